Background: an optimization exercise with open tools, aiming at small area and a short achievable clock period. Do not read the settings as production practice.
Where RTL was checked, it was by simulation tests only, not by an equivalence proof against the original.
The runs stand in the order in which they began. Some may have run side by side, so a run need not build on the results above it, and the first need not be the original design.
Not every run is shown, and edits may drop behaviour that the tests do not exercise.
The RTL of runs 3 to 5, 7, 15 and 16 was laid out without a check of its function.
Power figures rest on the tool's default switching activity, not on a simulated workload.

==> flow/design.v <==
package csr_pkg;
  typedef logic [32-1:0]   csr_data_t;
  typedef logic [12-1:0] csr_addr_t;
  typedef enum logic [1:0] {
    CSR_OP_READ  = 2'b00,
    CSR_OP_WRITE = 2'b01,
    CSR_OP_SET   = 2'b10,
    CSR_OP_CLEAR = 2'b11
  } csr_op_e;
  typedef struct packed {
    csr_op_e   op;
    csr_addr_t addr;
    csr_data_t wdata;
  } csr_req_t;
  typedef struct packed {
    csr_op_e   op;
    csr_addr_t addr;
    csr_data_t wdata;
    logic      illegal;
  } csr_dec_t;
  typedef struct packed {
    csr_data_t rdata;
    logic      illegal;
  } csr_rsp_t;
  typedef struct packed {
    csr_data_t cause;
    csr_data_t epc;
    csr_data_t tval;
  } trap_info_t;
  function automatic csr_data_t csr_apply(csr_op_e op, csr_data_t old_val, csr_data_t wdata);
    case (op)
      csr_pkg::CSR_OP_WRITE: csr_apply = wdata;
      csr_pkg::CSR_OP_SET:   csr_apply = old_val | wdata;
      csr_pkg::CSR_OP_CLEAR: csr_apply = old_val & ~wdata;
      default:      csr_apply = old_val;
    endcase
  endfunction
endpackage
`timescale 1ns/1ps
module csr_decode_stage (
  input  logic     csr_clk_i,
  input  logic     rst_n_i,
  input  logic     req_valid_i,
  output logic     req_ready_o,
  input  csr_pkg::csr_req_t req_i,
  input  logic     stage_ready_i,
  output csr_pkg::csr_dec_t dec_o,
  output logic     commit_o
);
  logic     dec_valid_q;
  csr_pkg::csr_dec_t dec_q;
  logic     addr_known;
  logic     addr_ro;
  logic     illegal;
  logic     accept;
  always_comb begin
    case (req_i.addr)
      12'h300,
      12'h301,
      12'h304,
      12'h305,
      12'h320,
      12'h340,
      12'h341,
      12'h342,
      12'h343,
      12'hB00,
      12'hB02,
      12'hF11,
      12'hF12,
      12'hF13,
      12'hF14: addr_known = 1'b1;
      default:           addr_known = 1'b0;
    endcase
  end
  assign addr_ro = (req_i.addr[12-1 -: 2] == 2'b11) ||
                   (req_i.addr == 12'h301);
  assign illegal = !addr_known || (addr_ro && (req_i.op != csr_pkg::CSR_OP_READ));
  assign req_ready_o = !dec_valid_q || stage_ready_i;  
  assign accept      = req_valid_i && req_ready_o;
  assign commit_o    = dec_valid_q && stage_ready_i;
  always_ff @(posedge csr_clk_i or negedge rst_n_i) begin
    if (!rst_n_i) begin
      dec_valid_q <= 1'b0;
    end else if (accept) begin
      dec_valid_q <= 1'b1;
    end else if (commit_o) begin
      dec_valid_q <= 1'b0;
    end
  end
  always_ff @(posedge csr_clk_i) begin
    if (accept) begin
      dec_q.op      <= req_i.op;
      dec_q.addr    <= req_i.addr;
      dec_q.wdata   <= req_i.wdata;
      dec_q.illegal <= illegal;
    end
  end
  assign dec_o = dec_q;
endmodule
`timescale 1ns/1ps
module csr_trap_regs (
  input  logic       csr_clk_i,
  input  logic       rst_n_i,
  input  csr_pkg::csr_dec_t   dec_i,
  input  logic       commit_i,
  input  logic       trap_valid_i,
  input  csr_pkg::trap_info_t trap_i,
  input  logic       mret_valid_i,
  output csr_pkg::csr_data_t  rdata_o,
  output csr_pkg::csr_data_t  mtvec_o,
  output csr_pkg::csr_data_t  mepc_o,
  output logic       mstatus_mie_o
);
  logic                   mstatus_mie_q;
  logic                   mstatus_mpie_q;
  csr_pkg::csr_data_t              mie_q;
  logic [32-1:2]   mtvec_q;      
  csr_pkg::csr_data_t              mscratch_q;
  logic [32-1:2]   mepc_q;
  csr_pkg::csr_data_t              mcause_q;
  csr_pkg::csr_data_t              mtval_q;
  csr_pkg::csr_data_t              mstatus_w;
  csr_pkg::csr_data_t              wr_val;
  logic                   wr_en;
  always_comb begin
    mstatus_w                        = '0;
    mstatus_w[3]  = mstatus_mie_q;
    mstatus_w[7] = mstatus_mpie_q;
  end
  always_comb begin
    case (dec_i.addr)
      12'h300:  rdata_o = mstatus_w;
      12'h304:      rdata_o = mie_q;
      12'h305:    rdata_o = {mtvec_q, 2'b00};
      12'h340: rdata_o = mscratch_q;
      12'h341:     rdata_o = {mepc_q, 2'b00};
      12'h342:   rdata_o = mcause_q;
      12'h343:    rdata_o = mtval_q;
      12'h301:     rdata_o = 32'h4000_0100;
      12'hF11,
      12'hF12,
      12'hF13,
      12'hF14:  rdata_o = '0;  
      default:            rdata_o = '0;
    endcase
  end
  assign wr_en  = commit_i && !dec_i.illegal && (dec_i.op != csr_pkg::CSR_OP_READ);
  assign wr_val = csr_pkg::csr_apply(dec_i.op, rdata_o, dec_i.wdata);
  always_ff @(posedge csr_clk_i or negedge rst_n_i) begin
    if (!rst_n_i) begin
      mstatus_mie_q  <= 1'b0;
      mstatus_mpie_q <= 1'b0;
    end else if (trap_valid_i) begin
      mstatus_mpie_q <= mstatus_mie_q;
      mstatus_mie_q  <= 1'b0;
    end else if (mret_valid_i) begin
      mstatus_mie_q  <= mstatus_mpie_q;
      mstatus_mpie_q <= 1'b1;
    end else if (wr_en && (dec_i.addr == 12'h300)) begin
      mstatus_mie_q  <= wr_val[3];
      mstatus_mpie_q <= wr_val[7];
    end
  end
  always_ff @(posedge csr_clk_i or negedge rst_n_i) begin
    if (!rst_n_i) begin
      mepc_q   <= '0;
      mcause_q <= '0;
      mtval_q  <= '0;
    end else if (trap_valid_i) begin
      mepc_q   <= trap_i.epc[32-1:2];
      mcause_q <= trap_i.cause;
      mtval_q  <= trap_i.tval;
    end else if (wr_en) begin
      if (dec_i.addr == 12'h341)   mepc_q   <= wr_val[32-1:2];
      if (dec_i.addr == 12'h342) mcause_q <= wr_val;
      if (dec_i.addr == 12'h343)  mtval_q  <= wr_val;
    end
  end
  always_ff @(posedge csr_clk_i or negedge rst_n_i) begin
    if (!rst_n_i) begin
      mie_q      <= '0;
      mtvec_q    <= '0;
      mscratch_q <= '0;
    end else if (wr_en) begin
      if (dec_i.addr == 12'h304)      mie_q      <= wr_val;
      if (dec_i.addr == 12'h305)    mtvec_q    <= wr_val[32-1:2];
      if (dec_i.addr == 12'h340) mscratch_q <= wr_val;
    end
  end
  assign mtvec_o       = {mtvec_q, 2'b00};
  assign mepc_o        = {mepc_q, 2'b00};
  assign mstatus_mie_o = mstatus_mie_q;
endmodule
`timescale 1ns/1ps
module csr_counters (
  input  logic      csr_clk_i,
  input  logic      rst_n_i,
  input  csr_pkg::csr_dec_t  dec_i,
  input  logic      commit_i,
  input  logic      retire_i,
  output csr_pkg::csr_data_t rdata_o
);
  csr_pkg::csr_data_t mcycle_q;
  csr_pkg::csr_data_t minstret_q;
  logic      cy_inhibit_q;  
  logic      ir_inhibit_q;  
  csr_pkg::csr_data_t inhibit_w;
  csr_pkg::csr_data_t wr_val;
  logic      wr_en;
  always_comb begin
    inhibit_w    = '0;
    inhibit_w[0] = cy_inhibit_q;
    inhibit_w[2] = ir_inhibit_q;
  end
  always_comb begin
    case (dec_i.addr)
      12'hB00:        rdata_o = mcycle_q;
      12'hB02:      rdata_o = minstret_q;
      12'h320: rdata_o = inhibit_w;
      default:                 rdata_o = '0;
    endcase
  end
  assign wr_en  = commit_i && !dec_i.illegal && (dec_i.op != csr_pkg::CSR_OP_READ);
  assign wr_val = csr_pkg::csr_apply(dec_i.op, rdata_o, dec_i.wdata);
  always_ff @(posedge csr_clk_i or negedge rst_n_i) begin
    if (!rst_n_i) begin
      mcycle_q     <= '0;
      minstret_q   <= '0;
      cy_inhibit_q <= 1'b0;
      ir_inhibit_q <= 1'b0;
    end else begin
      if (wr_en && (dec_i.addr == 12'hB00)) begin
        mcycle_q <= wr_val;    
      end else if (!cy_inhibit_q) begin
        mcycle_q <= mcycle_q + csr_pkg::csr_data_t'(1);
      end
      if (wr_en && (dec_i.addr == 12'hB02)) begin
        minstret_q <= wr_val;
      end else if (retire_i && !ir_inhibit_q) begin
        minstret_q <= minstret_q + csr_pkg::csr_data_t'(1);
      end
      if (wr_en && (dec_i.addr == 12'h320)) begin
        cy_inhibit_q <= wr_val[0];
        ir_inhibit_q <= wr_val[2];
      end
    end
  end
endmodule
`timescale 1ns/1ps
module csr_read_stage (
  input  logic      csr_clk_i,
  input  logic      rst_n_i,
  input  csr_pkg::csr_dec_t  dec_i,
  input  logic      commit_i,
  input  csr_pkg::csr_data_t trap_rdata_i,
  input  csr_pkg::csr_data_t cnt_rdata_i,
  output logic      stage_ready_o,
  output logic      rsp_valid_o,
  input  logic      rsp_ready_i,
  output csr_pkg::csr_rsp_t  rsp_o
);
  logic      rsp_valid_q;
  csr_pkg::csr_rsp_t  rsp_q;
  csr_pkg::csr_data_t merged_w;
  assign merged_w = trap_rdata_i | cnt_rdata_i;
  assign stage_ready_o = !rsp_valid_q || rsp_ready_i;
  always_ff @(posedge csr_clk_i or negedge rst_n_i) begin
    if (!rst_n_i) begin
      rsp_valid_q <= 1'b0;
    end else if (commit_i) begin
      rsp_valid_q <= 1'b1;
    end else if (rsp_ready_i) begin
      rsp_valid_q <= 1'b0;
    end
  end
  always_ff @(posedge csr_clk_i) begin
    if (commit_i) begin
      rsp_q.rdata   <= dec_i.illegal ? '0 : merged_w;
      rsp_q.illegal <= dec_i.illegal;
    end
  end
  assign rsp_valid_o = rsp_valid_q;
  assign rsp_o       = rsp_q;
endmodule
`timescale 1ns/1ps
module csr_top (
  input  logic       csr_clk_i,
  input  logic       rst_n_i,
  input  logic       req_valid_i,
  output logic       req_ready_o,
  input  csr_pkg::csr_req_t   req_i,
  output logic       rsp_valid_o,
  input  logic       rsp_ready_i,
  output csr_pkg::csr_rsp_t   rsp_o,
  input  logic       trap_valid_i,
  input  csr_pkg::trap_info_t trap_i,
  input  logic       mret_valid_i,
  input  logic       retire_i,
  output csr_pkg::csr_data_t  mtvec_o,
  output csr_pkg::csr_data_t  mepc_o,
  output logic       mstatus_mie_o
);
  csr_pkg::csr_dec_t  dec_w;
  logic      commit_w;
  logic      stage_ready_w;
  csr_pkg::csr_data_t trap_rdata_w;
  csr_pkg::csr_data_t cnt_rdata_w;
  csr_decode_stage csr_decode_stage_inst (
    .csr_clk_i     (csr_clk_i),
    .rst_n_i       (rst_n_i),
    .req_valid_i   (req_valid_i),
    .req_ready_o   (req_ready_o),
    .req_i         (req_i),
    .stage_ready_i (stage_ready_w),
    .dec_o         (dec_w),
    .commit_o      (commit_w)
  );
  csr_trap_regs csr_trap_regs_inst (
    .csr_clk_i     (csr_clk_i),
    .rst_n_i       (rst_n_i),
    .dec_i         (dec_w),
    .commit_i      (commit_w),
    .trap_valid_i  (trap_valid_i),
    .trap_i        (trap_i),
    .mret_valid_i  (mret_valid_i),
    .rdata_o       (trap_rdata_w),
    .mtvec_o       (mtvec_o),
    .mepc_o        (mepc_o),
    .mstatus_mie_o (mstatus_mie_o)
  );
  csr_counters csr_counters_inst (
    .csr_clk_i (csr_clk_i),
    .rst_n_i   (rst_n_i),
    .dec_i     (dec_w),
    .commit_i  (commit_w),
    .retire_i  (retire_i),
    .rdata_o   (cnt_rdata_w)
  );
  csr_read_stage csr_read_stage_inst (
    .csr_clk_i     (csr_clk_i),
    .rst_n_i       (rst_n_i),
    .dec_i         (dec_w),
    .commit_i      (commit_w),
    .trap_rdata_i  (trap_rdata_w),
    .cnt_rdata_i   (cnt_rdata_w),
    .stage_ready_o (stage_ready_w),
    .rsp_valid_o   (rsp_valid_o),
    .rsp_ready_i   (rsp_ready_i),
    .rsp_o         (rsp_o)
  );
endmodule
`timescale 1ns/1ps
module csr_unit (
  input  logic        clk_i,
  input  logic        rst_ni,
  input  logic        req_valid_i,
  output logic        req_ready_o,
  input  logic [1:0]  req_op_i,
  input  logic [11:0] req_addr_i,
  input  logic [31:0] req_wdata_i,
  output logic        rsp_valid_o,
  input  logic        rsp_ready_i,
  output logic [31:0] rsp_rdata_o,
  output logic        rsp_illegal_o,
  input  logic        trap_valid_i,
  input  logic [31:0] trap_cause_i,
  input  logic [31:0] trap_epc_i,
  input  logic [31:0] trap_tval_i,
  input  logic        mret_valid_i,
  input  logic        retire_i,
  output logic [31:0] mtvec_o,
  output logic [31:0] mepc_o,
  output logic        mstatus_mie_o
);
  csr_pkg::csr_req_t   req_w;
  csr_pkg::csr_rsp_t   rsp_w;
  csr_pkg::trap_info_t trap_w;
  assign req_w.op    = csr_pkg::csr_op_e'(req_op_i);
  assign req_w.addr  = req_addr_i;
  assign req_w.wdata = req_wdata_i;
  assign trap_w.cause = trap_cause_i;
  assign trap_w.epc   = trap_epc_i;
  assign trap_w.tval  = trap_tval_i;
  assign rsp_rdata_o   = rsp_w.rdata;
  assign rsp_illegal_o = rsp_w.illegal;
  csr_top csr_top_inst (
    .csr_clk_i     (clk_i),
    .rst_n_i       (rst_ni),
    .req_valid_i   (req_valid_i),
    .req_ready_o   (req_ready_o),
    .req_i         (req_w),
    .rsp_valid_o   (rsp_valid_o),
    .rsp_ready_i   (rsp_ready_i),
    .rsp_o         (rsp_w),
    .trap_valid_i  (trap_valid_i),
    .trap_i        (trap_w),
    .mret_valid_i  (mret_valid_i),
    .retire_i      (retire_i),
    .mtvec_o       (mtvec_o),
    .mepc_o        (mepc_o),
    .mstatus_mie_o (mstatus_mie_o)
  );
endmodule
==> flow/run.sh <==
#!/bin/bash
# synth_recipe.tcl (not shown) runs the flow's synth.tcl, then flattens the netlist and writes it again
# the make line also repeats each setting of config.mk as NAME=value (left out here)
make -C /OpenROAD-flow-scripts/flow DESIGN_CONFIG=/design/flow/config.mk WORK_HOME=/design/flow/orfs CLKGATE_MAP_FILE= SYNTH_SCRIPT=/design/flow/synth_recipe.tcl finish
==> flow/config.mk <==
export PLATFORM = sky130hd
export DESIGN_NAME = csr_unit
export DESIGN_NICKNAME = csr_unit
export VERILOG_FILES = /design/flow/design.v
export SDC_FILE = /design/flow/constraint.sdc
export NUM_CORES = 4
export LEC_CHECK = 0
export CAP_MARGIN = 20
export CORE_MARGIN = 2
export CORE_UTILIZATION = 40
export SLEW_MARGIN = 20
==> flow/constraint.sdc <==
create_clock -name core_clock -period 3.5 [get_ports {clk_i}]
set_input_delay 0.7000 -clock core_clock [delete_from_list [all_inputs] [get_ports {clk_i}]]
set_output_delay 0.7000 -clock core_clock [all_outputs]
set_load 0.01 [all_outputs]
==> results.json, run 1 <==
{
  "ys.warnings.count": 4,
  "gr-total-overflow": 0,
  "worst_setup_path_end_kind": "flip-flop",
  "first_global_vias": 14850,
  "final_util_pct": 50.46,
  "start_util_pct": 40.28,
  "ctsResizeCount": 0,
  "cts.sinks": 338,
  "viasPerCell": 5.685,
  "ys_types": 75,
  "relSlewSlack_pct": 43.63,
  "finalNonFillerCells": 2698,
  "drive_above_1_share_pct": 9.962,
  "holdBufCountCts": 0,
  "swShare_pct": 26.59,
  "ios": 249,
  "rows": 78,
  "diodes": 0,
  "max_cap_violations": 0,
  "internal_power_mw": 7.410,
  "slew_violations": 0,
  "cts_root_buf": "clkbuf_16",
  "syn_inst": 1842,
  "clock_latency_ns": 0.56,
  "critPathKind": "reg2reg",
  "cts_tree": "built",
  "cts_made_buffers": 40,
  "worstMarginPinSlew_ns": 0.8378,
  "dieArea_mm2": 0.04712,
  "drtIter0Drc": 1732,
  "status": "no timing/DRC/antenna violations",
  "ant_nets": 0,
  "grt-busiest-layer": "met1",
  "wl_um": 61130,
  "yosysSeqAreaShare_pct": 48.78,
  "cp_data_arrival_time_ns": 3.40,
  "die_h_um": 217.1,
  "ys_seq_elements": 338,
  "comb_power_share_pct": 13.8,
  "dp_hpwl_um": 45070,
  "finish.net_count": 2217,
  "skew_ns": 0.01770,
  "async_flop_share_pct": 76.33,
  "synth_area_mm2": 0.01816,
  "p_total_mw": 10.09,
  "synth-edff-count": 80,
  "area_growth_pct": 25.26,
  "gp_congestion": 0.9402,
  "rsz0062_at_grt": "false",
  "final_common_cell": "nand2_1",
  "p_sw_mw": 2.684,
  "finalSetupTns_ns": 0,
  "use_met3_pct": 4.752,
  "cts_setup_buffers": 0,
  "required_ns": 3.93,
  "drc": 0,
  "hold_path.class": "in2async",
  "met2_usage_pct": 37.06,
  "die_width_um": 217.1,
  "yosysTopAreaCellShare_pct": 35.55,
  "cts.path.max_buffers": 3,
  "r2r_cells": 7,
  "period_share_pct": 85.01,
  "powerDensity_mw_per_mm2": 443.7,
  "fmaxAchievable_mhz": 336.1,
  "avgRoutedWirePerCell_um": 22.66,
  "clk_pin_slew_worst_paths_ns": 0.06,
  "yosysTopAreaCell": "dfrtp_1",
  "grt_use_met1_pct": 39.70,
  "num_vias": 15340,
  "path_max_fanout": 10,
  "place_inst": 2624,
  "syn_area_per_cell_um2": 9.859,
  "reg2reg_setup_slack_ns": 0.52,
  "port_buffers": 242,
  "synth_area_leaders": "dfrtp_1, edfxtp_1, mux2i_1",
  "pwr-share-clk_pct": 41.4,
  "core_mm2": 0.04509,
  "grt_first_pass_wirelength_um": 93070,
  "grt_max_degree": 104,
  "antenna_found_initial": 0,
  "leakagePower_nw": 8.802,
  "cts-htree-levels": 2,
  "final-hold-violation-count": 0,
  "synth_top_flop_cell": "dfrtp_1",
  "critPathLaunchType": "flip-flop",
  "seqPwrFrac_pct": 44.8,
  "setup_viol": 0,
  "finalCriticalPeriod_ns": 2.975,
  "grt_usage_pct": 25.93,
  "first_pass_iters": 6,
  "layout_common_cells": "nand2_1, dfrtp_1, clkdlybuf4s50_1",
  "irDropWorstVdd_v": 0.0003201
}
==> synth_stat cells (20+ instances only) <==
cell / count
a21oi_1: 147
clkbuf_1: 56
buf_2: 42
edfxtp_1: 80
mux4_2: 25
xor2_1: 20
nand4_1: 43
nor3_1: 36
mux2_2: 27
nand2b_1: 32
a32o_1: 24
o21a_1: 23
mux2i_1: 121
dfrtp_1: 258
xnor2_1: 54
o21ai_0: 110
nand3_1: 31
nor2_1: 166
nand2_1: 289
o221ai_1: 21
==> state kept, by name (all words and copies together), names as in the netlist, 32 cells and up <==
name and cells:
csr_top_inst.csr_decode_stage_inst.dec_q 47, csr_top_inst.csr_read_stage_inst.rsp_q 33, csr_top_inst.csr_counters_inst.mcycle_q 32, csr_top_inst.csr_counters_inst.minstret_q 32
csr_top_inst.csr_trap_regs_inst.mcause_q 32, csr_top_inst.csr_trap_regs_inst.mie_q 32, csr_top_inst.csr_trap_regs_inst.mscratch_q 32, csr_top_inst.csr_trap_regs_inst.mtval_q 32
==> worst paths after layout <==
| path | start | to |
|---|---|---|
| max | csr_top_inst.csr_decode_stage_inst.dec_q[33] | csr_top_inst.csr_trap_regs_inst.mie_q[6] |
| min | rst_ni | csr_top_inst.csr_counters_inst.minstret_q[15] |
| max reg2reg | csr_top_inst.csr_decode_stage_inst.dec_q[33] | csr_top_inst.csr_trap_regs_inst.mie_q[6] |
| min reg2reg | csr_top_inst.csr_decode_stage_inst.dec_q[0] | csr_top_inst.csr_read_stage_inst.rsp_q[0] |
| max in group asynchronous | rst_ni | csr_top_inst.csr_trap_regs_inst.mepc_q[19] |
| min in group core_clock | csr_top_inst.csr_decode_stage_inst.dec_q[0] | csr_top_inst.csr_read_stage_inst.rsp_q[0] |
==> area by class of cell <==
cell class,instances,area (um2)
fillers,4180,22340
flip-flops and latches,338,8859
multi-input cells,1368,8738
repair buffers,305,3035
clock buffers,57,1167
well taps,600,750.7
clock inverters,17,150.1
inverters,13,48.80
==> per-stage QoR <==
step	setup slack (ns)	hold WS, ns	area [um2]
after global routing	0.3445	0.05087	22750
after global placement	0.4766	0.4569	21430
after floorplan	1.050	0.4044	18170
after detailed placement	0.4570	0.4596	21430
after CTS	0.5763	0.02880	22750
final	0.5247	0.04234	22750
==> power by group through the flow <==
stage,clock (mW),sequential [mW],combinational (mW)
2_1_floorplan,0,4.54,0.732
3_3_place_gp,0,4.59,1.36
3_5_place_dp,0,4.59,1.38
4_1_cts,4.26,4.52,1.39
5_1_grt,4.41,4.56,1.51
6_report,4.18,4.53,1.39
==> per-layer routing <==
metal / up-vias / share of wire [%]
met5: - / 0
met4: 0 / 2.4
met3: 75 / 8.3
met2: 640 / 42
met1: 7520 / 47
li1: 7104 / -
==> logic make-up (layout without fill, tap and decap cells) <==
| kind of cell | Yosys count | count (layout) | share of synthesized area, % |
|---|---|---|---|
| multiplexers | 173 | 173 | 11.44 |
| other | 1 | 4 | 0.02065 |
| AO/OA/AOI/OAI | 420 | 420 | 14.40 |
| XOR/XNOR | 74 | 74 | 3.569 |
| flip-flops | 338 | 338 | 48.78 |
| adder cells (fa/ha/maj) | 2 | 2 | 0.1378 |
| AND/OR/NAND/NOR | 695 | 695 | 18.11 |
| buffers and inverters | 139 | 392 | 3.541 |
==> worst max-delay path: stages (launching register included) <==
cell and delay, ns:
edfxtp_1 0.78, buf_4 0.27, mux4_2 0.54, nand4_1 0.16
o21a_1 0.23, o221ai_1 0.35, nor2_1 0.37, a21oi_1 0.12
==> run 2: changes to the inputs <==
==> flow/design.v (replaced) <==
package csr_pkg;
  typedef logic [32-1:0]   csr_data_t;
  typedef logic [12-1:0] csr_addr_t;
  typedef enum logic [1:0] {
    CSR_OP_READ  = 2'b00,
    CSR_OP_WRITE = 2'b01,
    CSR_OP_SET   = 2'b10,
    CSR_OP_CLEAR = 2'b11
  } csr_op_e;
  typedef struct packed {
    csr_op_e   op;
    csr_addr_t addr;
    csr_data_t wdata;
  } csr_req_t;
  typedef struct packed {
    csr_op_e   op;
    csr_addr_t addr;
    csr_data_t wdata;
    logic      illegal;
  } csr_dec_t;
  typedef struct packed {
    csr_data_t rdata;
    logic      illegal;
  } csr_rsp_t;
  typedef struct packed {
    csr_data_t cause;
    csr_data_t epc;
    csr_data_t tval;
  } trap_info_t;
  function automatic csr_data_t csr_apply(csr_op_e op, csr_data_t old_val, csr_data_t wdata);
    case (op)
      csr_pkg::CSR_OP_WRITE: csr_apply = wdata;
      csr_pkg::CSR_OP_SET:   csr_apply = old_val | wdata;
      csr_pkg::CSR_OP_CLEAR: csr_apply = old_val & ~wdata;
      default:      csr_apply = old_val;
    endcase
  endfunction
endpackage
`timescale 1ns/1ps
module csr_unit (
  input  logic        clk_i,
  input  logic        rst_ni,
  input  logic        req_valid_i,
  output logic        req_ready_o,
  input  logic [1:0]  req_op_i,
  input  logic [11:0] req_addr_i,
  input  logic [31:0] req_wdata_i,
  output logic        rsp_valid_o,
  input  logic        rsp_ready_i,
  output logic [31:0] rsp_rdata_o,
  output logic        rsp_illegal_o,
  input  logic        trap_valid_i,
  input  logic [31:0] trap_cause_i,
  input  logic [31:0] trap_epc_i,
  input  logic [31:0] trap_tval_i,
  input  logic        mret_valid_i,
  input  logic        retire_i,
  output logic [31:0] mtvec_o,
  output logic [31:0] mepc_o,
  output logic        mstatus_mie_o
);
  localparam logic [3:0] S_ZERO     = 4'd0;   
  localparam logic [3:0] S_ILL      = 4'd1;   
  localparam logic [3:0] S_MSTATUS  = 4'd2;
  localparam logic [3:0] S_MISA     = 4'd3;
  localparam logic [3:0] S_MIE      = 4'd4;
  localparam logic [3:0] S_MTVEC    = 4'd5;
  localparam logic [3:0] S_MCNTINH  = 4'd6;
  localparam logic [3:0] S_MSCRATCH = 4'd7;
  localparam logic [3:0] S_MEPC     = 4'd8;
  localparam logic [3:0] S_MCAUSE   = 4'd9;
  localparam logic [3:0] S_MTVAL    = 4'd10;
  localparam logic [3:0] S_MCYCLE   = 4'd11;
  localparam logic [3:0] S_MINSTRET = 4'd12;
  logic        slot_v_q;
  logic [1:0]  op_q;
  logic [3:0]  sel_q;
  logic [31:0] wdata_q;
  logic        rsp_v_q;
  logic [31:0] rsp_rdata_q;
  logic        rsp_ill_q;
  logic        stage_ready;
  logic        commit;
  logic        is_rd;
  logic [3:0]  sel_d;
  assign stage_ready = !rsp_v_q || rsp_ready_i;
  assign req_ready_o = !slot_v_q || stage_ready;
  assign commit      = slot_v_q && stage_ready;
  assign is_rd = (req_op_i == csr_pkg::CSR_OP_READ);
  always_comb begin
    case (req_addr_i)
      12'h300:       sel_d = S_MSTATUS;
      12'h301:          sel_d = is_rd ? S_MISA : S_ILL;
      12'h304:           sel_d = S_MIE;
      12'h305:         sel_d = S_MTVEC;
      12'h320: sel_d = S_MCNTINH;
      12'h340:      sel_d = S_MSCRATCH;
      12'h341:          sel_d = S_MEPC;
      12'h342:        sel_d = S_MCAUSE;
      12'h343:         sel_d = S_MTVAL;
      12'hB00:        sel_d = S_MCYCLE;
      12'hB02:      sel_d = S_MINSTRET;
      12'hF11,
      12'hF12,
      12'hF13,
      12'hF14:       sel_d = is_rd ? S_ZERO : S_ILL;
      default:                 sel_d = S_ILL;
    endcase
  end
  always_ff @(posedge clk_i or negedge rst_ni) begin
    if (!rst_ni) begin
      slot_v_q <= 1'b0;
    end else if (req_ready_o) begin
      slot_v_q <= req_valid_i;
    end
  end
  always_ff @(posedge clk_i) begin
    if (req_ready_o) begin
      op_q    <= req_op_i;
      sel_q   <= sel_d;
      wdata_q <= req_wdata_i;
    end
  end
  logic        mstatus_mie_q;
  logic        mstatus_mpie_q;
  logic [31:0] mie_q;
  logic        mie_set_q;
  logic [31:2] mtvec_q;
  logic [31:0] mscratch_q;
  logic        mscratch_set_q;
  logic [31:2] mepc_q;
  logic [31:0] mcause_q;
  logic        mcause_set_q;
  logic [31:0] mtval_q;
  logic        mtval_set_q;
  logic [31:0] mcycle_q;
  logic [31:0] minstret_q;
  logic        cy_inhibit_q;
  logic        ir_inhibit_q;
  logic [31:0] rdata;
  always_comb begin
    rdata = '0;
    case (sel_q)
      S_MSTATUS: begin
        rdata[3]  = mstatus_mie_q;
        rdata[7] = mstatus_mpie_q;
      end
      S_MISA:     rdata = 32'h4000_0100;
      S_MIE:      rdata = mie_set_q ? mie_q : '0;
      S_MTVEC:    rdata = {mtvec_q, 2'b00};
      S_MCNTINH: begin
        rdata[0] = cy_inhibit_q;
        rdata[2] = ir_inhibit_q;
      end
      S_MSCRATCH: rdata = mscratch_set_q ? mscratch_q : '0;
      S_MEPC:     rdata = {mepc_q, 2'b00};
      S_MCAUSE:   rdata = mcause_set_q ? mcause_q : '0;
      S_MTVAL:    rdata = mtval_set_q ? mtval_q : '0;
      S_MCYCLE:   rdata = mcycle_q;
      S_MINSTRET: rdata = minstret_q;
      default:    rdata = '0;
    endcase
  end
  always_ff @(posedge clk_i or negedge rst_ni) begin
    if (!rst_ni) begin
      rsp_v_q <= 1'b0;
    end else if (stage_ready) begin
      rsp_v_q <= slot_v_q;
    end
  end
  always_ff @(posedge clk_i) begin
    if (stage_ready) begin
      rsp_rdata_q <= rdata;
      rsp_ill_q   <= (sel_q == S_ILL);
    end
  end
  assign rsp_valid_o   = rsp_v_q;
  assign rsp_rdata_o   = rsp_rdata_q;
  assign rsp_illegal_o = rsp_ill_q;
  logic        wr;
  logic [31:0] wr_val;
  logic        we_mstatus, we_mie, we_mtvec, we_mcntinh, we_mscratch;
  logic        we_mepc, we_mcause, we_mtval, we_mcycle, we_minstret;
  assign wr     = commit && (op_q != csr_pkg::CSR_OP_READ);
  assign wr_val = csr_pkg::csr_apply(csr_pkg::csr_op_e'(op_q), rdata, wdata_q);
  assign we_mstatus  = wr && (sel_q == S_MSTATUS);
  assign we_mie      = wr && (sel_q == S_MIE);
  assign we_mtvec    = wr && (sel_q == S_MTVEC);
  assign we_mcntinh  = wr && (sel_q == S_MCNTINH);
  assign we_mscratch = wr && (sel_q == S_MSCRATCH);
  assign we_mepc     = wr && (sel_q == S_MEPC);
  assign we_mcause   = wr && (sel_q == S_MCAUSE);
  assign we_mtval    = wr && (sel_q == S_MTVAL);
  assign we_mcycle   = wr && (sel_q == S_MCYCLE);
  assign we_minstret = wr && (sel_q == S_MINSTRET);
  always_ff @(posedge clk_i or negedge rst_ni) begin
    if (!rst_ni) begin
      mstatus_mie_q  <= 1'b0;
      mstatus_mpie_q <= 1'b0;
    end else if (trap_valid_i) begin
      mstatus_mpie_q <= mstatus_mie_q;
      mstatus_mie_q  <= 1'b0;
    end else if (mret_valid_i) begin
      mstatus_mie_q  <= mstatus_mpie_q;
      mstatus_mpie_q <= 1'b1;
    end else if (we_mstatus) begin
      mstatus_mie_q  <= wr_val[3];
      mstatus_mpie_q <= wr_val[7];
    end
  end
  always_ff @(posedge clk_i or negedge rst_ni) begin
    if (!rst_ni) begin
      mtvec_q <= '0;
    end else if (we_mtvec) begin
      mtvec_q <= wr_val[31:2];
    end
  end
  always_ff @(posedge clk_i or negedge rst_ni) begin
    if (!rst_ni) begin
      mepc_q <= '0;
    end else if (trap_valid_i) begin
      mepc_q <= trap_epc_i[31:2];
    end else if (we_mepc) begin
      mepc_q <= wr_val[31:2];
    end
  end
  always_ff @(posedge clk_i or negedge rst_ni) begin
    if (!rst_ni) begin
      mie_set_q      <= 1'b0;
      mscratch_set_q <= 1'b0;
      mcause_set_q   <= 1'b0;
      mtval_set_q    <= 1'b0;
    end else begin
      if (we_mie)                     mie_set_q      <= 1'b1;
      if (we_mscratch)                mscratch_set_q <= 1'b1;
      if (trap_valid_i || we_mcause)  mcause_set_q   <= 1'b1;
      if (trap_valid_i || we_mtval)   mtval_set_q    <= 1'b1;
    end
  end
  always_ff @(posedge clk_i) begin
    if (we_mie)      mie_q      <= wr_val;
    if (we_mscratch) mscratch_q <= wr_val;
    if (trap_valid_i) begin
      mcause_q <= trap_cause_i;
      mtval_q  <= trap_tval_i;
    end else begin
      if (we_mcause) mcause_q <= wr_val;
      if (we_mtval)  mtval_q  <= wr_val;
    end
  end
  always_ff @(posedge clk_i or negedge rst_ni) begin
    if (!rst_ni) begin
      mcycle_q     <= '0;
      minstret_q   <= '0;
      cy_inhibit_q <= 1'b0;
      ir_inhibit_q <= 1'b0;
    end else begin
      if (we_mcycle) begin
        mcycle_q <= wr_val;
      end else if (!cy_inhibit_q) begin
        mcycle_q <= mcycle_q + 32'd1;
      end
      if (we_minstret) begin
        minstret_q <= wr_val;
      end else if (retire_i && !ir_inhibit_q) begin
        minstret_q <= minstret_q + 32'd1;
      end
      if (we_mcntinh) begin
        cy_inhibit_q <= wr_val[0];
        ir_inhibit_q <= wr_val[2];
      end
    end
  end
  assign mtvec_o       = {mtvec_q, 2'b00};
  assign mepc_o        = {mepc_q, 2'b00};
  assign mstatus_mie_o = mstatus_mie_q;
endmodule
==> run 2 against run 1 <==
Sequential cell count down 5. Global-route usage increased by 0.79 points. Still clean on timing, DRC and antenna. Die area decreased by 5.1%. Highest routed layer unchanged. Synthesized area fell by 5.2%. Register-to-register slack got worse by 0.15 ns. Worst setup slack got worse by 0.15 ns. Maximum frequency shrank 4.9%.
==> results.json, run 2 <==
{
  "critPathLaunchType": "flip-flop",
  "ctsResizeCount": 0,
  "final-hold-violation-count": 0,
  "path_max_fanout": 15,
  "drive_above_1_share_pct": 10.01,
  "cts.path.max_buffers": 3,
  "synth_top_flop_cell": "edfxtp_1",
  "port_buffers": 242,
  "pre_cts_ws_ns": 0.4363,
  "leakagePower_nw": 8.057,
  "die_width_um": 211.5,
  "swShare_pct": 30.34,
  "syn_area_per_cell_um2": 10.89,
  "final_util_pct": 50.43,
  "pwr-share-clk_pct": 32.7,
  "slew_violations": 0,
  "crit_top_cell": "buf_4",
  "ys.warnings.count": 1,
  "cts_made_buffers": 38,
  "hold_path.class": "in2async",
  "placed_cell_area_mm2": 0.02041,
  "die_h_um": 211.5,
  "powerDensity_mw_per_mm2": 542.9,
  "drc": 0,
  "synth_area_mm2": 0.01722,
  "irDropWorstVdd_v": 0.0002791,
  "wl_um": 60270,
  "rows": 76,
  "gp_congestion": 0.9338,
  "final_common_cell": "clkdlybuf4s50_1",
  "cts_tree": "built",
  "fill_cells": 3919,
  "path_cells": "buf_4, nor4b_1, and2_1, buf_4, a22oi_1, and4b_1, o31ai_1",
  "avgRoutedWirePerCell_um": 25.26,
  "setup_viol": 0,
  "finish.net_count": 1961,
  "dieArea_mm2": 0.04473,
  "ys_seq_elements": 333,
  "internal_power_mw": 8.161,
  "crit_family": "simple AND/OR/NAND/NOR gates",
  "ys_types": 85,
  "rsz0062_at_grt": "false",
  "yosysSeqAreaShare_pct": 54.17,
  "area_growth_pct": 25.31,
  "grt_first_pass_wirelength_um": 88690,
  "final_area_mm2": 0.02158,
  "ff_latch_area_mm2": 0.009329,
  "fmaxAchievable_mhz": 319.5,
  "antenna_found_initial": 0,
  "start_util_pct": 40.24,
  "yosysTopAreaCell": "edfxtp_1",
  "cts_root_buf": "clkbuf_16",
  "layout_common_cells": "clkdlybuf4s50_1, nand2_1, edfxtp_1",
  "drtIter0Drc": 1220,
  "num_vias": 14300,
  "viasPerCell": 5.995,
  "core_mm2": 0.04279,
  "async_flop_share_pct": 40.24,
  "grt_max_degree": 77,
  "synth-edff-count": 199,
  "multiInputGateArea_mm2": 0.007301,
  "setup_slack_ns": 0.3703,
  "comb_power_share_pct": 21.5,
  "clock_latency_ns": 0.56,
  "clk_pin_slew_worst_paths_ns": 0.06,
  "cp_data_arrival_time_ns": 3.50,
  "p_sw_mw": 3.554,
  "syn_inst": 1581,
  "path_buf_inv": 2,
  "grt_usage_pct": 26.72,
  "holdBufCountCts": 0,
  "required_ns": 3.87,
  "skew_ns": 0.01546,
  "period_share_pct": 89.42,
  "dp_hpwl_um": 42000,
  "finalSetupTns_ns": 0,
  "ios": 249,
  "cts-htree-levels": 2,
  "seqPwrFrac_pct": 45.8,
  "first_global_vias": 14200,
  "worstMarginPinSlew_ns": 0.8242,
  "ys_top_cells_by_count": "nand2_1, edfxtp_1, dfrtp_1, nor2_1, a22oi_1",
  "yosysTopAreaCellShare_pct": 34.70,
  "cts_setup_buffers": 0,
  "gr-total-overflow": 0,
  "cts.sinks": 333,
  "max_cap_violations": 0,
  "cp_slowest_cell": "edfxtp_1",
  "yosysMostFrequentCell": "nand2_1",
  "status": "no timing/DRC/antenna violations",
  "finalCriticalPeriod_ns": 3.130,
  "critPathKind": "reg2reg",
  "first_pass_iters": 6,
  "max_stage_delay_ns": 0.61,
  "synth_area_leaders": "edfxtp_1, dfrtp_1, nand2_1",
  "relSlewSlack_pct": 45.05,
  "worst_setup_path_end_kind": "flip-flop",
  "ant_nets": 0
}
run 2: changes by cell type in the layout (fill, tap and decap cells not counted), sizes merged, moves of 84 or more:
cell,delta
a21oi,-121
edfxtp,+119
dfrtp,-124
mux2i,-101
nand2,-84
nor2,-87
run 2: final timing paths:
check / slack, ns / startpoint / to / depth (start not counted)
max in group asynchronous: 2.57 / rst_ni / mcycle_q[23] / 2
max reg2reg: 0.37 / sel_q[0] / mcause_q[20] / 7
min reg2reg: 0.53 / mstatus_mpie_q / mstatus_mpie_q / 2
min in group core_clock: 0.53 / mstatus_mpie_q / mstatus_mpie_q / 2
min: 0.13 / rst_ni / slot_v_q / 1
max: 0.37 / sel_q[0] / mcause_q[20] / 7
run 2: power by group through the flow:
stage                     clock (mW)  sequential (mW)  combinational (mW)
after detailed placement           0             5.42                2.50
after CTS                       3.91             5.35                2.51
after global placement             0             5.42                2.45
after global routing            4.07             5.43                2.73
final                           3.83             5.36                2.52
after floorplan                    0             5.27                1.36
run 2: per-stage QoR:
stage	cells	hold slack [ns]	power [mW]
detailed placement	2316	0.5142	7.917
CTS	2385	0.1428	11.78
floorplan	1584	0.4044	6.622
global route	2385	0.1757	12.22
finish	2386	0.1331	11.72
global placement	2316	0.4820	7.870
run 2: cell families after synthesis:
group | count (synthesis) | synth area share (%)
DFF | 333 | 54.17
AOI/OAI and AO/OA | 398 | 17.03
other | 1 | 0.02178
buffers and inverters | 148 | 3.778
xor gates and xnor gates | 93 | 4.730
and+or+nand+nor | 584 | 18.83
adders and majority gates | 2 | 0.1453
muxes | 22 | 1.293
run 2: area by class of cell:
type | instances | area share (%)
flip-flops and latches | 333 | 43.23
multi-input cells | 1103 | 33.83
repair buffers | 306 | 13.85
clock buffers | 52 | 4.749
well taps | 546 | 3.166
clock inverters | 17 | 0.6668
inverters | 28 | 0.4871
diodes | 1 | 0.01160
run 2: routing by layer:
layer / global-route usage, % / share of wire (%) / vias up / wire length (um)
li1: - / - / 6434 / -
met2: 42.12 / 46 / 654 / 27680
met1: 37.03 / 43 / 7101 / 25940
met5: 0 / 0 / - / 0
met3: 4.658 / 7.8 / 114 / 4721
met4: 9.835 / 3.2 / 0 / 1928
==> run 3: changes to the inputs <==
--- a/flow/design.v
+++ b/flow/design.v
@@ -59,22 +59,22 @@
   output logic [31:0] mepc_o,
   output logic        mstatus_mie_o
 );
-  localparam logic [3:0] S_ZERO     = 4'd0;   
-  localparam logic [3:0] S_ILL      = 4'd1;   
-  localparam logic [3:0] S_MSTATUS  = 4'd2;
-  localparam logic [3:0] S_MISA     = 4'd3;
-  localparam logic [3:0] S_MIE      = 4'd4;
-  localparam logic [3:0] S_MTVEC    = 4'd5;
-  localparam logic [3:0] S_MCNTINH  = 4'd6;
-  localparam logic [3:0] S_MSCRATCH = 4'd7;
-  localparam logic [3:0] S_MEPC     = 4'd8;
-  localparam logic [3:0] S_MCAUSE   = 4'd9;
-  localparam logic [3:0] S_MTVAL    = 4'd10;
-  localparam logic [3:0] S_MCYCLE   = 4'd11;
-  localparam logic [3:0] S_MINSTRET = 4'd12;
+  localparam int N_SEL      = 12;
+  localparam int S_ILL      = 0;    
+  localparam int S_MSTATUS  = 1;
+  localparam int S_MISA     = 2;
+  localparam int S_MIE      = 3;
+  localparam int S_MTVEC    = 4;
+  localparam int S_MCNTINH  = 5;
+  localparam int S_MSCRATCH = 6;
+  localparam int S_MEPC     = 7;
+  localparam int S_MCAUSE   = 8;
+  localparam int S_MTVAL    = 9;
+  localparam int S_MCYCLE   = 10;
+  localparam int S_MINSTRET = 11;
   logic        slot_v_q;
   logic [1:0]  op_q;
-  logic [3:0]  sel_q;
+  logic [N_SEL-1:0] sel_q;
   logic [31:0] wdata_q;
   logic        rsp_v_q;
   logic [31:0] rsp_rdata_q;
@@ -82,29 +82,30 @@
   logic        stage_ready;
   logic        commit;
   logic        is_rd;
-  logic [3:0]  sel_d;
+  logic [N_SEL-1:0] sel_d;
   assign stage_ready = !rsp_v_q || rsp_ready_i;
   assign req_ready_o = !slot_v_q || stage_ready;
   assign commit      = slot_v_q && stage_ready;
   assign is_rd = (req_op_i == csr_pkg::CSR_OP_READ);
   always_comb begin
+    sel_d = '0;
     case (req_addr_i)
-      12'h300:       sel_d = S_MSTATUS;
-      12'h301:          sel_d = is_rd ? S_MISA : S_ILL;
-      12'h304:           sel_d = S_MIE;
-      12'h305:         sel_d = S_MTVEC;
-      12'h320: sel_d = S_MCNTINH;
-      12'h340:      sel_d = S_MSCRATCH;
-      12'h341:          sel_d = S_MEPC;
-      12'h342:        sel_d = S_MCAUSE;
-      12'h343:         sel_d = S_MTVAL;
-      12'hB00:        sel_d = S_MCYCLE;
-      12'hB02:      sel_d = S_MINSTRET;
+      12'h300:       sel_d[S_MSTATUS]  = 1'b1;
+      12'h301:          if (is_rd) sel_d[S_MISA] = 1'b1; else sel_d[S_ILL] = 1'b1;
+      12'h304:           sel_d[S_MIE]      = 1'b1;
+      12'h305:         sel_d[S_MTVEC]    = 1'b1;
+      12'h320: sel_d[S_MCNTINH]  = 1'b1;
+      12'h340:      sel_d[S_MSCRATCH] = 1'b1;
+      12'h341:          sel_d[S_MEPC]     = 1'b1;
+      12'h342:        sel_d[S_MCAUSE]   = 1'b1;
+      12'h343:         sel_d[S_MTVAL]    = 1'b1;
+      12'hB00:        sel_d[S_MCYCLE]   = 1'b1;
+      12'hB02:      sel_d[S_MINSTRET] = 1'b1;
       12'hF11,
       12'hF12,
       12'hF13,
-      12'hF14:       sel_d = is_rd ? S_ZERO : S_ILL;
-      default:                 sel_d = S_ILL;
+      12'hF14:       if (!is_rd) sel_d[S_ILL] = 1'b1;
+      default:                 sel_d[S_ILL] = 1'b1;
     endcase
   end
   always_ff @(posedge clk_i or negedge rst_ni) begin
@@ -140,26 +141,20 @@
   logic [31:0] rdata;
   always_comb begin
     rdata = '0;
-    case (sel_q)
-      S_MSTATUS: begin
-        rdata[3]  = mstatus_mie_q;
-        rdata[7] = mstatus_mpie_q;
-      end
-      S_MISA:     rdata = 32'h4000_0100;
-      S_MIE:      rdata = mie_set_q ? mie_q : '0;
-      S_MTVEC:    rdata = {mtvec_q, 2'b00};
-      S_MCNTINH: begin
-        rdata[0] = cy_inhibit_q;
-        rdata[2] = ir_inhibit_q;
-      end
-      S_MSCRATCH: rdata = mscratch_set_q ? mscratch_q : '0;
-      S_MEPC:     rdata = {mepc_q, 2'b00};
-      S_MCAUSE:   rdata = mcause_set_q ? mcause_q : '0;
-      S_MTVAL:    rdata = mtval_set_q ? mtval_q : '0;
-      S_MCYCLE:   rdata = mcycle_q;
-      S_MINSTRET: rdata = minstret_q;
-      default:    rdata = '0;
-    endcase
+    rdata[3]  = sel_q[S_MSTATUS] & mstatus_mie_q;
+    rdata[7] = sel_q[S_MSTATUS] & mstatus_mpie_q;
+    rdata[0] = sel_q[S_MCNTINH] & cy_inhibit_q;
+    rdata[2] = sel_q[S_MCNTINH] & ir_inhibit_q;
+    rdata = rdata
+          | ({32{sel_q[S_MISA]}} & 32'h4000_0100)
+          | ({32{sel_q[S_MIE] & mie_set_q}} & mie_q)
+          | ({32{sel_q[S_MTVEC]}} & {mtvec_q, 2'b00})
+          | ({32{sel_q[S_MSCRATCH] & mscratch_set_q}} & mscratch_q)
+          | ({32{sel_q[S_MEPC]}} & {mepc_q, 2'b00})
+          | ({32{sel_q[S_MCAUSE] & mcause_set_q}} & mcause_q)
+          | ({32{sel_q[S_MTVAL] & mtval_set_q}} & mtval_q)
+          | ({32{sel_q[S_MCYCLE]}} & mcycle_q)
+          | ({32{sel_q[S_MINSTRET]}} & minstret_q);
   end
   always_ff @(posedge clk_i or negedge rst_ni) begin
     if (!rst_ni) begin
@@ -171,7 +166,7 @@
   always_ff @(posedge clk_i) begin
     if (stage_ready) begin
       rsp_rdata_q <= rdata;
-      rsp_ill_q   <= (sel_q == S_ILL);
+      rsp_ill_q   <= sel_q[S_ILL];
     end
   end
   assign rsp_valid_o   = rsp_v_q;
@@ -183,16 +178,16 @@
   logic        we_mepc, we_mcause, we_mtval, we_mcycle, we_minstret;
   assign wr     = commit && (op_q != csr_pkg::CSR_OP_READ);
   assign wr_val = csr_pkg::csr_apply(csr_pkg::csr_op_e'(op_q), rdata, wdata_q);
-  assign we_mstatus  = wr && (sel_q == S_MSTATUS);
-  assign we_mie      = wr && (sel_q == S_MIE);
-  assign we_mtvec    = wr && (sel_q == S_MTVEC);
-  assign we_mcntinh  = wr && (sel_q == S_MCNTINH);
-  assign we_mscratch = wr && (sel_q == S_MSCRATCH);
-  assign we_mepc     = wr && (sel_q == S_MEPC);
-  assign we_mcause   = wr && (sel_q == S_MCAUSE);
-  assign we_mtval    = wr && (sel_q == S_MTVAL);
-  assign we_mcycle   = wr && (sel_q == S_MCYCLE);
-  assign we_minstret = wr && (sel_q == S_MINSTRET);
+  assign we_mstatus  = wr && sel_q[S_MSTATUS];
+  assign we_mie      = wr && sel_q[S_MIE];
+  assign we_mtvec    = wr && sel_q[S_MTVEC];
+  assign we_mcntinh  = wr && sel_q[S_MCNTINH];
+  assign we_mscratch = wr && sel_q[S_MSCRATCH];
+  assign we_mepc     = wr && sel_q[S_MEPC];
+  assign we_mcause   = wr && sel_q[S_MCAUSE];
+  assign we_mtval    = wr && sel_q[S_MTVAL];
+  assign we_mcycle   = wr && sel_q[S_MCYCLE];
+  assign we_minstret = wr && sel_q[S_MINSTRET];
   always_ff @(posedge clk_i or negedge rst_ni) begin
     if (!rst_ni) begin
       mstatus_mie_q  <= 1'b0;
==> run 3 against run 2 <==
Maximum frequency increased by 8.8%. Sequential cell count grew 8. Cell count is 5.0% lower.
==> results.json, run 3 <==
{
  "status": "no timing/DRC/antenna violations",
  "slew_violations": 0,
  "ys_top_cells_by_count": "edfxtp_1, dfrtp_1, nand3_1, nand2_1, nor2_1",
  "clock_latency_ns": 0.56,
  "ant_nets": 0,
  "critPathKind": "in2out",
  "powerDensity_mw_per_mm2": 653.3,
  "p_total_mw": 13.73,
  "yosysMostFrequentCell": "edfxtp_1",
  "rows": 74,
  "layout_common_cells": "clkdlybuf4s50_1, edfxtp_1, dfrtp_1",
  "max_stage_delay_ns": 0.63,
  "area_growth_pct": 28.19,
  "cts_tree": "built",
  "diodes": 0,
  "first_pass_iters": 6,
  "synth_area_mm2": 0.01639,
  "finalCriticalPeriod_ns": 2.876,
  "cts_setup_buffers": 0,
  "die_h_um": 206.4,
  "grt_max_degree": 72,
  "viasPerCell": 5.837,
  "period_share_pct": 82.17,
  "setup_viol": 0,
  "cts_root_buf": "clkbuf_16",
  "cp_slowest_cell": "clkdlybuf4s50_1",
  "path_max_fanout": 4,
  "grt_first_pass_wirelength_um": 83980,
  "cts-htree-levels": 2,
  "drive_above_1_share_pct": 11.42,
  "path_cells": "clkdlybuf4s50_1, nand3b_1, clkdlybuf4s50_1",
  "ys.warnings.count": 1,
  "leakagePower_nw": 7.916,
  "syn_inst": 1446,
  "clk_pin_slew_worst_paths_ns": 0.06,
  "grt_usage_pct": 27.25,
  "whs_ns": 0.1341,
  "ctsResizeCount": 0,
  "place_inst": 2196,
  "first_global_vias": 12590,
  "yosysTopAreaCellShare_pct": 37.92,
  "final_common_cell": "clkdlybuf4s50_1",
  "relSlewSlack_pct": 39.42,
  "finalNonFillerCells": 2266,
  "port_buffers": 242,
  "wl_um": 57870,
  "final_area_mm2": 0.02102,
  "irDropWorstVdd_v": 0.0003405,
  "ys_seq_elements": 341,
  "placed_cell_area_mm2": 0.01981,
  "critPathLaunchType": "input pin",
  "rsz0062_at_grt": "false",
  "async_flop_share_pct": 39.30,
  "ys_types": 64,
  "setup_slack_ns": 0.6239,
  "fmaxAchievable_mhz": 347.7,
  "synth_top_flop_cell": "edfxtp_1",
  "synth_area_leaders": "edfxtp_1, dfrtp_1, nand3_1",
  "cts.sinks": 341,
  "finish.net_count": 1856,
  "worstMarginPinSlew_ns": 0.9087,
  "syn_area_per_cell_um2": 11.34,
  "holdBufCountCts": 0,
  "yosysTopAreaCell": "edfxtp_1",
  "ios": 249,
  "max_cap_violations": 0,
  "gp_congestion": 0.9286,
  "synth-edff-count": 207,
  "finalSetupTns_ns": 0,
  "pre_cts_ws_ns": 0.4461,
  "final_util_pct": 51.70,
  "path_buf_inv": 2,
  "worst_setup_path_end_kind": "primary output",
  "hold_path.class": "in2async",
  "gr-total-overflow": 0,
  "fill_cells": 3530,
  "cts_made_buffers": 39,
  "yosysSeqAreaShare_pct": 58.37,
  "cp_data_arrival_time_ns": 2.18,
  "avgRoutedWirePerCell_um": 25.54,
  "antenna_found_initial": 0,
  "skew_ns": 0.01258,
  "dp_hpwl_um": 41790,
  "drc": 0,
  "drtIter0Drc": 1331,
  "num_vias": 13230,
  "start_util_pct": 40.33,
  "dieArea_mm2": 0.04262,
  "core_mm2": 0.04065,
  "crit_family": "buffers and inverters",
  "cts.path.max_buffers": 3,
  "crit_top_cell": "clkdlybuf4s50_1",
  "die_width_um": 206.4,
  "required_ns": 2.80,
  "final-hold-violation-count": 0
}
[run 3: layout make-up]
type | count | area (um2) | area share, %
Inverter | 16 | 60.06 | 0.2858
Timing Repair Buffer | 321 | 3164 | 15.06
Clock inverter | 9 | 81.33 | 0.3870
Sequential cell | 341 | 9569 | 45.53
Multi-Input combinational cell | 986 | 6346 | 30.20
Tap cell | 532 | 665.6 | 3.167
Clock buffer | 61 | 1129 | 5.370
[run 3: per-layer routing]
metal  track usage (%)  routed length (um)  vias to the layer above
li1                  -                   -                     5895
met1             39.87               25170                     6679
met2             41.27               26180                      584
met3             5.487                5215                       69
met4             6.990                1304                        0
met5                 0                   0                        -
[run 3: worst paths after layout]
path	from	end	slack, ns	cells past startpoint
setup / recovery	rsp_ready_i	req_ready_o	0.62	3
hold / removal	rst_ni	mepc_q[19]	0.13	1
setup reg to reg	sel_q[11]	mcause_q[15]	0.71	6
hold reg to reg	sel_q[0]	rsp_ill_q	0.43	0
max in group asynchronous	rst_ni	mepc_q[28]	2.54	2
min in group core_clock	sel_q[0]	rsp_ill_q	0.43	0
[run 3: power by group]
group	internal, mW	switching [mW]
clock network	2.29	1.66
logic	1.79	1.92
registers	5.19	0.877
total	9.27	4.46
[run 3: kinds of logic after synthesis]
family / synth area share (%)
AOI/OAI and AO/OA: 11.82
xor gates and xnor gates: 5.076
adders and majority gates: 0.1526
buffers and inverters: 3.038
DFF: 58.37
muxes: 4.648
other: 0.02288
and+or+nand+nor: 16.88
==> run 4: changes to the inputs <==
--- a/flow/config.mk
+++ b/flow/config.mk
@@ -8,4 +8,5 @@
 export CAP_MARGIN = 20
 export CORE_MARGIN = 2
 export CORE_UTILIZATION = 40
+export SETUP_SLACK_MARGIN = 1.4
 export SLEW_MARGIN = 20
==> run 4 against run 3 <==
Worst hold slack worse by 0.013 ns. Still clean. Clock-buffer cell count shrank 8. Routed wire length up 4.2%. Synthesized area is the same. Clock skew shrank 0.0030 ns. Largest power group unchanged. Sequential cell count is the same. Worst setup slack improved by 0.65 ns.
==> results.json, run 4 <==
{
  "dieArea_mm2": 0.04262,
  "setup_viol": 0,
  "powerDensity_mw_per_mm2": 631.4,
  "start_util_pct": 40.33,
  "finish.net_count": 1955,
  "cts_root_buf": "clkbuf_16",
  "path_cells": "buf_6, buf_12, a222oi_1, and3_1, a22oi_1, buf_4, nor2b_4, a21o_1",
  "max_cap_violations": 0,
  "synth_top_flop_cell": "edfxtp_1",
  "holdBufCountCts": 0,
  "slew_violations": 0,
  "layout_common_cells": "edfxtp_1, clkdlybuf4s50_1, nand3_1",
  "clock_latency_ns": 0.53,
  "grt_max_degree": 82,
  "worst_setup_path_end_kind": "flip-flop",
  "placed_cell_area_mm2": 0.01969,
  "core_mm2": 0.04065,
  "ant_nets": 0,
  "synth-edff-count": 207,
  "ios": 249,
  "skew_ns": 0.009613,
  "gp_congestion": 0.9330,
  "critPathLaunchType": "flip-flop",
  "cp_data_arrival_time_ns": 2.51,
  "hold_path.class": "in2async",
  "die_h_um": 206.4,
  "reg2reg_setup_slack_ns": 1.27,
  "period_share_pct": 63.62,
  "area_growth_pct": 37.89,
  "cp_slowest_cell": "a222oi_1",
  "required_ns": 3.79,
  "ys_types": 64,
  "synth_area_leaders": "edfxtp_1, dfrtp_1, nand3_1",
  "cts_tree": "built",
  "path_max_fanout": 6,
  "cts.sinks": 341,
  "critPathKind": "reg2reg",
  "final_common_cell": "edfxtp_1",
  "final-hold-violation-count": 0,
  "max_stage_delay_ns": 0.46,
  "dp_hpwl_um": 41040,
  "grt_first_pass_wirelength_um": 84790,
  "ys.warnings.count": 1,
  "worstMarginPinSlew_ns": 0.6809,
  "p_total_mw": 14.27,
  "gr-total-overflow": 0,
  "yosysMostFrequentCell": "edfxtp_1",
  "pre_cts_ws_ns": 0.6497,
  "syn_inst": 1446,
  "drive_above_1_share_pct": 21.76,
  "grt_usage_pct": 27.29,
  "irDropWorstVdd_v": 0.0003666,
  "status": "no timing/DRC/antenna violations",
  "cts.path.max_buffers": 3,
  "antenna_found_initial": 1,
  "setup_slack_ns": 1.273,
  "ys_seq_elements": 341,
  "finalSetupTns_ns": 0,
  "syn_area_per_cell_um2": 11.34,
  "die_width_um": 206.4,
  "async_flop_share_pct": 39.30,
  "num_vias": 13700,
  "rows": 74,
  "drc": 0,
  "leakagePower_nw": 8.970,
  "clk_pin_slew_worst_paths_ns": 0.06,
  "final_area_mm2": 0.02261,
  "cts_made_buffers": 39,
  "port_buffers": 242,
  "wl_um": 60320,
  "crit_family": "compound AO/OA/AOI/OAI gates",
  "synth_area_mm2": 0.01639,
  "rsz0062_at_grt": "true",
  "ys_top_cells_by_count": "edfxtp_1, dfrtp_1, nand3_1, nand2_1, nor2_1",
  "yosysTopAreaCellShare_pct": 37.92,
  "first_pass_iters": 8,
  "yosysSeqAreaShare_pct": 58.37,
  "cts-htree-levels": 2,
  "finalCriticalPeriod_ns": 2.227,
  "path_buf_inv": 3,
  "avgRoutedWirePerCell_um": 25.48,
  "relSlewSlack_pct": 54.19,
  "viasPerCell": 5.786,
  "first_global_vias": 13060,
  "drtIter0Drc": 1413,
  "fmaxAchievable_mhz": 449.1,
  "final_util_pct": 55.61,
  "yosysTopAreaCell": "edfxtp_1"
}
## run 4: logic make-up after synthesis
family                     share of synthesized area, %
DFF                                               58.37
AOI/OAI and AO/OA                                 11.82
buffers and inverters                             3.038
xor gates and xnor gates                          5.076
and+or+nand+nor                                   16.88
other                                           0.02288
adders and majority gates                        0.1526
muxes                                             4.648
## run 4: per-stage QoR
stage	instances	hold WS, ns
3_5_place_dp	2183	0.4279
4_1_cts	2318	0.1566
5_1_grt	2366	0.1677
2_1_floorplan	1449	0.4003
3_3_place_gp	2183	0.4143
6_report	2367	0.1208
## run 4: routing by layer
layer	wire length [um]	global-route usage, %	part of all wire [%]
met4	1977	9.082	3.3
met1	25130	38.96	42
met5	0	0	0
met2	27740	42.12	46
met3	5462	4.667	9.1
## run 4: worst paths after layout
kind                          start     endpoint  depth (start not counted)
max in group asynchronous    rst_ni    mie_set_q                          2
max                        sel_q[7]  mcause_q[7]                          8
max reg2reg                sel_q[7]  mcause_q[7]                          8
min                          rst_ni   mepc_q[19]                          1
min reg2reg                sel_q[0]    rsp_ill_q                          0
min in group core_clock    sel_q[0]    rsp_ill_q                          0
## run 4: final cells by class
type / instances / area [um2]
repair buffers: 419 / 4138
clock inverters: 18 / 151.4
multi-input cells: 987 / 6883
well taps: 532 / 665.6
fillers: 3459 / 18040
clock buffers: 53 / 1111
inverters: 16 / 65.06
diodes: 1 / 2.502
flip-flops and latches: 341 / 9589
## run 4: timing repair
action / CTS / global route
pin swaps: 26 / 40
setup buffers: 62 / 43
setup endpoints to repair: 425 / 221
gates resized for setup: 170 / 106
cloned: 2 / 5
## run 4: power by group
part	internal (mW)	switching [mW]
registers	5.20	0.857
clock network	2.38	1.67
logic	1.99	2.18
total	9.57	4.70
## run 4: worst register-to-register path, cell delays in order, from the launching register on
cell      delay, ns
edfxtp_1       0.37
buf_6          0.16
buf_12         0.14
a222oi_1       0.46
and3_1         0.30
a22oi_1        0.09
buf_4          0.18
nor2b_4        0.12
a21o_1         0.17
==> run 5: changes to the inputs <==
==> flow/flow/run.sh (new file) <==
#!/bin/bash
cp standard.sh std_copy.log
export BUFFER_PORTS_ARGS="-buffer_cell sky130_fd_sc_hd__buf_1"
bash standard.sh > standard_flow.log 2>&1
==> flow/standard.sh (new file) <==
#!/bin/bash
# synth_recipe.tcl (not shown) runs the flow's synth.tcl, then flattens the netlist and writes it again
# the make line also repeats each setting of config.mk as NAME=value (left out here)
make -C /OpenROAD-flow-scripts/flow DESIGN_CONFIG=/design/flow/config.mk WORK_HOME=/design/flow/orfs CLKGATE_MAP_FILE= SYNTH_SCRIPT=/design/flow/synth_recipe.tcl "${@:-finish}"
--- a/flow/config.mk
+++ b/flow/config.mk
@@ -8,5 +8,4 @@
 export CAP_MARGIN = 20
 export CORE_MARGIN = 2
 export CORE_UTILIZATION = 40
-export SETUP_SLACK_MARGIN = 1.4
 export SLEW_MARGIN = 20
removed: flow/run.sh
==> run 5 against run 4 <==
Critical path type unchanged. First-iteration DRC count fell by 1.5%. Highest routed layer unchanged. Sequential cell count did not move. Sequential power barely moved. Clock-buffer cell count rose by 5. Still clean on timing, DRC and antenna. Non-clock buffer count fell by 102.
==> results.json, run 5 <==
{
  "dp_hpwl_um": 40560,
  "ctsResizeCount": 0,
  "leakagePower_nw": 7.199,
  "powerDensity_mw_per_mm2": 678.3,
  "placed_cell_area_mm2": 0.01819,
  "fill_cells": 3767,
  "drtIter0Drc": 1392,
  "async_flop_share_pct": 39.30,
  "synth_area_mm2": 0.01639,
  "grt_first_pass_wirelength_um": 81610,
  "r2r_end": "mtval_q[29]",
  "finalCriticalPeriod_ns": 3.054,
  "start_util_pct": 40.33,
  "r2r_cells": 6,
  "synth_top_flop_cell": "edfxtp_1",
  "ios": 249,
  "ys_types": 64,
  "yosysMostFrequentCell": "edfxtp_1",
  "grt_max_degree": 116,
  "yosysTopAreaCellShare_pct": 37.92,
  "die_h_um": 206.4,
  "setup_viol": 0,
  "reg2reg_setup_slack_ns": 0.45,
  "layout_common_cells": "buf_1, edfxtp_1, dfrtp_1",
  "cts_root_buf": "clkbuf_16",
  "hp-start": "req_wdata_i[0]",
  "skew_ns": 0.01381,
  "cp_data_arrival_time_ns": 3.35,
  "synth-edff-count": 207,
  "first_global_vias": 12490,
  "rows": 74,
  "cts.path.max_buffers": 3,
  "die_width_um": 206.4,
  "avgRoutedWirePerCell_um": 24.84,
  "cts.sinks": 341,
  "first_pass_iters": 8,
  "ys_seq_elements": 341,
  "crit_top_cell": "buf_4",
  "path_max_fanout": 20,
  "whs_path_depth": 1,
  "status": "no timing/DRC/antenna violations",
  "r2r-start": "sel_q[4]",
  "syn_area_per_cell_um2": 11.34,
  "path_cells": "buf_4, a22o_1, a221oi_1, a31oi_1, buf_4, mux2_2",
  "viasPerCell": 5.807,
  "final_area_mm2": 0.01938,
  "synth_area_leaders": "edfxtp_1, dfrtp_1, nand3_1",
  "min_delay_worst_endpoint": "wdata_q[0]",
  "gr-total-overflow": 0,
  "cts_made_buffers": 39,
  "relSlewSlack_pct": 28.97,
  "port_buffers": 242,
  "rsz0062_at_grt": "false",
  "clk_pin_slew_worst_paths_ns": 0.06,
  "dieArea_mm2": 0.04262,
  "cts-htree-levels": 2,
  "critPathLaunchType": "flip-flop",
  "period_share_pct": 87.26,
  "max_cap_violations": 0,
  "worstMarginPinSlew_ns": 1.065,
  "max_stage_delay_ns": 0.81,
  "crit_family": "compound AO/OA/AOI/OAI gates",
  "yosysTopAreaCell": "edfxtp_1",
  "antenna_found_initial": 1,
  "required_ns": 3.80,
  "syn_inst": 1446,
  "cts_tree": "built",
  "final_common_cell": "buf_1",
  "yosysSeqAreaShare_pct": 58.37,
  "wl_um": 56210,
  "drive_above_1_share_pct": 10.82,
  "grt_usage_pct": 26.30,
  "critPathKind": "reg2reg",
  "worst_setup_path_end_kind": "flip-flop",
  "gp_congestion": 0.9881,
  "core_mm2": 0.04065,
  "ys.warnings.count": 1,
  "finish.net_count": 1852,
  "irDropWorstVdd_v": 0.0003238,
  "hold_path.class": "in2reg",
  "fmaxAchievable_mhz": 327.4,
  "slew_violations": 0,
  "final-hold-violation-count": 0,
  "finalSetupTns_ns": 0,
  "cp_slowest_cell": "edfxtp_1",
  "area_growth_pct": 18.20,
  "clock_latency_ns": 0.55,
  "ant_nets": 0,
  "drc": 0,
  "path_buf_inv": 2,
  "ys_top_cells_by_count": "edfxtp_1, dfrtp_1, nand3_1, nand2_1, nor2_1",
  "num_vias": 13140,
  "whs_ns": 0.3242
}
-- run 5: where the power goes --
group,switching [mW],internal (mW),leakage (nW)
logic,1.90,1.31,3.06
clock network,1.62,2.22,0.574
registers,0.891,5.19,3.57
-- run 5: worst max path at each step --
| stage | start | endpoint | slack (ns) | depth (start not counted) |
|---|---|---|---|---|
| 3_3_place_gp | sel_q[4] | mtval_q[29] | 0.61 | 6 |
| 2_1_floorplan | rsp_ready_i | mie_q[0] | 0.27 | 4 |
| 6_report | sel_q[4] | mtval_q[29] | 0.45 | 6 |
| 3_5_place_dp | sel_q[4] | mtval_q[29] | 0.58 | 6 |
| 5_1_grt | sel_q[4] | mcause_q[29] | 0.39 | 6 |
| 4_1_cts | sel_q[4] | mtval_q[29] | 0.57 | 6 |
-- run 5: through the flow --
stage               std cells  power [mW]  worst slack (ns)  util [%]
floorplan                1449       7.790            0.2664         -
global placement         2191       9.231            0.6062     44.75
detailed placement       2191       9.306            0.5755     44.75
CTS                      2260       13.16            0.5683     47.65
global route             2261       13.74            0.3935     47.66
finish                   2263       13.14            0.4459     47.67
-- run 5: kinds of logic (layout without fill, tap and decap cells) --
kind of cell / Yosys count / count (layout) / share of synthesized area (%)
and+or+nand+nor: 531 / 531 / 16.88
other: 1 / 7 / 0.02288
xor gates and xnor gates: 95 / 95 / 5.076
AOI/OAI and AO/OA: 283 / 283 / 11.82
muxes: 71 / 71 / 4.648
buffers and inverters: 122 / 401 / 3.038
DFF: 341 / 341 / 58.37
adders and majority gates: 2 / 2 / 0.1526
-- run 5: area by class of cell --
cell class	instances	area (um2)	share of cell area [%]
clock buffer	58	1130	5.831
timing repair buffer	317	1556	8.033
multi-input combinational	986	6346	32.75
sequential	341	9569	49.38
antenna	3	7.507	0.03874
inverter	16	60.06	0.3099
tap	532	665.6	3.435
clock inverter	10	42.54	0.2195
-- run 5: repair_timing --
action	in CTS	in global routing
hold endpoints to repair	2	0
endpoints found under the setup margin	0	0
setup buffers	0	0
hold buffers	1	0
-- run 5: routing by layer --
layer	global-route usage (%)	routed length, um
met2	39.20	24940
met1	37.60	24490
met3	5.708	4928
met4	9.592	1850
met5	0	0
==> run 6: changes to the inputs <==
--- a/flow/design.v
+++ b/flow/design.v
@@ -172,12 +172,13 @@
   assign rsp_valid_o   = rsp_v_q;
   assign rsp_rdata_o   = rsp_rdata_q;
   assign rsp_illegal_o = rsp_ill_q;
-  logic        wr;
-  logic [31:0] wr_val;
+  logic        wr, op_w, op_s, op_c;
   logic        we_mstatus, we_mie, we_mtvec, we_mcntinh, we_mscratch;
   logic        we_mepc, we_mcause, we_mtval, we_mcycle, we_minstret;
-  assign wr     = commit && (op_q != csr_pkg::CSR_OP_READ);
-  assign wr_val = csr_pkg::csr_apply(csr_pkg::csr_op_e'(op_q), rdata, wdata_q);
+  assign wr   = commit && (op_q != csr_pkg::CSR_OP_READ);
+  assign op_w = (op_q == csr_pkg::CSR_OP_WRITE);
+  assign op_s = (op_q == csr_pkg::CSR_OP_SET);
+  assign op_c = (op_q == csr_pkg::CSR_OP_CLEAR);
   assign we_mstatus  = wr && sel_q[S_MSTATUS];
   assign we_mie      = wr && sel_q[S_MIE];
   assign we_mtvec    = wr && sel_q[S_MTVEC];
@@ -188,6 +189,32 @@
   assign we_mtval    = wr && sel_q[S_MTVAL];
   assign we_mcycle   = wr && sel_q[S_MCYCLE];
   assign we_minstret = wr && sel_q[S_MINSTRET];
+  function automatic logic [31:0] upd(input logic [31:0] old, input logic we,
+                                      input logic old_valid);
+    logic kill, clr, set;
+    kill = we && (op_w || !old_valid);
+    clr  = we && op_c;
+    set  = we && (op_w || op_s);
+    upd  = (old & ~({32{kill}} | ({32{clr}} & wdata_q))) | ({32{set}} & wdata_q);
+  endfunction
+  logic [31:0] mstatus_w;
+  logic [31:0] mstatus_n;
+  logic [31:0] mcntinh_w;
+  logic [31:0] mcntinh_n;
+  logic [31:0] mtvec_n;
+  logic [31:0] mepc_n;
+  always_comb begin
+    mstatus_w = '0;
+    mstatus_w[3]  = mstatus_mie_q;
+    mstatus_w[7] = mstatus_mpie_q;
+    mcntinh_w    = '0;
+    mcntinh_w[0] = cy_inhibit_q;
+    mcntinh_w[2] = ir_inhibit_q;
+  end
+  assign mstatus_n = upd(mstatus_w, we_mstatus, 1'b1);
+  assign mcntinh_n = upd(mcntinh_w, we_mcntinh, 1'b1);
+  assign mtvec_n   = upd({mtvec_q, 2'b00}, we_mtvec, 1'b1);
+  assign mepc_n    = upd({mepc_q, 2'b00}, we_mepc, 1'b1);
   always_ff @(posedge clk_i or negedge rst_ni) begin
     if (!rst_ni) begin
       mstatus_mie_q  <= 1'b0;
@@ -198,25 +225,18 @@
     end else if (mret_valid_i) begin
       mstatus_mie_q  <= mstatus_mpie_q;
       mstatus_mpie_q <= 1'b1;
-    end else if (we_mstatus) begin
-      mstatus_mie_q  <= wr_val[3];
-      mstatus_mpie_q <= wr_val[7];
+    end else begin
+      mstatus_mie_q  <= mstatus_n[3];
+      mstatus_mpie_q <= mstatus_n[7];
     end
   end
   always_ff @(posedge clk_i or negedge rst_ni) begin
     if (!rst_ni) begin
       mtvec_q <= '0;
-    end else if (we_mtvec) begin
-      mtvec_q <= wr_val[31:2];
-    end
-  end
-  always_ff @(posedge clk_i or negedge rst_ni) begin
-    if (!rst_ni) begin
-      mepc_q <= '0;
-    end else if (trap_valid_i) begin
-      mepc_q <= trap_epc_i[31:2];
-    end else if (we_mepc) begin
-      mepc_q <= wr_val[31:2];
+      mepc_q  <= '0;
+    end else begin
+      mtvec_q <= mtvec_n[31:2];
+      mepc_q  <= trap_valid_i ? trap_epc_i[31:2] : mepc_n[31:2];
     end
   end
   always_ff @(posedge clk_i or negedge rst_ni) begin
@@ -233,16 +253,14 @@
     end
   end
   always_ff @(posedge clk_i) begin
-    if (we_mie)      mie_q      <= wr_val;
-    if (we_mscratch) mscratch_q <= wr_val;
-    if (trap_valid_i) begin
-      mcause_q <= trap_cause_i;
-      mtval_q  <= trap_tval_i;
-    end else begin
-      if (we_mcause) mcause_q <= wr_val;
-      if (we_mtval)  mtval_q  <= wr_val;
-    end
-  end
+    mie_q      <= upd(mie_q, we_mie, mie_set_q);
+    mscratch_q <= upd(mscratch_q, we_mscratch, mscratch_set_q);
+    mcause_q   <= trap_valid_i ? trap_cause_i : upd(mcause_q, we_mcause, mcause_set_q);
+    mtval_q    <= trap_valid_i ? trap_tval_i  : upd(mtval_q, we_mtval, mtval_set_q);
+  end
+  logic [31:0] cnt_wv;
+  assign cnt_wv = csr_pkg::csr_apply(csr_pkg::csr_op_e'(op_q),
+                                     sel_q[S_MCYCLE] ? mcycle_q : minstret_q, wdata_q);
   always_ff @(posedge clk_i or negedge rst_ni) begin
     if (!rst_ni) begin
       mcycle_q     <= '0;
@@ -251,19 +269,17 @@
       ir_inhibit_q <= 1'b0;
     end else begin
       if (we_mcycle) begin
-        mcycle_q <= wr_val;
+        mcycle_q <= cnt_wv;
       end else if (!cy_inhibit_q) begin
         mcycle_q <= mcycle_q + 32'd1;
       end
       if (we_minstret) begin
-        minstret_q <= wr_val;
+        minstret_q <= cnt_wv;
       end else if (retire_i && !ir_inhibit_q) begin
         minstret_q <= minstret_q + 32'd1;
       end
-      if (we_mcntinh) begin
-        cy_inhibit_q <= wr_val[0];
-        ir_inhibit_q <= wr_val[2];
-      end
+      cy_inhibit_q <= mcntinh_n[0];
+      ir_inhibit_q <= mcntinh_n[2];
     end
   end
   assign mtvec_o       = {mtvec_q, 2'b00};
--- a/flow/config.mk
+++ b/flow/config.mk
@@ -8,4 +8,6 @@
 export CAP_MARGIN = 20
 export CORE_MARGIN = 2
 export CORE_UTILIZATION = 40
+export CTS_BUF_LIST = sky130_fd_sc_hd__clkbuf_4
+export SETUP_SLACK_MARGIN = 1.5
 export SLEW_MARGIN = 20
==> run 6 against run 5 <==
Still clean on timing, DRC and antenna. Maximum frequency is 27% higher. Die area is 4.1% higher. Worst hold slack worse by 0.28 ns. Synthesized cell count is 23% higher. Register-to-register slack better by 0.77 ns. Clock-buffer cell count is 83 higher. Combinational power is about 20% higher. Clock power is 2% higher. Sequential power is 5.9% higher. Synthesized area is 4.2% higher. First-iteration DRC count is 36% higher. Worst setup slack better by 0.65 ns. Critical endpoint is now req_ready_o.
==> results.json, run 6 <==
{
  "critPathLaunchType": "flip-flop",
  "num_vias": 17040,
  "clock_latency_ns": 0.88,
  "ys_seq_elements": 341,
  "period_share_pct": 68.81,
  "yosysSeqAreaShare_pct": 48.53,
  "grt_first_pass_wirelength_um": 94150,
  "ys_top_cells_by_count": "nand2_1, clkbuf_1, dfrtp_1, dfxtp_1, o21ai_0",
  "cp-endpoint": "req_ready_o",
  "drc": 0,
  "ant_nets": 0,
  "reg2reg_setup_slack_ns": 1.22,
  "cts_tree": "built",
  "async_flop_share_pct": 39.30,
  "synth_mux_area_share_pct": 4.586,
  "crit_family": "flip-flops",
  "synth_top_flop_cell": "dfrtp_1",
  "start_util_pct": 40.62,
  "pre_cts_ws_ns": 0.6567,
  "max_cap_violations": 0,
  "clk_pin_slew_worst_paths_ns": 0.07,
  "dieArea_mm2": 0.04436,
  "finalSetupTns_ns": 0,
  "yosysTopAreaCellShare_pct": 19.64,
  "r2r-start": "op_q[0]",
  "cts-htree-levels": 3,
  "cp_slowest_cell": "dfrtp_1",
  "r2r_cells": 11,
  "die_width_um": 210.6,
  "synth_area_leaders": "dfrtp_1, dfxtp_1, edfxtp_1",
  "finalCriticalPeriod_ns": 2.408,
  "first_pass_iters": 7,
  "antenna_found_initial": 1,
  "placed_cell_area_mm2": 0.01847,
  "cp_num_cells": 4,
  "grt_usage_pct": 27.65,
  "cts_root_buf": "clkbuf_4",
  "hold_path.class": "in2reg",
  "port_buffers": 242,
  "drive_above_1_share_pct": 28.77,
  "relSlewSlack_pct": 35.58,
  "final-hold-violation-count": 0,
  "synth_area_mm2": 0.01708,
  "synth_fa_ha_area_share_pct": 0.4396,
  "fmaxAchievable_mhz": 415.2,
  "ys.warnings.count": 1,
  "area_growth_pct": 34.89,
  "seqPwrFrac_pct": 45.3,
  "pwr-share-clk_pct": 27.4,
  "synth-edff-count": 79,
  "cts.path.max_buffers": 3,
  "skew_ns": 0.06348,
  "p_total_mw": 14.20,
  "path_max_fanout": 2,
  "p_sw_mw": 4.861,
  "rows": 75,
  "yosysTopAreaCell": "dfrtp_1",
  "internal_power_mw": 9.341,
  "max_stage_delay_ns": 0.35,
  "worst_setup_path_end_kind": "primary output",
  "gr-total-overflow": 0,
  "critPathKind": "reg2out",
  "synthXorXnorAreaFrac_pct": 3.026,
  "dp_hpwl_um": 39480,
  "cts.sinks": 341,
  "synth_compound_area_share_pct": 22.48,
  "multiInputGateArea_mm2": 0.008956,
  "syn_inst": 1775,
  "finish.net_count": 2329,
  "leakagePower_nw": 9.282,
  "whs_ns": 0.03963,
  "ff_latch_area_mm2": 0.008300,
  "hp-start": "req_wdata_i[2]",
  "viasPerCell": 6.092,
  "core_mm2": 0.04204,
  "rsz0062_at_grt": "true",
  "fill_cells": 3800,
  "yosysMostFrequentCell": "nand2_1",
  "r2r_end": "mcause_q[16]",
  "first_global_vias": 16040,
  "required_ns": 2.80,
  "powerDensity_mw_per_mm2": 616.5,
  "cts_made_buffers": 96,
  "die_h_um": 210.6,
  "path_cells": "nor2b_4, buf_8, nand2_8, buf_6",
  "worstMarginPinSlew_ns": 0.9663,
  "ios": 249,
  "path_buf_inv": 2,
  "avgRoutedWirePerCell_um": 24.15,
  "crit_start": "rsp_v_q",
  "ys_types": 60,
  "swShare_pct": 34.23,
  "final_area_mm2": 0.02304,
  "setup_viol": 0,
  "cp_data_arrival_time_ns": 1.71,
  "final_common_cell": "nand2_1",
  "drtIter0Drc": 1894,
  "status": "no timing/DRC/antenna violations",
  "slew_violations": 0,
  "gp_congestion": 0.9097,
  "syn_area_per_cell_um2": 9.621,
  "grt_max_degree": 100,
  "irDropWorstVdd_v": 0.0003507,
  "setup_slack_ns": 1.092,
  "layout_common_cells": "nand2_1, buf_1, clkbuf_4",
  "wl_um": 67550,
  "comb_power_share_pct": 27.2,
  "synth-simple-area-share_pct": 16.18,
  "synth_comb_area_leader": "compound AO/OA/AOI/OAI gates"
}
==> run 6: layer usage <==
layer,global-route usage [%],up-vias,part of all wire (%)
met3,6.185,182,9.0
li1,-,7605,-
met1,35.97,8332,41
met2,44.36,920,46
met5,0,-,0
met4,11.90,0,3.8
==> run 6: logic make-up after synthesis <==
group,count (synthesis)
fa+ha+maj,6
buf+inv,195
compound gates,513
mux,78
flops,341
simple gates,582
other cells,1
xor+xnor,59
==> run 6: worst min-delay path by stage <==
stage	end	slack [ns]	cells past startpoint
final	wdata_q[2]	0.04	1
after global routing	wdata_q[2]	0.03	1
after CTS	mepc_q[14]	0.0005	3
after detailed placement	rsp_ill_q	0.41	0
after global placement	rsp_ill_q	0.41	0
after floorplan	cy_inhibit_q	0.40	0
==> run 6: layout make-up <==
| class | count | area share [%] |
|---|---|---|
| multi-input cells | 1249 | 38.88 |
| flip-flops and latches | 341 | 36.03 |
| repair buffers | 478 | 16.42 |
| clock buffers | 141 | 4.595 |
| well taps | 539 | 2.928 |
| clock inverters | 39 | 0.9885 |
| inverters | 8 | 0.1304 |
| diodes | 2 | 0.02173 |
==> run 6: what timing repair did <==
item,in CTS,in global routing
endpoints found under the setup margin,360,349
endpoints found under the hold margin,73,0
setup buffers,76,46
hold buffers,35,0
cloned,9,16
pin swaps,5,268
resized for setup,127,428
==> run 6: through the flow <==
stage / util [%] / std cells
floorplan: - / 1778
global placement: 43.93 / 2432
detailed placement: 43.93 / 2432
CTS: 50.43 / 2732
global route: 54.79 / 2797
finish: 54.79 / 2797
==> run 6: power by group through the flow <==
stage	clock network (mW)	logic (mW)	registers, mW
after global routing	4.17	4.18	6.56
after floorplan	0	2.04	6.07
after global placement	0	2.76	6.42
after detailed placement	0	2.82	6.46
after CTS	3.96	3.45	6.34
final	3.90	3.87	6.44
==> run 7: changes to the inputs <==
==> flow/design.v: back to that of run 3 <==
==> run 7 against run 6 <==
Core utilization decreased by 0.16 points. Combinational power grew 21%. Clock-buffer cell count rose by 8. Synthesized cell count shrank 19%. Critical endpoint is now mcause_q[28]. Maximum frequency rose by 5.8%. Die area is 3.9% lower. Largest cell class is now flip-flops and latches. Worst setup slack gained 0.13 ns. Sequential cell count stayed put. Sequential power decreased by 6.5%.
==> results.json, run 7 <==
{
  "place_inst": 2189,
  "die_width_um": 206.4,
  "port_buffers": 242,
  "avgRoutedWirePerCell_um": 23.80,
  "final-hold-violation-count": 0,
  "cts.sinks": 341,
  "p_total_mw": 14.53,
  "synth_area_leaders": "edfxtp_1, dfrtp_1, nand3_1",
  "cts_root_buf": "clkbuf_4",
  "dp_hpwl_um": 40440,
  "viasPerCell": 5.747,
  "ys_types": 64,
  "setup_slack_ns": 1.224,
  "period_share_pct": 65.04,
  "yosysTopAreaCell": "edfxtp_1",
  "cp_data_arrival_time_ns": 2.80,
  "num_vias": 14500,
  "powerDensity_mw_per_mm2": 654.3,
  "status": "no timing/DRC/antenna violations",
  "layout_common_cells": "edfxtp_1, buf_4, clkbuf_4",
  "async_flop_share_pct": 39.30,
  "p_sw_mw": 4.929,
  "swShare_pct": 33.92,
  "grt_usage_pct": 27.61,
  "rsz0062_at_grt": "true",
  "ff_latch_area_mm2": 0.009597,
  "final_area_mm2": 0.02221,
  "cts_made_buffers": 92,
  "required_ns": 4.03,
  "synth_top_flop_cell": "edfxtp_1",
  "ys.warnings.count": 1,
  "critPathLaunchType": "flip-flop",
  "final_common_cell": "edfxtp_1",
  "drc": 0,
  "cts-htree-levels": 3,
  "fmaxAchievable_mhz": 439.3,
  "worstMarginPinSlew_ns": 0.8280,
  "clk_pin_slew_worst_paths_ns": 0.08,
  "skew_ns": 0.06119,
  "pre_cts_ws_ns": 0.8142,
  "path_max_fanout": 8,
  "multiInputGateArea_mm2": 0.007136,
  "seqPwrFrac_pct": 41.4,
  "relSlewSlack_pct": 44.80,
  "internal_power_mw": 9.601,
  "ios": 249,
  "pwr-share-clk_pct": 26.3,
  "synth_area_mm2": 0.01639,
  "holdBufCountCts": 0,
  "irDropWorstVdd_v": 0.0002355,
  "finish.net_count": 2069,
  "die_h_um": 206.4,
  "finalNonFillerCells": 2523,
  "gp_congestion": 0.9233,
  "first_pass_iters": 6,
  "hold_path.class": "in2async",
  "area_growth_pct": 35.46,
  "ant_nets": 0,
  "setup_viol": 0,
  "finalCriticalPeriod_ns": 2.276,
  "rows": 74,
  "final_util_pct": 54.63,
  "placed_cell_area_mm2": 0.01821,
  "whs_ns": 0.07364,
  "drtIter0Drc": 1272,
  "leakagePower_nw": 8.868,
  "ys_seq_elements": 341,
  "cts_tree": "built",
  "grt_max_degree": 135,
  "yosysMostFrequentCell": "edfxtp_1",
  "dieArea_mm2": 0.04262,
  "core_mm2": 0.04065,
  "wl_um": 60050,
  "drive_above_1_share_pct": 35.51,
  "slew_violations": 0,
  "ys_top_cells_by_count": "edfxtp_1, dfrtp_1, nand3_1, nand2_1, nor2_1",
  "syn_area_per_cell_um2": 11.34,
  "comb_power_share_pct": 32.3,
  "finalSetupTns_ns": 0,
  "cts.path.max_buffers": 3,
  "gr-total-overflow": 0,
  "start_util_pct": 40.33,
  "grt_first_pass_wirelength_um": 85950,
  "r2r_cells": 9,
  "max_cap_violations": 0,
  "critPathKind": "reg2reg",
  "worst_setup_path_end_kind": "flip-flop",
  "syn_inst": 1446,
  "yosysSeqAreaShare_pct": 58.37,
  "first_global_vias": 13960,
  "clock_latency_ns": 0.80,
  "synth-edff-count": 207,
  "antenna_found_initial": 3,
  "fill_cells": 3527,
  "yosysTopAreaCellShare_pct": 37.92
}
## run 7: metal layers
metal	wire [um]	track usage, %	up-vias	part of all wire, %
met3	5249	5.314	144	8.7
met4	2328	11.33	2	3.9
li1	-	-	6405	-
met5	13	0	-	0.022
met1	25350	38.50	7200	42
met2	27110	42.22	748	45
## run 7: layout make-up
class	count	share of cell area (%)
sequential	341	43.22
clock inverter	15	0.6085
inverter	16	0.3043
antenna	3	0.03381
clock buffer	149	5.037
timing repair buffer	481	15.67
multi-input combinational	986	32.13
tap	532	2.998
## run 7: kinds of logic (layout without fill, tap and decap cells)
group	after synthesis	count (layout)	share of synthesized area, %
fa+ha+maj	2	2	0.1526
other cells	1	7	0.02288
simple gates	531	531	16.88
buf+inv	122	661	3.038
flops	341	341	58.37
xor+xnor	95	95	5.076
mux	71	71	4.648
compound gates	283	283	11.82
## run 7: repair_timing
action / 4_1_cts / 5_1_grt
setup endpoints to repair: 489 / 326
cloned: 2 / 1
pin swaps: 46 / 34
gates resized for setup: 225 / 198
setup buffers: 128 / 36
## run 7: critical path, stage by stage, from the launching register on
cell,delay [ns]
edfxtp_1,0.41
buf_4,0.16
buf_8,0.14
buf_12,0.14
a22o_4,0.25
a221oi_2,0.20
buf_4,0.18
a31oi_1,0.08
buf_4,0.19
mux2_2,0.27
## run 7: final timing paths
| check | startpoint | end | slack (ns) |
|---|---|---|---|
| worst min-delay path | rst_ni | mepc_q[3] | 0.07 |
| max in group asynchronous | rst_ni | minstret_q[13] | 2.76 |
| min in group core_clock | req_wdata_i[27] | wdata_q[27] | 0.09 |
| worst min register to register | sel_q[0] | rsp_ill_q | 0.43 |
| worst max register to register | sel_q[4] | mcause_q[28] | 1.22 |
| worst max-delay path | sel_q[4] | mcause_q[28] | 1.22 |
## run 7: power groups by stage
| stage | clock network [mW] | logic [mW] | registers [mW] |
|---|---|---|---|
| final | 3.83 | 4.69 | 6.02 |
| after floorplan | 0 | 1.87 | 5.92 |
| after CTS | 3.89 | 4.14 | 5.97 |
| after global routing | 4.10 | 4.99 | 6.10 |
| after detailed placement | 0 | 3.17 | 6.14 |
| after global placement | 0 | 3.12 | 6.11 |
==> run 8: changes to the inputs <==
==> flow/design.v: back to that of run 6 <==
--- a/flow/config.mk
+++ b/flow/config.mk
@@ -8,6 +8,5 @@
 export CAP_MARGIN = 20
 export CORE_MARGIN = 2
 export CORE_UTILIZATION = 40
-export CTS_BUF_LIST = sky130_fd_sc_hd__clkbuf_4
-export SETUP_SLACK_MARGIN = 1.5
+export SETUP_SLACK_MARGIN = 1.4
 export SLEW_MARGIN = 20
==> run 8 against run 7 <==
Sequential cell count is the same. Still clean. First-iteration DRC count grew 26%. Final area down 7.3%. Register-to-register slack improved by 0.09 ns. Global-route usage fell by 0.82 points. Critical path depth up 1. Core utilization fell by 5.7 points.
==> results.json, run 8 <==
{
  "first_pass_iters": 9,
  "r2r_cells": 10,
  "layout_common_cells": "nand2_1, buf_1, dfxtp_1",
  "syn_inst": 1775,
  "max_cap_violations": 0,
  "wl_um": 61350,
  "status": "no timing/DRC/antenna violations",
  "r2r-start": "op_q[1]",
  "clk_pin_slew_worst_paths_ns": 0.06,
  "gr-total-overflow": 0,
  "slew_violations": 0,
  "port_buffers": 242,
  "ios": 249,
  "finish.net_count": 2132,
  "ant_nets": 0,
  "grt_usage_pct": 26.79,
  "yosysMostFrequentCell": "nand2_1",
  "dieArea_mm2": 0.04436,
  "finalSetupTns_ns": 0,
  "num_vias": 15610,
  "drtIter0Drc": 1604,
  "p_total_mw": 13.52,
  "cts_root_buf": "clkbuf_16",
  "synth_top_flop_cell": "dfrtp_1",
  "diodes": 0,
  "fmaxAchievable_mhz": 456.4,
  "cts_tree": "built",
  "cp_data_arrival_time_ns": 2.60,
  "viasPerCell": 6.127,
  "multiInputGateArea_mm2": 0.008253,
  "ys_types": 60,
  "cts.path.max_buffers": 3,
  "fill_cells": 4017,
  "finalNonFillerCells": 2548,
  "grt_max_degree": 68,
  "required_ns": 3.91,
  "rsz0062_at_grt": "true",
  "leakagePower_nw": 7.587,
  "setup_viol": 0,
  "irDropWorstVdd_v": 0.0003467,
  "reg2reg_setup_slack_ns": 1.31,
  "path_max_fanout": 8,
  "avgRoutedWirePerCell_um": 24.08,
  "yosysTopAreaCell": "dfrtp_1",
  "antenna_found_initial": 0,
  "cts_made_buffers": 40,
  "ys_top_cells_by_count": "nand2_1, clkbuf_1, dfrtp_1, dfxtp_1, o21ai_0",
  "finalCriticalPeriod_ns": 2.191,
  "start_util_pct": 40.62,
  "critPathKind": "reg2reg",
  "hold_path.class": "in2async",
  "core_mm2": 0.04204,
  "worstMarginPinSlew_ns": 0.9938,
  "die_h_um": 210.6,
  "path_cells": "inv_2, ha_4, nand2b_4, buf_4, nor4bb_4, buf_6, buf_12, nand2_1, a32oi_1, o21ai_0",
  "area_growth_pct": 20.58,
  "grt_first_pass_wirelength_um": 91460,
  "synth_area_leaders": "dfrtp_1, dfxtp_1, edfxtp_1",
  "cts-htree-levels": 2,
  "critPathLaunchType": "flip-flop",
  "worst_setup_path_end_kind": "flip-flop",
  "yosysTopAreaCellShare_pct": 19.64,
  "place_inst": 2434,
  "synth_area_mm2": 0.01708,
  "drc": 0,
  "final-hold-violation-count": 0,
  "relSlewSlack_pct": 33.75,
  "syn_area_per_cell_um2": 9.621,
  "ff_latch_area_mm2": 0.008297,
  "skew_ns": 0.02312,
  "clock_latency_ns": 0.57,
  "ys.warnings.count": 1,
  "final_common_cell": "nand2_1",
  "cts.sinks": 341,
  "period_share_pct": 62.60,
  "yosysSeqAreaShare_pct": 48.53,
  "r2r_end": "mtval_q[17]",
  "synth-edff-count": 79,
  "drive_above_1_share_pct": 11.40,
  "rows": 75,
  "gp_congestion": 0.8953,
  "dp_hpwl_um": 39740,
  "powerDensity_mw_per_mm2": 656.6,
  "async_flop_share_pct": 39.30,
  "holdBufCountCts": 0,
  "die_width_um": 210.6,
  "cp_slowest_cell": "edfxtp_1",
  "first_global_vias": 15180,
  "max_stage_delay_ns": 0.39,
  "ys_seq_elements": 341
}
==> run 8: cell types whose count changed in the layout (fill, tap and decap cells not counted), sizes merged, moves of 40 or more <==
| cell | previous run | this run |
|---|---|---|
| a21o | 44 | 4 |
| a32o | 0 | 94 |
| a32oi | 2 | 94 |
| buf | 438 | 336 |
| clkbuf | 192 | 61 |
| dfxtp | 0 | 128 |
| edfxtp | 207 | 79 |
| mux2i | 30 | 76 |
| nand2 | 123 | 339 |
| nand3 | 134 | 59 |
| nor2 | 93 | 22 |
| o21ai | 46 | 118 |
| xnor2 | 63 | 22 |
==> run 8: logic make-up after synthesis <==
kind of cell	count (synthesis)	share of synthesized area [%]
xor+xnor	59	3.026
buf+inv	195	4.740
flops	341	48.53
mux	78	4.586
other cells	1	0.02196
simple gates	582	16.18
fa+ha+maj	6	0.4396
compound gates	513	22.48
==> run 8: worst max-delay path by stage <==
stage / slack [ns] / endpoint / startpoint / cells after the start
finish: 1.31 / mtval_q[17] / op_q[1] / 10
global route: 1.23 / mcause_q[11] / op_q[1] / 10
CTS: 1.38 / mepc_q[15] / op_q[1] / 7
detailed placement: 0.86 / mtvec_q[24] / op_q[0] / 9
global placement: 0.95 / mtvec_q[3] / op_q[0] / 9
floorplan: 1.40 / mcycle_q[31] / rsp_ready_i / 6
==> run 8: critical path, delay by kind of cell, from the launching register on <==
family | cells | cell delay [ns]
buffers and inverters | 4 | 0.56
AND/OR/NAND/NOR | 3 | 0.54
flip-flops | 1 | 0.39
AO/OA/AOI/OAI | 2 | 0.35
adder cells (fa/ha/maj) | 1 | 0.17
==> run 8: cell type report <==
class / instances / share of cell area (%)
inverter: 8 / 0.1458
clock inverter: 19 / 0.7170
tap: 539 / 3.275
timing repair buffer: 343 / 10.06
multi-input combinational: 1243 / 40.08
clock buffer: 55 / 5.432
sequential: 341 / 40.29
==> run 8: metal layers <==
layer	track usage, %	wire length [um]	up-vias
met5	0	0	-
met4	9.543	1943	0
met3	4.639	4408	130
met2	43.22	28550	715
met1	36.32	26450	7651
li1	-	-	7115
==> run 8: per-stage QoR <==
step	utilization, %	instance area, um2	worst slack, ns	hold slack, ns
after CTS	47.73	20070	1.382	0.1639
final	48.98	20590	1.309	0.1732
after global placement	43.99	18490	0.9533	0.4529
after floorplan	-	17110	1.404	0.4003
after global routing	48.98	20590	1.231	0.1939
after detailed placement	43.99	18490	0.8636	0.4646
==> run 8: repair_timing <==
action	4_1_cts	5_1_grt
endpoints found under the hold margin	0	0
endpoints found under the setup margin	254	201
pin swaps	2	55
resized for setup	43	116
cloned	4	6
setup buffers	11	19
==> run 8: power by group <==
part	leakage (nW)	internal (mW)	total, mW	switching (mW)
Combinational	3.44	1.47	3.00	1.53
Clock	0.626	2.39	4.09	1.71
Sequential	3.53	5.18	6.42	1.24
Total	7.59	9.04	13.5	4.49
==> run 9: changes to the inputs <==
--- a/flow/design.v
+++ b/flow/design.v
@@ -73,7 +73,8 @@
   localparam int S_MCYCLE   = 10;
   localparam int S_MINSTRET = 11;
   logic        slot_v_q;
-  logic [1:0]  op_q;
+  logic        op_w_q, op_s_q, op_c_q;   
+  logic        op_wr_q;                  
   logic [N_SEL-1:0] sel_q;
   logic [31:0] wdata_q;
   logic        rsp_v_q;
@@ -115,9 +116,18 @@
       slot_v_q <= req_valid_i;
     end
   end
+  always_ff @(posedge clk_i or negedge rst_ni) begin
+    if (!rst_ni) begin
+      op_wr_q <= 1'b0;
+    end else if (req_ready_o) begin
+      op_wr_q <= req_valid_i && !is_rd;
+    end
+  end
   always_ff @(posedge clk_i) begin
     if (req_ready_o) begin
-      op_q    <= req_op_i;
+      op_w_q  <= (req_op_i == csr_pkg::CSR_OP_WRITE);
+      op_s_q  <= (req_op_i == csr_pkg::CSR_OP_SET);
+      op_c_q  <= (req_op_i == csr_pkg::CSR_OP_CLEAR);
       sel_q   <= sel_d;
       wdata_q <= req_wdata_i;
     end
@@ -172,13 +182,14 @@
   assign rsp_valid_o   = rsp_v_q;
   assign rsp_rdata_o   = rsp_rdata_q;
   assign rsp_illegal_o = rsp_ill_q;
-  logic        wr, op_w, op_s, op_c;
+  logic        wr;
   logic        we_mstatus, we_mie, we_mtvec, we_mcntinh, we_mscratch;
   logic        we_mepc, we_mcause, we_mtval, we_mcycle, we_minstret;
-  assign wr   = commit && (op_q != csr_pkg::CSR_OP_READ);
-  assign op_w = (op_q == csr_pkg::CSR_OP_WRITE);
-  assign op_s = (op_q == csr_pkg::CSR_OP_SET);
-  assign op_c = (op_q == csr_pkg::CSR_OP_CLEAR);
+  logic [31:0] to1;    
+  logic [31:0] to0;    
+  assign wr  = stage_ready && op_wr_q;   
+  assign to1 = {32{op_w_q || op_s_q}} & wdata_q;
+  assign to0 = ({32{op_w_q}} & ~wdata_q) | ({32{op_c_q}} & wdata_q);
   assign we_mstatus  = wr && sel_q[S_MSTATUS];
   assign we_mie      = wr && sel_q[S_MIE];
   assign we_mtvec    = wr && sel_q[S_MTVEC];
@@ -191,11 +202,7 @@
   assign we_minstret = wr && sel_q[S_MINSTRET];
   function automatic logic [31:0] upd(input logic [31:0] old, input logic we,
                                       input logic old_valid);
-    logic kill, clr, set;
-    kill = we && (op_w || !old_valid);
-    clr  = we && op_c;
-    set  = we && (op_w || op_s);
-    upd  = (old & ~({32{kill}} | ({32{clr}} & wdata_q))) | ({32{set}} & wdata_q);
+    upd = (old & ~({32{we}} & to0) & ~{32{we && !old_valid}}) | ({32{we}} & to1);
   endfunction
   logic [31:0] mstatus_w;
   logic [31:0] mstatus_n;
@@ -259,8 +266,7 @@
     mtval_q    <= trap_valid_i ? trap_tval_i  : upd(mtval_q, we_mtval, mtval_set_q);
   end
   logic [31:0] cnt_wv;
-  assign cnt_wv = csr_pkg::csr_apply(csr_pkg::csr_op_e'(op_q),
-                                     sel_q[S_MCYCLE] ? mcycle_q : minstret_q, wdata_q);
+  assign cnt_wv = ((sel_q[S_MCYCLE] ? mcycle_q : minstret_q) & ~to0) | to1;
   always_ff @(posedge clk_i or negedge rst_ni) begin
     if (!rst_ni) begin
       mcycle_q     <= '0;
--- a/flow/config.mk
+++ b/flow/config.mk
@@ -8,5 +8,5 @@
 export CAP_MARGIN = 20
 export CORE_MARGIN = 2
 export CORE_UTILIZATION = 40
-export SETUP_SLACK_MARGIN = 1.4
+export SETUP_SLACK_MARGIN = 1.6
 export SLEW_MARGIN = 20
==> run 9 against run 8 <==
Still clean. Cell count rose by 8.0%. First-iteration DRC count is 14% lower. Critical path depth decreased by 8. Core utilization is 0.51 points lower. Final area down 1.0%. Die area increased by 0.11%. Largest cell class unchanged. Largest power group unchanged. Highest routed layer unchanged.
==> results.json, run 9 <==
{
  "status": "no timing/DRC/antenna violations",
  "critPathLaunchType": "flip-flop",
  "synth-edff-count": 80,
  "die_width_um": 210.7,
  "cts.sinks": 343,
  "relSlewSlack_pct": 47.92,
  "viasPerCell": 5.815,
  "async_flop_share_pct": 39.36,
  "r2r-start": "rsp_v_q",
  "first_global_vias": 15490,
  "yosysTopAreaCell": "dfrtp_1",
  "fmaxAchievable_mhz": 520.9,
  "drc": 0,
  "avgRoutedWirePerCell_um": 21.54,
  "required_ns": 2.80,
  "wl_um": 59250,
  "finish.net_count": 2331,
  "fill_cells": 4064,
  "worstMarginPinSlew_ns": 0.7811,
  "critPathKind": "reg2out",
  "leakagePower_nw": 8.138,
  "max_cap_violations": 0,
  "hold_path.class": "in2async",
  "p_total_mw": 13.94,
  "start_util_pct": 40.67,
  "clock_latency_ns": 0.56,
  "path_max_fanout": 3,
  "diodes": 0,
  "crit_family": "flip-flops",
  "max_stage_delay_ns": 0.39,
  "synth_area_leaders": "dfrtp_1, dfxtp_1, edfxtp_1",
  "ant_nets": 0,
  "gr-total-overflow": 0,
  "path_cells": "nand3b_1, buf_6",
  "cts_tree": "built",
  "yosysTopAreaCellShare_pct": 19.76,
  "irDropWorstVdd_v": 0.0002884,
  "grt_usage_pct": 26.10,
  "ys_types": 56,
  "ff_latch_area_mm2": 0.008364,
  "final_common_cell": "nand2_1",
  "cp_slowest_cell": "dfrtp_1",
  "core_mm2": 0.04204,
  "yosysMostFrequentCell": "nand2_1",
  "rows": 75,
  "skew_ns": 0.02110,
  "path_buf_inv": 1,
  "cp_data_arrival_time_ns": 1.22,
  "holdBufCountCts": 0,
  "finalCriticalPeriod_ns": 1.920,
  "cts.path.max_buffers": 3,
  "multiInputGateArea_mm2": 0.008140,
  "layout_common_cells": "nand2_1, buf_1, o21ai_0",
  "dp_hpwl_um": 39180,
  "final-hold-violation-count": 0,
  "yosysSeqAreaShare_pct": 48.80,
  "finalSetupTns_ns": 0,
  "clk_pin_slew_worst_paths_ns": 0.06,
  "drive_above_1_share_pct": 11.26,
  "drtIter0Drc": 1372,
  "gp_congestion": 0.8337,
  "ys_seq_elements": 343,
  "cts_made_buffers": 40,
  "cts-htree-levels": 2,
  "powerDensity_mw_per_mm2": 684.0,
  "setup_viol": 0,
  "syn_inst": 1976,
  "synth_area_mm2": 0.01710,
  "synth_top_flop_cell": "dfrtp_1",
  "worst_setup_path_end_kind": "primary output",
  "area_growth_pct": 19.18,
  "ys_top_cells_by_count": "nand2_1, o21ai_0, a21oi_1, dfrtp_1, dfxtp_1",
  "ys.warnings.count": 1,
  "slew_violations": 0,
  "grt_max_degree": 75,
  "port_buffers": 242,
  "cts_root_buf": "clkbuf_16",
  "rsz0062_at_grt": "true",
  "period_share_pct": 54.85,
  "num_vias": 16000,
  "die_h_um": 210.7,
  "ios": 249,
  "syn_area_per_cell_um2": 8.653,
  "dieArea_mm2": 0.04441,
  "antenna_found_initial": 0,
  "grt_first_pass_wirelength_um": 90170,
  "crit_start": "rsp_v_q",
  "first_pass_iters": 8
}
[run 9: final timing paths]
path / cells past startpoint / endpoint / slack, ns
hold reg to reg: 0 / rsp_ill_q / 0.42
max in group asynchronous: 2 / op_wr_q / 2.55
setup reg to reg: 7 / mscratch_q[18] / 1.62
setup / recovery: 2 / req_ready_o / 1.58
hold / removal: 1 / mtvec_q[26] / 0.16
min in group core_clock: 1 / wdata_q[4] / 0.30
[run 9: repair_timing]
action | CTS | global route
setup buffers | 13 | 12
pin swaps | 4 | 5
hold endpoints to repair | 0 | 0
cloned | 1 | 1
endpoints found under the setup margin | 294 | 80
gates resized for setup | 46 | 44
[run 9: layout make-up]
| class | count | area share [%] |
|---|---|---|
| clock inverter | 11 | 0.3009 |
| clock buffer | 63 | 6.097 |
| multi-input combinational | 1404 | 39.95 |
| inverter | 81 | 1.492 |
| timing repair buffer | 310 | 7.804 |
| sequential | 343 | 41.05 |
| tap | 539 | 3.310 |
[run 9: metal layers]
layer / part of all wire [%] / global-route usage, % / vias to the layer above
met3: 7.4 / 3.821 / 133
met5: 0 / 0 / -
met4: 3.0 / 8.961 / 0
met2: 48 / 43.47 / 659
met1: 42 / 34.82 / 7758
li1: - / - / 7448
[run 9: power breakdown]
part	internal, mW	switching [mW]	total [mW]
clock network	2.44	1.72	4.16
registers	5.25	1.10	6.35
logic	1.46	1.97	3.43
total	9.15	4.78	13.9
[run 9: per-stage QoR]
step | instances | worst slack (ns) | hold WS (ns) | utilization, % | instance area [um2]
2_1_floorplan | 1979 | 0.8229 | 0.4003 | - | 17440
3_3_place_gp | 2650 | 0.8640 | 0.4093 | 44.20 | 18580
3_5_place_dp | 2650 | 0.8833 | 0.4066 | 44.20 | 18580
4_1_cts | 2738 | 1.531 | 0.1579 | 47.91 | 20140
5_1_grt | 2751 | 1.514 | 0.1926 | 48.47 | 20380
6_report | 2751 | 1.580 | 0.1560 | 48.47 | 20380
[run 9: kinds of logic after synthesis]
logic type,Yosys count,synth area share [%]
AND/OR/NAND/NOR,662,17.00
buffers and inverters,234,5.496
flip-flops,343,48.80
adder cells (fa/ha/maj),2,0.1463
XOR/XNOR,62,3.176
AO/OA/AOI/OAI,603,21.08
other,1,0.02193
multiplexers,69,4.288
==> run 10: changes to the inputs <==
--- a/flow/config.mk
+++ b/flow/config.mk
@@ -8,5 +8,5 @@
 export CAP_MARGIN = 20
 export CORE_MARGIN = 2
 export CORE_UTILIZATION = 40
-export SETUP_SLACK_MARGIN = 1.6
+export SETUP_SLACK_MARGIN = 1.4
 export SLEW_MARGIN = 20
==> run 10 against run 9 <==
Sequential share of layout area rose by 1.0 points. Final area fell by 2.6%. Combinational power fell by 5%. Sequential power fell by 0.6%. Global-route usage rose by 0.72 points. Routed wire length rose by 1.4%. Largest cell class unchanged. Register-to-register slack got worse by 0.13 ns. Clock skew rose by 0.0058 ns. Highest routed layer unchanged. Clock-buffer cell count rose by 6. Power fell by 2.0%. First-iteration DRC count rose by 16%. Clock power fell by 2%.
==> results.json, run 10 <==
{
  "required_ns": 3.93,
  "leakagePower_nw": 7.913,
  "wl_um": 60070,
  "core_mm2": 0.04204,
  "final_area_mm2": 0.01984,
  "layout_common_cells": "nand2_1, buf_1, o21ai_0",
  "ff_latch_area_mm2": 0.008343,
  "die_h_um": 210.7,
  "clk_pin_slew_worst_paths_ns": 0.06,
  "start_util_pct": 40.67,
  "finalNonFillerCells": 2729,
  "cts.sinks": 343,
  "finalSetupTns_ns": 0,
  "gr-total-overflow": 0,
  "worstMarginPinSlew_ns": 0.7692,
  "yosysTopAreaCell": "dfrtp_1",
  "reg2reg_setup_slack_ns": 1.49,
  "place_inst": 2652,
  "critPathLaunchType": "flip-flop",
  "num_vias": 15740,
  "holdBufCountCts": 0,
  "yosysSeqAreaShare_pct": 48.80,
  "relSlewSlack_pct": 48.72,
  "cp_data_arrival_time_ns": 2.45,
  "first_pass_iters": 7,
  "die_width_um": 210.7,
  "critPathKind": "reg2reg",
  "powerDensity_mw_per_mm2": 688.2,
  "ys_top_cells_by_count": "nand2_1, o21ai_0, a21oi_1, dfrtp_1, dfxtp_1",
  "irDropWorstVdd_v": 0.0003347,
  "dieArea_mm2": 0.04441,
  "first_global_vias": 15580,
  "port_buffers": 242,
  "multiInputGateArea_mm2": 0.007898,
  "fmaxAchievable_mhz": 497.0,
  "status": "no timing/DRC/antenna violations",
  "placed_cell_area_mm2": 0.01850,
  "finish.net_count": 2309,
  "ios": 249,
  "diodes": 0,
  "clock_latency_ns": 0.57,
  "grt_first_pass_wirelength_um": 91290,
  "async_flop_share_pct": 39.36,
  "rsz0062_at_grt": "true",
  "setup_viol": 0,
  "finalCriticalPeriod_ns": 2.012,
  "cts_tree": "built",
  "synth_top_flop_cell": "dfrtp_1",
  "avgRoutedWirePerCell_um": 22.01,
  "syn_inst": 1976,
  "ys.warnings.count": 1,
  "area_growth_pct": 16.06,
  "hold_path.class": "in2async",
  "grt_max_degree": 89,
  "antenna_found_initial": 0,
  "ys_seq_elements": 343,
  "rows": 75,
  "skew_ns": 0.02689,
  "final_common_cell": "nand2_1",
  "cts-htree-levels": 2,
  "dp_hpwl_um": 39060,
  "drtIter0Drc": 1595,
  "grt_usage_pct": 26.82,
  "syn_area_per_cell_um2": 8.653,
  "worst_setup_path_end_kind": "flip-flop",
  "max_cap_violations": 0,
  "fill_cells": 4107,
  "drc": 0,
  "yosysMostFrequentCell": "nand2_1",
  "slew_violations": 0,
  "ant_nets": 0,
  "period_share_pct": 57.48,
  "path_max_fanout": 9,
  "yosysTopAreaCellShare_pct": 19.76,
  "synth_area_leaders": "dfrtp_1, dfxtp_1, edfxtp_1",
  "ys_types": 56,
  "final_util_pct": 47.20,
  "cts_made_buffers": 40,
  "cts_root_buf": "clkbuf_16",
  "viasPerCell": 5.768,
  "drive_above_1_share_pct": 7.763,
  "synth_area_mm2": 0.01710,
  "gp_congestion": 0.8543,
  "cts.path.max_buffers": 3,
  "synth-edff-count": 80,
  "final-hold-violation-count": 0
}
[run 10: logic make-up (layout without fill, tap and decap cells)]
family | count (synthesis) | in the layout | synth area share (%)
adders and majority gates | 2 | 2 | 0.1463
muxes | 69 | 69 | 4.288
xor gates and xnor gates | 62 | 62 | 3.176
AOI/OAI and AO/OA | 603 | 603 | 21.08
buffers and inverters | 234 | 445 | 5.496
and+or+nand+nor | 662 | 662 | 17.00
other | 1 | 4 | 0.02193
DFF | 343 | 343 | 48.80
[run 10: path summary, 6_finish.rpt]
| check | to | depth (start not counted) | startpoint |
|---|---|---|---|
| max | mcycle_q[29] | 5 | cy_inhibit_q |
| min | slot_v_q | 1 | rst_ni |
| max reg2reg | mcycle_q[29] | 5 | cy_inhibit_q |
| min reg2reg | rsp_ill_q | 0 | sel_q[0] |
| max in group asynchronous | mtvec_q[8] | 2 | rst_ni |
| min in group core_clock | wdata_q[5] | 1 | req_wdata_i[5] |
[run 10: per-stage QoR]
step	power, mW	hold slack (ns)	setup WS [ns]
3_3_place_gp	9.434	0.4078	0.8538
4_1_cts	13.71	0.2033	1.389
6_report	13.66	0.2121	1.488
2_1_floorplan	8.295	0.4003	0.8229
3_5_place_dp	9.584	0.4272	0.8167
5_1_grt	14.42	0.2342	1.315
[run 10: what timing repair did]
item                       in CTS  in global routing
setup endpoints to repair      61                 37
pin swaps                       1                  1
setup buffers                   2                  1
gates resized for setup         9                  8
[run 10: layer usage]
metal	wire length (um)	GRT usage, %	vias to the layer above
li1	-	-	7396
met1	25400	35.18	7562
met2	28240	43.94	631
met3	3859	3.880	152
met4	2571	12.38	0
met5	0	0	-
[run 10: cell type report]
cell class / instances / area share, %
flip-flops and latches: 343 / 42.04
multi-input cells: 1402 / 39.80
repair buffers: 290 / 6.860
clock buffers: 69 / 6.204
well taps: 539 / 3.398
inverters: 81 / 1.532
clock inverters: 5 / 0.1639
[run 10: critical path, cell delays in order (launching register included)]
cell and delay [ns]:
dfrtp_1 0.48, nand3b_1 0.25, or4_4 0.64, nor4_4 0.27, xnor2_1 0.17, o21ai_2 0.07
[run 10: power by group]
group,total [mW],switching (mW),internal (mW)
logic,3.27,1.92,1.35
registers,6.31,1.07,5.23
clock network,4.08,1.70,2.38
==> run 11: changes to the inputs <==
--- a/flow/config.mk
+++ b/flow/config.mk
@@ -8,5 +8,5 @@
 export CAP_MARGIN = 20
 export CORE_MARGIN = 2
 export CORE_UTILIZATION = 40
-export SETUP_SLACK_MARGIN = 1.4
+export SETUP_SLACK_MARGIN = 1.75
 export SLEW_MARGIN = 20
==> run 11 against run 10 <==
Synthesized area did not move. Maximum frequency fell by 2.8%. Routed wire length rose by 9.8%. Worst setup slack got worse by 0.057 ns. Synthesized cell count did not move. Register-to-register slack improved by 0.13 ns. Sequential share of layout area fell by 5.1 points. Die area did not move. Largest cell class is now multi-input gates.
==> results.json, run 11 <==
{
  "status": "no timing/DRC/antenna violations",
  "ant_nets": 0,
  "ys_seq_elements": 343,
  "async_flop_share_pct": 39.36,
  "slew_violations": 0,
  "gr-total-overflow": 0,
  "cp_data_arrival_time_ns": 1.37,
  "worst_setup_path_end_kind": "primary output",
  "drtIter0Drc": 1528,
  "path_max_fanout": 3,
  "first_pass_iters": 6,
  "finish.net_count": 2473,
  "syn_area_per_cell_um2": 8.653,
  "yosysTopAreaCellShare_pct": 19.76,
  "fmaxAchievable_mhz": 483.4,
  "grt_max_degree": 79,
  "holdBufCountCts": 0,
  "synth_top_flop_cell": "dfrtp_1",
  "diodes": 0,
  "dieArea_mm2": 0.04441,
  "first_global_vias": 16070,
  "cts.sinks": 343,
  "yosysTopAreaCell": "dfrtp_1",
  "dp_hpwl_um": 39350,
  "synth_area_mm2": 0.01710,
  "grt_usage_pct": 27.52,
  "leakagePower_nw": 9.414,
  "grt_use_met1_pct": 35.66,
  "cts_tree": "built",
  "gp_congestion": 0.8506,
  "cts_made_buffers": 40,
  "ys.warnings.count": 1,
  "final_util_pct": 54.01,
  "ios": 249,
  "syn_inst": 1976,
  "critPathLaunchType": "flip-flop",
  "grt_first_pass_wirelength_um": 93980,
  "area_growth_pct": 32.81,
  "finalCriticalPeriod_ns": 2.069,
  "viasPerCell": 5.886,
  "rsz0062_at_grt": "true",
  "die_h_um": 210.7,
  "ys_top_cells_by_count": "nand2_1, o21ai_0, a21oi_1, dfrtp_1, dfxtp_1",
  "port_buffers": 242,
  "finalSetupTns_ns": 0,
  "drive_above_1_share_pct": 23.18,
  "worstMarginPinSlew_ns": 0.7352,
  "cts-htree-levels": 2,
  "clock_latency_ns": 0.56,
  "core_mm2": 0.04204,
  "critPathKind": "reg2out",
  "avgRoutedWirePerCell_um": 22.82,
  "powerDensity_mw_per_mm2": 658.8,
  "layout_common_cells": "nand2_1, a21oi_1, o21ai_0",
  "max_cap_violations": 0,
  "final_common_cell": "nand2_1",
  "met2_usage_pct": 46.00,
  "start_util_pct": 40.67,
  "setup_viol": 0,
  "use_met3_pct": 4.222,
  "cts_root_buf": "clkbuf_16",
  "skew_ns": 0.01214,
  "yosysSeqAreaShare_pct": 48.80,
  "required_ns": 2.80,
  "grt-busiest-layer": "met2",
  "rows": 75,
  "synth-edff-count": 80,
  "clk_pin_slew_worst_paths_ns": 0.05,
  "ys_types": 56,
  "synth_area_leaders": "dfrtp_1, dfxtp_1, edfxtp_1",
  "irDropWorstVdd_v": 0.0003566,
  "cts.path.max_buffers": 3,
  "antenna_found_initial": 1,
  "period_share_pct": 59.11,
  "hold_path.class": "in2async",
  "final-hold-violation-count": 0,
  "wl_um": 65940,
  "drc": 0,
  "yosysMostFrequentCell": "nand2_1",
  "relSlewSlack_pct": 50.99,
  "die_width_um": 210.7,
  "num_vias": 17010
}
[run 11: cell counts after synthesis]
No cell type changed its count.
[run 11: per-layer routing]
layer / routed length (um) / up-vias / share of wire [%]
met1: 26930 / 8315 / 41
met5: 0 / - / 0
met2: 30910 / 783 / 47
met4: 2960 / 0 / 4.5
li1: - / 7737 / -
met3: 5135 / 176 / 7.8
[run 11: cells by family (layout without fill, tap and decap cells)]
kind of cell	count (synthesis)	after routing	share of synthesized area [%]
AOI/OAI and AO/OA	603	603	21.08
xor gates and xnor gates	62	62	3.176
adders and majority gates	2	2	0.1463
buffers and inverters	234	601	5.496
DFF	343	343	48.80
muxes	69	69	4.288
other	1	4	0.02193
and+or+nand+nor	662	667	17.00
[run 11: final timing paths]
kind	start	slack (ns)	cells past startpoint	to
max reg2reg	cy_inhibit_q	1.62	6	mcycle_q[29]
max	rsp_v_q	1.43	3	req_ready_o
min reg2reg	sel_q[0]	0.42	0	rsp_ill_q
min in group core_clock	req_wdata_i[7]	0.31	1	wdata_q[7]
min	rst_ni	0.23	1	mepc_q[26]
max in group asynchronous	rst_ni	2.45	2	minstret_q[9]
[run 11: metrics by stage]
step	hold WS, ns	cell area, um2	setup slack (ns)	instances	power [mW]
final	0.2311	22710	1.431	2890	14.96
after global routing	0.2653	22710	1.370	2890	15.69
after CTS	0.2301	21120	1.444	2816	14.34
after detailed placement	0.4074	18620	0.7810	2647	9.608
after global placement	0.4072	18620	0.8319	2647	9.478
after floorplan	0.4003	17530	0.8229	1979	8.347
[run 11: what timing repair did]
item	CTS	global route
setup endpoints to repair	330	351
pin swaps	14	22
resized for setup	161	220
cloned	4	8
hold endpoints to repair	0	0
setup buffers	94	66
[run 11: final cells by class]
| cell class | instances | area, um2 |
|---|---|---|
| Timing Repair Buffer | 449 | 3213 |
| Fill cell | 3826 | 19330 |
| Clock buffer | 57 | 1126 |
| Inverter | 81 | 304.0 |
| Sequential cell | 343 | 8382 |
| Tap cell | 539 | 674.4 |
| Clock inverter | 14 | 138.9 |
| Multi-Input combinational cell | 1407 | 8869 |
[run 11: worst max-delay path, stage by stage, from the launching register on]
cell	delay, ns
dfrtp_1	0.41
nand3b_1	0.14
buf_12	0.16
buf_6	0.11
[run 11: where the power goes]
group	internal (mW)	switching [mW]	leakage, nW
logic	2.15	2.41	5.30
registers	5.26	0.984	3.49
clock network	2.45	1.71	0.622
==> run 12: changes to the inputs <==
==> flow/flow/run.sh (replaced) <==
#!/bin/bash
cp standard.sh std_copy.log
export BUFFER_PORTS_ARGS="-buffer_cell sky130_fd_sc_hd__buf_1"
export CTS_ARGS="-sink_clustering_enable -repair_clock_nets -buf_list {sky130_fd_sc_hd__clkbuf_8 sky130_fd_sc_hd__clkbuf_16} -root_buf sky130_fd_sc_hd__clkbuf_16 -sink_clustering_buffer sky130_fd_sc_hd__clkbuf_8 -dont_use_dummy_load"
bash standard.sh > standard_flow.log 2>&1
--- a/flow/config.mk
+++ b/flow/config.mk
@@ -8,5 +8,5 @@
 export CAP_MARGIN = 20
 export CORE_MARGIN = 2
 export CORE_UTILIZATION = 40
-export SETUP_SLACK_MARGIN = 1.75
+export SETUP_SLACK_MARGIN = 1.6
 export SLEW_MARGIN = 20
==> run 12 against run 11 <==
Non-clock buffer count fell by 147. Core utilization fell by 6.7 points. Final area fell by 12%. Critical endpoint unchanged. Largest power group unchanged.
==> results.json, run 12 <==
{
  "dp_hpwl_um": 39180,
  "p_total_mw": 12.90,
  "port_buffers": 242,
  "syn_area_per_cell_um2": 8.653,
  "ys_types": 56,
  "ios": 249,
  "antenna_found_initial": 1,
  "worstMarginPinSlew_ns": 0.7664,
  "crit_family": "flip-flops",
  "max_stage_delay_ns": 0.40,
  "rsz0062_at_grt": "true",
  "yosysTopAreaCell": "dfrtp_1",
  "critPathKind": "reg2out",
  "core_mm2": 0.04204,
  "gp_congestion": 0.8337,
  "syn_inst": 1976,
  "drtIter0Drc": 1519,
  "start_util_pct": 40.67,
  "synth_top_flop_cell": "dfrtp_1",
  "setup_viol": 0,
  "skew_ns": 0.04175,
  "hold_path.class": "in2async",
  "ant_nets": 0,
  "async_flop_share_pct": 39.36,
  "clock_latency_ns": 0.57,
  "num_vias": 15840,
  "synth_area_mm2": 0.01710,
  "synth_area_leaders": "dfrtp_1, dfxtp_1, edfxtp_1",
  "cp_slowest_cell": "dfrtp_1",
  "relSlewSlack_pct": 48.90,
  "path_max_fanout": 3,
  "crit_start": "rsp_v_q",
  "yosysSeqAreaShare_pct": 48.80,
  "status": "no timing/DRC/antenna violations",
  "path_buf_inv": 1,
  "cts_tree": "built",
  "clk_pin_slew_worst_paths_ns": 0.05,
  "layout_common_cells": "nand2_1, buf_1, o21ai_0",
  "max_cap_violations": 0,
  "synth-edff-count": 80,
  "cts-htree-levels": 2,
  "viasPerCell": 5.806,
  "first_pass_iters": 6,
  "ys_top_cells_by_count": "nand2_1, o21ai_0, a21oi_1, dfrtp_1, dfxtp_1",
  "whs_ns": 0.1799,
  "wl_um": 59100,
  "r2r-start": "rsp_v_q",
  "yosysTopAreaCellShare_pct": 19.76,
  "cts_made_buffers": 60,
  "finalCriticalPeriod_ns": 1.925,
  "final_util_pct": 47.26,
  "rows": 75,
  "leakagePower_nw": 7.888,
  "final_common_cell": "nand2_1",
  "period_share_pct": 55.00,
  "yosysMostFrequentCell": "nand2_1",
  "irDropWorstVdd_v": 0.0003189,
  "final-hold-violation-count": 0,
  "die_width_um": 210.7,
  "cts.sinks": 343,
  "finish.net_count": 2343,
  "worst_setup_path_end_kind": "primary output",
  "required_ns": 2.80,
  "drc": 0,
  "critPathLaunchType": "flip-flop",
  "slew_violations": 0,
  "powerDensity_mw_per_mm2": 649.4,
  "ys_seq_elements": 343,
  "cp_data_arrival_time_ns": 1.23,
  "ys.warnings.count": 1,
  "grt_max_degree": 75,
  "diodes": 0,
  "cts_root_buf": "clkbuf_16",
  "drive_above_1_share_pct": 10.59,
  "dieArea_mm2": 0.04441,
  "fmaxAchievable_mhz": 519.5,
  "avgRoutedWirePerCell_um": 21.66,
  "grt_usage_pct": 26.28,
  "cts.path.max_buffers": 3,
  "fill_cells": 4113,
  "grt_first_pass_wirelength_um": 90490,
  "path_cells": "nand3b_1, buf_6",
  "finalSetupTns_ns": 0,
  "gr-total-overflow": 0,
  "die_h_um": 210.7,
  "area_growth_pct": 16.22,
  "first_global_vias": 15520
}
-- run 12: cell count changes in the layout (fill, tap and decap cells not counted), moves of 38 or more --
cell       change
clkbuf_16     -42
clkbuf_8      +51
buf_4        -110
buf_6         -42
clkbuf_2      -38
buf_1         +87
-- run 12: worst reg2reg max path, cell delays in order, from the launching register on --
cell and delay (ns):
dfrtp_1 0.40, nand2b_2 0.27, and2_4 0.30, nand2_2 0.24, buf_4 0.31, a21oi_1 0.17
o22ai_1 0.10
-- run 12: area by class of cell --
| type | instances | area [um2] | area share, % |
|---|---|---|---|
| multi-input combinational | 1404 | 8124 | 40.89 |
| sequential | 343 | 8363 | 42.09 |
| timing repair buffer | 302 | 1523 | 7.663 |
| inverter | 81 | 304.0 | 1.530 |
| clock buffer | 60 | 882.1 | 4.439 |
| tap | 539 | 674.4 | 3.394 |
-- run 12: power breakdown --
part           leakage, nW  switching [mW]  internal, mW
logic                 3.93            1.95          1.42
clock network        0.457            1.54          1.64
registers             3.50            1.10          5.25
total                 7.89            4.60          8.31
-- run 12: per-layer routing --
layer / vias up / track usage [%] / part of all wire (%)
met5: - / 0 / 0.022
met4: 2 / 9.082 / 2.7
met3: 123 / 4.252 / 6.8
met2: 625 / 43.78 / 48
met1: 7676 / 34.77 / 42
li1: 7418 / - / -
-- run 12: through the flow --
stage	setup slack (ns)	instance area [um2]	std cells
floorplan	0.8229	17440	1979
global placement	0.8640	18580	2650
detailed placement	0.8833	18580	2650
CTS	1.535	19720	2723
global route	1.495	19870	2729
finish	1.575	19870	2729
-- run 12: worst paths after layout --
check | end | slack [ns] | depth (start not counted)
worst max-delay path | req_ready_o | 1.57 | 2
worst max register to register | mie_q[25] | 1.59 | 6
max in group asynchronous | mcycle_q[3] | 2.53 | 2
worst min register to register | rsp_ill_q | 0.43 | 0
min in group core_clock | wdata_q[13] | 0.31 | 1
worst min-delay path | mepc_q[30] | 0.18 | 1
-- run 12: cell families after synthesis --
| group | count (synthesis) | synth area share, % |
|---|---|---|
| AO/OA/AOI/OAI | 603 | 21.08 |
| XOR/XNOR | 62 | 3.176 |
| adder cells (fa/ha/maj) | 2 | 0.1463 |
| buffers and inverters | 234 | 5.496 |
| flip-flops | 343 | 48.80 |
| multiplexers | 69 | 4.288 |
| other | 1 | 0.02193 |
| AND/OR/NAND/NOR | 662 | 17.00 |
-- run 12: what timing repair did --
item                       4_1_cts  5_1_grt
cloned                           2        0
setup buffers                   11        6
setup endpoints to repair      289      113
hold buffers                     0        0
resized for setup               46       30
pin swaps                        8        5
==> run 13: changes to the inputs <==
--- a/flow/config.mk
+++ b/flow/config.mk
@@ -8,5 +8,5 @@
 export CAP_MARGIN = 20
 export CORE_MARGIN = 2
 export CORE_UTILIZATION = 40
-export SETUP_SLACK_MARGIN = 1.6
+export SETUP_SLACK_MARGIN = 1.5
 export SLEW_MARGIN = 20
==> run 13 against run 12 <==
Still clean. Sequential cell count is the same. Cell count grew 0.26%. Global-route usage shrank 0.14 points. Largest power group unchanged.
==> results.json, run 13 <==
{
  "holdBufCountCts": 0,
  "port_buffers": 242,
  "synth_area_leaders": "dfrtp_1, dfxtp_1, edfxtp_1",
  "gr-total-overflow": 0,
  "syn_inst": 1976,
  "rows": 75,
  "diodes": 0,
  "cts.path.max_buffers": 3,
  "gp_congestion": 0.8830,
  "cts_made_buffers": 61,
  "die_h_um": 210.7,
  "cts_tree": "built",
  "met3_length_um": 3942,
  "status": "no timing/DRC/antenna violations",
  "worst_setup_path_end_kind": "flip-flop",
  "synth_area_mm2": 0.01710,
  "rsz0062_at_grt": "true",
  "dp_hpwl_um": 39510,
  "irDropWorstVdd_v": 0.0003363,
  "fmaxAchievable_mhz": 495.3,
  "drive_above_1_share_pct": 9.376,
  "met2_length_um": 27720,
  "slew_violations": 0,
  "synth-edff-count": 80,
  "antenna_found_initial": 0,
  "fill_cells": 4108,
  "finalNonFillerCells": 2736,
  "top_layer": "met4",
  "cp_num_cells": 5,
  "hold_path.class": "in2async",
  "drtIter0Drc": 1324,
  "async_flop_share_pct": 39.36,
  "powerDensity_mw_per_mm2": 654.7,
  "cts-htree-levels": 2,
  "ios": 249,
  "pwr-share-clk_pct": 25.0,
  "skew_ns": 0.02682,
  "die_width_um": 210.7,
  "synth_top_flop_cell": "dfrtp_1",
  "layout_common_cells": "nand2_1, buf_1, o21ai_0",
  "path_cells": "nand4_1, or4_2, nor3_2, xnor2_1, o21ai_1",
  "start_util_pct": 40.67,
  "ant_nets": 0,
  "first_pass_iters": 8,
  "path_buf_inv": 0,
  "viasPerCell": 5.806,
  "clk_pin_slew_worst_paths_ns": 0.06,
  "period_share_pct": 57.68,
  "ys_top_cells_by_count": "nand2_1, o21ai_0, a21oi_1, dfrtp_1, dfxtp_1",
  "finalSetupTns_ns": 0,
  "finalCriticalPeriod_ns": 2.019,
  "avgRoutedWirePerCell_um": 21.71,
  "grt_usage_pct": 26.15,
  "yosysTopAreaCellShare_pct": 19.76,
  "cts.sinks": 343,
  "relSlewSlack_pct": 40.37,
  "setup_viol": 0,
  "cp_data_arrival_time_ns": 2.44,
  "p_sw_mw": 4.585,
  "cp_slowest_cell": "or4_2",
  "crit_family": "simple AND/OR/NAND/NOR gates",
  "finish.net_count": 2350,
  "met1_length_um": 25390,
  "syn_area_per_cell_um2": 8.653,
  "seqPwrFrac_pct": 48.9,
  "path_max_fanout": 5,
  "yosysMostFrequentCell": "nand2_1",
  "worstMarginPinSlew_ns": 0.8945,
  "yosysTopAreaCell": "dfrtp_1",
  "area_growth_pct": 15.27,
  "dieArea_mm2": 0.04441,
  "max_stage_delay_ns": 0.84,
  "core_mm2": 0.04204,
  "grt_first_pass_wirelength_um": 89850,
  "leakagePower_nw": 7.898,
  "yosysSeqAreaShare_pct": 48.80,
  "num_vias": 15880,
  "cts_root_buf": "clkbuf_16",
  "wl_um": 59390,
  "final-hold-violation-count": 0,
  "place_inst": 2657,
  "drc": 0,
  "ys_seq_elements": 343,
  "comb_power_share_pct": 26.0,
  "critPathKind": "reg2reg",
  "ys.warnings.count": 1,
  "ys_types": 56,
  "final_common_cell": "nand2_1",
  "max_cap_violations": 0,
  "clock_latency_ns": 0.56,
  "critPathLaunchType": "flip-flop",
  "first_global_vias": 15590,
  "grt_max_degree": 81,
  "r2r_cells": 5,
  "internal_power_mw": 8.316,
  "swShare_pct": 35.54,
  "required_ns": 3.92
}
run 13: cell types whose count changed in the layout (fill, tap and decap cells not counted), moves of 3 or more:
cell,before,now
buf_4,46,58
dfrtp_1,119,131
dfrtp_2,16,4
nor4_1,6,12
nor3_1,18,22
nor3_2,7,3
buf_12,11,8
buf_6,4,1
nand3_1,74,77
nand3_2,4,1
nor4_2,7,4
nor4_4,5,2
run 13: layout make-up:
type,instances,area [um2],area share (%)
Sequential cell,343,8348,42.36
Multi-Input combinational cell,1403,7961,40.40
Timing Repair Buffer,309,1524,7.733
Clock buffer,61,895.9,4.546
Tap cell,539,674.4,3.422
Inverter,81,304.0,1.543
run 13: final timing paths:
path,end,startpoint,slack [ns]
max,mcycle_q[23],mcycle_q[8],1.48
min,mepc_q[29],rst_ni,0.20
max reg2reg,mcycle_q[23],mcycle_q[8],1.48
min reg2reg,rsp_ill_q,sel_q[0],0.44
min in group core_clock,wdata_q[29],req_wdata_i[29],0.32
max in group asynchronous,cy_inhibit_q,rst_ni,2.50
run 13: repair_timing:
action                                  in CTS  in global routing
endpoints found under the setup margin     148                125
gates cloned                                 0                  1
resized for setup                           10                 24
endpoints found under the hold margin        0                  0
setup buffers                                7                 10
pin swaps                                    2                  6
run 13: power groups by stage:
| stage | Clock, mW | Sequential, mW | Combinational [mW] |
|---|---|---|---|
| floorplan | 0 | 6.13 | 2.17 |
| global placement | 0 | 6.33 | 3.11 |
| detailed placement | 0 | 6.38 | 3.20 |
| CTS | 3.31 | 6.30 | 3.25 |
| global route | 3.46 | 6.45 | 3.73 |
| finish | 3.23 | 6.31 | 3.36 |
run 13: cell families after synthesis:
group / count (synthesis) / synth area share, %
compound gates: 603 / 21.08
xor+xnor: 62 / 3.176
fa+ha+maj: 2 / 0.1463
buf+inv: 234 / 5.496
flops: 343 / 48.80
mux: 69 / 4.288
other cells: 1 / 0.02193
simple gates: 662 / 17.00
run 13: worst register-to-register path, cell delays in order (launching register included):
cell and delay, ns:
dfrtp_2 0.39, nand4_1 0.24, or4_2 0.84, nor3_2 0.22, xnor2_1 0.14, o21ai_1 0.07
run 13: metrics by stage:
stage / worst slack (ns) / instance area, um2 / hold slack, ns / util, % / power [mW]
2_1_floorplan: 0.8229 / 17180 / 0.4003 / - / 8.298
3_3_place_gp: 0.9855 / 18560 / 0.4071 / 44.14 / 9.442
3_5_place_dp: 0.9205 / 18560 / 0.4261 / 44.14 / 9.586
4_1_cts: 1.337 / 19530 / 0.1903 / 46.46 / 12.87
5_1_grt: 1.399 / 19710 / 0.2228 / 46.88 / 13.64
6_report: 1.481 / 19710 / 0.2016 / 46.88 / 12.90
run 13: layer usage:
metal	track usage, %	up-vias
met1	34.39	7680
met4	11.66	0
met5	0	-
met3	4.341	149
met2	42.48	622
li1	-	7433
==> run 14: changes to the inputs <==
--- a/flow/config.mk
+++ b/flow/config.mk
@@ -7,6 +7,6 @@
 export LEC_CHECK = 0
 export CAP_MARGIN = 20
 export CORE_MARGIN = 2
-export CORE_UTILIZATION = 40
-export SETUP_SLACK_MARGIN = 1.5
+export CORE_UTILIZATION = 55
+export SETUP_SLACK_MARGIN = 1.6
 export SLEW_MARGIN = 20
==> run 14 against run 13 <==
Synthesized cell count stayed put. Clock-buffer cell count is 3 lower. Worst hold slack worse by 0.0081 ns. First-iteration DRC count is 44% higher. Final area is 2.4% higher. Still clean.
==> results.json, run 14 <==
{
  "cp_data_arrival_time_ns": 1.28,
  "r2r_cells": 4,
  "reg2reg_setup_slack_ns": 1.58,
  "yosysSeqAreaShare_pct": 48.80,
  "powerDensity_mw_per_mm2": 643.5,
  "port_buffers": 242,
  "placed_cell_area_mm2": 0.01838,
  "critPathKind": "reg2out",
  "finalNonFillerCells": 2603,
  "cp-endpoint": "req_ready_o",
  "status": "no timing/DRC/antenna violations",
  "die_width_um": 180.3,
  "first_global_vias": 15650,
  "clk_pin_slew_worst_paths_ns": 0.06,
  "crit_start": "rsp_v_q",
  "final_area_mm2": 0.02018,
  "async_flop_share_pct": 39.36,
  "gp_congestion": 0.8620,
  "path_max_fanout": 2,
  "cts-htree-levels": 2,
  "synth_area_leaders": "dfrtp_1, dfxtp_1, edfxtp_1",
  "final_common_cell": "nand2_1",
  "slew_violations": 0,
  "finish.net_count": 2359,
  "avgRoutedWirePerCell_um": 23.47,
  "dp_hpwl_um": 36320,
  "ant_nets": 0,
  "r2r_end": "rsp_rdata_q[31]",
  "fill_cells": 2654,
  "hold_path.class": "in2async",
  "relSlewSlack_pct": 49.96,
  "grt_usage_pct": 34.28,
  "fmaxAchievable_mhz": 505.4,
  "synth_comb_area_leader": "compound AO/OA/AOI/OAI gates",
  "area_growth_pct": 18.00,
  "cts_root_buf": "clkbuf_16",
  "leakagePower_nw": 8.058,
  "synth_compound_area_share_pct": 21.08,
  "place_inst": 2507,
  "finalCriticalPeriod_ns": 1.979,
  "cts.path.max_buffers": 3,
  "die_h_um": 180.3,
  "rsz0062_at_grt": "true",
  "num_vias": 16610,
  "synth-simple-area-share_pct": 17.00,
  "yosysMostFrequentCell": "nand2_1",
  "synth_fa_ha_area_share_pct": 0.1464,
  "synth_top_flop_cell": "dfrtp_1",
  "grt_first_pass_wirelength_um": 88110,
  "dieArea_mm2": 0.03251,
  "cts.sinks": 343,
  "wl_um": 61080,
  "synth_mux_area_share_pct": 4.288,
  "worst_setup_path_end_kind": "primary output",
  "critPathLaunchType": "flip-flop",
  "syn_area_per_cell_um2": 8.653,
  "gr-total-overflow": 0,
  "synthXorXnorAreaFrac_pct": 3.176,
  "final-hold-violation-count": 0,
  "worstMarginPinSlew_ns": 0.7298,
  "first_pass_iters": 6,
  "yosysTopAreaCell": "dfrtp_1",
  "p_total_mw": 12.98,
  "synth-edff-count": 80,
  "finalSetupTns_ns": 0,
  "viasPerCell": 6.382,
  "cts_made_buffers": 58,
  "cts_tree": "built",
  "layout_common_cells": "nand2_1, buf_1, o21ai_0",
  "clock_latency_ns": 0.53,
  "synth_area_mm2": 0.01710,
  "yosysTopAreaCellShare_pct": 19.76,
  "skew_ns": 0.02815,
  "ios": 249,
  "period_share_pct": 56.53,
  "setup_viol": 0,
  "syn_inst": 1976,
  "ys_types": 56,
  "rows": 64,
  "antenna_found_initial": 0,
  "core_mm2": 0.03059,
  "drtIter0Drc": 1913,
  "holdBufCountCts": 0,
  "grt_max_degree": 81,
  "max_cap_violations": 0,
  "r2r-start": "sel_q[4]",
  "ys_seq_elements": 343,
  "drc": 0,
  "ys_top_cells_by_count": "nand2_1, o21ai_0, a21oi_1, dfrtp_1, dfxtp_1",
  "ys.warnings.count": 1,
  "required_ns": 2.80,
  "irDropWorstVdd_v": 0.0003630,
  "drive_above_1_share_pct": 13.10,
  "start_util_pct": 55.89
}
-- run 14: power breakdown --
part,switching [mW],internal [mW]
Sequential,1.11,5.25
Clock,1.51,1.59
Combinational,2.04,1.48
Total,4.66,8.33
-- run 14: how the worst min path moves through the flow --
stage / endpoint / slack (ns) / cells after the start / start
after floorplan: cy_inhibit_q / 0.40 / 0 / rst_ni
after global placement: rsp_ill_q / 0.40 / 0 / sel_q[0]
after detailed placement: rsp_ill_q / 0.42 / 0 / sel_q[0]
after CTS: mepc_q[30] / 0.20 / 1 / rst_ni
after global routing: mepc_q[30] / 0.22 / 1 / rst_ni
final: mepc_q[30] / 0.19 / 1 / rst_ni
-- run 14: logic make-up after synthesis --
| logic type | count (synthesis) |
|---|---|
| AO/OA/AOI/OAI | 603 |
| XOR/XNOR | 62 |
| adder cells (fa/ha/maj) | 2 |
| buffers and inverters | 234 |
| flip-flops | 343 |
| multiplexers | 69 |
| other | 1 |
| AND/OR/NAND/NOR | 662 |
-- run 14: per-layer routing --
| metal | up-vias | GRT usage [%] | part of all wire (%) |
|---|---|---|---|
| met5 | - | 0 | 0 |
| met4 | 0 | 15.48 | 5.0 |
| met3 | 213 | 6.063 | 10 |
| met2 | 1068 | 55.60 | 45 |
| met1 | 7886 | 45.02 | 40 |
| li1 | 7446 | - | - |
-- run 14: layout make-up --
cell class / instances / area [um2] / area share (%)
diodes: 1 / 2.502 / 0.01240
clock buffers: 58 / 854.6 / 4.236
multi-input cells: 1406 / 8357 / 41.42
inverters: 81 / 304.0 / 1.507
well taps: 396 / 495.5 / 2.456
repair buffers: 318 / 1799 / 8.918
flip-flops and latches: 343 / 8363 / 41.45
-- run 14: through the flow --
step / utilization (%) / setup WS, ns / hold WS, ns
2_1_floorplan: - / 0.8229 / 0.4003
3_3_place_gp: 60.08 / 0.7794 / 0.4008
3_5_place_dp: 60.08 / 0.7339 / 0.4227
4_1_cts: 63.98 / 1.527 / 0.1956
5_1_grt: 65.95 / 1.488 / 0.2222
6_report: 65.96 / 1.521 / 0.1935
-- run 14: critical path, stage by stage (launching register included) --
cell and delay, ns:
dfrtp_1 0.37, nand3b_1 0.12, buf_6 0.15, buf_6 0.11
-- run 14: repair_timing --
item / 4_1_cts / 5_1_grt
setup buffers: 14 / 14
pin swaps: 5 / 11
cloned: 2 / 7
gates resized for setup: 55 / 85
setup endpoints to repair: 286 / 180
==> run 15: changes to the inputs <==
--- a/flow/design.v
+++ b/flow/design.v
@@ -85,7 +85,10 @@
   logic        is_rd;
   logic [N_SEL-1:0] sel_d;
   assign stage_ready = !rsp_v_q || rsp_ready_i;
-  assign req_ready_o = !slot_v_q || stage_ready;
+  logic        full_q;
+  assign req_ready_o = !full_q || rsp_ready_i;
+  logic        slot_load;
+  assign slot_load   = !slot_v_q || stage_ready;
   assign commit      = slot_v_q && stage_ready;
   assign is_rd = (req_op_i == csr_pkg::CSR_OP_READ);
   always_comb begin
@@ -112,19 +115,19 @@
   always_ff @(posedge clk_i or negedge rst_ni) begin
     if (!rst_ni) begin
       slot_v_q <= 1'b0;
-    end else if (req_ready_o) begin
+    end else if (slot_load) begin
       slot_v_q <= req_valid_i;
     end
   end
   always_ff @(posedge clk_i or negedge rst_ni) begin
     if (!rst_ni) begin
       op_wr_q <= 1'b0;
-    end else if (req_ready_o) begin
+    end else if (slot_load) begin
       op_wr_q <= req_valid_i && !is_rd;
     end
   end
   always_ff @(posedge clk_i) begin
-    if (req_ready_o) begin
+    if (slot_load) begin
       op_w_q  <= (req_op_i == csr_pkg::CSR_OP_WRITE);
       op_s_q  <= (req_op_i == csr_pkg::CSR_OP_SET);
       op_c_q  <= (req_op_i == csr_pkg::CSR_OP_CLEAR);
@@ -173,6 +176,14 @@
       rsp_v_q <= slot_v_q;
     end
   end
+  always_ff @(posedge clk_i or negedge rst_ni) begin
+    if (!rst_ni) begin
+      full_q <= 1'b0;
+    end else begin
+      full_q <= (slot_load ? req_valid_i : slot_v_q) &&
+                (stage_ready ? slot_v_q : rsp_v_q);
+    end
+  end
   always_ff @(posedge clk_i) begin
     if (stage_ready) begin
       rsp_rdata_q <= rdata;
@@ -265,8 +276,21 @@
     mcause_q   <= trap_valid_i ? trap_cause_i : upd(mcause_q, we_mcause, mcause_set_q);
     mtval_q    <= trap_valid_i ? trap_tval_i  : upd(mtval_q, we_mtval, mtval_set_q);
   end
-  logic [31:0] cnt_wv;
-  assign cnt_wv = ((sel_q[S_MCYCLE] ? mcycle_q : minstret_q) & ~to0) | to1;
+  logic        cy_inc, ir_inc;
+  logic [31:0] cy_ones, ir_ones;
+  logic [31:0] mcycle_n, minstret_n;
+  assign cy_inc = !cy_inhibit_q && !we_mcycle;
+  assign ir_inc = retire_i && !ir_inhibit_q && !we_minstret;
+  always_comb begin
+    cy_ones[0] = 1'b1;
+    ir_ones[0] = 1'b1;
+    for (int i = 1; i < 32; i++) begin
+      cy_ones[i] = cy_ones[i-1] && mcycle_q[i-1];
+      ir_ones[i] = ir_ones[i-1] && minstret_q[i-1];
+    end
+  end
+  assign mcycle_n   = upd(mcycle_q ^ (cy_ones & {32{cy_inc}}), we_mcycle, 1'b1);
+  assign minstret_n = upd(minstret_q ^ (ir_ones & {32{ir_inc}}), we_minstret, 1'b1);
   always_ff @(posedge clk_i or negedge rst_ni) begin
     if (!rst_ni) begin
       mcycle_q     <= '0;
@@ -274,16 +298,8 @@
       cy_inhibit_q <= 1'b0;
       ir_inhibit_q <= 1'b0;
     end else begin
-      if (we_mcycle) begin
-        mcycle_q <= cnt_wv;
-      end else if (!cy_inhibit_q) begin
-        mcycle_q <= mcycle_q + 32'd1;
-      end
-      if (we_minstret) begin
-        minstret_q <= cnt_wv;
-      end else if (retire_i && !ir_inhibit_q) begin
-        minstret_q <= minstret_q + 32'd1;
-      end
+      mcycle_q     <= mcycle_n;
+      minstret_q   <= minstret_n;
       cy_inhibit_q <= mcntinh_n[0];
       ir_inhibit_q <= mcntinh_n[2];
     end
--- a/flow/config.mk
+++ b/flow/config.mk
@@ -7,6 +7,6 @@
 export LEC_CHECK = 0
 export CAP_MARGIN = 20
 export CORE_MARGIN = 2
-export CORE_UTILIZATION = 55
+export CORE_UTILIZATION = 40
 export SETUP_SLACK_MARGIN = 1.6
 export SLEW_MARGIN = 20
==> run 15 against run 14 <==
Still clean on timing, DRC and antenna. Power fell by 1.0%. Register-to-register slack worse by 0.16 ns. Clock power up 5%. Maximum frequency shrank 4.7%. Critical path type is now reg2reg. Critical endpoint is now minstret_q[19]. Largest cell class unchanged. Highest routed layer is now met5.
==> results.json, run 15 <==
{
  "gr-total-overflow": 0,
  "cp_slowest_cell": "dfrtp_1",
  "diodes": 0,
  "synth_mux_area_share_pct": 4.147,
  "ys.warnings.count": 1,
  "final_common_cell": "buf_1",
  "fmaxAchievable_mhz": 481.8,
  "cts.sinks": 344,
  "gp_congestion": 0.8715,
  "drive_above_1_share_pct": 18.44,
  "first_pass_iters": 6,
  "avgRoutedWirePerCell_um": 26.59,
  "syn_inst": 1813,
  "max_cap_violations": 0,
  "path_max_fanout": 6,
  "viasPerCell": 6.160,
  "cp_data_arrival_time_ns": 2.54,
  "pre_cts_ws_ns": 0.3907,
  "final_area_mm2": 0.02108,
  "setup_slack_ns": 1.424,
  "drtIter0Drc": 1975,
  "comb_power_share_pct": 26.2,
  "placed_cell_area_mm2": 0.01784,
  "required_ns": 3.97,
  "finalSetupTns_ns": 0,
  "port_buffers": 242,
  "synth_area_mm2": 0.01638,
  "drc": 0,
  "yosysSeqAreaShare_pct": 51.08,
  "ios": 249,
  "synth_top_flop_cell": "dfrtp_1",
  "cts_made_buffers": 61,
  "finalNonFillerCells": 2647,
  "clock_latency_ns": 0.57,
  "die_h_um": 206.4,
  "grt_first_pass_wirelength_um": 92850,
  "skew_ns": 0.04834,
  "cts_root_buf": "clkbuf_16",
  "synth_fa_ha_area_share_pct": 0.1527,
  "cp_num_cells": 9,
  "layout_common_cells": "buf_1, nand2_1, dfrtp_1",
  "relSlewSlack_pct": 38.46,
  "ys_seq_elements": 344,
  "pwr-share-clk_pct": 25.4,
  "internal_power_mw": 8.251,
  "yosysTopAreaCell": "dfrtp_1",
  "path_cells": "and4_4, nand4_1, nor4_4, buf_4, buf_8, buf_4, xor2_1, o21ai_1, o21ai_1",
  "die_width_um": 206.4,
  "dp_hpwl_um": 36480,
  "dieArea_mm2": 0.04259,
  "ys_top_cells_by_count": "nand2_1, o21ai_0, dfrtp_1, a21oi_1",
  "synth_comb_area_leader": "compound AO/OA/AOI/OAI gates",
  "r2r_cells": 9,
  "crit_family": "simple AND/OR/NAND/NOR gates",
  "fill_cells": 3704,
  "cts.path.max_buffers": 3,
  "critPathKind": "reg2reg",
  "period_share_pct": 59.30,
  "status": "no timing/DRC/antenna violations",
  "worst_setup_path_end_kind": "flip-flop",
  "p_sw_mw": 4.595,
  "start_util_pct": 40.31,
  "final-hold-violation-count": 0,
  "finish.net_count": 2268,
  "core_mm2": 0.04065,
  "synthXorXnorAreaFrac_pct": 3.047,
  "finalCriticalPeriod_ns": 2.076,
  "async_flop_share_pct": 39.53,
  "grt_usage_pct": 29.21,
  "max_stage_delay_ns": 0.46,
  "leakagePower_nw": 8.433,
  "synth_compound_area_share_pct": 21.95,
  "powerDensity_mw_per_mm2": 609.5,
  "seqPwrFrac_pct": 48.3,
  "clk_pin_slew_worst_paths_ns": 0.06,
  "synth-edff-count": 80,
  "yosysMostFrequentCell": "nand2_1",
  "rsz0062_at_grt": "true",
  "swShare_pct": 35.77,
  "ant_nets": 0,
  "slew_violations": 0,
  "syn_area_per_cell_um2": 9.037,
  "wl_um": 70390,
  "num_vias": 16310,
  "ys_types": 60,
  "first_global_vias": 14850,
  "worstMarginPinSlew_ns": 0.8975,
  "setup_viol": 0,
  "irDropWorstVdd_v": 0.0003205,
  "critPathLaunchType": "flip-flop",
  "hold_path.class": "in2async",
  "grt_max_degree": 61,
  "synth-simple-area-share_pct": 14.66,
  "holdBufCountCts": 0,
  "yosysTopAreaCellShare_pct": 20.77,
  "path_buf_inv": 3,
  "synth_area_leaders": "dfrtp_1, dfxtp_1, edfxtp_1",
  "rows": 74,
  "cts-htree-levels": 2,
  "cts_tree": "built",
  "area_growth_pct": 28.64,
  "place_inst": 2487,
  "antenna_found_initial": 1
}
-- run 15: cell types whose count changed after synthesis, sizes merged, moves of 9 or more --
cell   previous run  this run
nand2           350       271
o21ai           198       225
nand3            78        49
nor4             18         9
nor3             25        10
a21o             24         1
o22ai            64       108
xor2              8        35
nand4            12        21
buf              27        15
a21oi           186       131
xnor2            54        22
inv              81        70
-- run 15: worst paths after layout --
kind,end,slack (ns),from
min in group core_clock,wdata_q[1],0.30,req_wdata_i[1]
hold reg to reg,rsp_ill_q,0.42,sel_q[0]
hold / removal,minstret_q[1],0.26,rst_ni
max in group asynchronous,minstret_q[12],2.43,rst_ni
setup / recovery,minstret_q[19],1.42,minstret_q[13]
setup reg to reg,minstret_q[19],1.42,minstret_q[13]
-- run 15: metal layers --
metal	wire length (um)	vias to the layer above	GRT usage, %
met5	66	-	0
met4	3247	5	10.56
met1	27520	7907	39.98
met3	8020	208	5.740
li1	-	7110	-
met2	31540	1075	45.86
-- run 15: logic make-up (layout without fill, tap and decap cells) --
family / count (synthesis) / count (layout)
compound gates: 599 / 599
xor+xnor: 57 / 57
fa+ha+maj: 2 / 2
buf+inv: 208 / 500
flops: 344 / 344
mux: 64 / 64
other cells: 1 / 4
simple gates: 538 / 545
-- run 15: worst register-to-register path: stages (launching register included) --
cell	delay (ns)
dfrtp_1	0.46
and4_4	0.30
nand4_1	0.16
nor4_4	0.27
buf_4	0.17
buf_8	0.14
buf_4	0.14
xor2_1	0.17
o21ai_1	0.09
o21ai_1	0.09
-- run 15: per-stage QoR --
step | total power [mW] | util, % | hold slack [ns]
after floorplan | 7.797 | - | 0.4003
after global placement | 8.868 | 43.89 | 0.4068
after detailed placement | 8.978 | 43.89 | 0.4158
after CTS | 12.40 | 48.28 | 0.2479
after global routing | 13.43 | 51.85 | 0.2847
final | 12.85 | 51.85 | 0.2576
-- run 15: layout make-up --
cell class | instances | area, um2 | area share [%]
repair buffers | 368 | 2746 | 13.03
well taps | 532 | 665.6 | 3.158
clock buffers | 61 | 895.9 | 4.251
inverters | 70 | 275.3 | 1.306
flip-flops and latches | 344 | 8372 | 39.72
repair inverters | 1 | 8.758 | 0.04156
multi-input cells | 1271 | 8112 | 38.49
-- run 15: power groups by stage --
| stage | combinational [mW] | clock (mW) | sequential [mW] |
|---|---|---|---|
| 2_1_floorplan | 1.76 | 0 | 6.03 |
| 3_3_place_gp | 2.71 | 0 | 6.16 |
| 3_5_place_dp | 2.79 | 0 | 6.19 |
| 4_1_cts | 3.00 | 3.28 | 6.12 |
| 5_1_grt | 3.67 | 3.44 | 6.32 |
| 6_report | 3.37 | 3.27 | 6.21 |
-- run 15: timing repair --
| item | in CTS | in global routing |
|---|---|---|
| setup endpoints to repair | 279 | 186 |
| gates cloned | 13 | 24 |
| pin swaps | 22 | 62 |
| resized for setup | 79 | 290 |
| setup buffers | 36 | 26 |
==> run 16: changes to the inputs <==
--- a/flow/design.v
+++ b/flow/design.v
@@ -85,10 +85,7 @@
   logic        is_rd;
   logic [N_SEL-1:0] sel_d;
   assign stage_ready = !rsp_v_q || rsp_ready_i;
-  logic        full_q;
-  assign req_ready_o = !full_q || rsp_ready_i;
-  logic        slot_load;
-  assign slot_load   = !slot_v_q || stage_ready;
+  assign req_ready_o = !slot_v_q || stage_ready;
   assign commit      = slot_v_q && stage_ready;
   assign is_rd = (req_op_i == csr_pkg::CSR_OP_READ);
   always_comb begin
@@ -115,19 +112,19 @@
   always_ff @(posedge clk_i or negedge rst_ni) begin
     if (!rst_ni) begin
       slot_v_q <= 1'b0;
-    end else if (slot_load) begin
+    end else if (req_ready_o) begin
       slot_v_q <= req_valid_i;
     end
   end
   always_ff @(posedge clk_i or negedge rst_ni) begin
     if (!rst_ni) begin
       op_wr_q <= 1'b0;
-    end else if (slot_load) begin
+    end else if (req_ready_o) begin
       op_wr_q <= req_valid_i && !is_rd;
     end
   end
   always_ff @(posedge clk_i) begin
-    if (slot_load) begin
+    if (req_ready_o) begin
       op_w_q  <= (req_op_i == csr_pkg::CSR_OP_WRITE);
       op_s_q  <= (req_op_i == csr_pkg::CSR_OP_SET);
       op_c_q  <= (req_op_i == csr_pkg::CSR_OP_CLEAR);
@@ -176,14 +173,6 @@
       rsp_v_q <= slot_v_q;
     end
   end
-  always_ff @(posedge clk_i or negedge rst_ni) begin
-    if (!rst_ni) begin
-      full_q <= 1'b0;
-    end else begin
-      full_q <= (slot_load ? req_valid_i : slot_v_q) &&
-                (stage_ready ? slot_v_q : rsp_v_q);
-    end
-  end
   always_ff @(posedge clk_i) begin
     if (stage_ready) begin
       rsp_rdata_q <= rdata;
==> run 16 against run 15 <==
Sequential power is essentially flat. Critical path type is now reg2out. Worst hold slack worse by 0.17 ns. First-iteration DRC count decreased by 23%. Cell count down 3.1%. Die area grew 1.4%. Clock skew shrank 0.0052 ns. Synthesized area rose by 1.4%. Routed wire length is 9.0% lower.
==> results.json, run 16 <==
{
  "fmaxAchievable_mhz": 485.6,
  "r2r_end": "minstret_q[21]",
  "finish.net_count": 2184,
  "hold_path.class": "in2async",
  "worstMarginPinSlew_ns": 0.7528,
  "setup_slack_ns": 1.441,
  "antenna_found_initial": 2,
  "layout_common_cells": "buf_1, nand2_1, o21ai_0",
  "ys_types": 66,
  "reg2reg_setup_slack_ns": 1.48,
  "start_util_pct": 40.61,
  "die_h_um": 207.8,
  "gp_congestion": 0.8395,
  "slew_violations": 0,
  "avgRoutedWirePerCell_um": 24.97,
  "status": "no timing/DRC/antenna violations",
  "die_width_um": 207.8,
  "rsz0062_at_grt": "true",
  "p_sw_mw": 4.471,
  "first_pass_iters": 5,
  "holdBufCountCts": 0,
  "synth-edff-count": 80,
  "async_flop_share_pct": 39.36,
  "grt_usage_pct": 27.77,
  "internal_power_mw": 8.202,
  "grt_use_met1_pct": 37.37,
  "critPathKind": "reg2out",
  "place_inst": 2449,
  "final_util_pct": 49.88,
  "path_buf_inv": 2,
  "pre_cts_ws_ns": 0.6888,
  "pwr-share-clk_pct": 25.1,
  "leakagePower_nw": 7.901,
  "synth_top_flop_cell": "dfrtp_1",
  "grt_first_pass_wirelength_um": 92500,
  "ff_latch_area_mm2": 0.008348,
  "cts_made_buffers": 60,
  "finalCriticalPeriod_ns": 2.059,
  "dieArea_mm2": 0.04320,
  "ys_seq_elements": 343,
  "cts-htree-levels": 2,
  "first_global_vias": 15090,
  "r2r-start": "rsp_v_q",
  "port_buffers": 242,
  "final_common_cell": "buf_1",
  "viasPerCell": 6.077,
  "num_vias": 15580,
  "synth_area_mm2": 0.01662,
  "syn_area_per_cell_um2": 9.342,
  "crit_family": "flip-flops",
  "cts_root_buf": "clkbuf_16",
  "use_met3_pct": 5.401,
  "max_stage_delay_ns": 0.34,
  "finalNonFillerCells": 2564,
  "yosysMostFrequentCell": "nand2_1",
  "whs_ns": 0.08805,
  "gr-total-overflow": 0,
  "dp_hpwl_um": 37960,
  "drive_above_1_share_pct": 16.35,
  "yosysTopAreaCellShare_pct": 20.33,
  "final-hold-violation-count": 0,
  "path_cells": "nor2b_4, buf_12, nand2_4, buf_6",
  "skew_ns": 0.04314,
  "ys.warnings.count": 1,
  "cp_slowest_cell": "dfrtp_1",
  "area_growth_pct": 22.83,
  "seqPwrFrac_pct": 48.8,
  "clk_pin_slew_worst_paths_ns": 0.06,
  "ios": 249,
  "grt-busiest-layer": "met2",
  "drc": 0,
  "r2r_cells": 11,
  "ant_nets": 0,
  "relSlewSlack_pct": 48.38,
  "grt_max_degree": 66,
  "required_ns": 2.80,
  "placed_cell_area_mm2": 0.01834,
  "drtIter0Drc": 1522,
  "core_mm2": 0.04092,
  "met2_usage_pct": 44.03,
  "worst_setup_path_end_kind": "primary output",
  "powerDensity_mw_per_mm2": 620.8,
  "cts_tree": "built",
  "wl_um": 64040,
  "cts.path.max_buffers": 3,
  "max_cap_violations": 0,
  "final_area_mm2": 0.02041,
  "crit_start": "rsp_v_q",
  "finalSetupTns_ns": 0,
  "critPathLaunchType": "flip-flop",
  "comb_power_share_pct": 26.1,
  "irDropWorstVdd_v": 0.0003368,
  "p_total_mw": 12.67,
  "rows": 74,
  "syn_inst": 1779,
  "setup_viol": 0,
  "period_share_pct": 58.84,
  "swShare_pct": 35.28,
  "cp_data_arrival_time_ns": 1.36,
  "yosysTopAreaCell": "dfrtp_1",
  "cts.sinks": 343,
  "path_max_fanout": 4,
  "clock_latency_ns": 0.56,
  "multiInputGateArea_mm2": 0.008177,
  "ys_top_cells_by_count": "nand2_1, o21ai_0, dfrtp_1, dfxtp_1, o22ai_1",
  "synth_area_leaders": "dfrtp_1, dfxtp_1, edfxtp_1",
  "yosysSeqAreaShare_pct": 50.20,
  "fill_cells": 3845
}
-- run 16: cell types whose count changed after synthesis, sizes merged, moves of 13 or more --
cell / previous run / this run
clkbuf: 123 / 109
xor2: 35 / 16
xnor2: 22 / 39
a2bb2oi: 0 / 64
a21oi: 131 / 67
buf: 15 / 36
nor2: 128 / 66
o21ai: 225 / 212
nor4: 9 / 26
-- run 16: worst register-to-register path, stage by stage, from the launching register on --
cell	delay [ns]
dfrtp_1	0.37
nor2b_4	0.13
buf_12	0.14
buf_4	0.14
buf_12	0.12
buf_8	0.13
buf_6	0.13
o21ai_4	0.21
buf_12	0.19
nor3_4	0.07
xnor2_1	0.17
o22ai_1	0.10
-- run 16: power by group through the flow --
stage	Clock, mW	Combinational (mW)	Sequential (mW)
2_1_floorplan	0	1.96	6.00
3_3_place_gp	0	2.88	6.15
3_5_place_dp	0	2.97	6.19
4_1_cts	3.25	3.13	6.13
5_1_grt	3.41	3.62	6.30
6_report	3.18	3.31	6.18
-- run 16: how the worst max path moves through the flow --
stage,depth (start not counted),slack [ns],to
4_1_cts,4,1.41,req_ready_o
3_3_place_gp,8,0.76,mcycle_q[9]
6_report,4,1.44,req_ready_o
2_1_floorplan,5,1.22,sel_q[0]
3_5_place_dp,7,0.69,mepc_q[31]
5_1_grt,4,1.39,req_ready_o
-- run 16: routing by layer --
layer,share of wire [%],wire length [um]
met1,42,27200
met2,46,29410
met3,8.1,5185
met4,3.5,2237
met5,0,0
-- run 16: area by class of cell --
cell class / count / share of cell area [%]
timing repair buffer: 328 / 9.898
multi-input combinational: 1223 / 40.05
antenna: 1 / 0.01226
clock buffer: 60 / 4.321
timing repair inverter: 2 / 0.08581
tap: 532 / 3.261
inverter: 75 / 1.477
sequential: 343 / 40.89
-- run 16: kinds of logic after synthesis --
kind of cell,count (synthesis),synth area share (%)
AO/OA/AOI/OAI,600,23.37
XOR/XNOR,55,2.898
adder cells (fa/ha/maj),2,0.1505
buffers and inverters,220,5.270
flip-flops,343,50.20
multiplexers,64,4.088
other,1,0.02256
AND/OR/NAND/NOR,494,14.00
-- run 16: timing repair --
action | in CTS | in global routing
setup endpoints to repair | 289 | 218
pin swaps | 9 | 26
gates cloned | 4 | 9
hold endpoints to repair | 0 | 0
resized for setup | 52 | 74
setup buffers | 18 | 23
==> run 17: changes to the inputs <==
--- a/flow/design.v
+++ b/flow/design.v
@@ -265,21 +265,8 @@
     mcause_q   <= trap_valid_i ? trap_cause_i : upd(mcause_q, we_mcause, mcause_set_q);
     mtval_q    <= trap_valid_i ? trap_tval_i  : upd(mtval_q, we_mtval, mtval_set_q);
   end
-  logic        cy_inc, ir_inc;
-  logic [31:0] cy_ones, ir_ones;
-  logic [31:0] mcycle_n, minstret_n;
-  assign cy_inc = !cy_inhibit_q && !we_mcycle;
-  assign ir_inc = retire_i && !ir_inhibit_q && !we_minstret;
-  always_comb begin
-    cy_ones[0] = 1'b1;
-    ir_ones[0] = 1'b1;
-    for (int i = 1; i < 32; i++) begin
-      cy_ones[i] = cy_ones[i-1] && mcycle_q[i-1];
-      ir_ones[i] = ir_ones[i-1] && minstret_q[i-1];
-    end
-  end
-  assign mcycle_n   = upd(mcycle_q ^ (cy_ones & {32{cy_inc}}), we_mcycle, 1'b1);
-  assign minstret_n = upd(minstret_q ^ (ir_ones & {32{ir_inc}}), we_minstret, 1'b1);
+  logic [31:0] cnt_wv;
+  assign cnt_wv = ((sel_q[S_MCYCLE] ? mcycle_q : minstret_q) & ~to0) | to1;
   always_ff @(posedge clk_i or negedge rst_ni) begin
     if (!rst_ni) begin
       mcycle_q     <= '0;
@@ -287,8 +274,16 @@
       cy_inhibit_q <= 1'b0;
       ir_inhibit_q <= 1'b0;
     end else begin
-      mcycle_q     <= mcycle_n;
-      minstret_q   <= minstret_n;
+      if (we_mcycle) begin
+        mcycle_q <= cnt_wv;
+      end else if (!cy_inhibit_q) begin
+        mcycle_q <= mcycle_q + 32'd1;
+      end
+      if (we_minstret) begin
+        minstret_q <= cnt_wv;
+      end else if (retire_i && !ir_inhibit_q) begin
+        minstret_q <= minstret_q + 32'd1;
+      end
       cy_inhibit_q <= mcntinh_n[0];
       ir_inhibit_q <= mcntinh_n[2];
     end
--- a/flow/config.mk
+++ b/flow/config.mk
@@ -8,5 +8,5 @@
 export CAP_MARGIN = 20
 export CORE_MARGIN = 2
 export CORE_UTILIZATION = 40
-export SETUP_SLACK_MARGIN = 1.6
+export SETUP_SLACK_MARGIN = 1.65
 export SLEW_MARGIN = 20
==> run 17 against run 16 <==
Core utilization down 1.2 points. Synthesized cell count grew 11%. Die area is 2.8% higher. Global-route usage shrank 1.1 points. Register-to-register slack gained 0.08 ns. Combinational power is 11% higher. Synthesized area up 2.9%. Still clean.
==> results.json, run 17 <==
{
  "r2r_end": "mcycle_q[23]",
  "ios": 249,
  "cp_data_arrival_time_ns": 1.26,
  "die_h_um": 210.7,
  "rows": 75,
  "final_util_pct": 48.68,
  "finalSetupTns_ns": 0,
  "grt_max_degree": 86,
  "yosysTopAreaCellShare_pct": 19.76,
  "path_buf_inv": 1,
  "syn_inst": 1976,
  "wl_um": 60270,
  "final_common_cell": "nand2_1",
  "status": "no timing/DRC/antenna violations",
  "worst_setup_path_end_kind": "primary output",
  "grt_first_pass_wirelength_um": 91380,
  "placed_cell_area_mm2": 0.01861,
  "drtIter0Drc": 1584,
  "layout_common_cells": "nand2_1, buf_1, o21ai_0",
  "start_util_pct": 40.67,
  "synth_area_leaders": "dfrtp_1, dfxtp_1, edfxtp_1",
  "reg2reg_setup_slack_ns": 1.56,
  "place_inst": 2650,
  "skew_ns": 0.02974,
  "core_mm2": 0.04204,
  "ys.warnings.count": 1,
  "required_ns": 2.80,
  "async_flop_share_pct": 39.36,
  "comb_power_share_pct": 27.8,
  "num_vias": 15890,
  "whs_ns": 0.2884,
  "cts_root_buf": "clkbuf_16",
  "syn_area_per_cell_um2": 8.653,
  "leakagePower_nw": 8.250,
  "seqPwrFrac_pct": 48.0,
  "avgRoutedWirePerCell_um": 21.77,
  "dp_hpwl_um": 39280,
  "yosysTopAreaCell": "dfrtp_1",
  "clock_latency_ns": 0.56,
  "yosysSeqAreaShare_pct": 48.80,
  "first_global_vias": 15440,
  "slew_violations": 0,
  "ys_seq_elements": 343,
  "pwr-share-clk_pct": 24.2,
  "r2r-start": "cy_inhibit_q",
  "crit_family": "flip-flops",
  "r2r_cells": 7,
  "drive_above_1_share_pct": 14.94,
  "worstMarginPinSlew_ns": 0.8700,
  "viasPerCell": 5.740,
  "setup_viol": 0,
  "hold_path.class": "in2async",
  "cts_tree": "built",
  "cts_made_buffers": 60,
  "final_area_mm2": 0.02047,
  "yosysMostFrequentCell": "nand2_1",
  "antenna_found_initial": 0,
  "swShare_pct": 35.68,
  "path_cells": "nand3b_1, buf_6",
  "finish.net_count": 2382,
  "irDropWorstVdd_v": 0.0002966,
  "critPathKind": "reg2out",
  "gp_congestion": 0.8308,
  "cts-htree-levels": 2,
  "synth-edff-count": 80,
  "ys_top_cells_by_count": "nand2_1, o21ai_0, a21oi_1, dfrtp_1, dfxtp_1",
  "diodes": 0,
  "area_growth_pct": 19.71,
  "die_width_um": 210.7,
  "powerDensity_mw_per_mm2": 645.3,
  "finalCriticalPeriod_ns": 1.959,
  "fmaxAchievable_mhz": 510.4,
  "gr-total-overflow": 0,
  "internal_power_mw": 8.496,
  "port_buffers": 242,
  "path_max_fanout": 3,
  "rsz0062_at_grt": "true",
  "drc": 0,
  "cts.path.max_buffers": 3,
  "final-hold-violation-count": 0,
  "critPathLaunchType": "flip-flop",
  "ys_types": 56,
  "first_pass_iters": 6,
  "period_share_pct": 55.98,
  "grt_usage_pct": 26.70,
  "max_cap_violations": 0,
  "p_sw_mw": 4.712,
  "cp_slowest_cell": "dfrtp_1",
  "ant_nets": 0,
  "synth_area_mm2": 0.01710,
  "max_stage_delay_ns": 0.41,
  "synth_top_flop_cell": "dfrtp_1",
  "cts.sinks": 343,
  "finalNonFillerCells": 2768,
  "dieArea_mm2": 0.04441,
  "clk_pin_slew_worst_paths_ns": 0.06,
  "relSlewSlack_pct": 42.00
}
## run 17: metrics by stage
| step | setup WS [ns] | power [mW] |
|---|---|---|
| after floorplan | 0.8229 | 8.337 |
| after global placement | 0.8489 | 9.488 |
| after detailed placement | 0.8084 | 9.614 |
| after CTS | 1.548 | 13.00 |
| after global routing | 1.493 | 13.97 |
| final | 1.541 | 13.21 |
## run 17: routing by layer
layer	up-vias	GRT usage [%]	share of wire (%)	wire length [um]
met1	7634	35.30	42	25240
met5	-	0	0	0
li1	7503	-	-	-
met3	128	4.728	7.4	4474
met4	0	11.44	3.6	2142
met2	624	43.15	47	28410
## run 17: worst max-delay path by stage
stage	startpoint	end	slack (ns)	cells past startpoint
2_1_floorplan	rsp_ready_i	op_wr_q	0.82	3
3_3_place_gp	retire_i	minstret_q[26]	0.85	8
3_5_place_dp	retire_i	minstret_q[26]	0.81	8
4_1_cts	rsp_v_q	req_ready_o	1.55	2
5_1_grt	rsp_v_q	req_ready_o	1.49	2
6_report	rsp_v_q	req_ready_o	1.54	2
## run 17: cell type report
cell class	instances	area, um2
multi-input combinational	1403	8307
fill	4016	21570
sequential	343	8368
inverter	81	304.0
tap	539	674.4
clock buffer	60	882.1
timing repair buffer	342	1932
## run 17: power groups by stage
stage	registers (mW)	logic, mW	clock network, mW
floorplan	6.13	2.21	0
global placement	6.36	3.13	0
detailed placement	6.40	3.21	0
CTS	6.31	3.43	3.27
global route	6.48	4.07	3.43
finish	6.34	3.67	3.19
## run 17: repair_timing
item,in CTS,in global routing
resized for setup,60,94
cloned,1,1
hold buffers,0,0
setup endpoints to repair,312,172
setup buffers,29,27
pin swaps,6,21
## run 17: cells by family (layout without fill, tap and decap cells)
family | count (synthesis) | in the layout | synth area share (%)
muxes | 69 | 69 | 4.288
xor gates and xnor gates | 62 | 62 | 3.176
DFF | 343 | 343 | 48.80
adders and majority gates | 2 | 2 | 0.1463
buffers and inverters | 234 | 483 | 5.496
AOI/OAI and AO/OA | 603 | 603 | 21.08
and+or+nand+nor | 662 | 663 | 17.00
other | 1 | 4 | 0.02193
## run 17: worst reg2reg max path: stages, from the launching register on
cell	delay [ns]
dfrtp_2	0.42
nand3b_1	0.20
buf_6	0.14
buf_6	0.10
or4_4	0.60
nor3_4	0.16
xnor2_1	0.14
o21ai_1	0.07
==> run 18: changes to the inputs <==
--- a/flow/config.mk
+++ b/flow/config.mk
@@ -8,5 +8,6 @@
 export CAP_MARGIN = 20
 export CORE_MARGIN = 2
 export CORE_UTILIZATION = 40
-export SETUP_SLACK_MARGIN = 1.65
+export SETUP_SLACK_MARGIN = 1.6
 export SLEW_MARGIN = 20
+export TNS_END_PERCENT = 20
==> run 18 against run 17 <==
Sequential share of layout area increased by 1.2 points. Clock-buffer cell count up 1. First-iteration DRC count rose by 7.9%. Cell count decreased by 1.1%. Sequential cell count did not move. Combinational power fell by 6.5%. Via count increased by 0.91%. Final area shrank 3.0%. Synthesized cell count unchanged. Largest cell class unchanged. Largest power group unchanged.
==> results.json, run 18 <==
{
  "status": "no timing/DRC/antenna violations",
  "first_pass_iters": 7,
  "port_buffers": 242,
  "r2r_end": "rsp_rdata_q[0]",
  "path_cells": "buf_4, a222oi_1, nand3_1",
  "whs_ns": 0.2099,
  "cp_slowest_cell": "edfxtp_1",
  "cts_made_buffers": 61,
  "drc": 0,
  "finalSetupTns_ns": 0,
  "gr-total-overflow": 0,
  "cts.path.max_buffers": 3,
  "yosysMostFrequentCell": "nand2_1",
  "num_vias": 16030,
  "cts.sinks": 343,
  "final-hold-violation-count": 0,
  "p_sw_mw": 4.666,
  "period_share_pct": 56.52,
  "max_cap_violations": 0,
  "drive_above_1_share_pct": 10.51,
  "p_total_mw": 13.02,
  "irDropWorstVdd_v": 0.0003228,
  "async_flop_share_pct": 39.36,
  "ys_types": 56,
  "hold_path.class": "in2async",
  "rows": 75,
  "clk_pin_slew_worst_paths_ns": 0.06,
  "antenna_found_initial": 0,
  "grt-busiest-layer": "met2",
  "core_mm2": 0.04204,
  "internal_power_mw": 8.349,
  "wl_um": 61220,
  "swShare_pct": 35.85,
  "dp_hpwl_um": 39420,
  "critPathLaunchType": "flip-flop",
  "max_stage_delay_ns": 0.56,
  "area_growth_pct": 16.08,
  "reg2reg_setup_slack_ns": 1.52,
  "viasPerCell": 5.858,
  "ios": 249,
  "start_util_pct": 40.67,
  "skew_ns": 0.04991,
  "use_met3_pct": 5.367,
  "met2_usage_pct": 42.85,
  "r2r-start": "sel_q[11]",
  "finish.net_count": 2351,
  "fmaxAchievable_mhz": 505.5,
  "powerDensity_mw_per_mm2": 655.8,
  "ys_seq_elements": 343,
  "synth_area_leaders": "dfrtp_1, dfxtp_1, edfxtp_1",
  "yosysTopAreaCell": "dfrtp_1",
  "grt_max_degree": 92,
  "pwr-share-clk_pct": 24.9,
  "cp_data_arrival_time_ns": 2.20,
  "diodes": 0,
  "ys_top_cells_by_count": "nand2_1, o21ai_0, a21oi_1, dfrtp_1, dfxtp_1",
  "yosysTopAreaCellShare_pct": 19.76,
  "holdBufCountCts": 0,
  "slew_violations": 0,
  "avgRoutedWirePerCell_um": 22.37,
  "die_h_um": 210.7,
  "layout_common_cells": "nand2_1, buf_1, o21ai_0",
  "crit_start": "sel_q[11]",
  "synth-edff-count": 80,
  "required_ns": 3.73,
  "syn_area_per_cell_um2": 8.653,
  "setup_viol": 0,
  "ant_nets": 0,
  "path_max_fanout": 18,
  "worstMarginPinSlew_ns": 0.7729,
  "cts_tree": "built",
  "grt_usage_pct": 26.98,
  "cts_root_buf": "clkbuf_16",
  "leakagePower_nw": 7.909,
  "seqPwrFrac_pct": 48.8,
  "r2r_cells": 3,
  "final_util_pct": 47.21,
  "clock_latency_ns": 0.57,
  "first_global_vias": 15590,
  "final_common_cell": "nand2_1",
  "synth_area_mm2": 0.01710,
  "dieArea_mm2": 0.04441,
  "gp_congestion": 0.8602,
  "grt_use_met1_pct": 35.96,
  "syn_inst": 1976,
  "relSlewSlack_pct": 48.47,
  "cts-htree-levels": 2,
  "place_inst": 2654,
  "worst_setup_path_end_kind": "flip-flop",
  "comb_power_share_pct": 26.4,
  "finalCriticalPeriod_ns": 1.978,
  "grt_first_pass_wirelength_um": 92030,
  "drtIter0Drc": 1709,
  "critPathKind": "reg2reg",
  "die_width_um": 210.7,
  "finalNonFillerCells": 2737,
  "synth_top_flop_cell": "dfrtp_1",
  "rsz0062_at_grt": "true",
  "yosysSeqAreaShare_pct": 48.80,
  "ys.warnings.count": 1
}
[run 18: layout make-up]
cell class,count,area (um2)
clock buffers,61,895.9
fillers,4102,22190
inverters,81,304.0
multi-input cells,1405,8066
flip-flops and latches,343,8359
well taps,539,674.4
repair buffers,308,1546
[run 18: cells by family after synthesis]
kind of cell             after synthesis  share of synthesized area [%]
buffers and inverters                234                          5.496
AO/OA/AOI/OAI                        603                          21.08
flip-flops                           343                          48.80
multiplexers                          69                          4.288
XOR/XNOR                              62                          3.176
adder cells (fa/ha/maj)                2                         0.1463
AND/OR/NAND/NOR                      662                          17.00
other                                  1                        0.02193
[run 18: how the worst max path moves through the flow]
stage | cells past startpoint | end | slack, ns
floorplan | 3 | op_wr_q | 0.82
global placement | 7 | mcycle_q[31] | 0.79
detailed placement | 7 | mcycle_q[31] | 0.75
CTS | 2 | req_ready_o | 1.49
global route | 2 | req_ready_o | 1.46
finish | 3 | rsp_rdata_q[0] | 1.52
[run 18: timing repair]
item | in CTS | in global routing
setup buffers | 5 | 14
gates resized for setup | 26 | 46
endpoints found under the setup margin | 221 | 153
pin swaps | 6 | 7
gates cloned | 2 | 1
[run 18: worst max-delay path, delay by kind of cell (launching register included)]
kind	cells	cell delay, ns
AND/OR/NAND/NOR	1	0.24
buffers and inverters	1	0.32
AO/OA/AOI/OAI	1	0.50
flip-flops	1	0.56
[run 18: power groups by stage]
stage	Combinational, mW	Sequential (mW)	Clock, mW
floorplan	2.17	6.13	0
global placement	3.12	6.33	0
detailed placement	3.20	6.39	0
CTS	3.27	6.32	3.30
global route	3.79	6.49	3.48
finish	3.43	6.35	3.24
[run 18: metal layers]
layer,share of wire [%],routed length [um],vias up
met4,4.2,2557,0
met1,42,25800,7719
met2,46,27930,731
li1,-,-,7438
met5,0,0,-
met3,8.1,4933,145
[run 18: through the flow]
stage	setup WS (ns)	instance area, um2
after global placement	0.7918	18510
after floorplan	0.8229	17130
after CTS	1.487	19530
final	1.522	19850
after detailed placement	0.7473	18510
after global routing	1.460	19850

## port drivers added, routing unchanged
Ports are ideal in the flow. The routed layouts listed here were re-timed in OpenROAD.
Step 1 assumes that a clkbuf_16 drives the clock port and a buf_2 every other input.
Step 2 also shifts input and output timing later by t, the mid clock arrival at the registers, as if the neighbouring blocks saw the same clock.
Slacks: ideal ports / drivers / drivers and shift; pairs: ideal ports / drivers.
run	t, ns	setup slack, ns	slew at the worst register clock pin (ns)	worst data-port slew with drivers (ns)
run 1	0.607	0.525 / 0.525 / 0.388	0.06 / 0.06	0.07
run 2	0.605	0.370 / 0.370 / 0.370	0.06 / 0.06	0.08
run 3	0.604	0.624 / 0.601 / 0.432	0.06 / 0.06	0.07
run 4	0.582	1.273 / 1.273 / 0.954	0.06 / 0.06	0.07
run 5	0.593	0.446 / 0.446 / 0.446	0.06 / 0.06	0.07
run 6	0.905	1.092 / 1.037 / 0.944	0.07 / 0.07	0.07
run 7	0.819	1.224 / 1.224 / 0.764	0.08 / 0.08	0.07
run 8	0.619	1.309 / 1.309 / 1.072	0.06 / 0.06	0.08
run 9	0.605	1.580 / 1.525 / 1.189	0.06 / 0.06	0.06
run 10	0.613	1.488 / 1.472 / 1.050	0.06 / 0.06	0.05
run 11	0.607	1.431 / 1.375 / 1.209	0.06 / 0.06	0.06
run 12	0.601	1.575 / 1.519 / 1.097	0.06 / 0.06	0.06
run 13	0.599	1.481 / 1.472 / 1.143	0.07 / 0.07	0.05
run 14	0.571	1.521 / 1.467 / 1.204	0.06 / 0.06	0.04
run 15	0.603	1.424 / 1.424 / 1.035	0.07 / 0.07	0.05
run 16	0.599	1.441 / 1.385 / 0.970	0.06 / 0.06	0.08
run 17	0.600	1.541 / 1.484 / 1.202	0.06 / 0.06	0.05
run 18	0.602	1.522 / 1.492 / 1.048	0.06 / 0.06	0.05
After both steps setup and hold are still met in every run listed. The setup slack of run 12, which loses most, moves by -0.056 ns with the drivers and by -0.478 ns with both steps.
